Context: an optimization exercise on an open-source flow, tuned for small area, a short achievable clock period and few clock cycles per item. The choices shown serve that exercise and are no tape-out recipe. RTL that was checked went through simulation tests only; none was proved equivalent to the original. The runs stand in the order in which they began. Some may have run side by side, so a run need not build on the results above it, and the first need not be the original design. Some runs may be left out. An edit can pass the tests and still lose a function that they never use. No functional check of the RTL was part of runs 5 to 10.

==> flow/design.v <==
`default_nettype none
package lane_runner_pkg;
  localparam logic [1:0] CELL_ROAD  = 2'd0;
  localparam logic [1:0] CELL_LOW   = 2'd1;
  localparam logic [1:0] CELL_HIGH  = 2'd2;
  localparam logic [1:0] CELL_TRAIN = 2'd3;
  localparam logic [1:0] ACT_FWD   = 2'd0;
  localparam logic [1:0] ACT_RIGHT = 2'd1;
  localparam logic [1:0] ACT_LEFT  = 2'd2;
  localparam logic [1:0] ACT_JUMP  = 2'd3;
  typedef enum logic [2:0] {
    ST_IDLE  = 3'd0,
    ST_LOAD  = 3'd1,
    ST_SOLVE = 3'd2,
    ST_EMIT  = 3'd3,
    ST_FAIL  = 3'd4
  } state_t;
  function automatic logic [1:0] walk_action(input int rank);
    case (rank)
      0:       walk_action = ACT_FWD;
      1:       walk_action = ACT_JUMP;
      2:       walk_action = ACT_RIGHT;
      default: walk_action = ACT_LEFT;
    endcase
  endfunction
endpackage
`default_nettype wire
`default_nettype none
module lane_step_rule
(
  input  wire logic [1:0] src_cell,
  input  wire logic [1:0] dst_cell,
  input  wire logic [1:0] action,
  input  wire logic       dst_in_range,
  output logic            legal
);
  logic w_change;
  always_comb begin
    w_change = (action == lane_runner_pkg::ACT_RIGHT) || (action == lane_runner_pkg::ACT_LEFT);
    legal = dst_in_range
         && (dst_cell != lane_runner_pkg::CELL_TRAIN)
         && !(w_change && ((dst_cell == lane_runner_pkg::CELL_LOW) || (dst_cell == lane_runner_pkg::CELL_HIGH)))
         && !((action == lane_runner_pkg::ACT_FWD) && (dst_cell == lane_runner_pkg::CELL_LOW))
         && !((action == lane_runner_pkg::ACT_JUMP) && (dst_cell == lane_runner_pkg::CELL_HIGH))
         && !((action == lane_runner_pkg::ACT_JUMP) && (src_cell == lane_runner_pkg::CELL_LOW));
  end
endmodule
`default_nettype wire
`default_nettype none
module lane_runner_solver
#(
  parameter int LANES = 4,
  parameter int COLS  = 64,
  parameter int LW    = $clog2(LANES)
) (
  input  wire logic             clk,
  input  wire logic             rst,
  input  wire logic             in_valid,
  input  wire logic [LW-1:0]    init,
  input  wire logic [2*LANES-1:0] in_map,
  output wire logic             out_valid,
  output wire logic [1:0]       out,
  output wire logic [LW-1:0]    lane_out,
  output wire logic             no_path
);
  localparam int CW = $clog2(COLS);
  lane_runner_pkg::state_t               state_q, state_d;
  logic [CW-1:0]        cnt_q, cnt_d;
  logic [LW-1:0]        lane_q, lane_d;
  logic [COLS-1:0][2*LANES-1:0] map_q;
  logic [COLS-1:0][2*LANES-1:0] map_d;
  logic [COLS-1:0][LANES-1:0]   ok_q;
  logic [COLS-1:0][LANES-1:0]   ok_d;
  logic                 out_valid_q, out_valid_d;
  logic [1:0]           out_q, out_d;
  logic [LW-1:0]        lane_out_q, lane_out_d;
  logic                 no_path_q, no_path_d;
  logic [CW-1:0]        w_nxt;
  logic [2*LANES-1:0]   w_src_col;
  logic [2*LANES-1:0]   w_dst_col;
  logic [LANES-1:0]     w_ok_nxt;
  logic [LANES-1:0]     w_ok_col;
  logic [4*LANES-1:0]   w_solve_ok;
  logic [1:0]           w_src_cell;
  logic [3:0]           w_walk_ok;
  logic [3:0][LW-1:0]   w_walk_dst;
  assign w_nxt      = cnt_q + CW'(1);
  assign w_src_col  = map_q[cnt_q];
  assign w_dst_col  = map_q[w_nxt];
  assign w_ok_nxt   = ok_q[w_nxt];
  assign w_src_cell = w_src_col[{lane_q, 1'b0} +: 2];
  for (genvar l = 0; l < LANES; l++) begin : g_solve_lane
    for (genvar a = 0; a < 4; a++) begin : g_solve_act
      localparam int DST =
          (a == 1) ? ((l < LANES - 1) ? l + 1 : l) :
          (a == 2) ? ((l > 0) ? l - 1 : l) : l;
      localparam bit IN_RANGE =
          (a == 1) ? (l < LANES - 1) :
          (a == 2) ? (l > 0) : 1'b1;
      localparam logic [1:0] ACT = 2'(a);
      logic w_legal;
      lane_step_rule u_rule (
        .src_cell     (w_src_col[2*l +: 2]),
        .dst_cell     (w_dst_col[2*DST +: 2]),
        .action       (ACT),
        .dst_in_range (IN_RANGE),
        .legal        (w_legal)
      );
      assign w_solve_ok[4*l + a] = w_legal & w_ok_nxt[DST];
    end
    assign w_ok_col[l] = |w_solve_ok[4*l +: 4];
  end
  for (genvar i = 0; i < 4; i++) begin : g_walk
    localparam logic [1:0] ACT = lane_runner_pkg::walk_action(i);
    logic          w_in_range;
    logic [LW-1:0] w_dst;
    logic          w_legal;
    if (ACT == lane_runner_pkg::ACT_RIGHT) begin : g_right
      assign w_in_range = (lane_q != LW'(LANES - 1));
      assign w_dst      = w_in_range ? lane_q + LW'(1) : lane_q;
    end else if (ACT == lane_runner_pkg::ACT_LEFT) begin : g_left
      assign w_in_range = (lane_q != '0);
      assign w_dst      = w_in_range ? lane_q - LW'(1) : lane_q;
    end else begin : g_same
      assign w_in_range = 1'b1;
      assign w_dst      = lane_q;
    end
    lane_step_rule u_rule (
      .src_cell     (w_src_cell),
      .dst_cell     (w_dst_col[{w_dst, 1'b0} +: 2]),
      .action       (ACT),
      .dst_in_range (w_in_range),
      .legal        (w_legal)
    );
    assign w_walk_dst[i] = w_dst;
    assign w_walk_ok[i]  = w_legal & w_ok_nxt[w_dst];
  end
  always_comb begin
    state_d     = state_q;
    cnt_d       = cnt_q;
    lane_d      = lane_q;
    map_d       = map_q;
    ok_d        = ok_q;
    out_valid_d = 1'b0;
    out_d       = '0;
    lane_out_d  = '0;
    no_path_d   = 1'b0;
    case (state_q)
      lane_runner_pkg::ST_IDLE: begin
        if (in_valid) begin
          map_d[0] = in_map;
          lane_d   = init;
          cnt_d    = CW'(1);
          state_d  = lane_runner_pkg::ST_LOAD;
        end
      end
      lane_runner_pkg::ST_LOAD: begin
        if (!in_valid) begin
          state_d = lane_runner_pkg::ST_IDLE;
        end else begin
          map_d[cnt_q] = in_map;
          if (cnt_q == CW'(COLS - 1)) begin
            for (int l = 0; l < LANES; l++) begin
              ok_d[COLS-1][l] = (in_map[2*l +: 2] != lane_runner_pkg::CELL_TRAIN);
            end
            cnt_d   = CW'(COLS - 2);
            state_d = lane_runner_pkg::ST_SOLVE;
          end else begin
            cnt_d = cnt_q + CW'(1);
          end
        end
      end
      lane_runner_pkg::ST_SOLVE: begin
        ok_d[cnt_q] = w_ok_col;
        if (cnt_q == '0) begin
          if (w_ok_col[lane_q] && (w_src_cell == lane_runner_pkg::CELL_ROAD)) begin
            state_d = lane_runner_pkg::ST_EMIT;
          end else begin
            state_d = lane_runner_pkg::ST_FAIL;
          end
        end else begin
          cnt_d = cnt_q - CW'(1);
        end
      end
      lane_runner_pkg::ST_EMIT: begin
        out_valid_d = 1'b1;
        out_d       = lane_runner_pkg::ACT_FWD;
        lane_out_d  = lane_q;
        for (int i = 3; i >= 0; i--) begin
          if (w_walk_ok[i]) begin
            out_d      = lane_runner_pkg::walk_action(i);
            lane_out_d = w_walk_dst[i];
          end
        end
        lane_d = lane_out_d;
        cnt_d  = cnt_q + CW'(1);
        if (cnt_q == CW'(COLS - 2)) begin
          state_d = lane_runner_pkg::ST_IDLE;
        end
      end
      lane_runner_pkg::ST_FAIL: begin
        no_path_d = 1'b1;
        state_d   = lane_runner_pkg::ST_IDLE;
      end
      default: begin
        state_d = lane_runner_pkg::ST_IDLE;
      end
    endcase
  end
  always_ff @(posedge clk or posedge rst) begin
    if (rst) begin
      state_q     <= lane_runner_pkg::ST_IDLE;
      cnt_q       <= '0;
      lane_q      <= '0;
      map_q       <= '0;
      ok_q        <= '0;
      out_valid_q <= 1'b0;
      out_q       <= '0;
      lane_out_q  <= '0;
      no_path_q   <= 1'b0;
    end else begin
      state_q     <= state_d;
      cnt_q       <= cnt_d;
      lane_q      <= lane_d;
      map_q       <= map_d;
      ok_q        <= ok_d;
      out_valid_q <= out_valid_d;
      out_q       <= out_d;
      lane_out_q  <= lane_out_d;
      no_path_q   <= no_path_d;
    end
  end
  assign out_valid = out_valid_q;
  assign out       = out_q;
  assign lane_out  = lane_out_q;
  assign no_path   = no_path_q;
endmodule
`default_nettype wire
==> flow/run.sh <==
#!/bin/bash
# synth_recipe.tcl (not shown) runs the flow's synth.tcl, then flattens the netlist and writes it again
# the make line also repeats each setting of config.mk as NAME=value (left out here)
make -C /OpenROAD-flow-scripts/flow DESIGN_CONFIG=/design/flow/config.mk WORK_HOME=/design/flow/orfs CLKGATE_MAP_FILE= SYNTH_SCRIPT=/design/flow/synth_recipe.tcl finish
==> flow/config.mk <==
export PLATFORM = sky130hd
export DESIGN_NAME = lane_runner_solver
export DESIGN_NICKNAME = lane_runner_solver
export VERILOG_FILES = /design/flow/design.v
export SDC_FILE = /design/flow/constraint.sdc
export NUM_CORES = 4
export LEC_CHECK = 0
export CAP_MARGIN = 20
export CORE_MARGIN = 2
export CORE_UTILIZATION = 40
export SLEW_MARGIN = 20
==> flow/constraint.sdc <==
create_clock -name core_clock -period 5.5 [get_ports {clk}]
set_input_delay 1.1000 -clock core_clock [delete_from_list [all_inputs] [get_ports {clk}]]
set_output_delay 1.1000 -clock core_clock [all_outputs]
set_load 0.01 [all_outputs]
==> out/qor.yml, run 1 <==
fmax_mhz: 190
slew_headroom_pct: 27.5
areaGrowthSynthToFinish_pct: 13.1
period_needed_ns: 5.27
grt.total_usage_pct: 24.3
hold_violations: 0
timing.rr.start: "cnt_q[0]"
fin_nets: 3191
critPathKind: "flip-flop to flip-flop"
worstSkewPairLatency_ns: 0.69
die_area_sq_um: 106000
htree_num_levels: 3
num_rows: 118
design.core.area_sq_um: 103000
drive_above_1_share_pct: 40.0
first_pass_iters: 8
regToRegEndpoint: "lane_q[1]"
place_congestion: 0.943
dpl.hpwl_um: 86300
worstPathMaxFanout: 24
drc: 0
avgViaCountPerCell: 6.09
hold-worst-slack_ns: 0.476
postCtsSetupBuffers: 0
end_kind: "flip-flop"
path_clk_slew_ns: 0.06
root_buffer: "clkbuf_16"
clk_path_buf_depth: 3
crit_end: "lane_q[1]"
numPortBuffers: 18
grt_pass1_wl_um: 194000
netlist_area_sq_um: 41500
hold_class: "flip-flop to flip-flop"
slew_violations: 0
fillers: 9321
cts_resized: 0
vias: 28153
async_reset_ff_share_pct: 100
setup_viol_count_final: 0
slowest_delay_ns: 0.66
final_cell_mix: "781 x dfrtp_1, 657 x mux2_2, 260 x mux4_2"
wl_per_cell_um: 27.7
required_ns: 6.07
die_w_um: 326
reg2reg_depth: 17
status: "complete, no violations"
antenna_found_initial: 4
fin_crit_sh_pct: 95.9
synth-warning-count: 2
synth_edf_count: 0
slowest_stage: "ha_4"
cts_hold_buffers: 0
detail-route-antenna-nets: 0
grt_pass1_vias: 28374
skew_ns: 0.0331
rsz0062_at_grt: "no"
rrSetupSlack_ns: 0.23
syn_avg_cell_area_sq_um: 13.3
ys_ff_latch: 785
worstMarginPinSlew_ns: 1.09
worst_ep_arrival_time_ns: 5.85
drt_iter0_drc: 3195
cp-start-kind: "flip-flop"
synthFlopType: "dfrtp_1"
cts_tree: "done"
start_util_pct: 40.2
finish.utilization_pct: 45.4
syn-num-nets: 3136
numCtsBuffers: 92
ios: 19
gr-total-overflow: 0
cap_violations: 0
synth_cells: 3116
layout_commonest_cell: "dfrtp_1"
drt_wl_total_um: 128000
fp.dieH_um: 326
critPathLaunch: "cnt_q[0]"
synth_cell_types: 85
dp_slack_ns: 0.344
yosysSeqAreaShare_pct: 47.4
grt_max_degree: 117
cts.sinks: 785
crit_chain: "inv_1, ha_4, buf_12, buf_12, mux4_2, mux2i_1, a222oi_1, a22oi_1, nor2_1, a21o_1, ha_1, nor2_1, a2111oi_4, o21ai_2, a311oi_2, nor3_2, a211o_1"
layout_setup_ws_ns: 0.226
[how the worst min path moves through the flow]
stage / endpoint / depth (start not counted) / slack (ns) / start
floorplan: ok_q[12] / 2 / 0.44 / ok_q[12]
global placement: ok_q[220] / 2 / 0.46 / ok_q[220]
detailed placement: ok_q[14] / 2 / 0.47 / ok_q[14]
CTS: ok_q[14] / 2 / 0.48 / ok_q[14]
global route: ok_q[196] / 2 / 0.51 / ok_q[196]
finish: ok_q[36] / 2 / 0.48 / ok_q[36]
[cells in the mapped netlist, types with 4 or more instances]
cell type,instances,share of area [%]
o21ai_0,63,0.76
a32oi_1,15,0.32
a31o_2,4,0.084
a221oi_1,9,0.19
and3_1,9,0.14
nor2b_1,11,0.17
clkinv_1,4,0.036
o2bb2ai_1,4,0.084
nor2_1,233,2.1
buf_6,30,0.81
buf_1,5,0.045
mux2i_1,172,4.2
o221ai_1,11,0.23
ha_1,7,0.21
nand2_1,176,1.6
nand4_1,13,0.20
a32o_1,6,0.14
a22oi_1,58,1.1
mux4_2,260,14
a22o_1,10,0.21
xor2_1,4,0.084
a222oi_1,4,0.097
o32a_1,4,0.097
or2_2,6,0.091
a211oi_1,8,0.14
nor3_1,11,0.13
and4_1,4,0.084
buf_2,45,0.54
inv_1,9,0.081
and2_1,14,0.21
o22ai_1,4,0.060
dfrtp_1,785,47
a31oi_1,16,0.24
buf_4,37,0.67
nand3_1,76,0.92
a2111oi_0,6,0.13
xnor2_1,5,0.11
a21oi_1,123,1.5
nand2b_1,6,0.091
clkbuf_1,122,1.1
mux2_2,657,18
[cell families after synthesis]
family | synth area share, %
multiplexers | 36.3
flip-flops | 47.4
AND/OR/NAND/NOR | 6.12
AO/OA/AOI/OAI | 6.21
buffers and inverters | 3.43
XOR/XNOR | 0.323
adder cells (fa/ha/maj) | 0.211
[state kept, by name, indices dropped and copies added (netlist names)]
register,cells
lane_q,2
state_q,3
no_path_q,1
ok_q,256
out_q,2
map_q,512
lane_out_q,2
cnt_q,6
out_valid_q,1
[area by class of cell]
| type | instances | area (sq um) | area share [%] |
|---|---|---|---|
| repair buffers | 203 | 1820 | 3.87 |
| clock inverters | 33 | 458 | 0.977 |
| multi-input cells | 2076 | 20500 | 43.6 |
| clock buffers | 133 | 2720 | 5.80 |
| flip-flops and latches | 785 | 19700 | 41.9 |
| diodes | 3 | 7.51 | 0.0160 |
| inverters | 13 | 52.6 | 0.112 |
| well taps | 1380 | 1730 | 3.68 |
[per-stage QoR]
stage / std cells / setup TNS, ns / area, sq um
floorplan: 3116 / -5001.17 / 41500
global placement: 4455 / 0 / 43700
detailed placement: 4456 / 0 / 43700
CTS: 4622 / 0 / 46900
global route: 4623 / 0 / 46900
finish: 4626 / 0 / 46900
[routing by layer]
metal / share of wire [%] / wire length (um) / global-route usage, %
met1: 44 / 56600 / 35.1
met2: 44 / 56600 / 35.8
met3: 8.1 / 10400 / 5.76
met4: 3.6 / 4620 / 8.23
met5: 0 / 0 / 0
[critical path: cells and delay by family, from the launching register on]
kind	cells	cell delay, ns
DFF	1	0.54
and+or+nand+nor	3	0.27
buffers and inverters	3	0.58
muxes	2	0.82
AOI/OAI and AO/OA	7	1.97
adders and majority gates	2	0.97
Testbench counts, summed over its fixed seeds: cycles 206,238, maps 1,200.
Power of run 1 is not shown: the default activity estimate is doubtful for this run.
==> inputs of run 2 (changes only) <==
==> flow/design.v (replaced) <==
`default_nettype none
package lane_runner_pkg;
  localparam logic [1:0] CELL_ROAD  = 2'd0;
  localparam logic [1:0] CELL_LOW   = 2'd1;
  localparam logic [1:0] CELL_HIGH  = 2'd2;
  localparam logic [1:0] CELL_TRAIN = 2'd3;
  localparam logic [1:0] ACT_FWD   = 2'd0;
  localparam logic [1:0] ACT_RIGHT = 2'd1;
  localparam logic [1:0] ACT_LEFT  = 2'd2;
  localparam logic [1:0] ACT_JUMP  = 2'd3;
  typedef enum logic [2:0] {
    ST_IDLE  = 3'd0,
    ST_LOAD  = 3'd1,
    ST_SOLVE = 3'd2,
    ST_EMIT  = 3'd3,
    ST_FAIL  = 3'd4
  } state_t;
  function automatic logic [1:0] walk_action(input int rank);
    case (rank)
      0:       walk_action = ACT_FWD;
      1:       walk_action = ACT_JUMP;
      2:       walk_action = ACT_RIGHT;
      default: walk_action = ACT_LEFT;
    endcase
  endfunction
endpackage
`default_nettype wire
`default_nettype none
module lane_step_rule
(
  input  wire logic [1:0] src_cell,
  input  wire logic [1:0] dst_cell,
  input  wire logic [1:0] action,
  input  wire logic       dst_in_range,
  output logic            legal
);
  logic w_change;
  always_comb begin
    w_change = (action == lane_runner_pkg::ACT_RIGHT) || (action == lane_runner_pkg::ACT_LEFT);
    legal = dst_in_range
         && (dst_cell != lane_runner_pkg::CELL_TRAIN)
         && !(w_change && ((dst_cell == lane_runner_pkg::CELL_LOW) || (dst_cell == lane_runner_pkg::CELL_HIGH)))
         && !((action == lane_runner_pkg::ACT_FWD) && (dst_cell == lane_runner_pkg::CELL_LOW))
         && !((action == lane_runner_pkg::ACT_JUMP) && (dst_cell == lane_runner_pkg::CELL_HIGH))
         && !((action == lane_runner_pkg::ACT_JUMP) && (src_cell == lane_runner_pkg::CELL_LOW));
  end
endmodule
`default_nettype wire
`default_nettype none
module lane_runner_solver
#(
  parameter int LANES = 4,
  parameter int COLS  = 64,
  parameter int LW    = $clog2(LANES)
) (
  input  wire logic             clk,
  input  wire logic             rst,
  input  wire logic             in_valid,
  input  wire logic [LW-1:0]    init,
  input  wire logic [2*LANES-1:0] in_map,
  output wire logic             out_valid,
  output wire logic [1:0]       out,
  output wire logic [LW-1:0]    lane_out,
  output wire logic             no_path
);
  localparam int CW = $clog2(COLS);
  localparam int PL = COLS - 2;
  localparam int PW = 2 * PL;
  logic          load_q;       
  logic          emit_q;       
  logic [CW-1:0] cnt_q;
  logic          a_first_q;    
  logic          a_step_q;     
  logic          a_last_q;     
  logic [LW-1:0] init_q;
  logic [LANES-1:0] road_q;    
  logic [LANES-1:0] low_q;     
  logic [LANES-1:0] stl_q;     
  logic [LANES-1:0]            reach_q;   
  logic [LANES-1:0][LANES-1:0] ord_q;     
  logic [LANES-1:0][PW-1:0]    path_q;    
  logic [LANES-1:0]            esel_q;    
  logic                 out_valid_q;
  logic [1:0]           out_q;
  logic [LW-1:0]        lane_out_q;
  logic                 no_path_q;
  logic [LANES-1:0] w_road, w_low, w_stl;
  for (genvar l = 0; l < LANES; l++) begin : g_dec
    assign w_road[l] = (in_map[2*l +: 2] == lane_runner_pkg::CELL_ROAD);
    assign w_low[l]  = (in_map[2*l +: 2] == lane_runner_pkg::CELL_LOW);
    assign w_stl[l]  = (in_map[2*l +: 2] != lane_runner_pkg::CELL_TRAIN) && !(w_low[l] && low_q[l]);
  end
  logic [LANES-1:0][LANES-1:0] w_bef;     
  logic [LANES-1:0][2:0]       w_cand;    
  logic [LANES-1:0][2:0]       w_win;
  logic [LANES-1:0]            w_reach;
  logic [LANES-1:0][1:0]       w_act;
  logic [LANES-1:0][LANES-1:0] w_ord;
  logic [LANES-1:0]            w_hc;      
  logic [LANES-1:0]            w_best;    
  logic [LANES-1:0]            w_end;     
  logic [LANES-1:0][1:0]       w_first_l;
  logic [1:0]                  w_first;   
  for (genvar i = 0; i < LANES; i++) begin : g_bef_i
    for (genvar j = 0; j < LANES; j++) begin : g_bef_j
      if (i < j) begin : g_lt
        assign w_bef[i][j] = ord_q[i][j];
      end else if (i > j) begin : g_gt
        assign w_bef[i][j] = !ord_q[j][i];
      end else begin : g_eq
        assign w_bef[i][j] = 1'b0;
      end
    end
  end
  for (genvar d = 0; d < LANES; d++) begin : g_lane
    if (d > 0) begin : g_r
      assign w_cand[d][0] = reach_q[d-1] && road_q[d];
    end else begin : g_nr
      assign w_cand[d][0] = 1'b0;
    end
    assign w_cand[d][1] = reach_q[d] && stl_q[d];
    if (d < LANES - 1) begin : g_l
      assign w_cand[d][2] = reach_q[d+1] && road_q[d];
    end else begin : g_nl
      assign w_cand[d][2] = 1'b0;
    end
    for (genvar k = 0; k < 3; k++) begin : g_k
      logic [2:0] w_beats;
      for (genvar k2 = 0; k2 < 3; k2++) begin : g_k2
        if (k2 != k && d - 1 + k >= 0 && d - 1 + k < LANES && d - 1 + k2 >= 0 && d - 1 + k2 < LANES) begin : g_cmp
          assign w_beats[k2] = !w_cand[d][k2] || w_bef[d-1+k][d-1+k2];
        end else begin : g_nocmp
          assign w_beats[k2] = 1'b1;
        end
      end
      assign w_win[d][k] = w_cand[d][k] && (&w_beats);
    end
    assign w_reach[d] = |w_cand[d];
    assign w_act[d] = w_win[d][1] ? (low_q[d] ? lane_runner_pkg::ACT_JUMP : lane_runner_pkg::ACT_FWD) :
                      w_win[d][0] ? lane_runner_pkg::ACT_RIGHT : lane_runner_pkg::ACT_LEFT;
    for (genvar d2 = 0; d2 < LANES; d2++) begin : g_ord
      if (d2 > d) begin : g_pair
        logic [8:0] w_term;
        for (genvar k1 = 0; k1 < 3; k1++) begin : g_k1
          for (genvar k2 = 0; k2 < 3; k2++) begin : g_k2
            if (d - 1 + k1 < 0 || d - 1 + k1 >= LANES || d2 - 1 + k2 < 0 || d2 - 1 + k2 >= LANES) begin : g_none
              assign w_term[3*k1+k2] = 1'b0;
            end else if (d - 1 + k1 == d2 - 1 + k2) begin : g_same
              assign w_term[3*k1+k2] = (k1 == 1) && w_win[d][k1] && w_win[d2][k2];
            end else begin : g_diff
              assign w_term[3*k1+k2] = w_win[d][k1] && w_win[d2][k2] && w_bef[d-1+k1][d2-1+k2];
            end
          end
        end
        assign w_ord[d][d2] = |w_term;
      end else begin : g_nopair
        assign w_ord[d][d2] = 1'b0;
      end
    end
    logic w_rt, w_lt;
    if (d < LANES - 1) begin : g_rt
      assign w_rt = road_q[d+1];
    end else begin : g_nrt
      assign w_rt = 1'b0;
    end
    if (d > 0) begin : g_lt
      assign w_lt = road_q[d-1];
    end else begin : g_nlt
      assign w_lt = 1'b0;
    end
    assign w_hc[d] = reach_q[d] && (stl_q[d] || w_rt || w_lt);
    logic [LANES-1:0] w_first_beats;
    for (genvar t = 0; t < LANES; t++) begin : g_best
      if (t != d) begin : g_cmp
        assign w_first_beats[t] = !w_hc[t] || w_bef[d][t];
      end else begin : g_self
        assign w_first_beats[t] = 1'b1;
      end
    end
    assign w_best[d] = w_hc[d] && (&w_first_beats);
    assign w_first_l[d] = w_best[d] ? path_q[d][PW-1:PW-2] : 2'b00;
  end
  for (genvar d = 0; d < LANES; d++) begin : g_end
    logic w_from_r, w_from_l;
    if (d > 0) begin : g_fr
      assign w_from_r = w_best[d-1] && !stl_q[d-1] && road_q[d];
    end else begin : g_nfr
      assign w_from_r = 1'b0;
    end
    if (d < LANES - 1) begin : g_fl
      assign w_from_l = w_best[d+1] && !stl_q[d+1] && !g_lane[d+1].w_rt && road_q[d];
    end else begin : g_nfl
      assign w_from_l = 1'b0;
    end
    assign w_end[d] = (w_best[d] && stl_q[d]) || w_from_r || w_from_l;
  end
  always_comb begin
    w_first = '0;
    for (int l = 0; l < LANES; l++) w_first = w_first | w_first_l[l];
  end
  logic [LANES-1:0][1:0] w_emit_l;
  logic [1:0]    w_emit_act;
  logic [1:0]    w_act_o;
  logic [LW-1:0] w_lane_b;
  logic [LW-1:0] w_lane_o;
  for (genvar l = 0; l < LANES; l++) begin : g_emit
    assign w_emit_l[l] = esel_q[l] ? path_q[l][PW-1:PW-2] : 2'b00;
  end
  always_comb begin
    w_emit_act = '0;
    for (int l = 0; l < LANES; l++) w_emit_act = w_emit_act | w_emit_l[l];
  end
  assign w_act_o  = a_last_q ? w_first : w_emit_act;
  assign w_lane_b = a_last_q ? init_q : lane_out_q;
  assign w_lane_o = (w_act_o == lane_runner_pkg::ACT_RIGHT) ? w_lane_b + LW'(1) :
                    (w_act_o == lane_runner_pkg::ACT_LEFT)  ? w_lane_b - LW'(1) : w_lane_b;
  logic w_take0, w_take, w_col_last, w_alive;
  assign w_take0    = !load_q && !emit_q && !a_last_q && in_valid;
  assign w_take     = load_q && in_valid;
  assign w_col_last = (cnt_q == CW'(COLS - 1));
  assign w_alive    = |w_reach;
  always_ff @(posedge clk or posedge rst) begin
    if (rst) begin
      load_q      <= 1'b0;
      emit_q      <= 1'b0;
      cnt_q       <= '0;
      a_first_q   <= 1'b0;
      a_step_q    <= 1'b0;
      a_last_q    <= 1'b0;
      out_valid_q <= 1'b0;
      no_path_q   <= 1'b0;
    end else begin
      a_first_q   <= w_take0;
      a_step_q    <= w_take;
      a_last_q    <= w_take && w_col_last && w_alive;
      out_valid_q <= 1'b0;
      no_path_q   <= 1'b0;
      if (w_take0) begin
        load_q <= 1'b1;
        cnt_q  <= CW'(1);
      end else if (load_q) begin
        cnt_q <= cnt_q + CW'(1);
        if (!in_valid) begin
          load_q <= 1'b0;            
        end else if (w_col_last) begin
          load_q    <= 1'b0;
          no_path_q <= !w_alive;     
        end
      end else if (a_last_q) begin
        if (|w_hc) begin
          out_valid_q <= 1'b1;
          emit_q      <= 1'b1;
          cnt_q       <= CW'(1);
        end else begin
          no_path_q <= 1'b1;
        end
      end else if (emit_q) begin
        out_valid_q <= 1'b1;
        cnt_q       <= cnt_q + CW'(1);
        if (cnt_q == CW'(COLS - 2)) emit_q <= 1'b0;
      end
    end
  end
  always_ff @(posedge clk) begin
    road_q <= w_road;
    low_q  <= w_low;
    stl_q  <= w_stl;
    if (w_take0) init_q <= init;
    if (a_first_q)                  reach_q <= (LANES'(1) << init_q) & road_q;
    else if (a_step_q && !a_last_q) reach_q <= w_reach;
    else                            reach_q <= '0;
    if (a_first_q) ord_q <= '0;
    else           ord_q <= w_ord;
    if (a_last_q) esel_q <= w_end;
    out_q      <= w_act_o;
    lane_out_q <= w_lane_o;
  end
  for (genvar d = 0; d < LANES; d++) begin : g_path
    logic [PW-1:0] w_next;
    if (d > 0 && d < LANES - 1) begin : g_mid
      assign w_next = w_win[d][0] ? {path_q[d-1][PW-3:0], w_act[d]} :
                      w_win[d][2] ? {path_q[d+1][PW-3:0], w_act[d]} :
                                    {path_q[d][PW-3:0], w_act[d]};
    end else if (d > 0) begin : g_top
      assign w_next = w_win[d][0] ? {path_q[d-1][PW-3:0], w_act[d]} :
                                    {path_q[d][PW-3:0], w_act[d]};
    end else begin : g_bot
      assign w_next = w_win[d][2] ? {path_q[d+1][PW-3:0], w_act[d]} :
                                    {path_q[d][PW-3:0], w_act[d]};
    end
    always_ff @(posedge clk) path_q[d] <= w_next;
  end
  assign out_valid = out_valid_q;
  assign out       = out_q;
  assign lane_out  = lane_out_q;
  assign no_path   = no_path_q;
endmodule
`default_nettype wire
==> run 2 against run 1 <==
  * Count of clock-buffer cells in the layout is 53 lower
  * First-iteration DRC count is 72% lower
  * Largest cell class is now registers
  * Critical endpoint is now path_q[168]
  * Hold slack worse by 0.045 ns
  * Fmax is 92% higher
  * Synthesized area is 51% lower
  * Highest routed layer unchanged
==> out/qor.yml, run 2 <==
cts.sinks: 541  # -31%
numPortBuffers: 18  # unchanged
areaGrowthSynthToFinish_pct: 11.6
dpl.hpwl_um: 21000  # -76%
synth_top_cell_area_share_pct: 51.6  # +4.3 points
design.core.area_sq_um: 50100  # -51%
slew_violations: 0  # unchanged
place_congestion: 0.822  # -13%
antenna_cells: 0  # -3
start_util_pct: 40.4  # +0.25 points
layout_commonest_cell: "nand2_1"
cts_resized: 0  # unchanged
synthFlopType: "dfxtp_1"
slowest_stage: "buf_4"
cp-start-kind: "flip-flop"
die_w_um: 229  # -30%
synth_top_area_cell: "dfxtp_1"
slew_headroom_pct: 30.3  # +2.8 points
numCtsBuffers: 53  # -42%
synth_commonest_cells: "649 x nand2_1, 522 x dfxtp_1, 265 x o21ai_0"
top_regs: "path_q x496, cnt_q x6, ord_q x6"
avgViaCountPerCell: 4.94  # -19%
slowest_delay_ns: 0.71  # +0.05 ns
multi_input_area_sq_um: 8660  # -58%
synth_cell_types: 60  # -29%
path_clk_slew_ns: 0.06  # about the same
worstSkewPairLatency_ns: 0.60  # -0.09 ns
grt_pass1_vias: 13766  # -51%
grt_pass1_wl_um: 66300  # -66%
fin_crit_sh_pct: 50.0  # -46 points
grt_max_degree: 204  # +74%
antenna_found_initial: 0  # -4
ys_ff_latch: 541  # -31%
fillers: 4831  # -48%
num_rows: 82  # -31%
ios: 19  # unchanged
yosysMostFrequentCell: "nand2_1"
cap_violations: 0  # unchanged
cts_hold_buffers: 0  # unchanged
rsz0062_at_grt: "no"
skew_ns: 0.0184  # -0.0147 ns
synth-warning-count: 1  # -1
fmax_mhz: 363  # +92%
yosysSeqAreaShare_pct: 54.1  # +6.8 points
largest_reg_flops: 496  # -3.1%
first_pass_iters: 5  # -3
postCtsSetupBuffers: 0  # unchanged
period_needed_ns: 2.75  # -2.52 ns
setup_viol_count_final: 0  # unchanged
drive_above_1_share_pct: 11.1  # -29 points
fp.dieH_um: 229  # -30%
detail-route-antenna-nets: 0  # unchanged
hold_violations: 0  # unchanged
worstMarginPinSlew_ns: 1.04  # -0.0424 ns
root_buffer: "clkbuf_16"
drt_iter0_drc: 891  # -72%
end_kind: "flip-flop"
critPathMostFrequentCell: "buf_4"
wl_per_cell_um: 13.8  # -50%
final_cell_mix: "649 x nand2_1, 522 x dfxtp_1, 265 x o21ai_0"
stdcell_area_sq_um: 22600  # -52%
critPathKind: "flip-flop to flip-flop"
cts_tree: "done"
worst_ep_arrival_time_ns: 3.19  # -2.66 ns
synth_edf_count: 6  # +6
regArea_sq_um: 11000  # -44%
synth_cells: 2126  # -32%
grt.total_usage_pct: 14.8  # -9.4 points
syn-num-nets: 2141  # -32%
hold_class: "flip-flop to flip-flop"
drc: 0  # unchanged
fin_nets: 2091  # -34%
syn_avg_cell_area_sq_um: 9.52  # -28%
place_area_sq_um: 20800  # -52%
htree_num_levels: 2  # -1
required_ns: 5.94  # -0.13 ns
async_reset_ff_share_pct: 2.40  # -98 points
drt_wl_total_um: 38600  # -70%
die_area_sq_um: 52400  # -51%
vias: 13765  # -51%
status: "complete, no violations"
gr-total-overflow: 0  # unchanged
worstPathMaxFanout: 40  # +67%
netlist_area_sq_um: 20200  # -51%
clk_path_buf_depth: 3  # unchanged
top_register: "path_q"
crit_chain: "nand3_1, nand4_1, buf_4, buf_4, mux2i_1, o21ai_0"
tns_ns: 0  # unchanged
crit_buf_inv: 2  # -1
cp_top_family: "buffers and inverters"
yosys-top-cells-area: "dfxtp_1 52%, mux2i_1 12%, nand2_1 12%"
## run 2: through the flow
step / setup WS [ns] / util, % / cells / hold slack, ns
finish: 2.75 / 45.1 / 2789 / 0.431
global route: 2.51 / 45.1 / 2789 / 0.440
CTS: 2.73 / 45.0 / 2788 / 0.424
detailed placement: 2.75 / 41.6 / 2692 / 0.430
global placement: 2.75 / 41.6 / 2692 / 0.427
floorplan: 3.40 / - / 2126 / 0.419
## run 2: area by class of cell
class,instances,share of cell area [%]
timing repair buffer,31,1.48
multi-input combinational,1433,38.3
sequential,541,48.5
clock inverter,16,0.693
clock buffer,80,6.99
inverter,16,0.266
tap,672,3.72
## run 2: worst paths after layout
path / start / to / slack [ns] / depth (start not counted)
max in group asynchronous: rst / a_first_q / 4.32 / 2
worst min-delay path: path_q[426] / path_q[428] / 0.43 / 2
worst min register to register: path_q[426] / path_q[428] / 0.43 / 2
min in group asynchronous: rst / no_path_q / 0.83 / 2
worst max-delay path: reach_q[1] / path_q[168] / 2.75 / 6
worst max register to register: reach_q[1] / path_q[168] / 2.75 / 6
## run 2: layer usage
layer	share of wire, %	wire (um)	GRT usage [%]
met1	49	18800	19.2
met4	2.2	839	4.55
met5	0	0	0
met2	45	17500	24.9
met3	3.7	1430	2.99
## run 2: worst register-to-register path, stage by stage, from the launching register on
cell and delay, ns:
dfxtp_1 0.64, nand3_1 0.13, nand4_1 0.16, buf_4 0.50
buf_4 0.74, mux2i_1 0.31, o21ai_0 0.12
## run 2: cell families (layout without fill, tap and decap cells)
| kind of cell | after synthesis | in the layout | synth area share (%) |
|---|---|---|---|
| AOI/OAI and AO/OA | 325 | 325 | 8.92 |
| muxes | 371 | 371 | 19.1 |
| buffers and inverters | 152 | 143 | 3.36 |
| adders and majority gates | 2 | 2 | 0.124 |
| xor gates and xnor gates | 3 | 3 | 0.130 |
| and+or+nand+nor | 732 | 732 | 14.2 |
| DFF | 541 | 541 | 54.1 |
Testbench counts for the RTL of run 2, summed over its fixed seeds: cycles 130,290, maps 1,200.
Power of run 2 is not shown: the default activity estimate is doubtful for this run.
==> inputs of run 3 (changes only) <==
--- a/flow/config.mk
+++ b/flow/config.mk
@@ -10,2 +10,3 @@
 export CORE_UTILIZATION = 40
+export SETUP_SLACK_MARGIN = 2.6
 export SLEW_MARGIN = 20
==> run 3 against run 2 <==
  * Still clean on timing, DRC and antenna
  * Final area unchanged
  * Via count up 0.26%
  * Sequential cell count unchanged
  * Fmax is 0.79% lower
  * Largest cell class unchanged
  * First-iteration DRC count rose by 0.90%
  * Utilization did not move
  * Critical endpoint unchanged
  * Synthesized area unchanged
  * Hold slack barely moved
==> out/qor.yml, run 3 <==
synth-warning-count: 1  # unchanged
yosys-top-cells-area: "dfxtp_1 52%, mux2i_1 12%, nand2_1 12%"
path_depth: 6  # unchanged
slowest_delay_ns: 0.70  # about the same
crit_buf_inv: 2  # unchanged
regToRegEndpoint: "path_q[168]"
final_cell_mix: "649 x nand2_1, 522 x dfxtp_1, 265 x o21ai_0"
design.core.area_sq_um: 50100  # unchanged
rrSetupSlack_ns: 2.73  # -0.02 ns
worstMarginPinSlew_ns: 1.04  # -0.00338 ns
synthFlopType: "dfxtp_1"
gr-total-overflow: 0  # unchanged
synth_xor_area_share_pct: 0.130  # unchanged
drt_wl_total_um: 38600  # -0.15%
grt_max_degree: 204  # unchanged
top_register: "path_q"
met1_length_um: 18800  # about the same
num_rows: 82  # unchanged
vias: 13801  # +0.26%
yosysMostFrequentCell: "nand2_1"
synth_cells: 2126  # unchanged
antenna_cells: 0  # unchanged
cts_tree: "done"
dpl.hpwl_um: 21000  # unchanged
cts_hold_buffers: 0  # unchanged
start_util_pct: 40.4  # unchanged
detail-route-antenna-nets: 0  # unchanged
postCtsSetupBuffers: 0  # unchanged
die_w_um: 229  # unchanged
synth_edf_count: 6  # unchanged
slew_violations: 0  # unchanged
fp.dieH_um: 229  # unchanged
htree_num_levels: 2  # unchanged
async_reset_ff_share_pct: 2.40  # unchanged
synth_cell_types: 60  # unchanged
layout_commonest_cell: "nand2_1"
rsz0062_at_grt: "yes"
fillers: 4831  # unchanged
crit_chain: "nand3_1, nand4_1, buf_4, buf_4, mux2i_1, o21ai_0"
die_area_sq_um: 52400  # unchanged
critPathKind: "flip-flop to flip-flop"
fin_nets: 2091  # unchanged
synth_compound_area_share_pct: 8.92  # unchanged
required_ns: 5.94  # about the same
yosysSeqAreaShare_pct: 54.1  # unchanged
clk_path_buf_depth: 3  # unchanged
numCtsBuffers: 53  # unchanged
grt.total_usage_pct: 14.8  # unchanged
critPathLaunch: "reach_q[1]"
critPathMostFrequentCell: "buf_4"
synth_top_cell_area_share_pct: 51.6  # unchanged
crit_end: "path_q[168]"
numPortBuffers: 18  # unchanged
timing.rr.start: "reach_q[1]"
synth_commonest_cells: "649 x nand2_1, 522 x dfxtp_1, 265 x o21ai_0"
syn-num-nets: 2141  # unchanged
top_regs: "path_q x496, cnt_q x6, ord_q x6"
wl_per_cell_um: 13.8  # -0.15%
areaGrowthSynthToFinish_pct: 11.6  # unchanged
first_pass_iters: 5  # unchanged
status: "complete, no violations"
fin_crit_sh_pct: 50.4  # +0.40 points
end_kind: "flip-flop"
root_buffer: "clkbuf_16"
ios: 19  # unchanged
slowest_stage: "buf_4"
synth_comb_area_leader: "multiplexers"
grt_pass1_vias: 13766  # unchanged
cts.sinks: 541  # unchanged
cp-start-kind: "flip-flop"
netlist_area_sq_um: 20200  # unchanged
hold_violations: 0  # unchanged
cts_resized: 0  # unchanged
skew_ns: 0.0173  # -0.00108 ns
period_needed_ns: 2.77  # +0.0220 ns
slew_headroom_pct: 30.6  # +0.23 points
largest_reg_flops: 496  # unchanged
cap_violations: 0  # unchanged
tns_ns: 0  # unchanged
syn_avg_cell_area_sq_um: 9.52  # unchanged
synth_top_area_cell: "dfxtp_1"
met3WireLength_um: 1380  # -3.9%
drive_above_1_share_pct: 11.1  # unchanged
drt_iter0_drc: 899  # +0.90%
drc: 0  # unchanged
top_layer: "met4"
ys_ff_latch: 541  # unchanged
reg2reg_depth: 6  # unchanged
grt_pass1_wl_um: 66300  # unchanged
worstPathMaxFanout: 40  # unchanged
synth_mux_area_share_pct: 19.1  # unchanged
hold_class: "flip-flop to flip-flop"
path_clk_slew_ns: 0.06  # about the same
worst_ep_arrival_time_ns: 3.21  # +0.02 ns
synth-simple-area-share_pct: 14.2  # unchanged
antenna_found_initial: 0  # unchanged
setup_viol_count_final: 0  # unchanged
wl_met2_um: 17500  # about the same
place_congestion: 0.822  # unchanged
cp_top_family: "buffers and inverters"
worstSkewPairLatency_ns: 0.60  # about the same
synth_fa_ha_area_share_pct: 0.124  # unchanged
avgViaCountPerCell: 4.95  # +0.26%
fmax_mhz: 360  # -0.79%
[run 3: cell counts after synthesis]
Identical to the previous run, type by type.
[run 3: cell families after synthesis]
group / Yosys count
buf+inv: 152
xor+xnor: 3
compound gates: 325
simple gates: 732
flops: 541
fa+ha+maj: 2
mux: 371
[run 3: layer usage]
metal / vias up / track usage (%)
li1: 7057 / -
met1: 6508 / 19.2
met2: 174 / 24.9
met3: 62 / 2.99
met4: 0 / 4.55
met5: - / 0
[run 3: tightest hold or removal path: stages, from the launching register on]
cell	delay, ns
dfxtp_1	0.31
nand2_1	0.05
nand2_1	0.04
[run 3: worst min-delay path by stage]
stage                           start     endpoint  slack, ns  cells past startpoint
after detailed placement  path_q[422]  path_q[424]       0.43                      2
final                     path_q[426]  path_q[428]       0.43                      2
after CTS                 path_q[426]  path_q[428]       0.42                      2
after floorplan              low_q[0]     stl_q[0]       0.42                      1
after global placement    path_q[449]  path_q[451]       0.43                      2
after global routing      path_q[426]  path_q[428]       0.44                      2
[run 3: cell type report]
cell class                      instances  area, sq um  area share (%)
Sequential cell                       541        11000            48.5
Multi-Input combinational cell       1433         8660            38.3
Clock buffer                           80         1580            6.99
Tap cell                              672          841            3.72
Timing Repair Buffer                   31          335            1.48
Clock inverter                         16          156           0.693
Inverter                               16         60.1           0.266
[run 3: per-stage QoR]
step           area (sq um)  utilization (%)  setup slack [ns]  hold WS [ns]  std cells
2_1_floorplan         20200                -              3.40         0.419       2126
3_3_place_gp          20800             41.6              2.75         0.427       2692
3_5_place_dp          20800             41.6              2.75         0.430       2692
4_1_cts               22600             45.0              2.73         0.424       2788
5_1_grt               22600             45.1              2.51         0.440       2789
6_report              22600             45.1              2.73         0.431       2789
Power of run 3 is not shown: the default activity estimate is doubtful for this run.
==> inputs of run 4 (changes only) <==
--- a/flow/config.mk
+++ b/flow/config.mk
@@ -10,3 +10,3 @@
 export CORE_UTILIZATION = 40
-export SETUP_SLACK_MARGIN = 2.6
+export SETUP_SLACK_MARGIN = 3.1
 export SLEW_MARGIN = 20
==> run 4 against run 3 <==
  * Still clean on timing, DRC and antenna
  * Clock skew decreased by 0.0014 ns
  * Die area unchanged
  * Sequential cell count unchanged
  * Register-to-register slack better by 0.40 ns
  * Largest cell class unchanged
  * Highest routed layer unchanged
==> out/qor.yml, run 4 <==
status: "complete, no violations"
syn_avg_cell_area_sq_um: 9.52  # unchanged
dpl.hpwl_um: 21000  # unchanged
avgViaCountPerCell: 5.02  # +1.4%
fin_nets: 2098  # +0.33%
worstPathMaxFanout: 31  # -23%
netlist_area_sq_um: 20200  # unchanged
antenna_cells: 0  # unchanged
antenna_found_initial: 0  # unchanged
fmax_mhz: 420  # +17%
yosys-top-cells-area: "dfxtp_1 52%, mux2i_1 12%, nand2_1 12%"
design.core.area_sq_um: 50100  # unchanged
top_register: "path_q"
cts_hold_buffers: 0  # unchanged
synth-warning-count: 1  # unchanged
ios: 19  # unchanged
drt_iter0_drc: 930  # +3.4%
required_ns: 5.98  # +0.04 ns
synth_edf_count: 6  # unchanged
final_cell_mix: "649 x nand2_1, 518 x dfxtp_1, 265 x o21ai_0"
die_w_um: 229  # unchanged
largest_reg_flops: 496  # unchanged
hold_class: "flip-flop to flip-flop"
worstSkewPairLatency_ns: 0.60  # about the same
synth_commonest_cells: "649 x nand2_1, 522 x dfxtp_1, 265 x o21ai_0"
grt_max_degree: 204  # unchanged
areaGrowthSynthToFinish_pct: 12.4
critPathLaunch: "stl_q[0]"
yosysSeqAreaShare_pct: 54.1  # unchanged
synth_compound_area_share_pct: 8.92  # unchanged
worst_ep_arrival_time_ns: 2.86  # -0.35 ns
end_kind: "flip-flop"
grt_pass1_vias: 14027  # +1.9%
synth_top_area_cell: "dfxtp_1"
synth_mux_area_share_pct: 19.1  # unchanged
layout_setup_ws_ns: 3.12  # +0.395 ns
first_pass_iters: 5  # unchanged
cts_tree: "done"
detail-route-antenna-nets: 0  # unchanged
syn-num-nets: 2141  # unchanged
skew_ns: 0.0159  # -0.00139 ns
regToRegEndpoint: "path_q[120]"
synth_cell_types: 60  # unchanged
ys_ff_latch: 541  # unchanged
postCtsSetupBuffers: 0  # unchanged
htree_num_levels: 2  # unchanged
yosysMostFrequentCell: "nand2_1"
synthFlopType: "dfxtp_1"
drive_above_1_share_pct: 11.7  # +0.53 points
slew_headroom_pct: 31.0  # +0.45 points
tns_ns: 0  # unchanged
synth-simple-area-share_pct: 14.2  # unchanged
hold_violations: 0  # unchanged
cap_violations: 0  # unchanged
critPathKind: "flip-flop to flip-flop"
grt_pass1_wl_um: 70400  # +6.1%
worstMarginPinSlew_ns: 1.03  # -0.00791 ns
num_rows: 82  # unchanged
numPortBuffers: 18  # unchanged
numCtsBuffers: 53  # unchanged
async_reset_ff_share_pct: 2.40  # unchanged
setup_viol_count_final: 0  # unchanged
path_clk_slew_ns: 0.07  # about the same
drt_wl_total_um: 43000  # +12%
vias: 14030  # +1.7%
slew_violations: 0  # unchanged
period_needed_ns: 2.38  # -0.395 ns
rrSetupSlack_ns: 3.12  # +0.40 ns
wl_per_cell_um: 15.4  # +11%
die_area_sq_um: 52400  # unchanged
synth_fa_ha_area_share_pct: 0.124  # unchanged
place_congestion: 0.822  # unchanged
dp_slack_ns: 2.75  # unchanged
fin_crit_sh_pct: 43.3  # -7.2 points
root_buffer: "clkbuf_16"
drc: 0  # unchanged
cp-start-kind: "flip-flop"
cts.sinks: 541  # unchanged
timing.rr.start: "stl_q[0]"
synth_xor_area_share_pct: 0.130  # unchanged
clk_path_buf_depth: 3  # unchanged
top_regs: "path_q x496, cnt_q x6, ord_q x6"
fp.dieH_um: 229  # unchanged
reg2reg_depth: 3  # -3
gr-total-overflow: 0  # unchanged
synth_cells: 2126  # unchanged
crit_end: "path_q[120]"
grt.total_usage_pct: 16.1  # +1.2 points
synth_comb_area_leader: "multiplexers"
start_util_pct: 40.4  # unchanged
layout_commonest_cell: "nand2_1"
rsz0062_at_grt: "yes"
synth_top_cell_area_share_pct: 51.6  # unchanged
-- run 4: area by class of cell --
class	count	area, sq um
Clock buffer	80	1580
Inverter	16	60.1
Sequential cell	541	11000
Clock inverter	16	156
Timing Repair Buffer	32	417
Tap cell	672	841
Multi-Input combinational cell	1439	8720
Fill cell	4814	27300
-- run 4: worst min path at each step --
stage	from	endpoint	slack (ns)	cells past startpoint
global route	path_q[426]	path_q[428]	0.44	2
floorplan	low_q[0]	stl_q[0]	0.42	1
CTS	path_q[426]	path_q[428]	0.42	2
detailed placement	path_q[422]	path_q[424]	0.43	2
global placement	path_q[449]	path_q[451]	0.43	2
finish	path_q[426]	path_q[428]	0.43	2
-- run 4: worst max-delay path: stages (launching register included) --
cell and delay (ns):
dfxtp_1 0.38, nand3_1 0.38, nand3_2 0.89, mux2_2 0.59
-- run 4: per-stage QoR --
step	cells	hold WS (ns)	utilization [%]	instance area (sq um)
floorplan	2126	0.419	-	20200
global placement	2692	0.427	41.6	20800
detailed placement	2692	0.430	41.6	20800
CTS	2794	0.424	45.3	22700
global route	2796	0.440	45.4	22700
finish	2796	0.428	45.4	22700
-- run 4: kinds of logic (layout without fill, tap and decap cells) --
logic type	after synthesis	after routing
DFF	541	541
xor gates and xnor gates	3	3
and+or+nand+nor	732	735
buffers and inverters	152	144
AOI/OAI and AO/OA	325	328
adders and majority gates	2	2
muxes	371	371
-- run 4: per-layer routing --
| layer | vias up | share of wire (%) | GRT usage, % |
|---|---|---|---|
| li1 | 7080 | - | - |
| met1 | 6668 | 48 | 20.8 |
| met2 | 218 | 46 | 26.8 |
| met3 | 64 | 3.8 | 3.27 |
| met4 | 0 | 2.1 | 5.40 |
| met5 | - | 0 | 0 |
-- run 4: repair_timing --
action / CTS / global route
gates cloned: 6 / 2
gates resized for setup: 18 / 6
pin swaps: 2 / 1
endpoints found under the setup margin: 265 / 223
Power of run 4 is not shown: the default activity estimate is doubtful for this run.
==> inputs of run 5 (changes only) <==
--- a/flow/design.v
+++ b/flow/design.v
@@ -66,3 +66,3 @@
   localparam int CW = $clog2(COLS);
-  localparam int PL = COLS - 2;
+  localparam int PL = COLS - 3;
   localparam int PW = 2 * PL;
@@ -71,12 +71,8 @@
   logic [CW-1:0] cnt_q;
-  logic          a_first_q;    
-  logic          a_step_q;     
-  logic          a_last_q;     
   logic [LW-1:0] init_q;
-  logic [LANES-1:0] road_q;    
-  logic [LANES-1:0] low_q;     
-  logic [LANES-1:0] stl_q;     
+  logic [LANES-1:0]            low_q;     
   logic [LANES-1:0]            reach_q;   
   logic [LANES-1:0][LANES-1:0] ord_q;     
-  logic [LANES-1:0][PW-1:0]    path_q;    
+  logic [LANES-1:0][2:0]       sel_q;     
+  logic [LANES-1:0][PW-1:0]    path_q;
   logic [LANES-1:0]            esel_q;    
@@ -86,2 +82,6 @@
   logic                 no_path_q;
+  logic w_take0, w_take, w_last;
+  assign w_take0 = in_valid && !load_q && !emit_q;
+  assign w_take  = in_valid && load_q;
+  assign w_last  = w_take && (cnt_q == CW'(COLS - 1));
   logic [LANES-1:0] w_road, w_low, w_stl;
@@ -95,4 +95,4 @@
   logic [LANES-1:0][2:0]       w_win;
+  logic [LANES-1:0][2:0]       w_sel;
   logic [LANES-1:0]            w_reach;
-  logic [LANES-1:0][1:0]       w_act;
   logic [LANES-1:0][LANES-1:0] w_ord;
@@ -101,4 +101,4 @@
   logic [LANES-1:0]            w_end;     
-  logic [LANES-1:0][1:0]       w_first_l;
-  logic [1:0]                  w_first;   
+  logic [LANES-1:0][1:0]       w_top;     
+  logic [LANES-1:0][LW-1:0]    w_top_lane;
   for (genvar i = 0; i < LANES; i++) begin : g_bef_i
@@ -116,3 +116,3 @@
     if (d > 0) begin : g_r
-      assign w_cand[d][0] = reach_q[d-1] && road_q[d];
+      assign w_cand[d][0] = reach_q[d-1] && w_road[d];
     end else begin : g_nr
@@ -120,5 +120,5 @@
     end
-    assign w_cand[d][1] = reach_q[d] && stl_q[d];
+    assign w_cand[d][1] = reach_q[d] && w_stl[d];
     if (d < LANES - 1) begin : g_l
-      assign w_cand[d][2] = reach_q[d+1] && road_q[d];
+      assign w_cand[d][2] = reach_q[d+1] && w_road[d];
     end else begin : g_nl
@@ -138,4 +138,5 @@
     assign w_reach[d] = |w_cand[d];
-    assign w_act[d] = w_win[d][1] ? (low_q[d] ? lane_runner_pkg::ACT_JUMP : lane_runner_pkg::ACT_FWD) :
-                      w_win[d][0] ? lane_runner_pkg::ACT_RIGHT : lane_runner_pkg::ACT_LEFT;
+    assign w_sel[d][0] = w_win[d][0];
+    assign w_sel[d][2] = w_win[d][2];
+    assign w_sel[d][1] = !w_win[d][0] && !w_win[d][2];
     for (genvar d2 = 0; d2 < LANES; d2++) begin : g_ord
@@ -161,3 +162,3 @@
     if (d < LANES - 1) begin : g_rt
-      assign w_rt = road_q[d+1];
+      assign w_rt = w_road[d+1];
     end else begin : g_nrt
@@ -166,3 +167,3 @@
     if (d > 0) begin : g_lt
-      assign w_lt = road_q[d-1];
+      assign w_lt = w_road[d-1];
     end else begin : g_nlt
@@ -170,3 +171,3 @@
     end
-    assign w_hc[d] = reach_q[d] && (stl_q[d] || w_rt || w_lt);
+    assign w_hc[d] = reach_q[d] && (w_stl[d] || w_rt || w_lt);
     logic [LANES-1:0] w_first_beats;
@@ -180,3 +181,2 @@
     assign w_best[d] = w_hc[d] && (&w_first_beats);
-    assign w_first_l[d] = w_best[d] ? path_q[d][PW-1:PW-2] : 2'b00;
   end
@@ -185,3 +185,3 @@
     if (d > 0) begin : g_fr
-      assign w_from_r = w_best[d-1] && !stl_q[d-1] && road_q[d];
+      assign w_from_r = w_best[d-1] && !w_stl[d-1] && w_road[d];
     end else begin : g_nfr
@@ -190,3 +190,3 @@
     if (d < LANES - 1) begin : g_fl
-      assign w_from_l = w_best[d+1] && !stl_q[d+1] && !g_lane[d+1].w_rt && road_q[d];
+      assign w_from_l = w_best[d+1] && !w_stl[d+1] && !g_lane[d+1].w_rt && w_road[d];
     end else begin : g_nfl
@@ -194,15 +194,34 @@
     end
-    assign w_end[d] = (w_best[d] && stl_q[d]) || w_from_r || w_from_l;
-  end
-  always_comb begin
-    w_first = '0;
-    for (int l = 0; l < LANES; l++) w_first = w_first | w_first_l[l];
-  end
-  logic [LANES-1:0][1:0] w_emit_l;
-  logic [1:0]    w_emit_act;
-  logic [1:0]    w_act_o;
-  logic [LW-1:0] w_lane_b;
-  logic [LW-1:0] w_lane_o;
+    assign w_end[d] = (w_best[d] && w_stl[d]) || w_from_r || w_from_l;
+  end
+  for (genvar d = 0; d < LANES; d++) begin : g_path
+    localparam int DL = (d > 0) ? d - 1 : d;
+    localparam int DR = (d < LANES - 1) ? d + 1 : d;
+    logic [PW-1:0] w_next;
+    assign w_next[1] = (sel_q[d][1] && low_q[d]) || sel_q[d][2];
+    assign w_next[0] = (sel_q[d][1] && low_q[d]) || sel_q[d][0];
+    for (genvar p = 1; p < PL; p++) begin : g_pos
+      for (genvar b = 0; b < 2; b++) begin : g_bit
+        assign w_next[2*p+b] = !((sel_q[d][0] && path_q[DL][2*(p-1)+b]) ||
+                                 (sel_q[d][1] && path_q[d][2*(p-1)+b]) ||
+                                 (sel_q[d][2] && path_q[DR][2*(p-1)+b]));
+      end
+    end
+    for (genvar b = 0; b < 2; b++) begin : g_top
+      assign w_top[d][b] = (sel_q[d][0] && path_q[DL][PW-2+b]) ||
+                           (sel_q[d][1] && path_q[d][PW-2+b]) ||
+                           (sel_q[d][2] && path_q[DR][PW-2+b]);
+    end
+    assign w_top_lane[d] = (w_top[d] == lane_runner_pkg::ACT_RIGHT) ? init_q + LW'(1) :
+                           (w_top[d] == lane_runner_pkg::ACT_LEFT)  ? init_q - LW'(1) : init_q;
+    always_ff @(posedge clk) path_q[d] <= w_next;
+  end
+  logic [LANES-1:0][1:0]    w_emit_l, w_first_l;
+  logic [LANES-1:0][LW-1:0] w_lane1_l;
+  logic [1:0]    w_emit_act, w_first;
+  logic [LW-1:0] w_emit_lane, w_lane1;
   for (genvar l = 0; l < LANES; l++) begin : g_emit
-    assign w_emit_l[l] = esel_q[l] ? path_q[l][PW-1:PW-2] : 2'b00;
+    assign w_emit_l[l]  = esel_q[l] ? w_top[l] : 2'b00;
+    assign w_first_l[l] = w_best[l] ? w_top[l] : 2'b00;
+    assign w_lane1_l[l] = w_best[l] ? w_top_lane[l] : LW'(0);
   end
@@ -210,13 +229,12 @@
     w_emit_act = '0;
-    for (int l = 0; l < LANES; l++) w_emit_act = w_emit_act | w_emit_l[l];
-  end
-  assign w_act_o  = a_last_q ? w_first : w_emit_act;
-  assign w_lane_b = a_last_q ? init_q : lane_out_q;
-  assign w_lane_o = (w_act_o == lane_runner_pkg::ACT_RIGHT) ? w_lane_b + LW'(1) :
-                    (w_act_o == lane_runner_pkg::ACT_LEFT)  ? w_lane_b - LW'(1) : w_lane_b;
-  logic w_take0, w_take, w_col_last, w_alive;
-  assign w_take0    = !load_q && !emit_q && !a_last_q && in_valid;
-  assign w_take     = load_q && in_valid;
-  assign w_col_last = (cnt_q == CW'(COLS - 1));
-  assign w_alive    = |w_reach;
+    w_first    = '0;
+    w_lane1    = '0;
+    for (int l = 0; l < LANES; l++) begin
+      w_emit_act = w_emit_act | w_emit_l[l];
+      w_first    = w_first | w_first_l[l];
+      w_lane1    = w_lane1 | w_lane1_l[l];
+    end
+  end
+  assign w_emit_lane = (w_emit_act == lane_runner_pkg::ACT_RIGHT) ? lane_out_q + LW'(1) :
+                       (w_emit_act == lane_runner_pkg::ACT_LEFT)  ? lane_out_q - LW'(1) : lane_out_q;
   always_ff @(posedge clk or posedge rst) begin
@@ -226,5 +244,2 @@
       cnt_q       <= '0;
-      a_first_q   <= 1'b0;
-      a_step_q    <= 1'b0;
-      a_last_q    <= 1'b0;
       out_valid_q <= 1'b0;
@@ -232,5 +247,2 @@
     end else begin
-      a_first_q   <= w_take0;
-      a_step_q    <= w_take;
-      a_last_q    <= w_take && w_col_last && w_alive;
       out_valid_q <= 1'b0;
@@ -244,13 +256,8 @@
           load_q <= 1'b0;            
-        end else if (w_col_last) begin
-          load_q    <= 1'b0;
-          no_path_q <= !w_alive;     
-        end
-      end else if (a_last_q) begin
-        if (|w_hc) begin
-          out_valid_q <= 1'b1;
-          emit_q      <= 1'b1;
+        end else if (w_last) begin
+          load_q      <= 1'b0;
+          out_valid_q <= |w_hc;
+          no_path_q   <= !(|w_hc);
+          emit_q      <= |w_hc;
           cnt_q       <= CW'(1);
-        end else begin
-          no_path_q <= 1'b1;
         end
@@ -264,29 +271,18 @@
   always_ff @(posedge clk) begin
-    road_q <= w_road;
-    low_q  <= w_low;
-    stl_q  <= w_stl;
+    low_q <= w_low;
     if (w_take0) init_q <= init;
-    if (a_first_q)                  reach_q <= (LANES'(1) << init_q) & road_q;
-    else if (a_step_q && !a_last_q) reach_q <= w_reach;
-    else                            reach_q <= '0;
-    if (a_first_q) ord_q <= '0;
-    else           ord_q <= w_ord;
-    if (a_last_q) esel_q <= w_end;
-    out_q      <= w_act_o;
-    lane_out_q <= w_lane_o;
-  end
-  for (genvar d = 0; d < LANES; d++) begin : g_path
-    logic [PW-1:0] w_next;
-    if (d > 0 && d < LANES - 1) begin : g_mid
-      assign w_next = w_win[d][0] ? {path_q[d-1][PW-3:0], w_act[d]} :
-                      w_win[d][2] ? {path_q[d+1][PW-3:0], w_act[d]} :
-                                    {path_q[d][PW-3:0], w_act[d]};
-    end else if (d > 0) begin : g_top
-      assign w_next = w_win[d][0] ? {path_q[d-1][PW-3:0], w_act[d]} :
-                                    {path_q[d][PW-3:0], w_act[d]};
-    end else begin : g_bot
-      assign w_next = w_win[d][2] ? {path_q[d+1][PW-3:0], w_act[d]} :
-                                    {path_q[d][PW-3:0], w_act[d]};
-    end
-    always_ff @(posedge clk) path_q[d] <= w_next;
+    if (w_take0)               reach_q <= (LANES'(1) << init) & w_road;
+    else if (w_take && !w_last) reach_q <= w_reach;
+    else                       reach_q <= '0;
+    if (w_take0) ord_q <= '0;
+    else         ord_q <= w_ord;
+    sel_q <= w_sel;
+    if (w_last) begin
+      esel_q     <= w_end;
+      out_q      <= w_first;
+      lane_out_q <= w_lane1;
+    end else begin
+      out_q      <= w_emit_act;
+      lane_out_q <= w_emit_lane;
+    end
   end
==> run 5 against run 4 <==
  * Critical path depth is 3 higher
  * Register-to-register slack better by 0.04 ns
  * First-iteration DRC count is 110% higher
  * Clock skew is 0.0039 ns higher
  * Fmax is 1.9% higher
  * Worst setup slack better by 0.045 ns
  * Largest cell class unchanged
==> out/qor.yml, run 5 <==
status: "complete, no violations"
start_util_pct: 40.5  # +0.070 points
dpl.hpwl_um: 19600  # -6.7%
antenna_cells: 0  # unchanged
holdPathEnd: "path_q[374]"
layout_commonest_cell: "dfxtp_1"
setup_viol_count_final: 0  # unchanged
grt_max_degree: 95  # -53%
grt_pass1_wl_um: 66200  # -6.0%
cts_tree: "done"
areaGrowthSynthToFinish_pct: 13.9
drt_wl_total_um: 40400  # -6.1%
skew_ns: 0.0199  # +0.00394 ns
avgViaCountPerCell: 6.46  # +29%
cp-start-kind: "flip-flop"
largest_reg_flops: 488  # -1.6%
cts_hold_buffers: 0  # unchanged
wl_per_cell_um: 21.0  # +37%
fillers: 3731  # -22%
top_register: "path_q"
slowest_delay_ns: 0.74  # -0.15 ns
synth_edf_count: 8  # +2
path_clk_slew_ns: 0.06  # about the same
synth_cell_types: 58  # -3.3%
root_buffer: "clkbuf_16"
final_cell_mix: "504 x dfxtp_1, 249 x a22oi_1, 244 x a222oi_1"
cts.sinks: 532  # -1.7%
cap_violations: 0  # unchanged
regToRegEndpoint: "lane_out_q[1]"
yosysMostFrequentCell: "dfxtp_1"
grt.total_usage_pct: 18.0  # +1.9 points
synth_top_area_cell: "dfxtp_1"
timing.rr.start: "sel_q[8]"
clk_path_buf_depth: 3  # unchanged
fmax_mhz: 428  # +1.9%
worstSkewPairLatency_ns: 0.58  # -0.02 ns
ios: 19  # unchanged
crit_chain: "a222oi_1, nand3b_1, o21ai_1, xnor2_1, o22ai_1, a2bb2oi_1"
drive_above_1_share_pct: 10.0  # -1.7 points
syn_avg_cell_area_sq_um: 12.2  # +28%
slew_violations: 0  # unchanged
synth_top_cell_area_share_pct: 60.6  # +8.9 points
synth-warning-count: 1  # unchanged
hold_violations: 0  # unchanged
fin_nets: 1355  # -35%
die_area_sq_um: 44100  # -16%
end_kind: "flip-flop"
slowest_stage: "a222oi_1"
fin_crit_sh_pct: 42.4  # -0.81 points
vias: 12382  # -12%
required_ns: 5.82  # -0.16 ns
drt_iter0_drc: 1921  # +110%
hp-start: "path_q[372]"
tns_ns: 0  # unchanged
synthFlopType: "dfxtp_1"
worstMarginPinSlew_ns: 1.07  # +0.0389 ns
hold-path-cell-count: 1  # -1
antenna_found_initial: 0  # unchanged
rrSetupSlack_ns: 3.17  # +0.04 ns
yosysSeqAreaShare_pct: 63.5  # +9.3 points
detail-route-antenna-nets: 0  # unchanged
num_rows: 75  # -8.5%
netlist_area_sq_um: 17000  # -16%
design.core.area_sq_um: 41900  # -16%
worstPathMaxFanout: 39  # +26%
htree_num_levels: 2  # unchanged
reg2reg_depth: 6  # +3
place_congestion: 0.876  # +6.5%
top_regs: "path_q x488, sel_q x10"
drc: 0  # unchanged
first_pass_iters: 11  # +6
ys_ff_latch: 532  # -1.7%
hold_class: "flip-flop to flip-flop"
period_needed_ns: 2.33  # -0.0448 ns
syn-num-nets: 1406  # -34%
critPathKind: "flip-flop to flip-flop"
async_reset_ff_share_pct: 1.88  # -0.52 points
fp.dieH_um: 210  # -8.2%
synth_commonest_cells: "514 x dfxtp_1, 249 x a22oi_1, 244 x a222oi_1"
rsz0062_at_grt: "yes"
numPortBuffers: 18  # unchanged
grt_pass1_vias: 12699  # -9.5%
gr-total-overflow: 0  # unchanged
yosys-top-cells-area: "dfxtp_1 61%, a222oi_1 14%, a22oi_1 11%"
synth_cells: 1391  # -35%
numCtsBuffers: 51  # -3.8%
worst_ep_arrival_time_ns: 2.66  # -0.20 ns
die_w_um: 210  # -8.2%
slew_headroom_pct: 28.5  # -2.5 points
## run 5: final cells by class
| cell class | instances | area, sq um | area share, % |
|---|---|---|---|
| Sequential cell | 532 | 10800 | 55.9 |
| Clock inverter | 14 | 164 | 0.847 |
| Tap cell | 539 | 674 | 3.49 |
| Timing Repair Buffer | 42 | 365 | 1.89 |
| Clock buffer | 78 | 1550 | 8.02 |
| Multi-Input combinational cell | 699 | 5720 | 29.6 |
| Inverter | 14 | 52.6 | 0.272 |
## run 5: per-stage QoR
| step | instance area, sq um | util, % | setup slack, ns | hold slack [ns] | instances |
|---|---|---|---|---|---|
| floorplan | 17000 | - | 3.11 | 0.414 | 1391 |
| global placement | 17400 | 41.5 | 2.24 | 0.420 | 1812 |
| detailed placement | 17400 | 41.5 | 2.20 | 0.425 | 1812 |
| CTS | 19300 | 46.0 | 3.11 | 0.431 | 1914 |
| global route | 19300 | 46.1 | 3.06 | 0.443 | 1918 |
| finish | 19300 | 46.1 | 3.17 | 0.429 | 1918 |
## run 5: worst max path at each step
| stage | slack [ns] | startpoint | to |
|---|---|---|---|
| floorplan | 3.11 | in_map[5] | lane_out_q[1] |
| global placement | 2.24 | in_map[5] | esel_q[0] |
| detailed placement | 2.20 | in_map[5] | ord_q[6] |
| CTS | 3.11 | in_valid | lane_out_q[0] |
| global route | 3.06 | sel_q[5] | lane_out_q[1] |
| finish | 3.17 | sel_q[8] | lane_out_q[1] |
## run 5: repair_timing
action | in CTS | in global routing
pin swaps | 4 | 3
resized for setup | 27 | 3
setup buffers | 10 | 4
endpoints found under the setup margin | 22 | 7
## run 5: critical path: cells and delay by family, from the launching register on
family,cells,cell delay [ns]
AO/OA/AOI/OAI,4,1.10
XOR/XNOR,1,0.24
flip-flops,1,0.55
AND/OR/NAND/NOR,1,0.20
## run 5: cell families (layout without fill, tap and decap cells)
group / count (synthesis) / count (layout) / synth area share (%)
DFF: 532 / 532 / 63.5
and+or+nand+nor: 99 / 99 / 2.93
buffers and inverters: 160 / 148 / 3.59
muxes: 2 / 2 / 0.125
xor gates and xnor gates: 13 / 13 / 0.670
AOI/OAI and AO/OA: 583 / 583 / 29.1
adders and majority gates: 2 / 2 / 0.147
## run 5: routing by layer
metal / up-vias / global-route usage (%) / share of wire (%)
met5: - / 0 / 0
met4: 0 / 5.50 / 1.9
met3: 75 / 2.94 / 6.0
met2: 429 / 30.7 / 48
met1: 6204 / 23.4 / 44
li1: 5674 / - / -
Power of run 5 is not shown: the default activity estimate is doubtful for this run.
==> inputs of run 6 (changes only) <==
--- a/flow/config.mk
+++ b/flow/config.mk
@@ -10,3 +10,3 @@
 export CORE_UTILIZATION = 40
-export SETUP_SLACK_MARGIN = 3.1
+export SETUP_SLACK_MARGIN = 3.4
 export SLEW_MARGIN = 20
==> run 6 against run 5 <==
  * Sequential cell count stayed put
  * Still clean on timing, DRC and antenna
  * Hold slack better by 0.00095 ns
  * Critical endpoint is now lane_out[1]
  * Via count is 2.4% higher
  * Final area is 2.7% higher
  * Synthesized cell count stayed put
  * Critical path type is now flip-flop to output pin
  * Fmax is 4.7% higher
  * Synthesized area stayed put
  * Highest routed layer unchanged
==> out/qor.yml, run 6 <==
worst_ep_arrival_time_ns: 1.13  # -1.53 ns
die_area_sq_um: 44100  # unchanged
crit_chain: "buf_2"
use_met3_pct: 2.80  # -0.13 points
end_kind: "output pin"
largest_reg_flops: 488  # unchanged
ios: 19  # unchanged
drive_above_1_share_pct: 14.1  # +4.1 points
synth_cells: 1391  # unchanged
place_area_sq_um: 17600  # +0.74%
use_met2_pct: 32.5  # +1.8 points
slew_violations: 0  # unchanged
grt_pass1_vias: 12989  # +2.3%
detail-route-antenna-nets: 0  # unchanged
dpl.hpwl_um: 19300  # -1.6%
grt.met1_usage_pct: 24.6  # +1.3 points
synthFlopType: "dfxtp_1"
cts_hold_buffers: 0  # unchanged
worstSkewPairLatency_ns: 0.58  # about the same
first_pass_iters: 12  # +1
die_w_um: 210  # unchanged
top_register: "path_q"
async_reset_ff_share_pct: 1.88  # unchanged
cap_violations: 0  # unchanged
grt_busiest_layer: "met2"
clk_path_buf_depth: 3  # unchanged
hold_class: "flip-flop to flip-flop"
place_congestion: 0.864  # -1.3%
syn_avg_cell_area_sq_um: 12.2  # unchanged
crit_buf_inv: 1  # +1
htree_num_levels: 2  # unchanged
wl_per_cell_um: 22.8  # +8.1%
ys_ff_latch: 532  # unchanged
skew_ns: 0.0188  # -0.00112 ns
drt_iter0_drc: 2076  # +8.1%
synth_top_area_cell: "dfxtp_1"
areaGrowthSynthToFinish_pct: 17.0
grt.total_usage_pct: 18.9  # +0.93 points
status: "complete, no violations"
rsz0062_at_grt: "yes"
root_buffer: "clkbuf_16"
num_rows: 75  # unchanged
setup_viol_count_final: 0  # unchanged
final_cell_mix: "503 x dfxtp_1, 249 x a22oi_1, 244 x a222oi_1"
critPathKind: "flip-flop to output pin"
layout_commonest_cell: "dfxtp_1"
drc: 0  # unchanged
drt_wl_total_um: 44400  # +9.9%
grt_pass1_wl_um: 68700  # +3.9%
hold-worst-slack_ns: 0.430  # +0.000949 ns
grt_max_degree: 88  # -7.4%
cts.sinks: 532  # unchanged
finalNonFillerCells: 1950  # +1.7%
path_clk_slew_ns: 0.06  # about the same
synth_edf_count: 8  # unchanged
worstPathMaxFanout: 2  # -95%
worstMarginPinSlew_ns: 1.08  # +0.00285 ns
avgViaCountPerCell: 6.50  # +0.73%
yosys-top-cells-area: "dfxtp_1 61%, a222oi_1 14%, a22oi_1 11%"
netlist_area_sq_um: 17000  # unchanged
design.core.area_sq_um: 41900  # unchanged
synth_top_cell_area_share_pct: 60.6  # unchanged
antenna_cells: 0  # unchanged
numPortBuffers: 18  # unchanged
cp-start-kind: "flip-flop"
period_needed_ns: 2.23  # -0.105 ns
vias: 12680  # +2.4%
gr-total-overflow: 0  # unchanged
numCtsBuffers: 53  # +3.9%
dp.cells: 1812  # unchanged
yosysMostFrequentCell: "dfxtp_1"
yosysSeqAreaShare_pct: 63.5  # unchanged
fin_nets: 1386  # +2.3%
start_util_pct: 40.5  # unchanged
fmax_mhz: 449  # +4.7%
synth_cell_types: 58  # unchanged
slew_headroom_pct: 28.3  # -0.19 points
fin_crit_sh_pct: 40.5  # -1.9 points
synth_commonest_cells: "514 x dfxtp_1, 249 x a22oi_1, 244 x a222oi_1"
fillers: 3685  # -1.2%
syn-num-nets: 1406  # unchanged
hold_violations: 0  # unchanged
slowest_stage: "edfxtp_1"
cts_tree: "done"
top_regs: "path_q x488, sel_q x10"
required_ns: 4.40  # -1.42 ns
stdcell_area_sq_um: 19900  # +2.7%
tns_ns: 0  # unchanged
synth-warning-count: 1  # unchanged
antenna_found_initial: 0  # unchanged
fp.dieH_um: 210  # unchanged
slowest_delay_ns: 0.40  # -0.34 ns
cp_top_family: "flip-flops"
-- run 6: final timing paths --
| kind | startpoint | cells past startpoint | slack (ns) | endpoint |
|---|---|---|---|---|
| setup / recovery | lane_out_q[1] | 1 | 3.27 | lane_out[1] |
| hold / removal | path_q[412] | 1 | 0.43 | path_q[414] |
| min in group asynchronous | rst | 2 | 0.81 | emit_q |
| hold reg to reg | path_q[412] | 1 | 0.43 | path_q[414] |
| max in group asynchronous | rst | 2 | 4.42 | cnt_q[0] |
| setup reg to reg | sel_q[3] | 7 | 3.44 | lane_out_q[1] |
-- run 6: metrics by stage --
stage	utilization, %	worst slack, ns
final	47.4	3.27
after global routing	47.4	3.23
after CTS	46.7	3.24
after detailed placement	41.9	2.21
after global placement	41.9	2.26
after floorplan	-	3.20
-- run 6: logic make-up (layout without fill, tap and decap cells) --
logic type	after synthesis	in the layout	synth area share (%)
AOI/OAI and AO/OA	583	583	29.1
xor gates and xnor gates	13	13	0.670
and+or+nand+nor	99	99	2.93
muxes	2	2	0.125
DFF	532	532	63.5
buffers and inverters	160	180	3.59
adders and majority gates	2	2	0.147
-- run 6: metal layers --
layer	wire, um	part of all wire (%)	vias to the layer above
li1	-	-	5742
met1	19200	43	6394
met2	21300	48	470
met3	3040	6.8	74
met4	867	2.0	0
met5	0	0	-
-- run 6: layout make-up --
| cell class | instances | area, sq um | area share, % |
|---|---|---|---|
| sequential | 532 | 10800 | 54.5 |
| multi-input combinational | 699 | 5820 | 29.3 |
| clock buffer | 74 | 1530 | 7.68 |
| timing repair buffer | 71 | 778 | 3.92 |
| tap | 539 | 674 | 3.39 |
| clock inverter | 21 | 196 | 0.989 |
| inverter | 14 | 55.1 | 0.277 |
-- run 6: timing repair --
item / CTS / global route
setup endpoints to repair: 37 / 128
setup buffers: 31 / 12
cloned: 0 / 0
pin swaps: 13 / 8
gates resized for setup: 60 / 20
Power of run 6 is not shown: the default activity estimate is doubtful for this run.
==> inputs of run 7 (changes only) <==
--- a/flow/design.v
+++ b/flow/design.v
@@ -71,3 +71,3 @@
   logic [CW-1:0] cnt_q;
-  logic [LW-1:0] init_q;
+  logic [LW-1:0] lane_q;       
   logic [LANES-1:0]            low_q;     
@@ -214,4 +214,4 @@
     end
-    assign w_top_lane[d] = (w_top[d] == lane_runner_pkg::ACT_RIGHT) ? init_q + LW'(1) :
-                           (w_top[d] == lane_runner_pkg::ACT_LEFT)  ? init_q - LW'(1) : init_q;
+    assign w_top_lane[d] = (w_top[d] == lane_runner_pkg::ACT_RIGHT) ? lane_q + LW'(1) :
+                           (w_top[d] == lane_runner_pkg::ACT_LEFT)  ? lane_q - LW'(1) : lane_q;
     always_ff @(posedge clk) path_q[d] <= w_next;
@@ -237,4 +237,4 @@
   end
-  assign w_emit_lane = (w_emit_act == lane_runner_pkg::ACT_RIGHT) ? lane_out_q + LW'(1) :
-                       (w_emit_act == lane_runner_pkg::ACT_LEFT)  ? lane_out_q - LW'(1) : lane_out_q;
+  assign w_emit_lane = (w_emit_act == lane_runner_pkg::ACT_RIGHT) ? lane_q + LW'(1) :
+                       (w_emit_act == lane_runner_pkg::ACT_LEFT)  ? lane_q - LW'(1) : lane_q;
   always_ff @(posedge clk or posedge rst) begin
@@ -272,3 +272,2 @@
     low_q <= w_low;
-    if (w_take0) init_q <= init;
     if (w_take0)               reach_q <= (LANES'(1) << init) & w_road;
@@ -287,2 +286,5 @@
     end
+    if (w_take0)     lane_q <= init;
+    else if (w_last) lane_q <= w_lane1;
+    else if (emit_q) lane_q <= w_emit_lane;
   end
==> run 7 against run 6 <==
  * Wire length rose by 1.0%
  * Hold slack got worse by 0.011 ns
  * Non-clock buffer count rose by 19
  * Cell count rose by 2.0%
  * Sequential cell count did not move
  * Final area rose by 1.8%
  * Worst setup slack got worse by 0.092 ns
  * Clock skew rose by 0.0093 ns
  * Critical endpoint is now lane_q[1]
  * Largest cell class unchanged
==> out/qor.yml, run 7 <==
skew_ns: 0.0281  # +0.00932 ns
grt_pass1_vias: 13155  # +1.3%
syn_avg_cell_area_sq_um: 12.1  # -0.92%
hp-start: "path_q[424]"
drive_above_1_share_pct: 15.9  # +1.8 points
grt.total_usage_pct: 20.2  # +1.3 points
numPortBuffers: 18  # unchanged
vias: 12776  # +0.76%
top_register: "path_q"
synth_top_area_cell: "dfxtp_1"
layout_setup_ws_ns: 3.18  # -0.0924 ns
cts.sinks: 532  # unchanged
final_cell_mix: "503 x dfxtp_1, 244 x a222oi_1, 243 x a22oi_1"
htree_num_levels: 2  # unchanged
grt_max_degree: 88  # unchanged
die_w_um: 211  # +0.25%
tns_ns: 0  # unchanged
yosysSeqAreaShare_pct: 63.0  # -0.44 points
synth_cell_types: 64  # +10%
crit_end: "lane_q[1]"
cap_violations: 0  # unchanged
synth_compound_area_share_pct: 28.9  # -0.14 points
hold_class: "flip-flop to flip-flop"
status: "complete, no violations"
synth_edf_count: 6  # -2
avgViaCountPerCell: 6.42  # -1.2%
die_area_sq_um: 44300  # +0.50%
worstSkewPairLatency_ns: 0.61  # +0.03 ns
synthFlopType: "dfxtp_1"
fin_nets: 1421  # +2.5%
cp-start-kind: "flip-flop"
root_buffer: "clkbuf_16"
slowest_stage: "or4_1"
rsz0062_at_grt: "yes"
hold_violations: 0  # unchanged
first_pass_iters: 11  # -1
fillers: 3739  # +1.5%
synth_cells: 1411  # +1.4%
slew_headroom_pct: 24.6  # -3.7 points
synth_fa_ha_area_share_pct: 0.147  # -0.00075 points
synth_commonest_cells: "516 x dfxtp_1, 244 x a222oi_1, 244 x a22oi_1"
clk_path_buf_depth: 3  # unchanged
drt_iter0_drc: 2345  # +13%
areaGrowthSynthToFinish_pct: 18.5
crit_buf_inv: 1  # unchanged
stdcell_area_sq_um: 20200  # +1.8%
dp_slack_ns: 2.05  # -0.155 ns
rrSetupSlack_ns: 3.18  # -0.26 ns
path_depth: 8  # +7
place_area_sq_um: 17600  # +0.17%
synth_mux_area_share_pct: 0.191  # +0.065 points
setup_viol_count_final: 0  # unchanged
async_reset_ff_share_pct: 1.88  # unchanged
largest_reg_flops: 488  # unchanged
worst_ep_arrival_time_ns: 2.67  # +1.54 ns
antenna_found_initial: 1  # +1
fmax_mhz: 431  # -4.0%
critPathLaunch: "sel_q[3]"
top_regs: "path_q x488, sel_q x10"
synth_top_cell_area_share_pct: 60.5  # -0.072 points
regToRegEndpoint: "lane_q[1]"
slowest_delay_ns: 0.49  # +0.09 ns
drc: 0  # unchanged
timing.rr.start: "sel_q[3]"
fin_crit_sh_pct: 42.2  # +1.7 points
antenna_cells: 0  # unchanged
synth_comb_area_leader: "compound AO/OA/AOI/OAI gates"
cts_tree: "done"
synth-simple-area-share_pct: 3.36  # +0.43 points
place_congestion: 0.849  # -1.8%
design.core.area_sq_um: 42000  # +0.22%
end_kind: "flip-flop"
reg2reg_depth: 8  # +1
syn-num-nets: 1426  # +1.4%
yosysMostFrequentCell: "dfxtp_1"
netlist_area_sq_um: 17100  # +0.51%
period_needed_ns: 2.32  # +0.0924 ns
cp_top_family: "compound AO/OA/AOI/OAI gates"
hold-worst-slack_ns: 0.419  # -0.0111 ns
drt_wl_total_um: 44800  # +1.0%
start_util_pct: 40.6  # +0.11 points
yosys-top-cells-area: "dfxtp_1 61%, a222oi_1 14%, a22oi_1 11%"
required_ns: 5.85  # +1.45 ns
slew_violations: 0  # unchanged
dpl.hpwl_um: 19700  # +1.8%
path_clk_slew_ns: 0.07  # about the same
fp.dieH_um: 211  # +0.25%
detail-route-antenna-nets: 0  # unchanged
wl_per_cell_um: 22.5  # -0.94%
crit_chain: "a222oi_1, buf_4, nor2b_2, or4_1, o22a_1, a211o_1, nand2_1, a31oi_1"
ys_ff_latch: 532  # unchanged
layout_commonest_cell: "dfxtp_1"
num_rows: 75  # unchanged
critPathKind: "flip-flop to flip-flop"
gr-total-overflow: 0  # unchanged
worstMarginPinSlew_ns: 1.13  # +0.0554 ns
grt_pass1_wl_um: 72700  # +5.7%
numCtsBuffers: 52  # -1.9%
synth-warning-count: 1  # unchanged
synth_xor_area_share_pct: 0.667  # -0.0034 points
worstPathMaxFanout: 2  # unchanged
ios: 19  # unchanged
[run 7: cell count changes in the layout (fill, tap and decap cells not counted), moves of 5 or more]
cell,previous run,this run
buf_12,12,7
clkbuf_1,10,4
bufinv_16,3,8
buf_4,35,52
nand2_1,19,25
a22o_1,8,2
buf_8,0,8
buf_6,2,10
nor2_1,22,14
inv_1,10,15
a22oi_1,249,243
[run 7: worst reg2reg max path: cells and delay by family, from the launching register on]
kind | cells | cell delay [ns]
buffers and inverters | 1 | 0.19
and+or+nand+nor | 3 | 0.61
AOI/OAI and AO/OA | 4 | 0.91
DFF | 1 | 0.35
[run 7: cells by family after synthesis]
group | after synthesis
AO/OA/AOI/OAI | 585
multiplexers | 3
XOR/XNOR | 13
adder cells (fa/ha/maj) | 2
AND/OR/NAND/NOR | 111
buffers and inverters | 165
flip-flops | 532
[run 7: per-stage QoR]
step                std cells  utilization (%)
global route             1989             48.1
finish                   1989             48.1
floorplan                1411                -
detailed placement       1829             41.8
global placement         1829             41.8
CTS                      1984             47.9
[run 7: worst min path at each step]
stage                             end  depth (start not counted)
after global placement    path_q[406]                          1
after floorplan           path_q[368]                          1
after global routing      path_q[330]                          1
after CTS                 path_q[426]                          1
after detailed placement  path_q[486]                          1
final                     path_q[426]                          1
[run 7: repair_timing]
action / in CTS / in global routing
gates cloned: 0 / 0
gates resized for setup: 92 / 12
pin swaps: 16 / 18
hold endpoints to repair: 0 / 0
endpoints found under the setup margin: 31 / 49
hold buffers: 0 / 0
setup buffers: 57 / 5
[run 7: layout make-up]
cell class | instances | area [sq um] | share of cell area, %
clock inverters | 34 | 432 | 2.13
repair buffers | 90 | 937 | 4.63
clock buffers | 64 | 1430 | 7.05
well taps | 539 | 674 | 3.33
flip-flops and latches | 532 | 10800 | 53.4
multi-input cells | 714 | 5900 | 29.1
inverters | 16 | 65.1 | 0.322
[run 7: metal layers]
metal | part of all wire [%] | GRT usage, %
met1 | 45 | 26.9
met2 | 47 | 33.1
met3 | 6.3 | 3.65
met4 | 2.3 | 7.29
met5 | 0.022 | 0
Power of run 7 is not shown: the default activity estimate is doubtful for this run.
==> inputs of run 8 (changes only) <==
--- a/flow/config.mk
+++ b/flow/config.mk
@@ -10,2 +10,4 @@
 export CORE_UTILIZATION = 40
+export CTS_BUF_LIST = sky130_fd_sc_hd__clkbuf_8
+export CTS_CLUSTER_SIZE = 24
 export SETUP_SLACK_MARGIN = 3.4
==> run 8 against run 7 <==
  * Synthesized cell count is the same
  * Critical endpoint unchanged
  * Worst setup slack worse by 0.057 ns
  * Register-to-register slack lost 0.06 ns
  * Synthesized area stayed put
  * Cell count increased by 2.4%
  * Via count grew 2.4%
  * Count of clock-buffer cells in the layout grew 37
  * Die area unchanged
==> out/qor.yml, run 8 <==
syn_avg_cell_area_sq_um: 12.1  # unchanged
grt_pass1_wl_um: 74100  # +2.0%
synth_cells: 1411  # unchanged
grt_max_degree: 88  # unchanged
gr-total-overflow: 0  # unchanged
top_register: "path_q"
worstMarginPinSlew_ns: 0.975  # -0.156 ns
drive_above_1_share_pct: 17.0  # +1.1 points
synth_top_area_cell: "dfxtp_1"
status: "complete, no violations"
wl_per_cell_um: 22.5  # -0.13%
worstPathMaxFanout: 2  # unchanged
path_clk_slew_ns: 0.06  # about the same
fin_nets: 1452  # +2.2%
final_cell_mix: "503 x dfxtp_1, 244 x a222oi_1, 243 x a22oi_1"
yosysSeqAreaShare_pct: 63.0  # unchanged
drt_wl_total_um: 45800  # +2.2%
detail-route-antenna-nets: 0  # unchanged
async_reset_ff_share_pct: 1.88  # unchanged
ios: 19  # unchanged
synth_cell_types: 64  # unchanged
clk_path_buf_depth: 3  # unchanged
grt_pass1_vias: 13488  # +2.5%
synth-warning-count: 1  # unchanged
die_area_sq_um: 44300  # unchanged
yosysMostFrequentCell: "dfxtp_1"
period_needed_ns: 2.38  # +0.0570 ns
netlist_area_sq_um: 17100  # unchanged
fin_crit_sh_pct: 43.2  # +1.0 points
dpl.hpwl_um: 19700  # unchanged
fillers: 3802  # +1.7%
place_congestion: 0.849  # unchanged
numCtsBuffers: 83  # +60%
synthFlopType: "dfxtp_1"
cts.sinks: 532  # unchanged
hold_class: "flip-flop to flip-flop"
cap_violations: 0  # unchanged
tns_ns: 0  # unchanged
antenna_found_initial: 2  # +1
largest_reg_flops: 488  # unchanged
drt_iter0_drc: 2336  # -0.38%
cts_tree: "done"
top_regs: "path_q x488, sel_q x10"
setup_viol_count_final: 0  # unchanged
vias: 13087  # +2.4%
skew_ns: 0.0446  # +0.0166 ns
start_util_pct: 40.6  # unchanged
fmax_mhz: 420  # -2.4%
first_pass_iters: 11  # unchanged
critPathKind: "flip-flop to flip-flop"
required_ns: 5.88  # +0.03 ns
ys_ff_latch: 532  # unchanged
root_buffer: "clkbuf_8"
slew_violations: 0  # unchanged
fp.dieH_um: 211  # unchanged
end_kind: "flip-flop"
worst_ep_arrival_time_ns: 2.75  # +0.08 ns
synth_edf_count: 6  # unchanged
avgViaCountPerCell: 6.43  # about the same
synth_top_cell_area_share_pct: 60.5  # unchanged
design.core.area_sq_um: 42000  # unchanged
worstSkewPairLatency_ns: 0.65  # +0.04 ns
yosys-top-cells-area: "dfxtp_1 61%, a222oi_1 14%, a22oi_1 11%"
areaGrowthSynthToFinish_pct: 17.4
numPortBuffers: 18  # unchanged
num_rows: 75  # unchanged
grt.total_usage_pct: 20.7  # +0.46 points
cts_hold_buffers: 0  # unchanged
syn-num-nets: 1426  # unchanged
synth_commonest_cells: "516 x dfxtp_1, 244 x a222oi_1, 244 x a22oi_1"
htree_num_levels: 3  # +1
hold_violations: 0  # unchanged
cp-start-kind: "flip-flop"
die_w_um: 211  # unchanged
rsz0062_at_grt: "yes"
slew_headroom_pct: 35.0  # +10 points
drc: 0  # unchanged
layout_commonest_cell: "dfxtp_1"
[run 8: cells by family after synthesis]
group,after synthesis,synth area share [%]
AO/OA/AOI/OAI,585,28.9
flip-flops,532,63.0
buffers and inverters,165,3.67
AND/OR/NAND/NOR,111,3.36
XOR/XNOR,13,0.667
multiplexers,3,0.191
adder cells (fa/ha/maj),2,0.147
[run 8: repair_timing]
item / in CTS / in global routing
resized for setup: 93 / 17
endpoints found under the setup margin: 29 / 19
setup buffers: 61 / 1
pin swaps: 24 / 5
[run 8: final cells by class]
class / instances / area, sq um / share of cell area (%)
well taps: 539 / 674 / 3.37
clock buffers: 101 / 1390 / 6.94
diodes: 1 / 2.50 / 0.0125
repair buffers: 90 / 931 / 4.65
clock inverters: 43 / 243 / 1.21
multi-input cells: 714 / 5930 / 29.6
inverters: 16 / 65.1 / 0.325
flip-flops and latches: 532 / 10800 / 53.9
[run 8: metrics by stage]
| step | setup slack, ns | hold WS [ns] | cells | cell area (sq um) | util (%) |
|---|---|---|---|---|---|
| 6_report | 3.12 | 0.417 | 2036 | 20000 | 47.7 |
| 2_1_floorplan | 2.97 | 0.414 | 1411 | 17200 | - |
| 3_3_place_gp | 2.08 | 0.418 | 1829 | 17600 | 41.8 |
| 4_1_cts | 3.21 | 0.421 | 2034 | 20000 | 47.5 |
| 5_1_grt | 3.07 | 0.447 | 2036 | 20000 | 47.7 |
| 3_5_place_dp | 2.05 | 0.424 | 1829 | 17600 | 41.8 |
[run 8: path summary, 6_finish.rpt]
check,startpoint,endpoint,slack [ns],depth (start not counted)
setup / recovery,sel_q[3],lane_q[1],3.12,8
hold / removal,path_q[435],path_q[437],0.42,1
setup reg to reg,sel_q[3],lane_q[1],3.12,8
hold reg to reg,path_q[435],path_q[437],0.42,1
max in group asynchronous,rst,cnt_q[1],4.49,2
min in group asynchronous,rst,cnt_q[3],0.74,2
[run 8: metal layers]
metal / routed length (um) / track usage, % / up-vias
li1: - / - / 5887
met1: 19900 / 27.3 / 6595
met2: 21700 / 33.8 / 509
met3: 3300 / 4.16 / 94
met4: 901 / 7.33 / 2
met5: 10 / 0 / -
[run 8: worst max-delay path, stage by stage (launching register included)]
cell	delay, ns
dfxtp_4	0.35
a222oi_1	0.35
buf_4	0.20
nor2b_4	0.04
or4_1	0.48
o22a_1	0.25
a211o_1	0.26
nand2_1	0.08
a31oi_1	0.08
Power of run 8 is not shown: the default activity estimate is doubtful for this run.
==> inputs of run 9 (changes only) <==
--- a/flow/config.mk
+++ b/flow/config.mk
@@ -10,4 +10,4 @@
 export CORE_UTILIZATION = 40
-export CTS_BUF_LIST = sky130_fd_sc_hd__clkbuf_8
-export CTS_CLUSTER_SIZE = 24
+export CTS_CLUSTER_DIAMETER = 100
+export CTS_CLUSTER_SIZE = 25
 export SETUP_SLACK_MARGIN = 3.4
==> run 9 against run 8 <==
  * Die area did not move
  * Global-route usage fell by 0.89 points
  * Count of clock-buffer cells in the layout fell by 73
  * Non-clock buffer count rose by 6
  * Hold slack improved by 0.012 ns
  * Utilization fell by 2.1 points
  * Synthesized area did not move
  * Wire length fell by 2.8%
  * Fmax rose by 4.6%
  * Cell count fell by 5.4%
  * Register-to-register slack improved by 0.10 ns
  * Critical path depth did not move
==> out/qor.yml, run 9 <==
synth_top_area_cell: "dfxtp_1"
htree_num_levels: 1  # -2
syn-num-nets: 1426  # unchanged
synth-warning-count: 1  # unchanged
numCtsBuffers: 25  # -70%
cts_hold_buffers: 0  # unchanged
start_util_pct: 40.6  # unchanged
syn_avg_cell_area_sq_um: 12.1  # unchanged
fp.dieH_um: 211  # unchanged
grt.total_usage_pct: 19.8  # -0.89 points
synth_edf_count: 6  # unchanged
yosysSeqAreaShare_pct: 63.0  # unchanged
antenna_cells: 0  # -1
worst_ep_arrival_time_ns: 2.59  # -0.16 ns
critPathKind: "flip-flop to flip-flop"
drc: 0  # unchanged
finalNonFillerCells: 1927  # -5.4%
grt_pass1_wl_um: 71700  # -3.3%
dp.cells: 1829  # unchanged
die_w_um: 211  # unchanged
yosys-top-cells-area: "dfxtp_1 61%, a222oi_1 14%, a22oi_1 11%"
hold-worst-slack_ns: 0.428  # +0.0120 ns
required_ns: 5.81  # -0.07 ns
worstSkewPairLatency_ns: 0.56  # -0.09 ns
synth_top_cell_area_share_pct: 60.5  # unchanged
async_reset_ff_share_pct: 1.88  # unchanged
synthFlopType: "dfxtp_1"
root_buffer: "clkbuf_16"
grt_max_degree: 88  # unchanged
fin_crit_sh_pct: 41.4  # -1.9 points
rsz0062_at_grt: "yes"
fin_nets: 1400  # -3.6%
gr-total-overflow: 0  # unchanged
fmax_mhz: 440  # +4.6%
place_congestion: 0.849  # unchanged
synth_cells: 1411  # unchanged
first_pass_iters: 11  # unchanged
cts.sinks: 532  # unchanged
worstPathMaxFanout: 2  # unchanged
synth_cell_types: 64  # unchanged
end_kind: "flip-flop"
grt_pass1_vias: 12749  # -5.5%
design.core.area_sq_um: 42000  # unchanged
drt_wl_total_um: 44600  # -2.8%
largest_reg_flops: 488  # unchanged
avgViaCountPerCell: 6.56  # +2.0%
netlist_area_sq_um: 17100  # unchanged
cap_violations: 0  # unchanged
setup_viol_count_final: 0  # unchanged
ys_ff_latch: 532  # unchanged
wl_per_cell_um: 23.1  # +2.7%
synth_commonest_cells: "516 x dfxtp_1, 244 x a222oi_1, 244 x a22oi_1"
drt_iter0_drc: 2427  # +3.9%
areaGrowthSynthToFinish_pct: 12.3
hold_class: "flip-flop to flip-flop"
slew_headroom_pct: 34.8  # -0.21 points
die_area_sq_um: 44300  # unchanged
skew_ns: 0.0134  # -0.0313 ns
vias: 12632  # -3.5%
detail-route-antenna-nets: 0  # unchanged
clk_path_buf_depth: 3  # unchanged
period_needed_ns: 2.27  # -0.104 ns
yosysMostFrequentCell: "dfxtp_1"
antenna_found_initial: 0  # -2
path_clk_slew_ns: 0.10  # +0.04 ns
numPortBuffers: 18  # unchanged
num_rows: 75  # unchanged
drive_above_1_share_pct: 12.9  # -4.1 points
ios: 19  # unchanged
worstMarginPinSlew_ns: 0.978  # +0.00312 ns
dpl.hpwl_um: 19700  # unchanged
slew_violations: 0  # unchanged
layout_commonest_cell: "dfxtp_1"
top_register: "path_q"
hold_violations: 0  # unchanged
cp-start-kind: "flip-flop"
top_regs: "path_q x488, sel_q x10"
fillers: 3850  # +1.3%
status: "complete, no violations"
cts_tree: "done"
finish.utilization_pct: 45.6  # -2.1 points
tns_ns: 0  # unchanged
final_cell_mix: "502 x dfxtp_1, 244 x a222oi_1, 243 x a22oi_1"
-- run 9: cell counts after synthesis --
No cell type changed its count.
-- run 9: metrics by stage --
stage               setup WS (ns)  instance area [sq um]
global placement             2.08                  17600
CTS                          3.24                  19000
detailed placement           2.05                  17600
floorplan                    2.97                  17200
global route                 3.13                  19200
finish                       3.23                  19200
-- run 9: final cells by class --
type                    instances  area, sq um  area share (%)
inverters                      16         65.1           0.340
well taps                     539          674            3.52
clock buffers                  28          637            3.32
flip-flops and latches        532        10800            56.4
repair buffers                 96         1000            5.24
multi-input cells             714         5960            31.1
clock inverters                 2         22.5           0.118
-- run 9: timing repair --
action / in CTS / in global routing
gates resized for setup: 98 / 28
setup endpoints to repair: 31 / 45
setup buffers: 60 / 8
pin swaps: 20 / 19
-- run 9: critical path: stages (launching register included) --
cell	delay, ns
dfxtp_4	0.37
a222oi_1	0.32
buf_4	0.18
nor2b_2	0.04
or4_1	0.46
o22a_1	0.24
a211o_1	0.26
nand2_1	0.08
a31oi_1	0.08
-- run 9: final timing paths --
path,from,end,slack (ns),cells past startpoint
worst min register to register,path_q[435],path_q[437],0.43,1
worst max-delay path,sel_q[5],lane_q[1],3.23,8
min in group asynchronous,rst,cnt_q[3],0.80,2
worst max register to register,sel_q[5],lane_q[1],3.23,8
max in group asynchronous,rst,emit_q,4.43,2
worst min-delay path,path_q[435],path_q[437],0.43,1
-- run 9: metal layers --
metal | track usage (%) | vias up | wire length (um)
met5 | 0 | - | 0
met4 | 5.54 | 0 | 1020
met3 | 2.22 | 71 | 2840
met2 | 32.8 | 467 | 20900
met1 | 27.5 | 6352 | 19800
li1 | - | 5742 | -
-- run 9: cell families after synthesis --
| kind of cell | after synthesis | synth area share (%) |
|---|---|---|
| compound gates | 585 | 28.9 |
| flops | 532 | 63.0 |
| buf+inv | 165 | 3.67 |
| simple gates | 111 | 3.36 |
| xor+xnor | 13 | 0.667 |
| mux | 3 | 0.191 |
| fa+ha+maj | 2 | 0.147 |
Power of run 9 is not shown: the default activity estimate is doubtful for this run.
==> inputs of run 10 (changes only) <==
--- a/flow/design.v
+++ b/flow/design.v
@@ -80,2 +80,3 @@
   logic [1:0]           out_q;
+  logic [1:0]           nxt_q;     
   logic [LW-1:0]        lane_out_q;
@@ -102,2 +103,3 @@
   logic [LANES-1:0][1:0]       w_top;     
+  logic [LANES-1:0][1:0]       w_top2;    
   logic [LANES-1:0][LW-1:0]    w_top_lane;
@@ -213,2 +215,5 @@
                            (sel_q[d][2] && path_q[DR][PW-2+b]);
+      assign w_top2[d][b] = !((sel_q[d][0] && path_q[DL][PW-4+b]) ||
+                              (sel_q[d][1] && path_q[d][PW-4+b]) ||
+                              (sel_q[d][2] && path_q[DR][PW-4+b]));
     end
@@ -218,10 +223,11 @@
   end
-  logic [LANES-1:0][1:0]    w_emit_l, w_first_l;
+  logic [LANES-1:0][1:0]    w_emit_l, w_first_l, w_second_l;
   logic [LANES-1:0][LW-1:0] w_lane1_l;
-  logic [1:0]    w_emit_act, w_first;
+  logic [1:0]    w_emit_act, w_first, w_second;
   logic [LW-1:0] w_emit_lane, w_lane1;
   for (genvar l = 0; l < LANES; l++) begin : g_emit
-    assign w_emit_l[l]  = esel_q[l] ? w_top[l] : 2'b00;
-    assign w_first_l[l] = w_best[l] ? w_top[l] : 2'b00;
-    assign w_lane1_l[l] = w_best[l] ? w_top_lane[l] : LW'(0);
+    assign w_emit_l[l]   = esel_q[l] ? w_top2[l] : 2'b00;
+    assign w_first_l[l]  = w_best[l] ? w_top[l] : 2'b00;
+    assign w_second_l[l] = w_best[l] ? w_top2[l] : 2'b00;
+    assign w_lane1_l[l]  = w_best[l] ? w_top_lane[l] : LW'(0);
   end
@@ -230,2 +236,3 @@
     w_first    = '0;
+    w_second   = '0;
     w_lane1    = '0;
@@ -234,2 +241,3 @@
       w_first    = w_first | w_first_l[l];
+      w_second   = w_second | w_second_l[l];
       w_lane1    = w_lane1 | w_lane1_l[l];
@@ -237,5 +245,5 @@
   end
-  assign w_emit_lane = (w_emit_act == lane_runner_pkg::ACT_RIGHT) ? lane_q + LW'(1) :
-                       (w_emit_act == lane_runner_pkg::ACT_LEFT)  ? lane_q - LW'(1) : lane_q;
-  always_ff @(posedge clk or posedge rst) begin
+  assign w_emit_lane = (nxt_q == lane_runner_pkg::ACT_RIGHT) ? lane_q + LW'(1) :
+                       (nxt_q == lane_runner_pkg::ACT_LEFT)  ? lane_q - LW'(1) : lane_q;
+  always_ff @(posedge clk) begin
     if (rst) begin
@@ -281,5 +289,7 @@
       out_q      <= w_first;
+      nxt_q      <= w_second;
       lane_out_q <= w_lane1;
     end else begin
-      out_q      <= w_emit_act;
+      out_q      <= nxt_q;
+      nxt_q      <= w_emit_act;
       lane_out_q <= w_emit_lane;
==> run 10 against run 9 <==
  * Critical path type is now primary input to flip-flop
  * Highest routed layer unchanged
  * Critical path depth up 1
  * Final area down 0.23%
  * Non-clock buffer count down 2
  * Hold slack worse by 0.0075 ns
  * Wire length down 6.9%
  * Worst setup slack better by 0.097 ns
==> out/qor.yml, run 10 <==
status: "complete, no violations"
syn_avg_cell_area_sq_um: 12.1  # +0.29%
die_w_um: 211  # +0.11%
antenna_cells: 0  # unchanged
path_clk_slew_ns: 0.10  # about the same
vias: 12534  # -0.78%
slew_violations: 0  # unchanged
use_met3_pct: 2.14  # -0.079 points
slew_headroom_pct: 21.6  # -13 points
regToRegEndpoint: "lane_q[1]"
synth_compound_area_share_pct: 28.6  # -0.32 points
synth_commonest_cells: "528 x dfxtp_1, 247 x a222oi_1, 247 x a22oi_1"
drc: 0  # unchanged
tns_ns: 0  # unchanged
yosysSeqAreaShare_pct: 62.8  # -0.20 points
gr-total-overflow: 0  # unchanged
reg2reg_depth: 7  # -1
yosys-top-cells-area: "dfxtp_1 62%, a222oi_1 14%, a22oi_1 11%"
synth_xor_area_share_pct: 0.819  # +0.15 points
dpl.hpwl_um: 19500  # -0.86%
ys_ff_latch: 534  # +0.38%
wl_per_cell_um: 21.5  # -7.1%
root_buffer: "clkbuf_16"
required_ns: 5.92  # +0.11 ns
setup_viol_count_final: 0  # unchanged
layout_commonest_cell: "dfxtp_1"
fin_crit_sh_pct: 39.6  # -1.8 points
worstSkewPairLatency_ns: 0.57  # about the same
hold_violations: 0  # unchanged
worst_ep_arrival_time_ns: 2.60  # about the same
avgViaCountPerCell: 6.49  # -0.98%
antenna_found_initial: 0  # unchanged
worstPathMaxFanout: 6  # +4
top_regs: "path_q x488, sel_q x10"
grt_busiest_layer: "met2"
synth-warning-count: 1  # unchanged
grt.total_usage_pct: 18.1  # -1.7 points
place_congestion: 0.878  # +3.5%
fmax_mhz: 459  # +4.5%
hold_class: "flip-flop to flip-flop"
grt_pass1_vias: 12442  # -2.4%
numCtsBuffers: 25  # unchanged
synth_fa_ha_area_share_pct: 0.146  # -0.00032 points
fp.dieH_um: 211  # +0.11%
detail-route-antenna-nets: 0  # unchanged
async_reset_ff_share_pct: 0  # -1.9 points
drt_wl_total_um: 41500  # -6.9%
crit_chain: "buf_4, o21ai_4, buf_4, o31a_1, o2111ai_4, buf_4, o21ai_1, nor3_2, a211oi_1"
numPortBuffers: 18  # unchanged
synth_cell_types: 61  # -4.7%
regArea_sq_um: 10800  # -0.10%
synth_cells: 1410  # -0.071%
drive_above_1_share_pct: 12.6  # -0.32 points
ios: 19  # unchanged
start_util_pct: 40.7  # +0.089 points
period_needed_ns: 2.18  # -0.0973 ns
grt_pass1_wl_um: 66900  # -6.6%
cap_violations: 0  # unchanged
die_area_sq_um: 44400  # +0.22%
slowest_delay_ns: 0.20  # -0.26 ns
drt_iter0_drc: 2051  # -15%
yosysMostFrequentCell: "dfxtp_1"
critPathMostFrequentCell: "buf_4"
syn-num-nets: 1425  # -0.070%
synth_edf_count: 6  # unchanged
synth_top_area_cell: "dfxtp_1"
cts_hold_buffers: 0  # unchanged
cp-start-kind: "primary input"
grt_max_degree: 92  # +4.5%
grt.met1_usage_pct: 24.2  # -3.3 points
fin_nets: 1401  # +0.071%
largest_reg_flops: 488  # unchanged
synth_mux_area_share_pct: 0.0658  # -0.12 points
cts_tree: "done"
multi_input_area_sq_um: 6000  # +0.80%
first_pass_iters: 12  # +1
holdPathEnd: "path_q[413]"
slowest_stage: "o21ai_4"
skew_ns: 0.0346  # +0.0212 ns
synth_top_cell_area_share_pct: 61.8  # +1.3 points
htree_num_levels: 1  # unchanged
synth_comb_area_leader: "compound AO/OA/AOI/OAI gates"
final_cell_mix: "515 x dfxtp_1, 247 x a222oi_1, 245 x a22oi_1"
synthFlopType: "dfxtp_1"
netlist_area_sq_um: 17100  # +0.22%
finish.utilization_pct: 45.5  # -0.10 points
rsz0062_at_grt: "yes"
num_rows: 75  # unchanged
timing.rr.start: "sel_q[3]"
hp-start: "path_q[411]"
design.core.area_sq_um: 42000  # unchanged
critPathKind: "primary input to flip-flop"
worstMarginPinSlew_ns: 1.18  # +0.198 ns
use_met2_pct: 31.1  # -1.7 points
top_register: "path_q"
areaGrowthSynthToFinish_pct: 11.8
cts.sinks: 534  # +0.38%
synth-simple-area-share_pct: 3.99  # +0.63 points
fillers: 3843  # -0.18%
clk_path_buf_depth: 3  # unchanged
rrSetupSlack_ns: 3.42  # +0.19 ns
end_kind: "flip-flop"
hold-path-cell-count: 1  # unchanged
[run 10: cell types whose count changed in the layout (fill, tap and decap cells not counted), moves of 4 or more]
cell      delta
buf_12       -4
dfrtp_1     -10
nand2b_1     +4
nand2_1      -4
dfxtp_1     +13
xor2_1       +7
o21ai_0      -6
nor2_1       +7
buf_4        +5
[run 10: through the flow]
step                cells  area (sq um)  hold slack, ns  setup slack (ns)
finish               1931         19100           0.421              3.32
floorplan            1410         17200           0.414              3.07
detailed placement   1832         17700           0.424              2.08
CTS                  1908         18800           0.426              3.34
global route         1931         19100           0.448              3.27
global placement     1832         17700           0.420              2.13
[run 10: worst max-delay path by stage]
stage	from	endpoint	slack (ns)	cells after the start
detailed placement	in_map[7]	lane_q[0]	2.08	7
floorplan	in_map[5]	lane_q[1]	3.07	5
CTS	out_q[1]	out[1]	3.34	1
finish	in_map[3]	lane_q[0]	3.32	9
global placement	in_map[7]	lane_q[0]	2.13	7
global route	in_map[3]	lane_q[0]	3.27	9
[run 10: cells by family after synthesis]
kind of cell / count (synthesis)
fa+ha+maj: 2
buf+inv: 159
xor+xnor: 16
simple gates: 123
compound gates: 575
mux: 1
flops: 534
[run 10: final cells by class]
type	instances	area share, %
tap	539	3.53
sequential	534	56.4
inverter	14	0.295
clock inverter	2	0.131
multi-input combinational	717	31.4
clock buffer	31	3.39
timing repair buffer	94	4.80
[run 10: per-layer routing]
layer | wire length (um) | vias up
met2 | 20200 | 408
met4 | 758 | 0
met1 | 18300 | 6294
met3 | 2220 | 69
li1 | - | 5763
met5 | 0 | -
[run 10: worst max-delay path: cells and delay by family]
family / cells / cell delay, ns
compound gates: 5 / 0.93
buf+inv: 3 / 0.49
simple gates: 1 / 0.07
[run 10: repair_timing]
action	4_1_cts	5_1_grt
setup buffers	43	23
pin swaps	20	12
endpoints found under the hold margin	0	0
setup endpoints to repair	38	177
resized for setup	97	17
Power of run 10 is not shown: the default activity estimate is doubtful for this run.
==> inputs of run 11 (changes only) <==
--- a/flow/design.v
+++ b/flow/design.v
@@ -72,3 +72,9 @@
   logic [LW-1:0] lane_q;       
+  logic          a_first_q;    
+  logic          a_step_q;     
+  logic          a_last_q;     
+  logic [LANES-1:0]            road_q;    
   logic [LANES-1:0]            low_q;     
+  logic [LANES-1:0]            stl_q;     
+  logic [LANES-1:0]            lowb_q;    
   logic [LANES-1:0]            reach_q;   
@@ -84,3 +90,3 @@
   logic w_take0, w_take, w_last;
-  assign w_take0 = in_valid && !load_q && !emit_q;
+  assign w_take0 = in_valid && !load_q && !emit_q && !a_last_q;
   assign w_take  = in_valid && load_q;
@@ -118,3 +124,3 @@
     if (d > 0) begin : g_r
-      assign w_cand[d][0] = reach_q[d-1] && w_road[d];
+      assign w_cand[d][0] = reach_q[d-1] && road_q[d];
     end else begin : g_nr
@@ -122,5 +128,5 @@
     end
-    assign w_cand[d][1] = reach_q[d] && w_stl[d];
+    assign w_cand[d][1] = reach_q[d] && stl_q[d];
     if (d < LANES - 1) begin : g_l
-      assign w_cand[d][2] = reach_q[d+1] && w_road[d];
+      assign w_cand[d][2] = reach_q[d+1] && road_q[d];
     end else begin : g_nl
@@ -164,3 +170,3 @@
     if (d < LANES - 1) begin : g_rt
-      assign w_rt = w_road[d+1];
+      assign w_rt = road_q[d+1];
     end else begin : g_nrt
@@ -169,3 +175,3 @@
     if (d > 0) begin : g_lt
-      assign w_lt = w_road[d-1];
+      assign w_lt = road_q[d-1];
     end else begin : g_nlt
@@ -173,3 +179,3 @@
     end
-    assign w_hc[d] = reach_q[d] && (w_stl[d] || w_rt || w_lt);
+    assign w_hc[d] = reach_q[d] && (stl_q[d] || w_rt || w_lt);
     logic [LANES-1:0] w_first_beats;
@@ -187,3 +193,3 @@
     if (d > 0) begin : g_fr
-      assign w_from_r = w_best[d-1] && !w_stl[d-1] && w_road[d];
+      assign w_from_r = w_best[d-1] && !stl_q[d-1] && road_q[d];
     end else begin : g_nfr
@@ -192,3 +198,3 @@
     if (d < LANES - 1) begin : g_fl
-      assign w_from_l = w_best[d+1] && !w_stl[d+1] && !g_lane[d+1].w_rt && w_road[d];
+      assign w_from_l = w_best[d+1] && !stl_q[d+1] && !g_lane[d+1].w_rt && road_q[d];
     end else begin : g_nfl
@@ -196,3 +202,3 @@
     end
-    assign w_end[d] = (w_best[d] && w_stl[d]) || w_from_r || w_from_l;
+    assign w_end[d] = (w_best[d] && stl_q[d]) || w_from_r || w_from_l;
   end
@@ -202,4 +208,4 @@
     logic [PW-1:0] w_next;
-    assign w_next[1] = (sel_q[d][1] && low_q[d]) || sel_q[d][2];
-    assign w_next[0] = (sel_q[d][1] && low_q[d]) || sel_q[d][0];
+    assign w_next[1] = (sel_q[d][1] && lowb_q[d]) || sel_q[d][2];
+    assign w_next[0] = (sel_q[d][1] && lowb_q[d]) || sel_q[d][0];
     for (genvar p = 1; p < PL; p++) begin : g_pos
@@ -252,2 +258,5 @@
       cnt_q       <= '0;
+      a_first_q   <= 1'b0;
+      a_step_q    <= 1'b0;
+      a_last_q    <= 1'b0;
       out_valid_q <= 1'b0;
@@ -257,2 +266,5 @@
       no_path_q   <= 1'b0;
+      a_first_q   <= w_take0;
+      a_step_q    <= w_take;
+      a_last_q    <= w_last;
       if (w_take0) begin
@@ -266,7 +278,8 @@
           load_q      <= 1'b0;
-          out_valid_q <= |w_hc;
-          no_path_q   <= !(|w_hc);
-          emit_q      <= |w_hc;
-          cnt_q       <= CW'(1);
         end
+      end else if (a_last_q) begin
+        out_valid_q <= |w_hc;
+        no_path_q   <= !(|w_hc);
+        emit_q      <= |w_hc;
+        cnt_q       <= CW'(1);
       end else if (emit_q) begin
@@ -279,10 +292,13 @@
   always_ff @(posedge clk) begin
-    low_q <= w_low;
-    if (w_take0)               reach_q <= (LANES'(1) << init) & w_road;
-    else if (w_take && !w_last) reach_q <= w_reach;
-    else                       reach_q <= '0;
-    if (w_take0) ord_q <= '0;
-    else         ord_q <= w_ord;
+    road_q <= w_road;
+    low_q  <= w_low;
+    stl_q  <= w_stl;
+    lowb_q <= low_q;
+    if (a_first_q)                  reach_q <= (LANES'(1) << lane_q) & road_q;
+    else if (a_step_q && !a_last_q) reach_q <= w_reach;
+    else                            reach_q <= '0;
+    if (a_first_q) ord_q <= '0;
+    else           ord_q <= w_ord;
     sel_q <= w_sel;
-    if (w_last) begin
+    if (a_last_q) begin
       esel_q     <= w_end;
@@ -297,3 +313,3 @@
     if (w_take0)     lane_q <= init;
-    else if (w_last) lane_q <= w_lane1;
+    else if (a_last_q) lane_q <= w_lane1;
     else if (emit_q) lane_q <= w_emit_lane;
--- a/flow/config.mk
+++ b/flow/config.mk
@@ -12,3 +12,3 @@
 export CTS_CLUSTER_SIZE = 25
-export SETUP_SLACK_MARGIN = 3.4
+export SETUP_SLACK_MARGIN = 3.6
 export SLEW_MARGIN = 20
==> run 11 against run 10 <==
  * Still clean on timing, DRC and antenna
  * Global-route usage rose by 0.68 points
  * Register-to-register slack lost 0.13 ns
  * Worst setup slack lost 0.028 ns
  * Cell count increased by 4.6%
  * First-iteration DRC count grew 13%
  * Via count rose by 2.7%
  * Clock skew hardly changed
  * Sequential cell count rose by 15
  * Critical endpoint is now lane_q[1]
==> out/qor.yml, run 11 <==
worstMarginPinSlew_ns: 1.11  # -0.0620 ns
cp-start-kind: "flip-flop"
rrSetupSlack_ns: 3.29  # -0.13 ns
setup_viol_count_final: 0  # unchanged
wl_per_cell_um: 21.5  # about the same
fin_crit_sh_pct: 40.1  # +0.52 points
regArea_sq_um: 11100  # +3.0%
synth_compound_area_share_pct: 29.2  # +0.61 points
synth_fa_ha_area_share_pct: 0.540  # +0.39 points
grt_pass1_vias: 13020  # +4.6%
synth-warning-count: 1  # unchanged
yosysMostFrequentCell: "dfxtp_1"
netlist_area_sq_um: 17600  # +3.0%
required_ns: 5.84  # -0.08 ns
areaGrowthSynthToFinish_pct: 11.5
slowest_delay_ns: 0.52  # +0.32 ns
die_w_um: 214  # +1.5%
clk_path_buf_depth: 3  # unchanged
fillers: 3854  # +0.29%
drt_wl_total_um: 43400  # +4.6%
worstPathMaxFanout: 11  # +5
grt_pass1_wl_um: 69700  # +4.2%
finish.utilization_pct: 45.4  # -0.068 points
die_area_sq_um: 45700  # +2.9%
dpl.hpwl_um: 19900  # +2.0%
synth_edf_count: 6  # unchanged
critPathKind: "flip-flop to flip-flop"
synth_cell_types: 60  # -1.6%
yosysSeqAreaShare_pct: 62.7  # -0.13 points
drive_above_1_share_pct: 11.2  # -1.4 points
async_reset_ff_share_pct: 0  # unchanged
start_util_pct: 40.7  # about the same
synth_xor_area_share_pct: 0.348  # -0.47 points
antenna_found_initial: 0  # unchanged
root_buffer: "clkbuf_16"
tns_ns: 0  # unchanged
num_rows: 76  # +1.3%
design.core.area_sq_um: 43300  # +2.9%
crit_chain: "a222oi_1, buf_4, buf_6, buf_4, a21oi_1, o22ai_4, a2111oi_4, o31ai_1"
synthFlopType: "dfxtp_1"
synth_mux_area_share_pct: 0.192  # +0.13 points
grt.total_usage_pct: 18.8  # +0.68 points
fin_nets: 1447  # +3.3%
syn-num-nets: 1486  # +4.3%
top_register: "path_q"
largest_reg_flops: 488  # unchanged
synth_cells: 1467  # +4.0%
hold_class: "flip-flop to flip-flop"
avgViaCountPerCell: 6.38  # -1.7%
drc: 0  # unchanged
fp.dieH_um: 214  # +1.5%
slowest_stage: "dfxtp_4"
cts.sinks: 549  # +2.8%
synth-simple-area-share_pct: 3.37  # -0.63 points
synth_comb_area_leader: "compound AO/OA/AOI/OAI gates"
end_kind: "flip-flop"
first_pass_iters: 13  # +1
worstSkewPairLatency_ns: 0.59  # +0.02 ns
synth_commonest_cells: "543 x dfxtp_1, 247 x a22oi_1, 244 x a222oi_1"
ios: 19  # unchanged
synth_top_area_cell: "dfxtp_1"
htree_num_levels: 1  # unchanged
layout_commonest_cell: "dfxtp_1"
status: "complete, no violations"
period_needed_ns: 2.21  # +0.0284 ns
gr-total-overflow: 0  # unchanged
synth_top_cell_area_share_pct: 61.7  # -0.095 points
top_regs: "path_q x488, sel_q x10"
hold_violations: 0  # unchanged
syn_avg_cell_area_sq_um: 12.0  # -1.0%
antenna_cells: 0  # unchanged
fmax_mhz: 453  # -1.3%
skew_ns: 0.0349  # +0.000328 ns
place_congestion: 0.869  # -1.1%
hold-worst-slack_ns: 0.355  # -0.0659 ns
final_cell_mix: "523 x dfxtp_1, 247 x a22oi_1, 244 x a222oi_1"
cts_tree: "done"
vias: 12876  # +2.7%
slew_headroom_pct: 25.7  # +4.1 points
multi_input_area_sq_um: 6140  # +2.3%
detail-route-antenna-nets: 0  # unchanged
yosys-top-cells-area: "dfxtp_1 62%, a222oi_1 14%, a22oi_1 11%"
cts_hold_buffers: 0  # unchanged
path_clk_slew_ns: 0.10  # about the same
numCtsBuffers: 26  # +4.0%
numPortBuffers: 18  # unchanged
slew_violations: 0  # unchanged
cap_violations: 0  # unchanged
drt_iter0_drc: 2317  # +13%
grt_max_degree: 91  # -1.1%
critPathMostFrequentCell: "buf_4"
ys_ff_latch: 549  # +2.8%
worst_ep_arrival_time_ns: 2.55  # -0.05 ns
rsz0062_at_grt: "yes"
-- run 11: cell count changes in the layout (fill, tap and decap cells not counted), moves of 7 or more --
| cell | previous run | this run |
|---|---|---|
| buf_4 | 60 | 37 |
| nor2_1 | 21 | 35 |
| o21ai_0 | 8 | 21 |
| dfxtp_1 | 515 | 523 |
| a221oi_1 | 0 | 7 |
| clkdlybuf4s50_1 | 4 | 11 |
| o22ai_1 | 9 | 2 |
| xnor2_1 | 9 | 2 |
-- run 11: cells by family after synthesis --
group,count (synthesis)
buf+inv,166
mux,3
fa+ha+maj,8
flops,549
simple gates,122
xor+xnor,7
compound gates,612
-- run 11: path summary, 6_finish.rpt --
path | start | to | cells after the start
setup / recovery | sel_q[7] | lane_q[1] | 8
setup reg to reg | sel_q[7] | lane_q[1] | 8
hold / removal | low_q[2] | lowb_q[2] | 0
hold reg to reg | low_q[2] | lowb_q[2] | 0
-- run 11: repair_timing --
item                                    4_1_cts  5_1_grt
pin swaps                                    17       17
gates resized for setup                      70       22
endpoints found under the setup margin      350       63
setup buffers                                44       12
-- run 11: layer usage --
metal  global-route usage [%]  wire length [um]  share of wire, %
met5                        0                 0                 0
met2                     32.0             20500                47
met3                     2.78              3170               7.3
met4                     6.68              1140               2.6
met1                     24.3             18600                43
-- run 11: per-stage QoR --
step | area (sq um) | setup slack [ns] | cells
after floorplan | 17600 | 3.15 | 1467
after detailed placement | 18100 | 2.44 | 1929
after CTS | 19500 | 3.35 | 2007
after global placement | 18100 | 2.44 | 1929
after global routing | 19600 | 3.24 | 2019
final | 19600 | 3.29 | 2019
-- run 11: critical path, delay by kind of cell, from the launching register on --
kind,cells,cell delay [ns]
AOI/OAI and AO/OA,5,1.01
DFF,1,0.52
buffers and inverters,3,0.43
-- run 11: cell type report --
class	instances	area share [%]
Clock buffer	32	3.59
Sequential cell	549	56.6
Clock inverter	2	0.140
Tap cell	585	3.73
Inverter	15	0.287
Timing Repair Buffer	84	4.44
Multi-Input combinational cell	752	31.3
Testbench counts for the RTL of run 11, summed over its fixed seeds: cycles 130,638, maps 1,200.
Power of run 11 is not shown: the default activity estimate is doubtful for this run.
==> inputs of run 12 (changes only) <==
--- a/flow/config.mk
+++ b/flow/config.mk
@@ -9,5 +9,6 @@
 export CORE_MARGIN = 2
-export CORE_UTILIZATION = 40
+export CORE_UTILIZATION = 65
 export CTS_CLUSTER_DIAMETER = 100
 export CTS_CLUSTER_SIZE = 25
+export PLACE_DENSITY = 0.75
 export SETUP_SLACK_MARGIN = 3.6
==> run 12 against run 11 <==
  * Cell count down 12%
  * Critical endpoint is now lane_q[0]
  * Global-route usage up 9.2 points
  * Count of clock-buffer cells in the layout down 1
  * Critical path depth up 2
  * Die area down 38%
  * Fmax up 1.8%
  * Clock skew down 0.022 ns
  * Register-to-register slack better by 0.04 ns
  * First-iteration DRC count up 11%
  * Highest routed layer unchanged
==> out/qor.yml, run 12 <==
status: "complete, no violations"
yosysSeqAreaShare_pct: 62.7  # unchanged
rsz0062_at_grt: "yes"
start_util_pct: 65.7  # +25 points
dpl.hpwl_um: 19400  # -2.6%
hold_class: "flip-flop to flip-flop"
netlist_area_sq_um: 17600  # unchanged
worstMarginPinSlew_ns: 0.977  # -0.137 ns
fmax_mhz: 461  # +1.8%
grt.total_usage_pct: 27.9  # +9.2 points
design.core.area_sq_um: 26800  # -38%
syn_avg_cell_area_sq_um: 12.0  # unchanged
layout_setup_ws_ns: 3.33  # +0.0386 ns
syn-num-nets: 1486  # unchanged
async_reset_ff_share_pct: 0  # unchanged
worstSkewPairLatency_ns: 0.57  # -0.02 ns
fp.dieH_um: 169  # -21%
detail-route-antenna-nets: 0  # unchanged
required_ns: 5.82  # -0.02 ns
cap_violations: 0  # unchanged
end_kind: "flip-flop"
yosysMostFrequentCell: "dfxtp_1"
drc: 0  # unchanged
path_clk_slew_ns: 0.10  # about the same
root_buffer: "clkbuf_16"
finish.utilization_pct: 72.1  # +27 points
cp-start-kind: "flip-flop"
largest_reg_flops: 488  # unchanged
grt_pass1_vias: 12787  # -1.8%
fin_crit_sh_pct: 39.4  # -0.70 points
synth_cell_types: 60  # unchanged
cts_tree: "done"
worstPathMaxFanout: 4  # -7
final_cell_mix: "514 x dfxtp_1, 245 x a22oi_1, 244 x a222oi_1"
die_area_sq_um: 28400  # -38%
drt_wl_total_um: 41200  # -5.2%
drt_iter0_drc: 2568  # +11%
first_pass_iters: 10  # -3
ios: 19  # unchanged
grt_pass1_wl_um: 66000  # -5.3%
numPortBuffers: 18  # unchanged
tns_ns: 0  # unchanged
die_w_um: 169  # -21%
setup_viol_count_final: 0  # unchanged
top_register: "path_q"
slew_headroom_pct: 34.9  # +9.1 points
ys_ff_latch: 549  # unchanged
fin_nets: 1449  # +0.14%
htree_num_levels: 1  # unchanged
clk_path_buf_depth: 3  # unchanged
yosys-top-cells-area: "dfxtp_1 62%, a222oi_1 14%, a22oi_1 11%"
synth_top_cell_area_share_pct: 61.7  # unchanged
cts.sinks: 549  # unchanged
gr-total-overflow: 0  # unchanged
drive_above_1_share_pct: 12.2  # +1.0 points
antenna_found_initial: 0  # unchanged
wl_per_cell_um: 23.2  # +7.8%
grt_max_degree: 102  # +12%
skew_ns: 0.0130  # -0.0218 ns
avgViaCountPerCell: 7.33  # +15%
dp_slack_ns: 2.45  # +0.0118 ns
numCtsBuffers: 25  # -3.8%
hold_violations: 0  # unchanged
place_congestion: 0.870  # +0.18%
antenna_cells: 0  # unchanged
vias: 13021  # +1.1%
synth_top_area_cell: "dfxtp_1"
synth_cells: 1467  # unchanged
synth_edf_count: 6  # unchanged
layout_commonest_cell: "dfxtp_1"
areaGrowthSynthToFinish_pct: 9.64
synth-warning-count: 1  # unchanged
top_regs: "path_q x488, sel_q x10"
slew_violations: 0  # unchanged
synthFlopType: "dfxtp_1"
num_rows: 60  # -21%
cts_hold_buffers: 0  # unchanged
worst_ep_arrival_time_ns: 2.49  # -0.06 ns
synth_commonest_cells: "543 x dfxtp_1, 247 x a22oi_1, 244 x a222oi_1"
period_needed_ns: 2.17  # -0.0386 ns
critPathKind: "flip-flop to flip-flop"
[run 12: kinds of logic after synthesis]
logic type | after synthesis | share of synthesized area, %
and+or+nand+nor | 122 | 3.37
AOI/OAI and AO/OA | 612 | 29.2
muxes | 3 | 0.192
buffers and inverters | 166 | 3.63
adders and majority gates | 8 | 0.540
DFF | 549 | 62.7
xor gates and xnor gates | 7 | 0.348
[run 12: final timing paths]
kind / start / end / slack (ns) / cells past startpoint
max: sel_q[6] / lane_q[0] / 3.33 / 10
min: low_q[2] / lowb_q[2] / 0.36 / 0
max reg2reg: sel_q[6] / lane_q[0] / 3.33 / 10
min reg2reg: low_q[2] / lowb_q[2] / 0.36 / 0
[run 12: cell type report]
cell class / count / area [sq um]
Sequential cell: 549 / 11100
Fill cell: 1834 / 7480
Multi-Input combinational cell: 752 / 6190
Timing Repair Buffer: 87 / 856
Clock buffer: 31 / 648
Tap cell: 341 / 427
Inverter: 15 / 56.3
Clock inverter: 1 / 8.76
[run 12: per-stage QoR]
stage,instance area [sq um],std cells,hold WS (ns)
floorplan,17600,1467,0.326
global placement,17800,1685,0.340
detailed placement,17800,1685,0.342
CTS,19100,1764,0.363
global route,19300,1776,0.367
finish,19300,1776,0.363
[run 12: metal layers]
layer  GRT usage [%]  vias up  wire [um]
li1                -     5928          -
met1            38.3     6412      17500
met2            46.9      601      19600
met3            3.34       80       3180
met4            8.28        0        832
met5               0        -          0
[run 12: worst max-delay path: stages (launching register included)]
cell,delay [ns]
dfxtp_4,0.38
a222oi_1,0.39
buf_4,0.19
buf_4,0.10
xnor2_1,0.07
buf_4,0.14
buf_4,0.12
nand2b_1,0.09
o211ai_1,0.16
nor3_2,0.20
nor3_1,0.08
[run 12: what timing repair did]
| action | in CTS | in global routing |
|---|---|---|
| setup endpoints to repair | 308 | 16 |
| gates resized for setup | 90 | 28 |
| gates cloned | 0 | 0 |
| setup buffers | 47 | 12 |
| pin swaps | 21 | 14 |
Power of run 12 is not shown: the default activity estimate is doubtful for this run.
==> inputs of run 13 (changes only) <==
--- a/flow/config.mk
+++ b/flow/config.mk
@@ -9,7 +9,6 @@
 export CORE_MARGIN = 2
-export CORE_UTILIZATION = 65
+export CORE_UTILIZATION = 40
 export CTS_CLUSTER_DIAMETER = 100
 export CTS_CLUSTER_SIZE = 25
-export PLACE_DENSITY = 0.75
-export SETUP_SLACK_MARGIN = 3.6
+export SETUP_SLACK_MARGIN = 3.4
 export SLEW_MARGIN = 20
==> run 13 against run 12 <==
  * Still clean on timing, DRC and antenna
  * Sequential share of layout area shrank 0.38 points
  * Worst setup slack gained 0.043 ns
  * Via count shrank 0.97%
  * Register-to-register slack gained 0.097 ns
  * Sequential cell count is the same
  * Synthesized area is the same
  * Count of clock-buffer cells in the layout is the same
  * Final area grew 0.54%
==> out/qor.yml, run 13 <==
synth_edf_count: 6  # unchanged
top_regs: "path_q x488, sel_q x10"
path_clk_slew_ns: 0.10  # about the same
top_register: "path_q"
status: "complete, no violations"
netlist_area_sq_um: 17600  # unchanged
grt.total_usage_pct: 19.0  # -8.9 points
fillers: 3929  # +110%
yosys-top-cells-area: "dfxtp_1 62%, a222oi_1 14%, a22oi_1 11%"
areaGrowthSynthToFinish_pct: 10.2
dpl.hpwl_um: 20500  # +5.6%
crit_buf_inv: 1  # -3
clk_path_buf_depth: 3  # unchanged
avgViaCountPerCell: 6.43  # -12%
drive_above_1_share_pct: 9.85  # -2.3 points
start_util_pct: 40.7  # -25 points
critPathLaunch: "no_path_q"
htree_num_levels: 1  # unchanged
place_area_sq_um: 18100  # +1.7%
hold_class: "flip-flop to flip-flop"
cts.sinks: 549  # unchanged
worstSkewPairLatency_ns: 0.58  # about the same
rrSetupSlack_ns: 3.43  # +0.10 ns
grt_max_degree: 99  # -2.9%
worstPathMaxFanout: 1  # -3
setup_viol_count_final: 0  # unchanged
layout_setup_ws_ns: 3.38  # +0.0431 ns
first_pass_iters: 10  # unchanged
cap_violations: 0  # unchanged
slowest_delay_ns: 0.32  # -0.07 ns
rsz0062_at_grt: "yes"
die_area_sq_um: 45700  # +61%
drt_wl_total_um: 44200  # +7.5%
synth_commonest_cells: "543 x dfxtp_1, 247 x a22oi_1, 244 x a222oi_1"
antenna_cells: 0  # unchanged
fin_crit_sh_pct: 38.6  # -0.78 points
synth_top_area_cell: "dfxtp_1"
reg2reg_depth: 7  # -3
async_reset_ff_share_pct: 0  # unchanged
slew_violations: 0  # unchanged
synth_cell_types: 60  # unchanged
numPortBuffers: 18  # unchanged
crit_chain: "buf_2"
vias: 12895  # -0.97%
cts_tree: "done"
path_depth: 1  # -9
die_w_um: 214  # +27%
worst_ep_arrival_time_ns: 1.02  # -1.47 ns
place_congestion: 0.829  # -4.8%
fmax_mhz: 471  # +2.0%
antenna_found_initial: 0  # unchanged
cp_top_family: "flip-flops"
worstMarginPinSlew_ns: 1.06  # +0.0865 ns
root_buffer: "clkbuf_16"
timing.rr.start: "stl_q[3]"
design.core.area_sq_um: 43300  # +61%
critPathKind: "flip-flop to output pin"
num_rows: 76  # +27%
synthFlopType: "dfxtp_1"
crit_end: "no_path"
gr-total-overflow: 0  # unchanged
yosysMostFrequentCell: "dfxtp_1"
ios: 19  # unchanged
period_needed_ns: 2.12  # -0.0431 ns
regArea_sq_um: 11100  # -0.12%
multi_input_area_sq_um: 6090  # -1.7%
numCtsBuffers: 25  # unchanged
syn-num-nets: 1486  # unchanged
syn_avg_cell_area_sq_um: 12.0  # unchanged
yosysSeqAreaShare_pct: 62.7  # unchanged
slowest_stage: "dfxtp_1"
final_cell_mix: "519 x dfxtp_1, 247 x a22oi_1, 244 x a222oi_1"
synth_cells: 1467  # unchanged
cp-start-kind: "flip-flop"
tns_ns: 0  # unchanged
fp.dieH_um: 214  # +27%
required_ns: 4.40  # -1.42 ns
finish.utilization_pct: 44.9  # -27 points
slew_headroom_pct: 29.1  # -5.8 points
drc: 0  # unchanged
skew_ns: 0.0206  # +0.00758 ns
regToRegEndpoint: "lane_q[0]"
dp_slack_ns: 2.47  # +0.0199 ns
largest_reg_flops: 488  # unchanged
hold_violations: 0  # unchanged
drt_iter0_drc: 2265  # -12%
end_kind: "output pin"
wl_per_cell_um: 22.1  # -4.9%
layout_commonest_cell: "dfxtp_1"
fin_nets: 1435  # -0.97%
grt_pass1_vias: 12923  # +1.1%
grt_pass1_wl_um: 70400  # +6.6%
detail-route-antenna-nets: 0  # unchanged
synth-warning-count: 1  # unchanged
synth_top_cell_area_share_pct: 61.7  # unchanged
hold-path-cell-count: 0  # unchanged
stdcell_area_sq_um: 19400  # +0.54%
ys_ff_latch: 549  # unchanged
## run 13: cell counts after synthesis
No cell type changed its count.
## run 13: how the worst min path moves through the flow
stage | start | end
floorplan | low_q[0] | lowb_q[0]
global placement | low_q[1] | lowb_q[1]
detailed placement | low_q[0] | lowb_q[0]
CTS | low_q[0] | lowb_q[0]
global route | low_q[1] | lowb_q[1]
finish | low_q[0] | lowb_q[0]
## run 13: repair_timing
item | CTS | global route
resized for setup | 41 | 33
setup buffers | 37 | 7
setup endpoints to repair | 14 | 13
pin swaps | 7 | 10
hold buffers | 0 | 0
## run 13: worst reg2reg max path: cells and delay by family (launching register included)
kind / cells / cell delay [ns]
AOI/OAI and AO/OA: 4 / 0.99
DFF: 1 / 0.50
and+or+nand+nor: 2 / 0.18
buffers and inverters: 1 / 0.17
## run 13: metal layers
layer	global-route usage [%]	up-vias	share of wire, %
li1	-	5911	-
met1	24.9	6461	43
met2	32.7	451	47
met3	2.87	72	6.9
met4	5.10	0	2.4
met5	0	-	0
## run 13: area by class of cell
| class | count | share of cell area [%] |
|---|---|---|
| Sequential cell | 549 | 57.2 |
| Multi-Input combinational cell | 752 | 31.3 |
| Timing Repair Buffer | 73 | 3.99 |
| Tap cell | 585 | 3.77 |
| Clock buffer | 31 | 3.34 |
| Inverter | 15 | 0.290 |
| Clock inverter | 1 | 0.0451 |
## run 13: through the flow
step | std cells | hold slack, ns
after CTS | 1999 | 0.360
after global placement | 1930 | 0.345
after detailed placement | 1930 | 0.339
after floorplan | 1467 | 0.326
final | 2006 | 0.361
after global routing | 2006 | 0.370
## run 13: logic make-up (layout without fill, tap and decap cells)
| kind of cell | after synthesis | after routing | share of synthesized area, % |
|---|---|---|---|
| mux | 3 | 3 | 0.192 |
| buf+inv | 166 | 120 | 3.63 |
| xor+xnor | 7 | 7 | 0.348 |
| simple gates | 122 | 122 | 3.37 |
| compound gates | 612 | 612 | 29.2 |
| flops | 549 | 549 | 62.7 |
| fa+ha+maj | 8 | 8 | 0.540 |
Power of run 13 is not shown: the default activity estimate is doubtful for this run.
==> inputs of run 14 (changes only) <==
--- a/flow/design.v
+++ b/flow/design.v
@@ -108,3 +108,5 @@
   logic [LANES-1:0]            w_end;     
-  logic [LANES-1:0][1:0]       w_top;     
+  logic [LANES-1:0][1:0]       top_q;     
+  logic [LANES-1:0][1:0]       w_top_nx;  
+  logic [LANES-1:0][1:0]       w_nx_top;  
   logic [LANES-1:0][1:0]       w_top2;    
@@ -217,6 +219,7 @@
     end
+    assign w_nx_top[d] = w_next[PW-1:PW-2];
     for (genvar b = 0; b < 2; b++) begin : g_top
-      assign w_top[d][b] = (sel_q[d][0] && path_q[DL][PW-2+b]) ||
-                           (sel_q[d][1] && path_q[d][PW-2+b]) ||
-                           (sel_q[d][2] && path_q[DR][PW-2+b]);
+      assign w_top_nx[d][b] = (w_sel[d][0] && w_nx_top[DL][b]) ||
+                              (w_sel[d][1] && w_nx_top[d][b]) ||
+                              (w_sel[d][2] && w_nx_top[DR][b]);
       assign w_top2[d][b] = !((sel_q[d][0] && path_q[DL][PW-4+b]) ||
@@ -225,5 +228,8 @@
     end
-    assign w_top_lane[d] = (w_top[d] == lane_runner_pkg::ACT_RIGHT) ? lane_q + LW'(1) :
-                           (w_top[d] == lane_runner_pkg::ACT_LEFT)  ? lane_q - LW'(1) : lane_q;
-    always_ff @(posedge clk) path_q[d] <= w_next;
+    assign w_top_lane[d] = (top_q[d] == lane_runner_pkg::ACT_RIGHT) ? lane_q + LW'(1) :
+                           (top_q[d] == lane_runner_pkg::ACT_LEFT)  ? lane_q - LW'(1) : lane_q;
+    always_ff @(posedge clk) begin
+      path_q[d] <= w_next;
+      top_q[d]  <= w_top_nx[d];
+    end
   end
@@ -235,3 +241,3 @@
     assign w_emit_l[l]   = esel_q[l] ? w_top2[l] : 2'b00;
-    assign w_first_l[l]  = w_best[l] ? w_top[l] : 2'b00;
+    assign w_first_l[l]  = w_best[l] ? top_q[l] : 2'b00;
     assign w_second_l[l] = w_best[l] ? w_top2[l] : 2'b00;
--- a/flow/config.mk
+++ b/flow/config.mk
@@ -9,5 +9,6 @@
 export CORE_MARGIN = 2
-export CORE_UTILIZATION = 40
+export CORE_UTILIZATION = 65
 export CTS_CLUSTER_DIAMETER = 100
 export CTS_CLUSTER_SIZE = 25
+export PLACE_DENSITY = 0.75
 export SETUP_SLACK_MARGIN = 3.4
==> run 14 against run 13 <==
  * Die area down 38%
  * Fmax up 1.6%
  * Non-clock buffer count fell by 34
  * Critical path type unchanged
  * Largest cell class unchanged
==> out/qor.yml, run 14 <==
place_congestion: 0.857  # +3.5%
worstMarginPinSlew_ns: 0.920  # -0.144 ns
design.core.area_sq_um: 26800  # -38%
status: "complete, no violations"
yosys-top-cells-area: "dfxtp_1 62%, a222oi_1 14%, a22oi_1 11%"
path_clk_slew_ns: 0.10  # about the same
ios: 19  # unchanged
final_cell_mix: "520 x dfxtp_1, 252 x a22oi_1, 241 x a222oi_1"
fin_crit_sh_pct: 38.0  # -0.62 points
synthFlopType: "dfxtp_1"
slew_headroom_pct: 38.7  # +9.6 points
top_layer: "met4"
dpl.hpwl_um: 19200  # -6.4%
stdcell_area_sq_um: 18600  # -4.4%
start_util_pct: 65.7  # +25 points
setup_viol_count_final: 0  # unchanged
cp_top_family: "flip-flops"
async_reset_ff_share_pct: 0  # unchanged
largest_reg_flops: 480  # -1.6%
synth-warning-count: 1  # unchanged
cap_violations: 0  # unchanged
yosysSeqAreaShare_pct: 62.8  # +0.076 points
cts_hold_buffers: 0  # unchanged
grt.total_usage_pct: 25.7  # +6.7 points
end_kind: "output pin"
met1_length_um: 16700  # -13%
synth_commonest_cells: "543 x dfxtp_1, 252 x a22oi_1, 241 x a222oi_1"
grt_pass1_wl_um: 61900  # -12%
wl_met2_um: 17700  # -16%
worst_ep_arrival_time_ns: 0.99  # -0.03 ns
fp.dieH_um: 169  # -21%
top_regs: "path_q x480, sel_q x10, top_q x8"
yosysMostFrequentCell: "dfxtp_1"
antenna_found_initial: 0  # unchanged
cts_tree: "done"
slew_violations: 0  # unchanged
met3WireLength_um: 2110  # -31%
worstSkewPairLatency_ns: 0.55  # -0.03 ns
required_ns: 4.40  # about the same
synth_edf_count: 6  # unchanged
hold_violations: 0  # unchanged
period_needed_ns: 2.09  # -0.0341 ns
synth_cell_types: 57  # -5.0%
numPortBuffers: 18  # unchanged
wl_per_cell_um: 21.7  # -1.8%
cp-start-kind: "flip-flop"
crit_buf_inv: 1  # unchanged
tns_ns: 0  # unchanged
num_rows: 60  # -21%
gr-total-overflow: 0  # unchanged
syn-num-nets: 1474  # -0.81%
skew_ns: 0.0102  # -0.0104 ns
drive_above_1_share_pct: 7.49  # -2.4 points
antenna_cells: 0  # unchanged
crit_chain: "buf_2"
drc: 0  # unchanged
cts.sinks: 549  # unchanged
netlist_area_sq_um: 17600  # -0.12%
vias: 12392  # -3.9%
drt_iter0_drc: 1948  # -14%
syn_avg_cell_area_sq_um: 12.1  # +0.70%
slowest_stage: "dfxtp_1"
synth_top_cell_area_share_pct: 61.8  # +0.075 points
detail-route-antenna-nets: 0  # unchanged
rsz0062_at_grt: "yes"
place_area_sq_um: 17700  # -1.9%
avgViaCountPerCell: 7.22  # +12%
die_area_sq_um: 28400  # -38%
drt_wl_total_um: 37200  # -16%
first_pass_iters: 11  # +1
slowest_delay_ns: 0.32  # about the same
clk_path_buf_depth: 3  # unchanged
die_w_um: 169  # -21%
areaGrowthSynthToFinish_pct: 5.51
root_buffer: "clkbuf_16"
grt_pass1_vias: 12114  # -6.3%
hold_class: "flip-flop to flip-flop"
fmax_mhz: 478  # +1.6%
grt_max_degree: 96  # -3.0%
worstPathMaxFanout: 1  # unchanged
top_register: "path_q"
numCtsBuffers: 25  # unchanged
synth_top_area_cell: "dfxtp_1"
critPathKind: "flip-flop to output pin"
htree_num_levels: 1  # unchanged
ys_ff_latch: 549  # unchanged
hold-worst-slack_ns: 0.363  # +0.00235 ns
synth_cells: 1455  # -0.82%
fin_nets: 1392  # -3.0%
layout_commonest_cell: "dfxtp_1"
## run 14: cell count changes after synthesis, sizes merged, moves of 5 or more
cell | before | now
nand2 | 28 | 44
clkbuf | 144 | 132
a21oi | 25 | 15
buf | 7 | 16
mux2i | 0 | 8
a22oi | 247 | 252
## run 14: cell type report
cell class	instances	area [sq um]
well taps	341	427
multi-input cells	740	5930
flip-flops and latches	549	11100
repair buffers	39	383
clock inverters	1	8.76
clock buffers	29	641
fillers	1988	8230
inverters	18	67.6
## run 14: logic make-up after synthesis
family / after synthesis / synth area share (%)
muxes: 10 / 0.583
buffers and inverters: 166 / 3.67
xor gates and xnor gates: 11 / 0.547
and+or+nand+nor: 124 / 3.37
AOI/OAI and AO/OA: 589 / 28.6
DFF: 549 / 62.8
adders and majority gates: 6 / 0.427
## run 14: final timing paths
path,startpoint,endpoint,slack [ns],cells after the start
worst max-delay path,no_path_q,no_path,3.41,1
worst min-delay path,low_q[3],lowb_q[3],0.36,0
worst max register to register,stl_q[1],lane_q[0],3.46,6
worst min register to register,low_q[3],lowb_q[3],0.36,0
## run 14: repair_timing
item | in CTS | in global routing
hold endpoints to repair | 0 | 0
pin swaps | 0 | 4
setup endpoints to repair | 13 | 27
gates resized for setup | 35 | 22
setup buffers | 3 | 8
## run 14: through the flow
stage / util [%] / worst slack (ns) / std cells
after floorplan: - / 3.45 / 1455
after global placement: 66.2 / 2.82 / 1676
after detailed placement: 66.2 / 2.78 / 1676
after CTS: 68.9 / 3.38 / 1709
after global routing: 69.3 / 3.35 / 1717
final: 69.3 / 3.41 / 1717
## run 14: worst register-to-register path, cell delays in order, from the launching register on
cell and delay (ns):
dfxtp_2 0.45, o31a_1 0.23, nand2_1 0.09, nor3b_4 0.21, a221oi_2 0.32, o211ai_2 0.14, a221o_1 0.35
## run 14: layer usage
layer | up-vias | global-route usage [%]
met5 | - | 0
met4 | 0 | 6.07
met3 | 44 | 2.97
met2 | 409 | 44.3
met1 | 6157 | 35.0
li1 | 5782 | -
Testbench counts for the RTL of run 14, summed over its fixed seeds: cycles 130,638, maps 1,200.
Power of run 14 is not shown: the default activity estimate is doubtful for this run.
==> inputs of run 15 (changes only) <==
--- a/flow/config.mk
+++ b/flow/config.mk
@@ -9,6 +9,5 @@
 export CORE_MARGIN = 2
-export CORE_UTILIZATION = 65
+export CORE_UTILIZATION = 40
 export CTS_CLUSTER_DIAMETER = 100
 export CTS_CLUSTER_SIZE = 25
-export PLACE_DENSITY = 0.75
 export SETUP_SLACK_MARGIN = 3.4
==> run 15 against run 14 <==
  * Die area is 61% higher
  * Worst setup slack got worse by 0.032 ns
  * Via count down 0.82%
  * Critical path depth unchanged
  * Sequential share of layout area fell by 1.2 points
  * Clock skew increased by 0.020 ns
  * Sequential cell count is the same
  * Non-clock buffer count decreased by 5
  * First-iteration DRC count up 8.7%
  * Synthesized area unchanged
  * Critical endpoint unchanged
  * Cell count increased by 14%
  * Highest routed layer unchanged
==> out/qor.yml, run 15 <==
synth_mux_area_share_pct: 0.583  # unchanged
syn-num-nets: 1474  # unchanged
path_clk_slew_ns: 0.10  # about the same
holdPathEnd: "lowb_q[0]"
required_ns: 4.40  # about the same
num_rows: 76  # +27%
clk_path_buf_depth: 3  # unchanged
final_cell_mix: "519 x dfxtp_1, 252 x a22oi_1, 241 x a222oi_1"
grt.total_usage_pct: 16.0  # -9.7 points
place_congestion: 0.863  # +0.70%
synth_edf_count: 6  # unchanged
crit_chain: "buf_2"
rrSetupSlack_ns: 3.45  # about the same
synthFlopType: "dfxtp_1"
drive_above_1_share_pct: 7.33  # -0.15 points
regToRegEndpoint: "lane_q[1]"
synth_comb_area_leader: "compound AO/OA/AOI/OAI gates"
hold-path-cell-count: 0  # unchanged
ios: 19  # unchanged
status: "complete, no violations"
cp_top_family: "flip-flops"
drt_wl_total_um: 38100  # +2.5%
cap_violations: 0  # unchanged
synth-warning-count: 1  # unchanged
synth_top_cell_area_share_pct: 61.8  # unchanged
fp.dieH_um: 214  # +27%
synth_top_area_cell: "dfxtp_1"
fmax_mhz: 471  # -1.5%
wl_per_cell_um: 19.4  # -10%
synth_fa_ha_area_share_pct: 0.427  # unchanged
numPortBuffers: 18  # unchanged
slew_violations: 0  # unchanged
layout_commonest_cell: "dfxtp_1"
antenna_cells: 0  # unchanged
synth_xor_area_share_pct: 0.547  # unchanged
cts_tree: "done"
htree_num_levels: 1  # unchanged
start_util_pct: 40.7  # -25 points
gr-total-overflow: 0  # unchanged
grt_max_degree: 101  # +5.2%
end_kind: "output pin"
numCtsBuffers: 26  # +4.0%
synth-simple-area-share_pct: 3.37  # unchanged
synth_compound_area_share_pct: 28.6  # unchanged
die_area_sq_um: 45700  # +61%
yosys-top-cells-area: "dfxtp_1 62%, a222oi_1 14%, a22oi_1 11%"
vias: 12291  # -0.82%
reg2reg_depth: 6  # unchanged
syn_avg_cell_area_sq_um: 12.1  # unchanged
hp-start: "low_q[0]"
layout_setup_ws_ns: 3.38  # -0.0323 ns
areaGrowthSynthToFinish_pct: 7.56
critPathKind: "flip-flop to output pin"
hold_violations: 0  # unchanged
yosysMostFrequentCell: "dfxtp_1"
synth_cells: 1455  # unchanged
setup_viol_count_final: 0  # unchanged
grt_pass1_vias: 11988  # -1.0%
slowest_stage: "dfxtp_1"
cts.sinks: 549  # unchanged
synth_commonest_cells: "543 x dfxtp_1, 252 x a22oi_1, 241 x a222oi_1"
synth_cell_types: 57  # unchanged
hold_class: "flip-flop to flip-flop"
drt_iter0_drc: 2118  # +8.7%
slew_headroom_pct: 37.1  # -1.6 points
avgViaCountPerCell: 6.26  # -13%
skew_ns: 0.0303  # +0.0201 ns
root_buffer: "clkbuf_16"
fillers: 3975  # +100%
top_register: "path_q"
worstSkewPairLatency_ns: 0.58  # +0.03 ns
worstMarginPinSlew_ns: 0.940  # +0.0200 ns
netlist_area_sq_um: 17600  # unchanged
drc: 0  # unchanged
timing.rr.start: "road_q[1]"
fin_crit_sh_pct: 38.6  # +0.59 points
worst_ep_arrival_time_ns: 1.02  # +0.03 ns
cp-start-kind: "flip-flop"
fin_nets: 1388  # -0.29%
crit_buf_inv: 1  # unchanged
yosysSeqAreaShare_pct: 62.8  # unchanged
dpl.hpwl_um: 19800  # +3.5%
path_depth: 1  # unchanged
tns_ns: 0  # unchanged
slowest_delay_ns: 0.32  # about the same
first_pass_iters: 9  # -2
cts_hold_buffers: 0  # unchanged
ys_ff_latch: 549  # unchanged
top_regs: "path_q x480, sel_q x10, top_q x8"
die_w_um: 214  # +27%
design.core.area_sq_um: 43300  # +61%
async_reset_ff_share_pct: 0  # unchanged
dp_slack_ns: 2.79  # +0.00189 ns
antenna_found_initial: 0  # unchanged
worstPathMaxFanout: 1  # unchanged
period_needed_ns: 2.12  # +0.0323 ns
rsz0062_at_grt: "yes"
detail-route-antenna-nets: 0  # unchanged
grt_pass1_wl_um: 61700  # -0.31%
largest_reg_flops: 480  # unchanged
==> run 15: changes by cell type in the layout (fill, tap and decap cells not counted), sizes merged <==
| cell | before | now |
|---|---|---|
| inv | 19 | 18 |
| bufinv | 0 | 1 |
| buf | 27 | 22 |
| clkinv | 0 | 3 |
| clkinvlp | 0 | 1 |
| clkbuf | 29 | 31 |
==> run 15: timing repair <==
item | in CTS | in global routing
cloned | 0 | 0
gates resized for setup | 33 | 15
setup buffers | 1 | 4
endpoints found under the setup margin | 12 | 43
==> run 15: cell families after synthesis <==
family	after synthesis
buffers and inverters	166
AOI/OAI and AO/OA	589
muxes	10
DFF	549
xor gates and xnor gates	11
and+or+nand+nor	124
adders and majority gates	6
==> run 15: per-stage QoR <==
stage | cell area [sq um] | instances | hold WS, ns | util [%]
2_1_floorplan | 17600 | 1455 | 0.326 | -
3_3_place_gp | 18000 | 1920 | 0.340 | 41.7
3_5_place_dp | 18000 | 1920 | 0.339 | 41.7
4_1_cts | 18800 | 1957 | 0.357 | 43.5
5_1_grt | 18900 | 1962 | 0.372 | 43.7
6_report | 18900 | 1962 | 0.355 | 43.7
==> run 15: worst max path at each step <==
stage / from / slack, ns / to
after detailed placement: in_valid / 2.79 / lane_q[0]
after global routing: no_path_q / 3.32 / no_path
after floorplan: lane_q[0] / 3.45 / lane_q[1]
final: no_path_q / 3.38 / no_path
after global placement: in_valid / 2.82 / lane_q[0]
after CTS: no_path_q / 3.34 / no_path
==> run 15: layer usage <==
metal  share of wire (%)  track usage, %  wire (um)  vias to the layer above
li1                    -               -          -                     5758
met1                  47            22.1      17900                     6142
met2                  46            27.1      17700                      358
met3                 5.4            2.05       2060                       33
met4                 1.2            3.38        460                        0
met5                   0               0          0                        -
==> run 15: cell type report <==
cell class / instances / area, sq um / share of cell area [%]
clock inverters: 5 / 63.8 / 0.337
flip-flops and latches: 549 / 11100 / 58.7
well taps: 585 / 732 / 3.87
clock buffers: 31 / 691 / 3.65
repair buffers: 34 / 350 / 1.85
inverters: 18 / 67.6 / 0.357
multi-input cells: 740 / 5920 / 31.3
Power of run 15 is not shown: the default activity estimate is doubtful for this run.
==> inputs of run 16 (changes only) <==
--- a/flow/config.mk
+++ b/flow/config.mk
@@ -7,7 +7,9 @@
 export LEC_CHECK = 0
+export ABC_AREA = 1
 export CAP_MARGIN = 20
 export CORE_MARGIN = 2
-export CORE_UTILIZATION = 40
+export CORE_UTILIZATION = 65
 export CTS_CLUSTER_DIAMETER = 100
 export CTS_CLUSTER_SIZE = 25
+export PLACE_DENSITY = 0.75
 export SETUP_SLACK_MARGIN = 3.4
==> run 16 against run 15 <==
  * Still clean on timing, DRC and antenna
  * Sequential share of layout area is 6.6 points lower
  * Synthesized cell count is 72% higher
  * Cell count is 44% higher
  * Die area is 29% lower
  * Critical path type unchanged
==> out/qor.yml, run 16 <==
start_util_pct: 66.2  # +25 points
critPathKind: "flip-flop to output pin"
tns_ns: 0  # unchanged
grt_max_degree: 92  # -8.9%
die_area_sq_um: 32600  # -29%
hold-path-cell-count: 0  # unchanged
hold_class: "flip-flop to flip-flop"
crit_buf_inv: 1  # unchanged
reg2reg_depth: 11  # +5
yosys-top-cells-area: "dfxtp_1 54%, nand2_1 15%, a22o_1 10%"
synth_edf_count: 6  # unchanged
hold_violations: 0  # unchanged
required_ns: 4.40  # about the same
num_rows: 64  # -16%
wl_met2_um: 20900  # +18%
cp-start-kind: "flip-flop"
top_register: "path_q"
root_buffer: "clkbuf_16"
synth_top_cell_area_share_pct: 53.6  # -8.2 points
synth_compound_area_share_pct: 18.9  # -9.7 points
numPortBuffers: 18  # unchanged
place_congestion: 0.897  # +3.9%
status: "complete, no violations"
synth_cells: 2505  # +72%
clk_path_buf_depth: 3  # unchanged
path_depth: 1  # unchanged
drt_wl_total_um: 43800  # +15%
first_pass_iters: 5  # -4
fillers: 2507  # -37%
synth_comb_area_leader: "compound AO/OA/AOI/OAI gates"
antenna_found_initial: 0  # unchanged
met1_length_um: 20000  # +11%
setup_viol_count_final: 0  # unchanged
period_needed_ns: 2.12  # +0.0000400 ns
cts_tree: "done"
syn_avg_cell_area_sq_um: 8.10  # -33%
drc: 0  # unchanged
fmax_mhz: 471  # about the same
die_w_um: 181  # -15%
synth-warning-count: 1  # unchanged
design.core.area_sq_um: 30700  # -29%
layout_setup_ws_ns: 3.38  # -0.0000400 ns
grt_pass1_vias: 15223  # +27%
ios: 19  # unchanged
yosysMostFrequentCell: "nand2_1"
grt.total_usage_pct: 26.3  # +10 points
synth_xor_area_share_pct: 0.0863  # -0.46 points
drive_above_1_share_pct: 3.62  # -3.7 points
stdcell_area_sq_um: 21300  # +12%
grt_pass1_wl_um: 73600  # +19%
slew_headroom_pct: 43.3  # +6.2 points
areaGrowthSynthToFinish_pct: 4.90
synth_commonest_cells: "836 x nand2_1, 543 x dfxtp_1, 309 x inv_1"
cts_hold_buffers: 0  # unchanged
worst_ep_arrival_time_ns: 1.02  # about the same
synth_fa_ha_area_share_pct: 0.370  # -0.057 points
dpl.hpwl_um: 23800  # +20%
numCtsBuffers: 25  # -3.8%
path_clk_slew_ns: 0.10  # about the same
fp.dieH_um: 181  # -15%
yosysSeqAreaShare_pct: 54.5  # -8.3 points
vias: 15828  # +29%
cap_violations: 0  # unchanged
avgViaCountPerCell: 5.60  # -11%
slowest_delay_ns: 0.36  # +0.04 ns
end_kind: "output pin"
synth_mux_area_share_pct: 0  # -0.58 points
htree_num_levels: 1  # unchanged
worstPathMaxFanout: 1  # unchanged
slew_violations: 0  # unchanged
skew_ns: 0.00936  # -0.0209 ns
ys_ff_latch: 549  # unchanged
synth-simple-area-share_pct: 17.7  # +14 points
cts.sinks: 549  # unchanged
synthFlopType: "dfxtp_1"
antenna_cells: 0  # unchanged
largest_reg_flops: 480  # unchanged
top_regs: "path_q x480, sel_q x10, top_q x8"
finalNonFillerCells: 2828  # +44%
fin_nets: 2449  # +76%
layout_commonest_cell: "nand2_1"
detail-route-antenna-nets: 0  # unchanged
async_reset_ff_share_pct: 0  # unchanged
syn-num-nets: 2524  # +71%
cp_top_family: "flip-flops"
wl_per_cell_um: 15.5  # -20%
rsz0062_at_grt: "yes"
dp_slack_ns: 3.10  # +0.317 ns
final_cell_mix: "836 x nand2_1, 528 x dfxtp_1, 309 x inv_1"
dp.cells: 2795  # +46%
hp-start: "low_q[2]"
gr-total-overflow: 0  # unchanged
drt_iter0_drc: 1058  # -50%
rrSetupSlack_ns: 3.51  # +0.06 ns
timing.rr.start: "lane_q[1]"
synth_cell_types: 44  # -23%
fin_crit_sh_pct: 38.6  # about the same
netlist_area_sq_um: 20300  # +15%
slowest_stage: "dfxtp_2"
synth_top_area_cell: "dfxtp_1"
critPathLaunch: "out_valid_q"
crit_chain: "buf_6"
place_area_sq_um: 20600  # +14%
worstSkewPairLatency_ns: 0.56  # -0.02 ns
met3WireLength_um: 2280  # +10%
worstMarginPinSlew_ns: 0.851  # -0.0892 ns
top_layer: "met4"
==> run 16: changes by cell type in the layout (fill, tap and decap cells not counted), moves of 11 or more <==
cell	previous run	this run
nand2_1	44	836
inv_1	18	309
a22oi_1	252	1
a222oi_1	241	0
a21oi_1	15	252
a22o_1	6	236
nand3_1	6	26
o22ai_1	2	13
==> run 16: final cells by class <==
cell class / instances / area (sq um) / share of cell area (%)
Clock buffer: 28 / 637 / 2.99
Clock inverter: 1 / 8.76 / 0.0411
Inverter: 320 / 1200 / 5.64
Multi-Input combinational cell: 1502 / 7520 / 35.3
Sequential cell: 549 / 11100 / 52.1
Tap cell: 396 / 495 / 2.33
Timing Repair Buffer: 32 / 329 / 1.55
==> run 16: worst paths after layout <==
check,end
max,out_valid
min,lowb_q[2]
max reg2reg,lane_q[1]
min reg2reg,lowb_q[2]
==> run 16: stage by stage <==
| step | hold slack, ns | util (%) |
|---|---|---|
| floorplan | 0.326 | - |
| CTS | 0.361 | 69.1 |
| finish | 0.359 | 69.4 |
| detailed placement | 0.344 | 67.0 |
| global route | 0.367 | 69.4 |
| global placement | 0.333 | 67.0 |
==> run 16: routing by layer <==
| metal | GRT usage (%) | vias up |
|---|---|---|
| met5 | 0 | - |
| met4 | 5.45 | 0 |
| met3 | 2.59 | 53 |
| met2 | 45.7 | 425 |
| met1 | 35.9 | 7490 |
| li1 | - | 7860 |
==> run 16: repair_timing <==
| item | CTS | global route |
|---|---|---|
| setup buffers | 1 | 3 |
| resized for setup | 28 | 14 |
| endpoints found under the setup margin | 7 | 176 |
==> run 16: kinds of logic after synthesis <==
group,after synthesis
xor+xnor,2
compound gates,566
fa+ha+maj,6
buf+inv,454
flops,549
simple gates,928
Power of run 16 is not shown: the default activity estimate is doubtful for this run.
==> inputs of run 17 (changes only) <==
--- a/flow/design.v
+++ b/flow/design.v
@@ -274,3 +274,3 @@
       a_step_q    <= w_take;
-      a_last_q    <= w_last;
+      a_last_q    <= w_last && (|w_reach);
       if (w_take0) begin
@@ -284,2 +284,3 @@
           load_q      <= 1'b0;
+          no_path_q   <= !(|w_reach);
         end
--- a/flow/config.mk
+++ b/flow/config.mk
@@ -7,9 +7,7 @@
 export LEC_CHECK = 0
-export ABC_AREA = 1
 export CAP_MARGIN = 20
 export CORE_MARGIN = 2
-export CORE_UTILIZATION = 65
+export CORE_UTILIZATION = 40
 export CTS_CLUSTER_DIAMETER = 100
 export CTS_CLUSTER_SIZE = 25
-export PLACE_DENSITY = 0.75
 export SETUP_SLACK_MARGIN = 3.4
==> run 17 against run 16 <==
  * Synthesized area shrank 13%
  * Clock skew grew 0.0039 ns
  * Register-to-register slack lost 0.08 ns
  * Sequential cell count is the same
  * Wire length shrank 12%
  * Die area grew 40%
  * Fmax shrank 0.15%
  * Cell count shrank 31%
  * Global-route usage shrank 10 points
  * Critical path depth is the same
  * Count of clock-buffer cells in the layout grew 2
  * Final area shrank 11%
==> out/qor.yml, run 17 <==
status: "complete, no violations"
final_cell_mix: "523 x dfxtp_1, 251 x a22oi_1, 242 x a222oi_1"
cts.sinks: 549  # unchanged
async_reset_ff_share_pct: 0  # unchanged
hp-start: "low_q[2]"
worst_ep_arrival_time_ns: 1.03  # about the same
areaGrowthSynthToFinish_pct: 7.19
rsz0062_at_grt: "yes"
numPortBuffers: 18  # unchanged
num_rows: 76  # +19%
ios: 19  # unchanged
path_clk_slew_ns: 0.10  # about the same
yosysMostFrequentCell: "dfxtp_1"
dpl.hpwl_um: 19600  # -18%
synth_edf_count: 6  # unchanged
detail-route-antenna-nets: 0  # unchanged
grt_pass1_wl_um: 63100  # -14%
netlist_area_sq_um: 17600  # -13%
vias: 12353  # -22%
setup_viol_count_final: 0  # unchanged
tns_ns: 0  # unchanged
hold_violations: 0  # unchanged
syn_avg_cell_area_sq_um: 12.2  # +50%
synth-warning-count: 1  # unchanged
critPathKind: "flip-flop to output pin"
antenna_found_initial: 0  # unchanged
timing.rr.start: "road_q[2]"
avgViaCountPerCell: 6.33  # +13%
synth_commonest_cells: "543 x dfxtp_1, 251 x a22oi_1, 242 x a222oi_1"
fin_nets: 1380  # -44%
synth_top_cell_area_share_pct: 61.7  # +8.2 points
die_area_sq_um: 45700  # +40%
start_util_pct: 40.7  # -25 points
required_ns: 4.40  # about the same
ys_ff_latch: 549  # unchanged
slew_violations: 0  # unchanged
clk_path_buf_depth: 3  # unchanged
slowest_delay_ns: 0.34  # -0.02 ns
top_register: "path_q"
antenna_cells: 0  # unchanged
cp-start-kind: "flip-flop"
grt_pass1_vias: 12246  # -20%
worstSkewPairLatency_ns: 0.57  # about the same
wl_per_cell_um: 19.9  # +28%
fillers: 3975  # +59%
slew_headroom_pct: 31.9  # -11 points
yosysSeqAreaShare_pct: 62.7  # +8.3 points
slowest_stage: "dfxtp_2"
synthFlopType: "dfxtp_1"
yosys-top-cells-area: "dfxtp_1 62%, a222oi_1 14%, a22oi_1 11%"
cp_top_family: "flip-flops"
grt_max_degree: 101  # +9.8%
gr-total-overflow: 0  # unchanged
drive_above_1_share_pct: 6.15  # +2.5 points
end_kind: "output pin"
drc: 0  # unchanged
fmax_mhz: 470  # -0.15%
first_pass_iters: 12  # +7
cts_tree: "done"
layout_commonest_cell: "dfxtp_1"
place_congestion: 0.825  # -8.0%
largest_reg_flops: 480  # unchanged
design.core.area_sq_um: 43300  # +41%
numCtsBuffers: 25  # unchanged
critPathLaunch: "lane_out_q[0]"
grt.total_usage_pct: 16.3  # -10 points
htree_num_levels: 1  # unchanged
cts_hold_buffers: 0  # unchanged
skew_ns: 0.0133  # +0.00390 ns
cap_violations: 0  # unchanged
crit_buf_inv: 1  # unchanged
worstPathMaxFanout: 1  # unchanged
synth_cell_types: 62  # +41%
die_w_um: 214  # +18%
worstMarginPinSlew_ns: 1.02  # +0.171 ns
period_needed_ns: 2.13  # +0.00318 ns
fp.dieH_um: 214  # +18%
fin_crit_sh_pct: 38.6  # +0.058 points
drt_iter0_drc: 1997  # +89%
crit_chain: "buf_6"
hold_class: "flip-flop to flip-flop"
top_regs: "path_q x480, sel_q x10, top_q x8"
syn-num-nets: 1466  # -42%
drt_wl_total_um: 38700  # -12%
root_buffer: "clkbuf_16"
synth_cells: 1447  # -42%
synth_top_area_cell: "dfxtp_1"
==> run 17: cell types whose count changed after synthesis, moves of 12 or more <==
cell and change:
nor2_1 -15, inv_1 -296, a22o_1 -231, nand3_1 -18, nand2_1 -796, a222oi_1 +242
buf_1 -12, clkbuf_1 +32, a22oi_1 +250, a21oi_1 -242
==> run 17: per-stage QoR <==
| stage | hold slack [ns] | util, % | setup WS, ns | cell area (sq um) | instances |
|---|---|---|---|---|---|
| final | 0.348 | 43.6 | 3.37 | 18900 | 1950 |
| after global routing | 0.366 | 43.6 | 3.33 | 18900 | 1950 |
| after CTS | 0.355 | 43.3 | 3.35 | 18800 | 1946 |
| after detailed placement | 0.338 | 41.8 | 3.07 | 18100 | 1913 |
| after global placement | 0.334 | 41.7 | 3.08 | 18000 | 1911 |
| after floorplan | 0.326 | - | 3.42 | 17600 | 1447 |
==> run 17: logic make-up (layout without fill, tap and decap cells) <==
family,after synthesis,after routing,share of synthesized area (%)
muxes,11,11,0.639
DFF,549,549,62.7
AOI/OAI and AO/OA,591,591,28.8
adders and majority gates,6,6,0.426
and+or+nand+nor,116,116,3.13
buffers and inverters,162,80,3.68
xor gates and xnor gates,12,12,0.597
==> run 17: repair_timing <==
action	4_1_cts	5_1_grt
setup endpoints to repair	9	34
pin swaps	0	1
setup buffers	2	4
cloned	0	0
hold endpoints to repair	0	0
resized for setup	30	17
==> run 17: per-layer routing <==
| layer | wire (um) | vias to the layer above | track usage (%) |
|---|---|---|---|
| met5 | 0 | - | 0 |
| met2 | 18300 | 303 | 28.3 |
| met3 | 1870 | 37 | 1.73 |
| met4 | 540 | 0 | 3.28 |
| met1 | 18100 | 6241 | 22.0 |
| li1 | - | 5772 | - |
==> run 17: area by class of cell <==
type / count / area, sq um / share of cell area, %
inverter: 13 / 48.8 / 0.258
timing repair buffer: 36 / 402 / 2.13
sequential: 549 / 11100 / 58.8
multi-input combinational: 736 / 5930 / 31.4
clock buffer: 30 / 644 / 3.41
tap: 585 / 732 / 3.88
clock inverter: 1 / 20.0 / 0.106
==> run 17: path summary, 6_finish.rpt <==
kind	endpoint	slack (ns)	cells after the start
worst max register to register	lane_q[1]	3.43	5
worst max-delay path	lane_out[0]	3.37	1
worst min register to register	lowb_q[2]	0.35	0
worst min-delay path	lowb_q[2]	0.35	0
==> run 17: worst reg2reg max path: cells and delay by family, from the launching register on <==
kind               cells  cell delay (ns)
DFF                    1             0.56
and+or+nand+nor        1             0.20
AOI/OAI and AO/OA      4             1.07
Testbench counts for the RTL of run 17, summed over its fixed seeds: cycles 130,290, maps 1,200.
Power of run 17 is not shown: the default activity estimate is doubtful for this run.
==> inputs of run 18 (changes only) <==
--- a/flow/config.mk
+++ b/flow/config.mk
@@ -9,5 +9,6 @@
 export CORE_MARGIN = 2
-export CORE_UTILIZATION = 40
+export CORE_UTILIZATION = 65
 export CTS_CLUSTER_DIAMETER = 100
 export CTS_CLUSTER_SIZE = 25
+export PLACE_DENSITY = 0.75
 export SETUP_SLACK_MARGIN = 3.4
==> run 18 against run 17 <==
  * Final area down 2.1%
  * Critical path depth unchanged
  * Still clean on timing, DRC and antenna
  * Die area is 38% lower
  * Utilization is 25 points higher
  * Largest cell class unchanged
  * Count of clock-buffer cells in the layout rose by 1
  * Clock skew decreased by 0.00070 ns
==> out/qor.yml, run 18 <==
synth_cell_types: 62  # unchanged
skew_ns: 0.0126  # -0.000696 ns
yosys-top-cells-area: "dfxtp_1 62%, a222oi_1 14%, a22oi_1 11%"
synth_top_area_cell: "dfxtp_1"
hold_class: "flip-flop to flip-flop"
yosysMostFrequentCell: "dfxtp_1"
path_clk_slew_ns: 0.10  # about the same
tns_ns: 0  # unchanged
ys_ff_latch: 549  # unchanged
numCtsBuffers: 25  # unchanged
hold_violations: 0  # unchanged
required_ns: 4.40  # about the same
ios: 19  # unchanged
crit_buf_inv: 1  # unchanged
largest_reg_flops: 480  # unchanged
slew_headroom_pct: 22.4  # -9.5 points
grt.total_usage_pct: 25.8  # +9.6 points
cp_top_family: "flip-flops"
synth_top_cell_area_share_pct: 61.7  # unchanged
slew_violations: 0  # unchanged
die_w_um: 169  # -21%
detail-route-antenna-nets: 0  # unchanged
fillers: 1970  # -50%
slowest_delay_ns: 0.33  # about the same
multi_input_area_sq_um: 5920  # -0.17%
worstSkewPairLatency_ns: 0.56  # about the same
synth_edf_count: 6  # unchanged
areaGrowthSynthToFinish_pct: 4.96
place_congestion: 0.892  # +8.1%
async_reset_ff_share_pct: 0  # unchanged
grt_pass1_wl_um: 62600  # -0.82%
syn-num-nets: 1466  # unchanged
status: "complete, no violations"
first_pass_iters: 12  # unchanged
grt_max_degree: 102  # +0.99%
avgViaCountPerCell: 7.38  # +16%
regArea_sq_um: 11100  # about the same
synth_commonest_cells: "543 x dfxtp_1, 251 x a22oi_1, 242 x a222oi_1"
critPathKind: "flip-flop to output pin"
end_kind: "output pin"
drive_above_1_share_pct: 5.79  # -0.36 points
root_buffer: "clkbuf_16"
setup_viol_count_final: 0  # unchanged
drt_wl_total_um: 37600  # -3.0%
drc: 0  # unchanged
cts.sinks: 549  # unchanged
rrSetupSlack_ns: 3.48  # +0.05 ns
design.core.area_sq_um: 26800  # -38%
layout_commonest_cell: "dfxtp_1"
wl_per_cell_um: 22.0  # +11%
synthFlopType: "dfxtp_1"
worst_ep_arrival_time_ns: 1.00  # -0.03 ns
fmax_mhz: 476  # +1.3%
syn_avg_cell_area_sq_um: 12.2  # unchanged
cts_tree: "done"
period_needed_ns: 2.10  # -0.0266 ns
antenna_found_initial: 0  # unchanged
crit_chain: "buf_6"
dpl.hpwl_um: 19000  # -3.1%
start_util_pct: 65.7  # +25 points
yosysSeqAreaShare_pct: 62.7  # unchanged
clk_path_buf_depth: 3  # unchanged
top_regs: "path_q x480, sel_q x10, top_q x8"
synth-warning-count: 1  # unchanged
drt_iter0_drc: 2095  # +4.9%
fp.dieH_um: 169  # -21%
grt_pass1_vias: 12229  # -0.14%
num_rows: 60  # -21%
antenna_cells: 0  # unchanged
vias: 12581  # +1.8%
final_cell_mix: "526 x dfxtp_1, 251 x a22oi_1, 242 x a222oi_1"
worstPathMaxFanout: 1  # unchanged
gr-total-overflow: 0  # unchanged
numPortBuffers: 18  # unchanged
rsz0062_at_grt: "yes"
die_area_sq_um: 28400  # -38%
slowest_stage: "dfxtp_2"
synth_cells: 1447  # unchanged
cap_violations: 0  # unchanged
netlist_area_sq_um: 17600  # unchanged
worstMarginPinSlew_ns: 1.16  # +0.143 ns
cp-start-kind: "flip-flop"
fin_crit_sh_pct: 38.2  # -0.48 points
top_register: "path_q"
fin_nets: 1378  # -0.14%
htree_num_levels: 1  # unchanged
finish.utilization_pct: 69.0  # +25 points
## run 18: path summary, 6_finish.rpt
path | depth (start not counted) | to | from
setup reg to reg | 2 | path_q[140] | sel_q[4]
hold / removal | 0 | lowb_q[0] | low_q[0]
hold reg to reg | 0 | lowb_q[0] | low_q[0]
setup / recovery | 1 | out_valid | out_valid_q
## run 18: final cells by class
cell class | instances | area share (%)
clock buffer | 31 | 3.51
tap | 341 | 2.31
multi-input combinational | 736 | 32.0
sequential | 549 | 60.0
clock inverter | 1 | 0.0474
timing repair buffer | 34 | 1.81
inverter | 13 | 0.264
## run 18: repair_timing
item / 4_1_cts / 5_1_grt
pin swaps: 0 / 1
setup buffers: 3 / 3
cloned: 0 / 0
gates resized for setup: 32 / 7
endpoints found under the setup margin: 11 / 16
hold buffers: 0 / 0
## run 18: cell families (layout without fill, tap and decap cells)
logic type	Yosys count	after routing	synth area share, %
AO/OA/AOI/OAI	591	591	28.8
XOR/XNOR	12	12	0.597
adder cells (fa/ha/maj)	6	6	0.426
buffers and inverters	162	79	3.68
flip-flops	549	549	62.7
multiplexers	11	11	0.639
AND/OR/NAND/NOR	116	116	3.13
## run 18: worst register-to-register path, delay by kind of cell, from the launching register on
family	cells	cell delay, ns
buffers and inverters	1	0.86
flip-flops	1	0.68
AO/OA/AOI/OAI	1	0.32
## run 18: through the flow
step | hold slack, ns | cells | instance area (sq um) | setup slack (ns)
after global routing | 0.370 | 1705 | 18500 | 3.37
after floorplan | 0.326 | 1447 | 17600 | 3.42
after CTS | 0.360 | 1702 | 18400 | 3.38
after detailed placement | 0.344 | 1667 | 17700 | 2.89
after global placement | 0.338 | 1667 | 17700 | 2.94
final | 0.357 | 1705 | 18500 | 3.40
## run 18: layer usage
layer  global-route usage (%)  wire (um)  vias up
met1                     36.8      17100     6327
met5                        0          0        -
li1                         -          -     5762
met4                     5.40        541        0
met3                     2.64       2350       38
met2                     43.2      17500      454
Power of run 18 is not shown: the default activity estimate is doubtful for this run.
==> inputs of run 19 (changes only) <==
--- a/flow/config.mk
+++ b/flow/config.mk
@@ -13,3 +13,3 @@
 export PLACE_DENSITY = 0.75
-export SETUP_SLACK_MARGIN = 3.4
+export SETUP_SLACK_MARGIN = 3.6
 export SLEW_MARGIN = 20
==> run 19 against run 18 <==
  * Clock skew up 0.015 ns
  * Sequential cell count unchanged
  * Sequential share of layout area down 0.49 points
  * Critical endpoint unchanged
==> out/qor.yml, run 19 <==
worst_ep_arrival_time_ns: 1.00  # about the same
synth_cell_types: 62  # unchanged
yosysSeqAreaShare_pct: 62.7  # unchanged
grt_pass1_vias: 12442  # +1.7%
vias: 12663  # +0.65%
cp-start-kind: "flip-flop"
synth_fa_ha_area_share_pct: 0.426  # unchanged
design.core.area_sq_um: 26800  # unchanged
syn_avg_cell_area_sq_um: 12.2  # unchanged
synth_commonest_cells: "543 x dfxtp_1, 251 x a22oi_1, 242 x a222oi_1"
synth_top_area_cell: "dfxtp_1"
hold_class: "flip-flop to flip-flop"
place_area_sq_um: 17700  # about the same
synthFlopType: "dfxtp_1"
synth-warning-count: 1  # unchanged
async_reset_ff_share_pct: 0  # unchanged
status: "complete, no violations"
dp.cells: 1667  # unchanged
numPortBuffers: 18  # unchanged
drt_iter0_drc: 2146  # +2.4%
first_pass_iters: 14  # +2
synth_xor_area_share_pct: 0.597  # unchanged
synth_comb_area_leader: "compound AO/OA/AOI/OAI gates"
fmax_mhz: 477  # about the same
fp.dieH_um: 169  # unchanged
die_area_sq_um: 28400  # unchanged
detail-route-antenna-nets: 0  # unchanged
skew_ns: 0.0271  # +0.0145 ns
dpl.hpwl_um: 19400  # +1.9%
drc: 0  # unchanged
antenna_found_initial: 0  # unchanged
use_met2_pct: 45.2  # +2.0 points
grt.met1_usage_pct: 37.2  # +0.38 points
gr-total-overflow: 0  # unchanged
largest_reg_flops: 480  # unchanged
layout_commonest_cell: "dfxtp_1"
critPathKind: "flip-flop to output pin"
top_regs: "path_q x480, sel_q x10, top_q x8"
num_rows: 60  # unchanged
finalNonFillerCells: 1713  # +0.47%
setup_viol_count_final: 0  # unchanged
crit_buf_inv: 1  # unchanged
die_w_um: 169  # unchanged
yosys-top-cells-area: "dfxtp_1 62%, a222oi_1 14%, a22oi_1 11%"
htree_num_levels: 1  # unchanged
top_register: "path_q"
avgViaCountPerCell: 7.39  # +0.18%
yosysMostFrequentCell: "dfxtp_1"
ys_ff_latch: 549  # unchanged
synth_cells: 1447  # unchanged
slew_headroom_pct: 41.2  # +19 points
grt_max_degree: 103  # +0.98%
synth_compound_area_share_pct: 28.8  # unchanged
numCtsBuffers: 25  # unchanged
drive_above_1_share_pct: 7.29  # +1.5 points
antenna_cells: 0  # unchanged
tns_ns: 0  # unchanged
worstPathMaxFanout: 1  # unchanged
cts_hold_buffers: 0  # unchanged
areaGrowthSynthToFinish_pct: 5.91
wl_per_cell_um: 22.9  # +4.1%
netlist_area_sq_um: 17600  # unchanged
clk_path_buf_depth: 3  # unchanged
path_clk_slew_ns: 0.10  # about the same
fin_nets: 1387  # +0.65%
stdcell_area_sq_um: 18700  # +0.91%
grt_busiest_layer: "met2"
hold_violations: 0  # unchanged
cts_tree: "done"
drt_wl_total_um: 39300  # +4.6%
grt.total_usage_pct: 26.9  # +1.1 points
rsz0062_at_grt: "yes"
fin_crit_sh_pct: 38.1  # about the same
ios: 19  # unchanged
synth_edf_count: 6  # unchanged
place_congestion: 0.878  # -1.5%
slew_violations: 0  # unchanged
use_met3_pct: 2.97  # +0.33 points
final_cell_mix: "520 x dfxtp_1, 251 x a22oi_1, 242 x a222oi_1"
worstSkewPairLatency_ns: 0.57  # about the same
syn-num-nets: 1466  # unchanged
root_buffer: "clkbuf_16"
cap_violations: 0  # unchanged
cp_top_family: "flip-flops"
end_kind: "output pin"
start_util_pct: 65.7  # unchanged
cts.sinks: 549  # unchanged
worstMarginPinSlew_ns: 0.881  # -0.283 ns
required_ns: 4.40  # about the same
slowest_stage: "dfxtp_1"
period_needed_ns: 2.10  # -0.00209 ns
slowest_delay_ns: 0.32  # about the same
synth_top_cell_area_share_pct: 61.7  # unchanged
synth_mux_area_share_pct: 0.639  # unchanged
synth-simple-area-share_pct: 3.13  # unchanged
grt_pass1_wl_um: 64400  # +2.9%
crit_chain: "buf_2"
[run 19: cell counts after synthesis]
Identical to the previous run, type by type.
[run 19: layer usage]
metal | vias up | wire length, um
met5 | - | 0
met4 | 0 | 814
met3 | 53 | 2520
met2 | 509 | 18500
met1 | 6298 | 17400
li1 | 5803 | -
[run 19: logic make-up (layout without fill, tap and decap cells)]
logic type / count (synthesis) / count (layout)
DFF: 549 / 549
adders and majority gates: 6 / 6
muxes: 11 / 11
AOI/OAI and AO/OA: 591 / 591
buffers and inverters: 162 / 87
and+or+nand+nor: 116 / 116
xor gates and xnor gates: 12 / 12
[run 19: worst paths after layout]
path	from	end	slack, ns	cells past startpoint
setup / recovery	out_valid_q	out_valid	3.40	1
setup reg to reg	sel_q[6]	nxt_q[0]	3.61	3
hold reg to reg	low_q[1]	lowb_q[1]	0.35	0
hold / removal	low_q[1]	lowb_q[1]	0.35	0
[run 19: cell type report]
| cell class | count | area (sq um) |
|---|---|---|
| flip-flops and latches | 549 | 11100 |
| inverters | 13 | 48.8 |
| clock buffers | 30 | 644 |
| well taps | 341 | 427 |
| fillers | 1955 | 8150 |
| clock inverters | 1 | 8.76 |
| repair buffers | 43 | 442 |
| multi-input cells | 736 | 5980 |
[run 19: metrics by stage]
step	worst slack [ns]	hold slack (ns)	utilization [%]
after floorplan	3.60	0.326	-
after global placement	3.06	0.340	66.2
after detailed placement	3.04	0.335	66.2
after CTS	3.38	0.355	69.1
after global routing	3.37	0.352	69.6
final	3.40	0.345	69.6
[run 19: timing repair]
| item | in CTS | in global routing |
|---|---|---|
| pin swaps | 1 | 2 |
| setup buffers | 8 | 7 |
| endpoints found under the setup margin | 312 | 23 |
| resized for setup | 42 | 20 |
Power of run 19 is not shown: the default activity estimate is doubtful for this run.
==> inputs of run 20 (changes only) <==
--- a/flow/config.mk
+++ b/flow/config.mk
@@ -9,7 +9,7 @@
 export CORE_MARGIN = 2
-export CORE_UTILIZATION = 65
+export CORE_UTILIZATION = 80
 export CTS_CLUSTER_DIAMETER = 100
 export CTS_CLUSTER_SIZE = 25
-export PLACE_DENSITY = 0.75
-export SETUP_SLACK_MARGIN = 3.6
+export PLACE_DENSITY = 0.88
+export SETUP_SLACK_MARGIN = 3.4
 export SLEW_MARGIN = 20
==> run 20 against run 19 <==
  * Cell count decreased by 4.0%
  * Wire length decreased by 2.1%
  * Utilization rose by 16 points
  * Non-clock buffer count fell by 8
  * Via count rose by 1.1%
  * Final area shrank 0.91%
  * Register-to-register slack worse by 0.14 ns
  * Worst setup slack gained 0.0058 ns
  * Fmax up 0.28%
  * Hold slack better by 0.016 ns
  * Sequential share of layout area up 0.50 points
==> out/qor.yml, run 20 <==
worstSkewPairLatency_ns: 0.55  # -0.02 ns
fin_crit_sh_pct: 38.0  # -0.11 points
drive_above_1_share_pct: 6.01  # -1.3 points
grt_pass1_wl_um: 62800  # -2.5%
met1_length_um: 16200  # -7.0%
synth_edf_count: 6  # unchanged
layout_commonest_cell: "dfxtp_1"
numPortBuffers: 18  # unchanged
htree_num_levels: 1  # unchanged
period_needed_ns: 2.09  # -0.00579 ns
avgViaCountPerCell: 7.78  # +5.3%
slowest_delay_ns: 0.32  # about the same
worst_ep_arrival_time_ns: 0.99  # about the same
die_w_um: 152  # -9.6%
top_regs: "path_q x480, sel_q x10, top_q x8"
syn_avg_cell_area_sq_um: 12.2  # unchanged
netlist_area_sq_um: 17600  # unchanged
fp.dieH_um: 152  # -9.6%
drt_iter0_drc: 2360  # +10%
synth_top_cell_area_share_pct: 61.7  # unchanged
wl_per_cell_um: 23.4  # +2.0%
path_clk_slew_ns: 0.10  # about the same
crit_buf_inv: 1  # unchanged
hold-worst-slack_ns: 0.362  # +0.0164 ns
yosysMostFrequentCell: "dfxtp_1"
worstPathMaxFanout: 1  # unchanged
end_kind: "output pin"
vias: 12802  # +1.1%
slew_violations: 0  # unchanged
cap_violations: 0  # unchanged
cts_tree: "done"
hp-start: "low_q[2]"
top_layer: "met4"
die_area_sq_um: 23200  # -18%
setup_viol_count_final: 0  # unchanged
detail-route-antenna-nets: 0  # unchanged
antenna_cells: 0  # unchanged
drt_wl_total_um: 38500  # -2.1%
grt_max_degree: 102  # -0.97%
first_pass_iters: 15  # +1
fin_nets: 1379  # -0.58%
slowest_stage: "dfxtp_1"
met3WireLength_um: 3010  # +19%
crit_chain: "buf_2"
root_buffer: "clkbuf_16"
dp.cells: 1606  # -3.7%
finalNonFillerCells: 1645  # -4.0%
multi_input_area_sq_um: 5930  # -0.75%
cts_hold_buffers: 0  # unchanged
skew_ns: 0.0166  # -0.0105 ns
synth_top_area_cell: "dfxtp_1"
ios: 19  # unchanged
synthFlopType: "dfxtp_1"
fmax_mhz: 478  # +0.28%
antenna_found_initial: 0  # unchanged
ys_ff_latch: 549  # unchanged
status: "complete, no violations"
drc: 0  # unchanged
place_congestion: 0.889  # +1.2%
wl_met2_um: 18800  # +1.2%
final_cell_mix: "525 x dfxtp_1, 251 x a22oi_1, 242 x a222oi_1"
yosys-top-cells-area: "dfxtp_1 62%, a222oi_1 14%, a22oi_1 11%"
top_register: "path_q"
start_util_pct: 81.2  # +15 points
regArea_sq_um: 11100  # about the same
gr-total-overflow: 0  # unchanged
critPathLaunch: "lane_out_q[0]"
fillers: 1129  # -42%
required_ns: 4.40  # about the same
rsz0062_at_grt: "yes"
cp-start-kind: "flip-flop"
areaGrowthSynthToFinish_pct: 4.94
num_rows: 54  # -10%
worstMarginPinSlew_ns: 1.14  # +0.255 ns
hold_class: "flip-flop to flip-flop"
synth_cell_types: 62  # unchanged
grt.total_usage_pct: 31.6  # +4.7 points
tns_ns: 0  # unchanged
timing.rr.start: "sel_q[4]"
syn-num-nets: 1466  # unchanged
dpl.hpwl_um: 20100  # +3.9%
largest_reg_flops: 480  # unchanged
synth_commonest_cells: "543 x dfxtp_1, 251 x a22oi_1, 242 x a222oi_1"
critPathKind: "flip-flop to output pin"
cts.sinks: 549  # unchanged
hold_violations: 0  # unchanged
numCtsBuffers: 25  # unchanged
grt_pass1_vias: 12607  # +1.3%
yosysSeqAreaShare_pct: 62.7  # unchanged
synth_cells: 1447  # unchanged
async_reset_ff_share_pct: 0  # unchanged
cp_top_family: "flip-flops"
design.core.area_sq_um: 21700  # -19%
clk_path_buf_depth: 3  # unchanged
synth-warning-count: 1  # unchanged
slew_headroom_pct: 24.2  # -17 points
==> run 20: cell counts after synthesis <==
No cell type changed its count.
==> run 20: worst paths after layout <==
check | slack, ns | cells past startpoint | end
worst max-delay path | 3.41 | 1 | lane_out[0]
worst min register to register | 0.36 | 0 | lowb_q[2]
worst max register to register | 3.47 | 4 | nxt_q[0]
worst min-delay path | 0.36 | 0 | lowb_q[2]
==> run 20: layout make-up <==
type / instances / share of cell area [%]
clock buffer: 31 / 3.51
clock inverter: 1 / 0.0474
inverter: 13 / 0.264
multi-input combinational: 736 / 32.1
sequential: 549 / 60.0
tap: 280 / 1.90
timing repair buffer: 35 / 2.15
==> run 20: logic make-up (layout without fill, tap and decap cells) <==
group / Yosys count / in the layout / share of synthesized area [%]
AOI/OAI and AO/OA: 591 / 591 / 28.8
DFF: 549 / 549 / 62.7
buffers and inverters: 162 / 80 / 3.68
and+or+nand+nor: 116 / 116 / 3.13
xor gates and xnor gates: 12 / 12 / 0.597
muxes: 11 / 11 / 0.639
adders and majority gates: 6 / 6 / 0.426
==> run 20: stage by stage <==
| step | worst slack, ns | utilization, % | area [sq um] |
|---|---|---|---|
| final | 3.41 | 85.2 | 18500 |
| after global routing | 3.38 | 85.2 | 18500 |
| after CTS | 3.34 | 84.5 | 18300 |
| after detailed placement | 2.96 | 81.4 | 17700 |
| after global placement | 3.07 | 81.4 | 17700 |
| after floorplan | 3.42 | - | 17600 |
==> run 20: what timing repair did <==
| action | CTS | global route |
|---|---|---|
| pin swaps | 0 | 1 |
| setup buffers | 2 | 2 |
| endpoints found under the setup margin | 18 | 16 |
| gates resized for setup | 33 | 19 |
==> run 20: layer usage <==
metal	vias up	GRT usage (%)
met5	-	0
met4	0	9.08
met3	43	3.44
met2	646	53.6
met1	6333	43.5
li1	5780	-
Power of run 20 is not shown: the default activity estimate is doubtful for this run.
==> inputs of run 21 (changes only) <==
--- a/flow/config.mk
+++ b/flow/config.mk
@@ -9,7 +9,7 @@
 export CORE_MARGIN = 2
-export CORE_UTILIZATION = 80
+export CORE_UTILIZATION = 65
 export CTS_CLUSTER_DIAMETER = 100
 export CTS_CLUSTER_SIZE = 25
-export PLACE_DENSITY = 0.88
-export SETUP_SLACK_MARGIN = 3.4
+export PLACE_DENSITY = 0.75
+export SETUP_SLACK_MARGIN = 3.3
 export SLEW_MARGIN = 20
==> run 21 against run 20 <==
  * Still clean on timing, DRC and antenna
  * Final area is 0.37% lower
  * Wire length is 4.1% lower
  * First-iteration DRC count is 7.5% lower
  * Cell count increased by 3.5%
  * Utilization fell by 17 points
  * Count of clock-buffer cells in the layout unchanged
  * Non-clock buffer count fell by 3
  * Die area rose by 22%
  * Critical path type unchanged
==> out/qor.yml, run 21 <==
critPathKind: "flip-flop to output pin"
clk_path_buf_depth: 3  # unchanged
drt_wl_total_um: 36900  # -4.1%
die_w_um: 169  # +11%
grt.total_usage_pct: 25.6  # -6.0 points
grt_pass1_wl_um: 62000  # -1.3%
dpl.hpwl_um: 19000  # -5.8%
tns_ns: 0  # unchanged
largest_reg_flops: 480  # unchanged
syn-num-nets: 1466  # unchanged
synth-simple-area-share_pct: 3.13  # unchanged
synth_top_area_cell: "dfxtp_1"
cp_top_family: "flip-flops"
synth_top_cell_area_share_pct: 61.7  # unchanged
drt_iter0_drc: 2184  # -7.5%
vias: 12477  # -2.5%
period_needed_ns: 2.12  # +0.0249 ns
netlist_area_sq_um: 17600  # unchanged
yosysSeqAreaShare_pct: 62.7  # unchanged
final_cell_mix: "526 x dfxtp_1, 251 x a22oi_1, 242 x a222oi_1"
status: "complete, no violations"
drive_above_1_share_pct: 5.51  # -0.50 points
antenna_cells: 0  # unchanged
cp-start-kind: "flip-flop"
synth_xor_area_share_pct: 0.597  # unchanged
required_ns: 4.40  # about the same
avgViaCountPerCell: 7.33  # -5.9%
synth_compound_area_share_pct: 28.8  # unchanged
skew_ns: 0.0129  # -0.00366 ns
multi_input_area_sq_um: 5920  # -0.21%
ios: 19  # unchanged
fmax_mhz: 473  # -1.2%
cap_violations: 0  # unchanged
crit_chain: "buf_2"
detail-route-antenna-nets: 0  # unchanged
slowest_delay_ns: 0.33  # about the same
hold_violations: 0  # unchanged
slowest_stage: "dfxtp_2"
setup_viol_count_final: 0  # unchanged
fillers: 1955  # +73%
regArea_sq_um: 11100  # about the same
synth_commonest_cells: "543 x dfxtp_1, 251 x a22oi_1, 242 x a222oi_1"
htree_num_levels: 1  # unchanged
root_buffer: "clkbuf_16"
worst_ep_arrival_time_ns: 1.02  # +0.03 ns
syn_avg_cell_area_sq_um: 12.2  # unchanged
slew_violations: 0  # unchanged
fin_crit_sh_pct: 38.5  # +0.45 points
design.core.area_sq_um: 26800  # +24%
hold_class: "flip-flop to flip-flop"
first_pass_iters: 10  # -5
yosys-top-cells-area: "dfxtp_1 62%, a222oi_1 14%, a22oi_1 11%"
cts_tree: "done"
top_register: "path_q"
wl_per_cell_um: 21.7  # -7.4%
grt_max_degree: 93  # -8.8%
synth_cells: 1447  # unchanged
worstSkewPairLatency_ns: 0.56  # about the same
end_kind: "output pin"
numCtsBuffers: 25  # unchanged
drc: 0  # unchanged
rsz0062_at_grt: "yes"
ys_ff_latch: 549  # unchanged
start_util_pct: 65.7  # -15 points
antenna_found_initial: 0  # unchanged
cts.sinks: 549  # unchanged
worstMarginPinSlew_ns: 0.912  # -0.225 ns
gr-total-overflow: 0  # unchanged
top_regs: "path_q x480, sel_q x10, top_q x8"
areaGrowthSynthToFinish_pct: 4.56
synth-warning-count: 1  # unchanged
synthFlopType: "dfxtp_1"
async_reset_ff_share_pct: 0  # unchanged
grt_pass1_vias: 12268  # -2.7%
worstPathMaxFanout: 1  # unchanged
yosysMostFrequentCell: "dfxtp_1"
path_clk_slew_ns: 0.10  # about the same
synth_comb_area_leader: "compound AO/OA/AOI/OAI gates"
numPortBuffers: 18  # unchanged
synth_mux_area_share_pct: 0.639  # unchanged
synth_cell_types: 62  # unchanged
place_congestion: 0.854  # -3.9%
slew_headroom_pct: 39.2  # +15 points
crit_buf_inv: 1  # unchanged
num_rows: 60  # +11%
synth_edf_count: 6  # unchanged
fin_nets: 1376  # -0.22%
fp.dieH_um: 169  # +11%
synth_fa_ha_area_share_pct: 0.426  # unchanged
die_area_sq_um: 28400  # +22%
layout_commonest_cell: "dfxtp_1"
==> run 21: cell families (layout without fill, tap and decap cells) <==
family / Yosys count / in the layout
compound gates: 591 / 591
flops: 549 / 549
buf+inv: 162 / 77
simple gates: 116 / 116
xor+xnor: 12 / 12
mux: 11 / 11
fa+ha+maj: 6 / 6
==> run 21: timing repair <==
action	in CTS	in global routing
hold buffers	0	0
endpoints found under the setup margin	9	8
resized for setup	27	9
setup buffers	0	4
==> run 21: per-stage QoR <==
| stage | cell area, sq um | utilization [%] | hold WS (ns) | std cells | setup WS, ns |
|---|---|---|---|---|---|
| after global placement | 17700 | 66.2 | 0.331 | 1667 | 3.07 |
| after floorplan | 17600 | - | 0.326 | 1447 | 3.31 |
| final | 18400 | 68.7 | 0.358 | 1703 | 3.38 |
| after detailed placement | 17700 | 66.2 | 0.337 | 1667 | 3.00 |
| after global routing | 18400 | 68.7 | 0.369 | 1703 | 3.28 |
| after CTS | 18400 | 68.6 | 0.361 | 1699 | 3.27 |
==> run 21: cell type report <==
| type | instances | share of cell area (%) |
|---|---|---|
| tap | 341 | 2.32 |
| clock buffer | 31 | 3.52 |
| multi-input combinational | 736 | 32.1 |
| clock inverter | 1 | 0.0476 |
| timing repair buffer | 32 | 1.45 |
| inverter | 13 | 0.265 |
| sequential | 549 | 60.3 |
==> run 21: per-layer routing <==
layer,vias to the layer above,share of wire [%],GRT usage (%)
met5,-,0,0
met4,0,1.3,4.84
met3,36,6.3,3.11
met2,416,48,44.7
met1,6261,44,34.6
li1,5764,-,-
==> run 21: final timing paths <==
check / start / end / depth (start not counted) / slack, ns
worst min register to register: low_q[0] / lowb_q[0] / 0 / 0.36
worst max-delay path: out_valid_q / out_valid / 1 / 3.38
worst max register to register: lane_q[1] / lane_q[1] / 7 / 3.39
worst min-delay path: low_q[0] / lowb_q[0] / 0 / 0.36
Power of run 21 is not shown: the default activity estimate is doubtful for this run.
==> inputs of run 22 (changes only) <==
--- a/flow/config.mk
+++ b/flow/config.mk
@@ -9,7 +9,7 @@
 export CORE_MARGIN = 2
-export CORE_UTILIZATION = 65
+export CORE_UTILIZATION = 55
 export CTS_CLUSTER_DIAMETER = 100
 export CTS_CLUSTER_SIZE = 25
-export PLACE_DENSITY = 0.75
-export SETUP_SLACK_MARGIN = 3.3
+export PLACE_DENSITY = 0.65
+export SETUP_SLACK_MARGIN = 3.4
 export SLEW_MARGIN = 20
==> run 22 against run 21 <==
  * Worst setup slack gained 0.0017 ns
  * Final area grew 0.67%
  * Still clean
  * First-iteration DRC count grew 2.5%
  * Highest routed layer unchanged
  * Largest cell class unchanged
==> out/qor.yml, run 22 <==
status: "complete, no violations"
synth_cell_types: 62  # unchanged
syn-num-nets: 1466  # unchanged
critPathKind: "flip-flop to output pin"
dpl.hpwl_um: 19700  # +4.0%
tns_ns: 0  # unchanged
layout_commonest_cell: "dfxtp_1"
slew_violations: 0  # unchanged
dp.cells: 1728  # +3.7%
top_regs: "path_q x480, sel_q x10, top_q x8"
fp.dieH_um: 183  # +8.5%
finalNonFillerCells: 1762  # +3.5%
syn_avg_cell_area_sq_um: 12.2  # unchanged
layout_setup_ws_ns: 3.39  # +0.00171 ns
detail-route-antenna-nets: 0  # unchanged
grt_pass1_vias: 12271  # +0.024%
clk_path_buf_depth: 3  # unchanged
setup_viol_count_final: 0  # unchanged
die_w_um: 183  # +8.5%
vias: 12531  # +0.43%
drc: 0  # unchanged
dp_slack_ns: 3.04  # +0.0352 ns
period_needed_ns: 2.11  # -0.00171 ns
cts.sinks: 549  # unchanged
wl_per_cell_um: 22.1  # +2.1%
worstPathMaxFanout: 1  # unchanged
slowest_delay_ns: 0.34  # about the same
first_pass_iters: 11  # +1
cp_top_family: "flip-flops"
root_buffer: "clkbuf_16"
gr-total-overflow: 0  # unchanged
ios: 19  # unchanged
hold_violations: 0  # unchanged
largest_reg_flops: 480  # unchanged
hold_class: "flip-flop to flip-flop"
yosysSeqAreaShare_pct: 62.7  # unchanged
worst_ep_arrival_time_ns: 1.01  # about the same
cap_violations: 0  # unchanged
fmax_mhz: 473  # about the same
place_congestion: 0.884  # +3.5%
path_clk_slew_ns: 0.10  # about the same
hold-worst-slack_ns: 0.351  # -0.00705 ns
htree_num_levels: 1  # unchanged
yosysMostFrequentCell: "dfxtp_1"
crit_chain: "buf_6"
synth_top_area_cell: "dfxtp_1"
numCtsBuffers: 25  # unchanged
grt_pass1_wl_um: 64100  # +3.4%
fin_crit_sh_pct: 38.4  # about the same
async_reset_ff_share_pct: 0  # unchanged
yosys-top-cells-area: "dfxtp_1 62%, a222oi_1 14%, a22oi_1 11%"
antenna_cells: 0  # unchanged
areaGrowthSynthToFinish_pct: 5.26
start_util_pct: 55.8  # -9.9 points
grt.total_usage_pct: 22.6  # -3.0 points
avgViaCountPerCell: 7.11  # -2.9%
worstSkewPairLatency_ns: 0.56  # about the same
final_cell_mix: "526 x dfxtp_1, 251 x a22oi_1, 242 x a222oi_1"
cp-start-kind: "flip-flop"
numPortBuffers: 18  # unchanged
synth_edf_count: 6  # unchanged
fin_nets: 1376  # unchanged
synth-warning-count: 1  # unchanged
num_rows: 65  # +8.3%
required_ns: 4.40  # about the same
skew_ns: 0.0205  # +0.00753 ns
end_kind: "output pin"
ys_ff_latch: 549  # unchanged
antenna_found_initial: 0  # unchanged
drt_iter0_drc: 2239  # +2.5%
slew_headroom_pct: 33.9  # -5.4 points
cts_tree: "done"
design.core.area_sq_um: 31600  # +18%
rsz0062_at_grt: "yes"
crit_buf_inv: 1  # unchanged
drt_wl_total_um: 39000  # +5.6%
synth_commonest_cells: "543 x dfxtp_1, 251 x a22oi_1, 242 x a222oi_1"
top_register: "path_q"
netlist_area_sq_um: 17600  # unchanged
synth_top_cell_area_share_pct: 61.7  # unchanged
synthFlopType: "dfxtp_1"
synth_cells: 1447  # unchanged
die_area_sq_um: 33500  # +18%
drive_above_1_share_pct: 5.66  # +0.16 points
grt_max_degree: 87  # -6.5%
slowest_stage: "dfxtp_2"
worstMarginPinSlew_ns: 0.992  # +0.0804 ns
## run 22: worst register-to-register path, cell delays in order (launching register included)
cell      delay (ns)
dfxtp_4         0.96
buf_4           0.68
a222oi_1        0.21
## run 22: routing by layer
metal  vias up  global-route usage (%)  routed length [um]
li1       5763                       -                   -
met3        39                    2.82                2490
met2       468                    37.0               18000
met4         0                    4.86                 528
met1      6261                    32.3               18000
met5         -                       0                   0
## run 22: cell families after synthesis
kind of cell | share of synthesized area (%)
xor+xnor | 0.597
compound gates | 28.8
flops | 62.7
buf+inv | 3.68
simple gates | 3.13
mux | 0.639
fa+ha+maj | 0.426
## run 22: timing repair
action / 4_1_cts / 5_1_grt
pin swaps: 0 / 1
hold buffers: 0 / 0
endpoints found under the setup margin: 8 / 115
resized for setup: 29 / 14
setup buffers: 2 / 2
## run 22: through the flow
step	instance area, sq um	utilization [%]
after floorplan	17600	-
after global placement	17800	56.4
after detailed placement	17800	56.4
after CTS	18500	58.5
after global routing	18500	58.7
final	18500	58.7
## run 22: path summary, 6_finish.rpt
| kind | end | startpoint | depth (start not counted) | slack, ns |
|---|---|---|---|---|
| worst max-delay path | no_path | no_path_q | 1 | 3.39 |
| worst min-delay path | lowb_q[3] | low_q[3] | 0 | 0.35 |
| worst max register to register | path_q[292] | sel_q[8] | 2 | 3.48 |
| worst min register to register | lowb_q[3] | low_q[3] | 0 | 0.35 |
## run 22: cell type report
type                       count  area [sq um]
clock buffer                  29           641
clock inverter                 1          8.76
fill                        2578         13000
inverter                      13          48.8
multi-input combinational    736          5920
sequential                   549         11100
tap                          402           503
timing repair buffer          32           315
Power of run 22 is not shown: the default activity estimate is doubtful for this run.
==> inputs of run 23 (changes only) <==
--- a/flow/config.mk
+++ b/flow/config.mk
@@ -9,7 +9,7 @@
 export CORE_MARGIN = 2
-export CORE_UTILIZATION = 55
-export CTS_CLUSTER_DIAMETER = 100
-export CTS_CLUSTER_SIZE = 25
-export PLACE_DENSITY = 0.65
-export SETUP_SLACK_MARGIN = 3.4
+export CORE_UTILIZATION = 65
+export CTS_CLUSTER_DIAMETER = 80
+export CTS_CLUSTER_SIZE = 20
+export PLACE_DENSITY = 0.75
+export SETUP_SLACK_MARGIN = 3.45
 export SLEW_MARGIN = 20
==> run 23 against run 22 <==
  * Synthesized area is the same
  * Synthesized cell count is the same
  * Register-to-register slack gained 0.04 ns
  * Still clean on timing, DRC and antenna
  * Cell count shrank 3.0%
  * Critical path type unchanged
  * Final area grew 0.36%
  * Critical path depth is the same
  * Die area shrank 15%
  * Worst setup slack lost 0.0037 ns
  * Hold slack gained 0.0049 ns
  * Via count shrank 0.57%
  * Utilization grew 11 points
  * Clock skew shrank 0.011 ns
==> out/qor.yml, run 23 <==
wl_per_cell_um: 22.0  # -0.44%
slew_headroom_pct: 29.5  # -4.3 points
synth-simple-area-share_pct: 3.13  # unchanged
start_util_pct: 65.7  # +9.9 points
synth_xor_area_share_pct: 0.597  # unchanged
grt_pass1_vias: 12238  # -0.27%
netlist_area_sq_um: 17600  # unchanged
clk_path_buf_depth: 3  # unchanged
slowest_delay_ns: 0.32  # -0.02 ns
end_kind: "output pin"
synth_commonest_cells: "543 x dfxtp_1, 251 x a22oi_1, 242 x a222oi_1"
htree_num_levels: 1  # unchanged
die_area_sq_um: 28400  # -15%
vias: 12460  # -0.57%
synth-warning-count: 1  # unchanged
grt_max_degree: 96  # +10%
cp-start-kind: "flip-flop"
top_regs: "path_q x480, sel_q x10, top_q x8"
rrSetupSlack_ns: 3.52  # +0.04 ns
worstMarginPinSlew_ns: 1.06  # +0.0652 ns
antenna_found_initial: 0  # unchanged
drt_iter0_drc: 2159  # -3.6%
drt_wl_total_um: 37600  # -3.4%
slowest_stage: "dfxtp_1"
cap_violations: 0  # unchanged
drive_above_1_share_pct: 6.21  # +0.55 points
drc: 0  # unchanged
fin_nets: 1383  # +0.51%
finalNonFillerCells: 1709  # -3.0%
setup_viol_count_final: 0  # unchanged
syn-num-nets: 1466  # unchanged
required_ns: 4.40  # about the same
die_w_um: 169  # -7.8%
numCtsBuffers: 31  # +24%
cp_top_family: "flip-flops"
numPortBuffers: 18  # unchanged
synth_comb_area_leader: "compound AO/OA/AOI/OAI gates"
synth_cell_types: 62  # unchanged
path_clk_slew_ns: 0.08  # -0.02 ns
root_buffer: "clkbuf_16"
fmax_mhz: 472  # -0.17%
synth_cells: 1447  # unchanged
avgViaCountPerCell: 7.29  # +2.5%
synth_mux_area_share_pct: 0.639  # unchanged
worstSkewPairLatency_ns: 0.59  # +0.03 ns
worstPathMaxFanout: 1  # unchanged
top_register: "path_q"
cts_tree: "done"
yosys-top-cells-area: "dfxtp_1 62%, a222oi_1 14%, a22oi_1 11%"
cts_hold_buffers: 0  # unchanged
gr-total-overflow: 0  # unchanged
tns_ns: 0  # unchanged
grt.total_usage_pct: 25.4  # +2.8 points
ys_ff_latch: 549  # unchanged
critPathKind: "flip-flop to output pin"
first_pass_iters: 11  # unchanged
crit_chain: "buf_2"
design.core.area_sq_um: 26800  # -15%
status: "complete, no violations"
hold_violations: 0  # unchanged
synth_fa_ha_area_share_pct: 0.426  # unchanged
antenna_cells: 0  # unchanged
ios: 19  # unchanged
synth_top_cell_area_share_pct: 61.7  # unchanged
largest_reg_flops: 480  # unchanged
hold_class: "flip-flop to flip-flop"
num_rows: 60  # -7.7%
place_congestion: 0.869  # -1.7%
fp.dieH_um: 169  # -7.8%
synth_edf_count: 6  # unchanged
skew_ns: 0.00944  # -0.0110 ns
grt_pass1_wl_um: 61700  # -3.8%
slew_violations: 0  # unchanged
rsz0062_at_grt: "yes"
synth_compound_area_share_pct: 28.8  # unchanged
yosysSeqAreaShare_pct: 62.7  # unchanged
dpl.hpwl_um: 19100  # -3.0%
layout_commonest_cell: "dfxtp_1"
async_reset_ff_share_pct: 0  # unchanged
synthFlopType: "dfxtp_1"
synth_top_area_cell: "dfxtp_1"
yosysMostFrequentCell: "dfxtp_1"
fin_crit_sh_pct: 38.5  # +0.067 points
crit_buf_inv: 1  # unchanged
syn_avg_cell_area_sq_um: 12.2  # unchanged
areaGrowthSynthToFinish_pct: 5.64
hold-worst-slack_ns: 0.356  # +0.00488 ns
worst_ep_arrival_time_ns: 1.02  # about the same
detail-route-antenna-nets: 0  # unchanged
final_cell_mix: "527 x dfxtp_1, 251 x a22oi_1, 242 x a222oi_1"
period_needed_ns: 2.12  # +0.00366 ns
dp.cells: 1667  # -3.5%
cts.sinks: 549  # unchanged
run 23: repair_timing:
| item | CTS | global route |
|---|---|---|
| pin swaps | 1 | 2 |
| setup buffers | 2 | 3 |
| gates cloned | 0 | 0 |
| endpoints found under the hold margin | 0 | 0 |
| gates resized for setup | 29 | 12 |
| endpoints found under the setup margin | 9 | 178 |
run 23: per-stage QoR:
step	setup slack [ns]	cell area (sq um)	util, %
global placement	3.06	17700	66.2
finish	3.38	18600	69.4
global route	3.36	18600	69.4
CTS	3.37	18600	69.2
detailed placement	3.04	17700	66.2
floorplan	3.50	17600	-
run 23: worst paths after layout:
path / start / end / cells after the start
min reg2reg: low_q[2] / lowb_q[2] / 0
max: no_path_q / no_path / 1
max reg2reg: sel_q[5] / path_q[175] / 2
min: low_q[2] / lowb_q[2] / 0
run 23: layer usage:
metal / wire length [um] / GRT usage [%]
met5: 0 / 0
met4: 664 / 5.40
met3: 2480 / 3.02
met2: 17900 / 43.1
met1: 16600 / 35.3
run 23: cell families (layout without fill, tap and decap cells):
family,Yosys count,count (layout)
XOR/XNOR,12,12
flip-flops,549,549
adder cells (fa/ha/maj),6,6
AO/OA/AOI/OAI,591,591
AND/OR/NAND/NOR,116,116
multiplexers,11,11
buffers and inverters,162,83
run 23: cell type report:
class	count	area, sq um
sequential	549	11100
multi-input combinational	736	5920
clock buffer	35	801
clock inverter	2	20.0
inverter	13	48.8
tap	341	427
fill	1974	8200
timing repair buffer	33	289
Power of run 23 is not shown: the default activity estimate is doubtful for this run.
==> inputs of run 24 (changes only) <==
--- a/flow/design.v
+++ b/flow/design.v
@@ -156,3 +156,4 @@
           for (genvar k2 = 0; k2 < 3; k2++) begin : g_k2
-            if (d - 1 + k1 < 0 || d - 1 + k1 >= LANES || d2 - 1 + k2 < 0 || d2 - 1 + k2 >= LANES) begin : g_none
+            if (d - 1 + k1 < 0 || d - 1 + k1 >= LANES || d2 - 1 + k2 < 0 || d2 - 1 + k2 >= LANES ||
+                d - 1 + k1 > d2 - 1 + k2) begin : g_none
               assign w_term[3*k1+k2] = 1'b0;
--- a/flow/config.mk
+++ b/flow/config.mk
@@ -10,6 +10,6 @@
 export CORE_UTILIZATION = 65
-export CTS_CLUSTER_DIAMETER = 80
-export CTS_CLUSTER_SIZE = 20
+export CTS_CLUSTER_DIAMETER = 100
+export CTS_CLUSTER_SIZE = 25
 export PLACE_DENSITY = 0.75
-export SETUP_SLACK_MARGIN = 3.45
+export SETUP_SLACK_MARGIN = 3.4
 export SLEW_MARGIN = 20
==> run 24 against run 23 <==
  * Clock skew rose by 0.0019 ns
  * Highest routed layer unchanged
  * Critical path type is now primary input to flip-flop
  * Final area decreased by 0.15%
  * Still clean on timing, DRC and antenna
  * Wire length grew 2.1%
  * Hold slack better by 0.0041 ns
  * Critical endpoint is now lane_q[0]
  * Via count grew 0.61%
==> out/qor.yml, run 24 <==
top_regs: "path_q x480, sel_q x10, top_q x8"
htree_num_levels: 1  # unchanged
rsz0062_at_grt: "yes"
status: "complete, no violations"
antenna_cells: 0  # unchanged
wl_per_cell_um: 22.6  # +2.4%
dpl.hpwl_um: 19400  # +1.5%
period_needed_ns: 2.13  # +0.00790 ns
hold_class: "flip-flop to flip-flop"
detail-route-antenna-nets: 0  # unchanged
fp.dieH_um: 168  # -0.28%
numCtsBuffers: 25  # -19%
clk_path_buf_depth: 3  # unchanged
num_rows: 60  # unchanged
grt_pass1_wl_um: 62700  # +1.6%
syn_avg_cell_area_sq_um: 12.2  # +0.26%
synth_cells: 1435  # -0.83%
yosysSeqAreaShare_pct: 63.1  # +0.36 points
cts_hold_buffers: 0  # unchanged
setup_viol_count_final: 0  # unchanged
start_util_pct: 65.5  # -0.19 points
worstMarginPinSlew_ns: 1.04  # -0.0203 ns
required_ns: 5.82  # +1.42 ns
drt_iter0_drc: 2483  # +15%
drt_wl_total_um: 38400  # +2.1%
top_register: "path_q"
hold_violations: 0  # unchanged
path_clk_slew_ns: 0.10  # +0.02 ns
ios: 19  # unchanged
die_w_um: 168  # -0.28%
synth_top_cell_area_share_pct: 62.1  # +0.36 points
critPathKind: "primary input to flip-flop"
slew_headroom_pct: 30.9  # +1.4 points
gr-total-overflow: 0  # unchanged
yosys-top-cells-area: "dfxtp_1 62%, a222oi_1 14%, a22oi_1 11%"
place_area_sq_um: 17700  # -0.19%
ys_ff_latch: 549  # unchanged
synth_edf_count: 6  # unchanged
skew_ns: 0.0114  # +0.00193 ns
first_pass_iters: 12  # +1
numPortBuffers: 18  # unchanged
fmax_mhz: 470  # -0.37%
netlist_area_sq_um: 17500  # -0.58%
met3WireLength_um: 2480  # about the same
final_cell_mix: "521 x dfxtp_1, 246 x a22oi_1, 244 x a222oi_1"
worstSkewPairLatency_ns: 0.55  # -0.04 ns
finish.utilization_pct: 69.5  # +0.092 points
synth_top_area_cell: "dfxtp_1"
stdcell_area_sq_um: 18600  # -0.15%
syn-num-nets: 1454  # -0.82%
cp-start-kind: "primary input"
avgViaCountPerCell: 7.36  # +0.91%
fin_nets: 1379  # -0.29%
dp.cells: 1662  # -0.30%
areaGrowthSynthToFinish_pct: 6.09
async_reset_ff_share_pct: 0  # unchanged
end_kind: "flip-flop"
cts_tree: "done"
worst_ep_arrival_time_ns: 2.44  # +1.42 ns
root_buffer: "clkbuf_16"
grt_pass1_vias: 12394  # +1.3%
layout_commonest_cell: "dfxtp_1"
synthFlopType: "dfxtp_1"
cts.sinks: 549  # unchanged
drc: 0  # unchanged
drive_above_1_share_pct: 7.19  # +0.98 points
fin_crit_sh_pct: 38.7  # +0.14 points
antenna_found_initial: 0  # unchanged
grt.total_usage_pct: 26.0  # +0.56 points
synth-warning-count: 1  # unchanged
top_layer: "met4"
tns_ns: 0  # unchanged
slew_violations: 0  # unchanged
wl_met2_um: 18300  # +2.2%
vias: 12536  # +0.61%
grt_max_degree: 93  # -3.1%
finalNonFillerCells: 1704  # -0.29%
place_congestion: 0.885  # +1.9%
synth_commonest_cells: "543 x dfxtp_1, 246 x a22oi_1, 244 x a222oi_1"
largest_reg_flops: 480  # unchanged
die_area_sq_um: 28300  # -0.56%
worstPathMaxFanout: 6  # +5
synth_cell_types: 59  # -4.8%
design.core.area_sq_um: 26700  # -0.28%
met1_length_um: 17200  # +3.5%
yosysMostFrequentCell: "dfxtp_1"
cap_violations: 0  # unchanged
-- run 24: cell count changes after synthesis, sizes merged, moves of 3 or more --
| cell | change |
|---|---|
| a22oi | -5 |
| xnor2 | -4 |
| a31oi | -3 |
| nand4 | -3 |
| o31ai | +3 |
| clkbuf | -6 |
| nand3 | -6 |
| nor2b | -3 |
| nor2 | +7 |
| a221o | +3 |
| nand2 | +3 |
-- run 24: final cells by class --
type / count / area, sq um
clock buffers: 29 / 641
fillers: 1956 / 8150
multi-input cells: 728 / 5930
flip-flops and latches: 549 / 11100
inverters: 15 / 56.3
well taps: 341 / 427
clock inverters: 1 / 8.76
repair buffers: 41 / 412
-- run 24: timing repair --
action	in CTS	in global routing
cloned	0	0
setup endpoints to repair	19	41
hold endpoints to repair	0	0
setup buffers	8	4
gates resized for setup	42	16
pin swaps	2	2
-- run 24: logic make-up (layout without fill, tap and decap cells) --
kind of cell / Yosys count / after routing / synth area share, %
AO/OA/AOI/OAI: 589 / 589 / 29.0
flip-flops: 549 / 549 / 63.1
buffers and inverters: 158 / 86 / 3.43
AND/OR/NAND/NOR: 114 / 114 / 2.97
XOR/XNOR: 10 / 10 / 0.500
multiplexers: 9 / 9 / 0.522
adder cells (fa/ha/maj): 6 / 6 / 0.429
-- run 24: metrics by stage --
step                setup WS, ns  hold slack, ns
floorplan                   3.48           0.326
global placement            2.84           0.343
detailed placement          2.80           0.345
CTS                         3.39           0.365
global route                3.32           0.379
finish                      3.37           0.360
-- run 24: critical path: stages --
cell and delay [ns]:
clkdlybuf4s50_1 0.53, nand2_1 0.12, nor3_2 0.33, nor3_1 0.09, a211o_1 0.28
-- run 24: worst paths after layout --
check           start   endpoint  cells after the start  slack, ns
max          in_valid  lane_q[0]                      5       3.37
min          low_q[3]  lowb_q[3]                      0       0.36
max reg2reg  stl_q[2]  lane_q[0]                      6       3.42
min reg2reg  low_q[3]  lowb_q[3]                      0       0.36
-- run 24: metal layers --
metal	GRT usage, %	vias up
met1	36.3	6297
li1	-	5747
met5	0	-
met4	5.17	0
met3	2.89	41
met2	44.2	451
Testbench counts for the RTL of run 24, summed over its fixed seeds: cycles 130,290, maps 1,200.
Power of run 24 is not shown: the default activity estimate is doubtful for this run.

-- separate check: timing with driven ports --
The flow's constraints put no driver on any port. The routed layouts listed below were extracted and timed again, unchanged, in two steps. Step 1 sets driving cells, clkbuf_16 on the clock port and buf_2 on the other inputs (assumed; they add their load-dependent delay and slew). Step 2 also shifts input and output timing later by t, the mid clock arrival at the registers, as if the neighbouring blocks saw the same clock. Slacks: ideal ports / drivers / drivers and shift; pairs: ideal ports / drivers.
run | t (ns) | slack for setup (ns) | latest minus earliest clock arrival (ns) | slew at the worst register clock pin (ns)
run 1 | 0.746 | 0.226 / 0.226 / 0.226 | 0.033 / 0.033 | 0.07 / 0.07
run 2 | 0.642 | 2.748 / 2.748 / 2.748 | 0.021 / 0.020 | 0.06 / 0.06
run 3 | 0.641 | 2.725 / 2.725 / 2.725 | 0.019 / 0.019 | 0.06 / 0.06
run 4 | 0.649 | 3.121 / 3.116 / 2.838 | 0.018 / 0.018 | 0.07 / 0.07
run 5 | 0.625 | 3.166 / 3.122 / 2.592 | 0.027 / 0.027 | 0.06 / 0.06
run 6 | 0.617 | 3.271 / 3.222 / 2.853 | 0.021 / 0.021 | 0.06 / 0.06
run 7 | 0.652 | 3.178 / 3.178 / 2.666 | 0.028 / 0.028 | 0.07 / 0.07
run 8 | 0.682 | 3.121 / 3.121 / 2.678 | 0.048 / 0.047 | 0.07 / 0.07
run 9 | 0.606 | 3.225 / 3.225 / 2.687 | 0.016 / 0.016 | 0.10 / 0.10
run 10 | 0.612 | 3.323 / 3.318 / 2.736 | 0.042 / 0.042 | 0.10 / 0.10
run 11 | 0.621 | 3.294 / 3.294 / 2.801 | 0.039 / 0.039 | 0.10 / 0.10
run 12 | 0.609 | 3.333 / 3.333 / 2.984 | 0.016 / 0.016 | 0.10 / 0.10
run 13 | 0.623 | 3.376 / 3.322 / 2.872 | 0.024 / 0.024 | 0.10 / 0.10
run 14 | 0.596 | 3.410 / 3.363 / 2.859 | 0.012 / 0.012 | 0.10 / 0.10
run 15 | 0.618 | 3.378 / 3.329 / 2.864 | 0.032 / 0.032 | 0.10 / 0.10
run 16 | 0.611 | 3.378 / 3.324 / 3.123 | 0.013 / 0.012 | 0.10 / 0.10
run 17 | 0.613 | 3.374 / 3.326 / 3.067 | 0.016 / 0.017 | 0.10 / 0.10
run 18 | 0.603 | 3.401 / 3.351 / 3.040 | 0.012 / 0.013 | 0.10 / 0.10
run 19 | 0.606 | 3.403 / 3.351 / 3.100 | 0.030 / 0.030 | 0.10 / 0.10
run 20 | 0.597 | 3.409 / 3.359 / 3.044 | 0.019 / 0.019 | 0.10 / 0.10
run 21 | 0.601 | 3.384 / 3.335 / 3.010 | 0.019 / 0.018 | 0.10 / 0.10
run 22 | 0.605 | 3.386 / 3.333 / 3.042 | 0.022 / 0.021 | 0.10 / 0.10
run 23 | 0.629 | 3.382 / 3.335 / 3.023 | 0.011 / 0.011 | 0.08 / 0.08
run 24 | 0.597 | 3.374 / 3.364 / 2.800 | 0.015 / 0.015 | 0.10 / 0.10
After both steps every run listed still meets setup and hold. For run 10, which loses most, drivers alone change the setup slack by -0.005 ns; drivers and shift together by -0.587 ns.
